Source: an optimization exercise on an open RTL-to-GDS flow (aim: small area, a short achievable clock period and few clock cycles per item). Production flows keep margins and buffers that such runs may drop. RTL that was checked went through simulation tests only; none was proved equivalent to the original. Runs are listed by start time; runs that overlapped did not see each other's results, and the first one shown may already differ from the original design. The series may have gaps, and a smaller design here may also do less where the tests do not look. The RTL of runs 4, 5, 11 and 12 was laid out without a check of its function.

### design/flow/config.mk
export PLATFORM = sky130hd
export DESIGN_NAME = quadrature_decoder_velocity_core
export DESIGN_NICKNAME = quadrature_decoder_velocity_core
export VERILOG_FILES = /design/flow/design.v
export SDC_FILE = /design/flow/constraint.sdc
export NUM_CORES = 4
export LEC_CHECK = 0
export CAP_MARGIN = 20
export CORE_MARGIN = 2
export CORE_UTILIZATION = 40
export SLEW_MARGIN = 20
### design/flow/constraint.sdc
create_clock -name core_clock -period 8.0 [get_ports {clk}]
set_input_delay 1.6000 -clock core_clock [delete_from_list [all_inputs] [get_ports {clk}]]
set_output_delay 1.6000 -clock core_clock [all_outputs]
set_load 0.01 [all_outputs]
### design/flow/design.v
`default_nettype none
package qdv_pkg;
    typedef enum logic [1:0] {
        OP_EDGE_A = 2'd0,
        OP_EDGE_B = 2'd1,
        OP_QUERY  = 2'd2,
        OP_RESET  = 2'd3
    } op_t;
    typedef enum logic [1:0] {
        ST_IDLE,
        ST_MUL,
        ST_DIV,
        ST_DONE
    } state_t;
    localparam int unsigned CNT_W   = 32;
    localparam int unsigned SCALE_W = 20;
    localparam int unsigned PROD_W  = 51;
    localparam int unsigned STEP_W  = 6;
    localparam logic [SCALE_W-1:0] US_PER_SEC = SCALE_W'(1000000);
    typedef struct packed {
        op_t         opcode;
        logic        level_a;
        logic        level_b;
        logic [31:0] time_us;
    } in_item_t;
    typedef struct packed {
        logic signed [31:0] tick_count;
        logic signed [31:0] velocity;
        logic               velocity_valid;
    } out_item_t;
endpackage
`default_nettype wire
`default_nettype none
module quadrature_decoder_velocity_core
(
    input  wire logic      clk,
    input  wire logic      rst_n,
    input  wire logic      in_valid,
    output logic           in_stall,
    input  wire logic [35:0] in_data_bits,
    output logic           out_valid,
    input  wire logic      out_stall,
    output logic [64:0]    out_data_bits
);
    qdv_pkg::in_item_t  in_data;
    qdv_pkg::out_item_t out_data;
    assign in_data       = qdv_pkg::in_item_t'(in_data_bits);
    assign out_data_bits = out_data;
    qdv_pkg::state_t state_reg, state_next;
    logic [qdv_pkg::CNT_W-1:0] pos_reg, pos_next;
    logic [qdv_pkg::CNT_W-1:0] snap_cnt_reg, snap_cnt_next;
    logic [qdv_pkg::CNT_W-1:0] snap_time_reg, snap_time_next;
    logic [qdv_pkg::CNT_W-1:0]  mag_reg, mag_next;
    logic              neg_reg, neg_next;
    logic [qdv_pkg::CNT_W-1:0]  dt_reg, dt_next;
    logic [qdv_pkg::PROD_W-1:0] quo_reg, quo_next;
    logic [qdv_pkg::CNT_W-1:0]  rem_reg, rem_next;
    logic [qdv_pkg::STEP_W-1:0] step_reg, step_next;
    logic      out_valid_reg, out_valid_next;
    qdv_pkg::out_item_t out_data_reg, out_data_next;
    logic in_fire;
    logic out_fire;
    logic out_free;
    logic [qdv_pkg::CNT_W-1:0] dt_now;
    logic [qdv_pkg::CNT_W-1:0] delta_now;
    logic             same_lvl;
    logic [qdv_pkg::CNT_W+qdv_pkg::SCALE_W-1:0] prod;
    logic [qdv_pkg::CNT_W:0]           rem_shift;
    logic [qdv_pkg::CNT_W+1:0]         trial;
    logic [qdv_pkg::CNT_W-1:0]         vel_sat;
    logic                     div_last;
    assign out_free  = !out_valid_reg || !out_stall;
    assign in_stall  = (state_reg != qdv_pkg::ST_IDLE) || !out_free;
    assign in_fire   = in_valid && !in_stall;
    assign out_fire  = out_valid_reg && !out_stall;
    assign out_valid = out_valid_reg;
    assign out_data  = out_data_reg;
    assign dt_now    = in_data.time_us - snap_time_reg;
    assign delta_now = pos_reg - snap_cnt_reg;
    assign same_lvl  = (in_data.level_a == in_data.level_b);
    assign prod = {{qdv_pkg::SCALE_W{1'b0}}, mag_reg} * {{qdv_pkg::CNT_W{1'b0}}, qdv_pkg::US_PER_SEC};
    assign rem_shift = {rem_reg, quo_reg[qdv_pkg::PROD_W-1]};
    assign trial     = {1'b0, rem_shift} - {2'b00, dt_reg};
    assign div_last  = (step_reg == qdv_pkg::STEP_W'(qdv_pkg::PROD_W - 1));
    always_comb
    begin
        if (!neg_reg)
        begin
            if (|quo_reg[qdv_pkg::PROD_W-1:qdv_pkg::CNT_W-1])
                vel_sat = {1'b0, {(qdv_pkg::CNT_W-1){1'b1}}};
            else
                vel_sat = quo_reg[qdv_pkg::CNT_W-1:0];
        end
        else
        begin
            if ((|quo_reg[qdv_pkg::PROD_W-1:qdv_pkg::CNT_W]) || (quo_reg[qdv_pkg::CNT_W-1] && |quo_reg[qdv_pkg::CNT_W-2:0]))
                vel_sat = {1'b1, {(qdv_pkg::CNT_W-1){1'b0}}};
            else
                vel_sat = qdv_pkg::CNT_W'(0) - quo_reg[qdv_pkg::CNT_W-1:0];
        end
    end
    always_comb
    begin
        state_next = state_reg;
        case (state_reg)
            qdv_pkg::ST_IDLE:
            begin
                if (in_fire && in_data.opcode == qdv_pkg::OP_QUERY && dt_now != '0)
                    state_next = qdv_pkg::ST_MUL;
            end
            qdv_pkg::ST_MUL:
                state_next = qdv_pkg::ST_DIV;
            qdv_pkg::ST_DIV:
            begin
                if (div_last)
                    state_next = qdv_pkg::ST_DONE;
            end
            qdv_pkg::ST_DONE:
            begin
                if (out_free)
                    state_next = qdv_pkg::ST_IDLE;
            end
            default:
                state_next = qdv_pkg::ST_IDLE;
        endcase
    end
    always_comb
    begin
        pos_next       = pos_reg;
        snap_cnt_next  = snap_cnt_reg;
        snap_time_next = snap_time_reg;
        mag_next       = mag_reg;
        neg_next       = neg_reg;
        dt_next        = dt_reg;
        quo_next       = quo_reg;
        rem_next       = rem_reg;
        step_next      = step_reg;
        out_data_next  = out_data_reg;
        out_valid_next = out_fire ? 1'b0 : out_valid_reg;
        case (state_reg)
            qdv_pkg::ST_IDLE:
            begin
                if (in_fire)
                begin
                    out_data_next.velocity       = '0;
                    out_data_next.velocity_valid = 1'b0;
                    out_valid_next               = 1'b1;
                    case (in_data.opcode)
                        qdv_pkg::OP_EDGE_A:
                            pos_next = same_lvl ? pos_reg - qdv_pkg::CNT_W'(1) : pos_reg + qdv_pkg::CNT_W'(1);
                        qdv_pkg::OP_EDGE_B:
                            pos_next = same_lvl ? pos_reg + qdv_pkg::CNT_W'(1) : pos_reg - qdv_pkg::CNT_W'(1);
                        qdv_pkg::OP_QUERY:
                        begin
                            if (dt_now != '0)
                            begin
                                out_valid_next = out_fire ? 1'b0 : out_valid_reg;
                                neg_next       = delta_now[qdv_pkg::CNT_W-1];
                                mag_next       = delta_now[qdv_pkg::CNT_W-1] ?
                                                 qdv_pkg::CNT_W'(0) - delta_now : delta_now;
                                dt_next        = dt_now;
                                snap_cnt_next  = pos_reg;
                                snap_time_next = in_data.time_us;
                            end
                        end
                        qdv_pkg::OP_RESET:
                        begin
                            pos_next       = '0;
                            snap_cnt_next  = '0;
                            snap_time_next = in_data.time_us;
                        end
                        default:
                            pos_next = pos_reg;
                    endcase
                    out_data_next.tick_count = pos_next;
                end
            end
            qdv_pkg::ST_MUL:
            begin
                quo_next  = prod[qdv_pkg::PROD_W-1:0];
                rem_next  = '0;
                step_next = '0;
            end
            qdv_pkg::ST_DIV:
            begin
                if (!trial[qdv_pkg::CNT_W+1])
                begin
                    rem_next = trial[qdv_pkg::CNT_W-1:0];
                    quo_next = {quo_reg[qdv_pkg::PROD_W-2:0], 1'b1};
                end
                else
                begin
                    rem_next = rem_shift[qdv_pkg::CNT_W-1:0];
                    quo_next = {quo_reg[qdv_pkg::PROD_W-2:0], 1'b0};
                end
                step_next = step_reg + qdv_pkg::STEP_W'(1);
            end
            qdv_pkg::ST_DONE:
            begin
                if (out_free)
                begin
                    out_data_next.tick_count     = pos_reg;
                    out_data_next.velocity       = vel_sat;
                    out_data_next.velocity_valid = 1'b1;
                    out_valid_next               = 1'b1;
                end
            end
            default:
                out_valid_next = out_valid_reg;
        endcase
    end
    always_ff @(posedge clk or negedge rst_n)
    begin
        if (!rst_n)
        begin
            state_reg     <= qdv_pkg::ST_IDLE;
            pos_reg       <= '0;
            snap_cnt_reg  <= '0;
            snap_time_reg <= '0;
            out_valid_reg <= 1'b0;
            step_reg      <= '0;
        end
        else
        begin
            state_reg     <= state_next;
            pos_reg       <= pos_next;
            snap_cnt_reg  <= snap_cnt_next;
            snap_time_reg <= snap_time_next;
            out_valid_reg <= out_valid_next;
            step_reg      <= step_next;
        end
    end
    always_ff @(posedge clk)
    begin
        mag_reg      <= mag_next;
        neg_reg      <= neg_next;
        dt_reg       <= dt_next;
        quo_reg      <= quo_next;
        rem_reg      <= rem_next;
        out_data_reg <= out_data_next;
    end
endmodule
`default_nettype wire
### design/flow/run.sh
#!/bin/bash
# synth_recipe.tcl (not shown) runs the flow's synth.tcl, then flattens the netlist and writes it again
# the make line also repeats each setting of config.mk as NAME=value (left out here)
make -C /OpenROAD-flow-scripts/flow DESIGN_CONFIG=/design/flow/config.mk WORK_HOME=/design/flow/orfs CLKGATE_MAP_FILE= SYNTH_SCRIPT=/design/flow/synth_recipe.tcl finish
==> results of run 1 <==
[worst reg2reg max path: stages, from the launching register on]
cell and delay (ns):
edfxtp_1 0.45, inv_1 0.15, fa_1 0.56, inv_1 0.06
fa_1 0.50, fa_1 0.57, fa_1 0.42, ha_1 0.29
inv_1 0.05, fa_1 0.50, inv_1 0.05, ha_1 0.39
a21oi_1 0.29, nand2_1 0.11, a41o_1 0.27, nor4_1 0.37
a2111oi_0 0.24, o41a_1 0.41, a31o_2 0.28, a221o_1 0.32
a21oi_1 0.17, xnor2_1 0.13, o21ai_0 0.08
[final timing paths]
kind                                        from                 to  slack, ns
worst max register to register        mag_reg[7]        quo_reg[50]       1.05
worst min register to register  snap_cnt_reg[29]   snap_cnt_reg[29]       0.51
max in group asynchronous                  rst_n    snap_cnt_reg[2]       5.69
min in group asynchronous                  rst_n  snap_time_reg[12]       1.06
worst max-delay path                  mag_reg[7]        quo_reg[50]       1.05
worst min-delay path            snap_cnt_reg[29]   snap_cnt_reg[29]       0.51
[cells by family (layout without fill, tap and decap cells)]
kind of cell	count (synthesis)	in the layout
and+or+nand+nor	926	926
adders and majority gates	388	388
AOI/OAI and AO/OA	798	798
buffers and inverters	503	558
xor gates and xnor gates	176	176
muxes	60	60
other	0	2
DFF	318	318
[final cells by class]
type | instances | share of cell area (%)
antenna | 2 | 0.0156
clock buffer | 47 | 3.38
multi-input combinational | 2348 | 55.8
tap | 950 | 3.72
timing repair buffer | 130 | 3.85
clock inverter | 28 | 0.927
sequential | 318 | 28.2
inverter | 353 | 4.14
[cells in the final DEF, fill, tap and decap left out, drive strengths merged, types with 13 or more instances in the layout]
| cell | count |
|---|---|
| mux2i | 25 |
| fa | 138 |
| inv | 354 |
| buf | 27 |
| nor2 | 274 |
| a221o | 26 |
| xnor2 | 122 |
| nor3 | 89 |
| o31ai | 22 |
| dfrtp | 105 |
| nor3b | 27 |
| a22o | 36 |
| clkinv | 19 |
| ha | 250 |
| a31oi | 29 |
| and2 | 21 |
| a221oi | 15 |
| o21a | 27 |
| mux2 | 35 |
| o21bai | 13 |
| nand2 | 249 |
| or3 | 37 |
| nor2b | 36 |
| edfxtp | 213 |
| a211oi | 25 |
| a21oi | 214 |
| a31o | 41 |
| xor2 | 54 |
| clkdlybuf4s50 | 103 |
| nand4 | 22 |
| nand3 | 65 |
| o21ai | 201 |
| clkbuf | 47 |
| nand2b | 25 |
| a21o | 51 |
| nor4 | 21 |
| and3 | 16 |
[metal layers]
layer	up-vias	wire [µm]
met5	-	0
met4	0	1420
li1	11292	-
met1	10651	35500
met2	419	30700
met3	77	3140
[through the flow]
step,util (%),hold WS [ns],setup WS [ns],std cells
floorplan,-,0.480,0.830,3169
global placement,43.0,0.495,1.15,4099
detailed placement,43.0,0.500,1.06,4099
CTS,44.9,0.515,1.02,4174
global route,44.9,0.526,0.726,4176
finish,44.9,0.510,1.05,4176
==> out/metrics.cfg, run 1 <==
[finish]
multi_input_area_um2=17800
final_cell_area_um2=32000
regArea_um2=9020
drive_above_1_share_pct=6.67
syn_to_final_growth_pct=11.5
largest_register_ffs=65
final_nets=3620
n_fill_cell=6940

[logic_synthesis]
synthSimpleGateAreaFrac_pct=15.6
synthMuxAreaShare_pct=2.25
ys_seq_elements=318
synthFlopType=edfxtp_1
ys_seq_area_share_pct=31.5
synth_compound_gate_area_share_pct=18.2
synth-xor-area-share_pct=5.37
ys_types=87
synth_common_cells=inv_1, nor2_1, ha_1
synthTopCellsByArea=edfxtp_1, ha_1, fa_1
ys_warn_count=1
synth_edf_count=213
async_flop_share_pct=33.0
synth_area_um2=28700
syn-num-nets=3597
yosysTopAreaCell=edfxtp_1
synth_cells=3169
synth.avg_cell_area_um2=9.05
synthAdderAreaFrac_pct=20.5
synth.most_common_cell=inv_1
synth_comb_area_leader=adder cells
synth_top_area_share_pct=22.3

[critical_path]
cp_cell_sequence=inv_1 > fa_1 > inv_1 > fa_1 > fa_1 > fa_1 > ha_1 > inv_1 > fa_1 > inv_1 > ha_1 > a21oi_1 > nand2_1 > a41o_1 > nor4_1 > a2111oi_0 > o41a_1 > a31o_2 > a221o_1 > a21oi_1 > xnor2_1 > o21ai_0
crit_required_ns=8.28
max_stage_delay_ns=0.57
critPathBufInv=4
worst_path_most_repeated_cell=fa_1
startpoint_type=flop
rr_worst_depth=22
arrival_ns=7.23
crit_cells=22
path_max_fanout=7
slowest_stage=fa_1
crit_family=adder cells
critical_path_class=flop to flop
end_kind=flop

[place]
portBuffers=106
dp_hpwl_mm=52.5
placed_area_um2=30600
gp_congestion=0.879

[clocking]
cts_buffers=41
clk_pin_slew_ns=0.06
cts_root_buffer=clkbuf_16
cts_buffer_depth=3
post_cts_buffers=0
clock_sinks=318
cts_tree=done
ctsHoldBuffers=0
htree_levels=2
ctsResizeCount=0
clock_latency_ns=0.59

[floorplanning]
pin_count=107
die-area_um2=73900
start_util_pct=40.3
row_count=98
coreArea_um2=71200
die_x_um=272
die_height_um=272

[timing]
period_share_pct=86.9
rsz0062_at_grt=no
hold_viol=0
finalSetupTns_ns=0
finalSetupViolations=0
slew_headroom_pct=27.8
slew_viol_final=0
skew_ns=0.0362
max_freq_mhz=144
layout_min_cycle_time_ns=6.95
worstMarginPinSlew_ns=1.08

[global_route]
first_global_vias=21549
antenna_found_initial=2
grt_start_max_net_pins=98
grtUsageMet3_pct=2.76
grt_pass1_wl_mm=116
grt.busiest_layer=met2
met1_usage_pct=28.1
gr-usage-met2_pct=29.1
grt_util_all_layers_pct=19.0
overflow=0

[status]
outcome=timing/DRC/antenna clean

[drt]
wl_mm=70.7
dr.pass1.iters=5
postRouteAntennaNets=0
post_drt_wl_per_cell_um=16.9
vias=22439
drt_iter0_drc=1508
vias_per_cell=5.37
drc=0

[hold_path]
hold_depth=1
worst_hold_path_type=flop to flop

[flow_run]
maxCapViolCount=0

Testbench counts, summed over its fixed seeds: cycles 115,920, items 24,063.
Power of run 1 is not shown: the default activity estimate is doubtful for this run.
==> run 2, diff against run 1 <==
==> design/flow/design.v (replaced) <==
`default_nettype none
package qdv_pkg;
    typedef enum logic [1:0] {
        OP_EDGE_A = 2'd0,
        OP_EDGE_B = 2'd1,
        OP_QUERY  = 2'd2,
        OP_RESET  = 2'd3
    } op_t;
    typedef enum logic [1:0] {
        ST_IDLE,
        ST_MUL,
        ST_DIV,
        ST_DONE
    } state_t;
    localparam int unsigned CNT_W   = 32;
    localparam int unsigned SCALE_W = 20;
    localparam int unsigned PROD_W  = 51;
    localparam int unsigned STEP_W  = 6;
    localparam logic [SCALE_W-1:0] US_PER_SEC = SCALE_W'(1000000);
    typedef struct packed {
        op_t         opcode;
        logic        level_a;
        logic        level_b;
        logic [31:0] time_us;
    } in_item_t;
    typedef struct packed {
        logic signed [31:0] tick_count;
        logic signed [31:0] velocity;
        logic               velocity_valid;
    } out_item_t;
endpackage
`default_nettype wire
`default_nettype none
module quadrature_decoder_velocity_core
(
    input  wire logic      clk,
    input  wire logic      rst_n,
    input  wire logic      in_valid,
    output logic           in_stall,
    input  wire logic [35:0] in_data_bits,
    output logic           out_valid,
    input  wire logic      out_stall,
    output logic [64:0]    out_data_bits
);
    localparam int FA = 4;               
    localparam int FD = 1 << FA;
    localparam int MW = 45;              
    localparam logic [MW-1:0] SCALE  = MW'(15625);           
    localparam logic [MW-1:0] MAG_MIN = MW'(45'h1e8480000000);  
    localparam logic [MW-1:0] MAG_MAX = MW'(45'h1e847fffc2f7);  
    localparam logic [1:0] C_QRY = 2'd0;
    localparam logic [1:0] C_UP  = 2'd1;
    localparam logic [1:0] C_DN  = 2'd2;
    localparam logic [1:0] C_RST = 2'd3;
    logic [1:0]  in_op;
    logic [31:0] in_time;
    logic        in_up;
    logic        in_fire;
    logic        is_query;
    assign in_op    = in_data_bits[35:34];
    assign in_time  = in_data_bits[31:0];
    assign in_up    = in_op[0] ^ (in_data_bits[33] != in_data_bits[32]);
    assign is_query = (in_op == qdv_pkg::OP_QUERY);
    logic [1:0]  fifo_mem [FD];
    logic [FA:0] wptr, rptr;
    logic        fifo_full, fifo_empty;
    logic [1:0]  head;
    logic [1:0]  push_code;
    logic        pop;
    assign fifo_full  = (wptr[FA] != rptr[FA]) && (wptr[FA-1:0] == rptr[FA-1:0]);
    assign fifo_empty = (wptr == rptr);
    assign head       = fifo_mem[rptr[FA-1:0]];
    logic          msgn;
    logic [MW-1:0] mag;
    logic [31:0]   snap_time;
    logic [31:0]   dt_now;
    logic          dt_zero;
    assign dt_now  = in_time - snap_time;
    assign dt_zero = (in_time == snap_time);
    logic        busy, done;
    logic [31:0] dv;             
    logic [31:0] rem;
    logic [32:0] sq;             
    logic [5:0]  cnt;            
    logic        dneg, dzero, dsat;
    assign in_stall = fifo_full || (is_query && busy);
    assign in_fire  = in_valid && !in_stall;
    always_comb
    begin
        case (in_op)
            qdv_pkg::OP_EDGE_A, qdv_pkg::OP_EDGE_B: push_code = in_up ? C_UP : C_DN;
            qdv_pkg::OP_QUERY:                      push_code = C_QRY;
            default:                                push_code = C_RST;
        endcase
    end
    logic          mag_zero, at_min, at_max, mag_add;
    logic [MW-1:0] mag_step;
    logic          sgn_step;
    assign mag_zero = (mag == '0);
    assign at_min   = msgn && (mag == MAG_MIN);
    assign at_max   = !msgn && (mag == MAG_MAX);
    assign mag_add  = mag_zero || (in_up ? !msgn : (msgn && !at_min));
    assign mag_step = mag_add ? mag + SCALE : mag - SCALE;
    always_comb
    begin
        if (mag_zero)
            sgn_step = !in_up;
        else if (at_min && !in_up)
            sgn_step = 1'b0;         
        else if (at_max && in_up)
            sgn_step = 1'b1;         
        else
            sgn_step = msgn;
    end
    always_ff @(posedge clk or negedge rst_n)
    begin
        if (!rst_n)
        begin
            msgn      <= 1'b0;
            mag       <= '0;
            snap_time <= '0;
            wptr      <= '0;
        end
        else if (in_fire)
        begin
            wptr <= wptr + 1'b1;
            case (in_op)
                qdv_pkg::OP_EDGE_A, qdv_pkg::OP_EDGE_B:
                begin
                    mag  <= mag_step;
                    msgn <= sgn_step;
                end
                qdv_pkg::OP_QUERY:
                begin
                    if (!dt_zero)
                    begin
                        mag       <= '0;
                        msgn      <= 1'b0;
                        snap_time <= in_time;
                    end
                end
                default:
                begin
                    mag       <= '0;
                    msgn      <= 1'b0;
                    snap_time <= in_time;
                end
            endcase
        end
    end
    always_ff @(posedge clk)
    begin
        if (in_fire)
            fifo_mem[wptr[FA-1:0]] <= push_code;
    end
    logic [31:0] dv_hi;          
    logic [33:0] trial;
    logic        qbit;
    logic        skip8, skip4;
    always_comb
    begin
        dv_hi[31] = 1'b1;
        for (int p = 30; p >= 0; p--)
            dv_hi[p] = dv_hi[p+1] && !dv[p+1];
    end
    always_comb
    begin
        logic [31:0] m8, m4;
        for (int j = 0; j < 32; j++)
        begin
            m8[j] = (j + 8 >= 32) ? 1'b1 : dv_hi[(j + 8) % 32];
            m4[j] = (j + 4 >= 32) ? 1'b1 : dv_hi[(j + 4) % 32];
        end
        skip8 = (cnt >= 6'd8) && ((rem & m8) == '0) && ((sq[32:25] & dv_hi[7:0]) == '0);
        skip4 = (cnt >= 6'd4) && ((rem & m4) == '0) && ((sq[32:29] & dv_hi[3:0]) == '0);
    end
    assign trial = {1'b0, rem, sq[32]} - {2'b00, dv};
    assign qbit  = !trial[33];
    logic [31:0] quo;
    logic [31:0] vel;
    assign quo = sq[31:0];
    always_comb
    begin
        if (dzero)
            vel = '0;
        else if (dsat || (quo[31] && (!dneg || (quo[30:0] != '0))))
            vel = dneg ? 32'h8000_0000 : 32'h7fff_ffff;
        else
            vel = dneg ? 32'd0 - quo : quo;
    end
    always_ff @(posedge clk or negedge rst_n)
    begin
        if (!rst_n)
        begin
            busy <= 1'b0;
            done <= 1'b0;
        end
        else if (in_fire && is_query)
        begin
            busy <= 1'b1;
            done <= dt_zero;
        end
        else if (pop && head == C_QRY)
        begin
            busy <= 1'b0;
            done <= 1'b0;
        end
        else if (busy && !done)
        begin
            if (!skip8 && !skip4 && (cnt == 6'd1 || (cnt == 6'd33 && qbit)))
                done <= 1'b1;
            if ((skip8 && cnt == 6'd8) || (!skip8 && skip4 && cnt == 6'd4))
                done <= 1'b1;
        end
    end
    always_ff @(posedge clk)
    begin
        if (in_fire && is_query)
        begin
            dv    <= dt_now;
            dzero <= dt_zero;
            dneg  <= msgn;
            dsat  <= 1'b0;
            rem   <= {14'd0, mag[44:27]};
            sq    <= {mag[26:0], 6'd0};
            cnt   <= 6'd33;
        end
        else if (busy && !done)
        begin
            if (skip8)
            begin
                rem <= {rem[23:0], sq[32:25]};
                sq  <= {sq[24:0], 8'd0};
                cnt <= cnt - 6'd8;
            end
            else if (skip4)
            begin
                rem <= {rem[27:0], sq[32:29]};
                sq  <= {sq[28:0], 4'd0};
                cnt <= cnt - 6'd4;
            end
            else
            begin
                rem <= qbit ? trial[31:0] : {rem[30:0], sq[32]};
                sq  <= {sq[31:0], qbit};
                cnt <= cnt - 6'd1;
                if (cnt == 6'd33 && qbit)
                    dsat <= 1'b1;
            end
        end
    end
    logic        ovalid;
    logic [31:0] otick;
    logic [31:0] ovel;
    logic        ovv;
    logic        out_free;
    assign out_free = !ovalid || !out_stall;
    assign pop      = out_free && !fifo_empty && (head != C_QRY || done);
    always_ff @(posedge clk or negedge rst_n)
    begin
        if (!rst_n)
        begin
            ovalid <= 1'b0;
            otick  <= '0;
            rptr   <= '0;
        end
        else if (pop)
        begin
            ovalid <= 1'b1;
            rptr   <= rptr + 1'b1;
            case (head)
                C_UP:    otick <= otick + 32'd1;
                C_DN:    otick <= otick - 32'd1;
                C_RST:   otick <= '0;
                default: otick <= otick;
            endcase
        end
        else if (!out_stall)
            ovalid <= 1'b0;
    end
    always_ff @(posedge clk)
    begin
        if (pop)
        begin
            ovel <= (head == C_QRY) ? vel : '0;
            ovv  <= (head == C_QRY) && !dzero;
        end
    end
    assign out_valid     = ovalid;
    assign out_data_bits = {otick, ovel, ovv};
endmodule
`default_nettype wire
==> run 2 against run 1 <==
Effect of this change:
- still clean on timing, DRC and antenna
- wire length fell by 16%
- utilization up 1.5 points
- final cell count shrank 25%
- via count decreased by 18%
- clock skew is 0.015 ns lower
- clock-buffer cell count unchanged
- hold slack lost 0.012 ns
- worst setup slack better by 0.78 ns
- fmax up 13%
- synthesized cell count shrank 25%
==> out/metrics.cfg, run 2 <==
[status]
outcome=timing/DRC/antenna clean

[logic_synthesis]
yosysTopAreaCell=edfxtp_1
async_flop_share_pct=41.8
synthTopCellsByArea=edfxtp_1, dfrtp_1, ha_1
ys_seq_elements=294
synth_common_cells=nand2_1, o21ai_0, nor2_1
synth_area_um2=21400
synth_edf_count=144
ys_warn_count=1
synth.avg_cell_area_um2=9.03
synth.most_common_cell=nand2_1
ys_types=87
syn-num-nets=2560
synth_top_area_share_pct=20.2
ys_seq_area_share_pct=37.2
synth_cells=2367
synthFlopType=edfxtp_1

[clocking]
cts_buffer_depth=3
htree_levels=2
clock_latency_ns=0.56
clock_sinks=294
cts_root_buffer=clkbuf_16
clk_pin_slew_ns=0.06
ctsResizeCount=0
ctsHoldBuffers=0
cts_buffers=37
post_cts_buffers=0
cts_tree=done

[timing]
finalSetupViolations=0
skew_ns=0.0215
max_freq_mhz=162
hold_viol=0
period_share_pct=77.2
slew_viol_final=0
finalSetupTns_ns=0
worstMarginPinSlew_ns=0.990
rsz0062_at_grt=no
slew_headroom_pct=34.0
layout_min_cycle_time_ns=6.18

[global_route]
antenna_found_initial=0
first_global_vias=17649
grt_start_max_net_pins=66
grt_util_all_layers_pct=21.1
overflow=0
grt_pass1_wl_mm=96.6

[finish]
drive_above_1_share_pct=6.71
final_nets=2624
syn_to_final_growth_pct=14.3
layout_commonest_cell=nand2_1
final_cell_area_um2=24400
layout_common_cells=nand2_1, o21ai_0, nor2_1
final_core_util_pct=46.4
largest_register_ffs=45

[place]
gp_congestion=0.928
portBuffers=106
dp_hpwl_mm=43.1
placed_area_um2=23100

[floorplanning]
die-area_um2=55300
die_height_um=235
start_util_pct=40.6
die_x_um=235
row_count=84
pin_count=107
coreArea_um2=52700

[critical_path]
max_stage_delay_ns=0.78
path_max_fanout=17
r2r_slack_ns=1.82
end_kind=flop
arrival_ns=6.66
startpoint_type=flop
critical_path_class=flop to flop
crit_required_ns=8.49
cp_cell_sequence=mux4_2 > mux4_2 > nand2b_1 > inv_1 > buf_4 > ha_1 > a21o_1 > a221o_1 > or4_1 > a31o_1 > a21o_1 > o41a_1 > a41oi_2 > a21oi_1 > or4_1 > nand4_1
slowest_stage=dfrtp_1

[drt]
drc=0
drt_iter0_drc=1576
postRouteAntennaNets=0
vias=18421
wl_mm=59.4
dr.pass1.iters=6
vias_per_cell=5.85
post_drt_wl_per_cell_um=18.9

[flow_run]
maxCapViolCount=0

[hold_path]
worst_hold_path_type=flop to flop

run 2: cell count changes after synthesis, moves of 54 or more:
| cell | before | now |
|---|---|---|
| edfxtp_1 | 213 | 144 |
| nor2_1 | 274 | 162 |
| fa_1 | 138 | 4 |
| a21oi_1 | 214 | 160 |
| ha_1 | 250 | 149 |
| inv_1 | 351 | 130 |
run 2: logic make-up after synthesis:
group | Yosys count | synth area share (%)
AND/OR/NAND/NOR | 689 | 15.5
XOR/XNOR | 128 | 5.24
buffers and inverters | 239 | 4.33
flip-flops | 294 | 37.2
AO/OA/AOI/OAI | 767 | 23.4
multiplexers | 97 | 5.35
adder cells (fa/ha/maj) | 153 | 9.09
run 2: stage by stage:
stage	hold slack, ns	instances	setup slack (ns)
floorplan	0.454	2367	2.04
global placement	0.471	3079	1.52
detailed placement	0.491	3079	1.48
CTS	0.504	3147	1.76
global route	0.509	3148	1.43
finish	0.499	3149	1.82
run 2: cell type report:
type	instances	area [µm²]
antenna	1	2.50
clock buffer	47	1070
clock inverter	21	220
fill	4937	28200
inverter	133	499
multi-input combinational	1834	12600
sequential	294	7940
tap	688	861
timing repair buffer	131	1260
run 2: routing by layer:
layer | global-route usage (%) | vias up | share of wire, %
met2 | 32.6 | 580 | 44
li1 | - | 8915 | -
met5 | 0 | - | 0
met4 | 5.12 | 0 | 1.9
met3 | 3.58 | 88 | 6.2
met1 | 30.8 | 8838 | 48
run 2: final timing paths:
kind,startpoint,to,cells past startpoint
max,rptr[0],otick[31],16
min,snap_time[0],snap_time[0],2
max reg2reg,rptr[0],otick[31],16
min reg2reg,snap_time[0],snap_time[0],2
max in group asynchronous,rst_n,mag[30],2
min in group asynchronous,rst_n,snap_time[24],1
run 2: critical path: cells and delay by family (launching register included):
kind / cells / cell delay [ns]
AOI/OAI and AO/OA: 7 / 1.74
and+or+nand+nor: 4 / 1.24
muxes: 2 / 1.14
buffers and inverters: 2 / 0.85
DFF: 1 / 0.78
adders and majority gates: 1 / 0.33
Testbench counts for the RTL of run 2, summed over its fixed seeds: cycles 35,580, items 24,063.
Power of run 2 is not shown: the default activity estimate is doubtful for this run.
==> run 3, diff against run 2 <==
--- a/design/flow/design.v
+++ b/design/flow/design.v
@@ -43,10 +43,9 @@
     output logic [64:0]    out_data_bits
 );
-    localparam int FA = 4;               
-    localparam int FD = 1 << FA;
+    localparam int FD = 16;              
     localparam int MW = 45;              
-    localparam logic [MW-1:0] SCALE  = MW'(15625);           
-    localparam logic [MW-1:0] MAG_MIN = MW'(45'h1e8480000000);  
-    localparam logic [MW-1:0] MAG_MAX = MW'(45'h1e847fffc2f7);  
+    localparam logic [MW-1:0] SCALE    = MW'(15625);              
+    localparam logic [MW-1:0] MAG_MAX1 = MW'(45'h1e847fffc2f7);   
+    localparam logic [MW-1:0] MAG_MAX2 = MW'(45'h1e847fff85ee);   
     localparam logic [1:0] C_QRY = 2'd0;
     localparam logic [1:0] C_UP  = 2'd1;
@@ -58,25 +57,32 @@
     logic        in_fire;
     logic        is_query;
-    assign in_op    = in_data_bits[35:34];
-    assign in_time  = in_data_bits[31:0];
-    assign in_up    = in_op[0] ^ (in_data_bits[33] != in_data_bits[32]);
+    logic        is_edge;
+    logic        ivalid;
+    logic [34:0] ibuf;           
+    logic        proc;
+    logic        stall_r;
+    assign in_op    = ibuf[34:33];
+    assign in_time  = ibuf[31:0];
+    assign in_up    = ibuf[32];
     assign is_query = (in_op == qdv_pkg::OP_QUERY);
+    assign is_edge  = !in_op[1];
     logic [1:0]  fifo_mem [FD];
-    logic [FA:0] wptr, rptr;
-    logic        fifo_full, fifo_empty;
+    logic [4:0]  fcnt;
+    logic        fne, ffull;         
+    logic [4:0]  fcnt_n;
     logic [1:0]  head;
     logic [1:0]  push_code;
     logic        pop;
-    assign fifo_full  = (wptr[FA] != rptr[FA]) && (wptr[FA-1:0] == rptr[FA-1:0]);
-    assign fifo_empty = (wptr == rptr);
-    assign head       = fifo_mem[rptr[FA-1:0]];
+    assign head = fifo_mem[0];
     logic          msgn;
     logic [MW-1:0] mag;
+    logic          mzero, mmin, mmax;    
     logic [31:0]   snap_time;
     logic [31:0]   dt_now;
     logic          dt_zero;
-    assign dt_now  = in_time - snap_time;
+    qdv_add #(.N(32)) u_dt (.a(in_time), .b(~snap_time), .ci(1'b1), .y(dt_now), .co());
     assign dt_zero = (in_time == snap_time);
     logic        busy, done;
+    logic        busy_n, busy_keep, busy_pop;
     logic [31:0] dv;             
     logic [31:0] rem;
@@ -84,6 +90,48 @@
     logic [5:0]  cnt;            
     logic        dneg, dzero, dsat;
-    assign in_stall = fifo_full || (is_query && busy);
-    assign in_fire  = in_valid && !in_stall;
+    assign proc     = ivalid && !ffull && !(is_query && busy);
+    assign in_stall = stall_r;
+    assign in_fire  = in_valid && !stall_r;
+    logic ivalid_n, isq_n;
+    assign ivalid_n = in_fire || (ivalid && !proc);
+    assign isq_n    = in_fire ? (in_data_bits[35:34] == qdv_pkg::OP_QUERY) : is_query;
+    logic [4:0] fc_keep, fc_pop;
+    assign fc_keep  = fcnt + {4'd0, proc};
+    assign fc_pop   = fcnt + {4'd0, proc} - 5'd1;
+    assign fcnt_n   = pop ? fc_pop : fc_keep;
+    logic ne_keep, ne_pop, full_keep, full_pop;
+    assign ne_keep   = (fc_keep != '0);
+    assign ne_pop    = (fc_pop != '0);
+    assign full_keep = (fc_keep == 5'(FD));
+    assign full_pop  = (fc_pop == 5'(FD));
+    logic stall_keep, stall_pop;
+    assign stall_keep = ivalid_n && (full_keep || (isq_n && busy_keep));
+    assign stall_pop  = ivalid_n && (full_pop || (isq_n && busy_pop));
+    always_ff @(posedge clk or negedge rst_n)
+    begin
+        if (!rst_n)
+        begin
+            ivalid  <= 1'b0;
+            stall_r <= 1'b0;
+            fcnt    <= '0;
+            fne     <= 1'b0;
+            ffull   <= 1'b0;
+        end
+        else
+        begin
+            ivalid  <= ivalid_n;
+            stall_r <= pop ? stall_pop : stall_keep;
+            fcnt    <= fcnt_n;
+            fne     <= pop ? ne_pop : ne_keep;
+            ffull   <= pop ? full_pop : full_keep;
+        end
+    end
+    always_ff @(posedge clk)
+    begin
+        if (in_fire)
+            ibuf <= {in_data_bits[35:34],
+                     in_data_bits[34] ^ (in_data_bits[33] != in_data_bits[32]),
+                     in_data_bits[31:0]};
+    end
     always_comb
     begin
@@ -94,19 +142,43 @@
         endcase
     end
-    logic          mag_zero, at_min, at_max, mag_add;
+    always_ff @(posedge clk)
+    begin
+        for (int i = 0; i < FD; i++)
+        begin
+            if (pop)
+            begin
+                if (proc && fcnt == 5'(i + 1))
+                    fifo_mem[i] <= push_code;
+                else if (i != FD - 1)
+                    fifo_mem[i] <= fifo_mem[(i + 1) % FD];
+            end
+            else if (proc && fcnt == 5'(i))
+                fifo_mem[i] <= push_code;
+        end
+    end
+    logic          mag_add;
     logic [MW-1:0] mag_step;
     logic          sgn_step;
-    assign mag_zero = (mag == '0);
-    assign at_min   = msgn && (mag == MAG_MIN);
-    assign at_max   = !msgn && (mag == MAG_MAX);
-    assign mag_add  = mag_zero || (in_up ? !msgn : (msgn && !at_min));
-    assign mag_step = mag_add ? mag + SCALE : mag - SCALE;
+    assign mag_add  = mzero || (in_up ? !msgn : (msgn && !mmin));
+    logic [13:0]    lo_add, lo_sub;
+    logic           c_add, c_sub;
+    logic [MW-15:0] t_inc, t_dec;
+    logic [MW-1:0]  mag_inc, mag_dec;
+    qdv_add #(.N(14)) u_mag_add (.a(mag[13:0]), .b(SCALE[13:0]), .ci(1'b0),
+        .y(lo_add), .co(c_add));
+    qdv_add #(.N(14)) u_mag_sub (.a(mag[13:0]), .b(~SCALE[13:0]), .ci(1'b1),
+        .y(lo_sub), .co(c_sub));
+    qdv_pand #(.N(MW-14)) u_mag_inc (.x(mag[MW-1:14]), .t(t_inc));
+    qdv_pand #(.N(MW-14)) u_mag_dec (.x(~mag[MW-1:14]), .t(t_dec));
+    assign mag_inc  = {mag[MW-1:14] ^ (t_inc & {(MW-14){c_add}}), lo_add};
+    assign mag_dec  = {mag[MW-1:14] ^ (t_dec & {(MW-14){!c_sub}}), lo_sub};
+    assign mag_step = mag_add ? mag_inc : mag_dec;
     always_comb
     begin
-        if (mag_zero)
+        if (mzero)
             sgn_step = !in_up;
-        else if (at_min && !in_up)
+        else if (mmin && !in_up)
             sgn_step = 1'b0;         
-        else if (at_max && in_up)
+        else if (mmax && in_up)
             sgn_step = 1'b1;         
         else
@@ -119,10 +191,11 @@
             msgn      <= 1'b0;
             mag       <= '0;
+            mzero     <= 1'b1;
+            mmin      <= 1'b0;
+            mmax      <= 1'b0;
             snap_time <= '0;
-            wptr      <= '0;
         end
-        else if (in_fire)
+        else if (proc)
         begin
-            wptr <= wptr + 1'b1;
             case (in_op)
                 qdv_pkg::OP_EDGE_A, qdv_pkg::OP_EDGE_B:
@@ -130,4 +203,16 @@
                     mag  <= mag_step;
                     msgn <= sgn_step;
+                    if (in_up)
+                    begin
+                        mzero <= msgn && (mag == SCALE);
+                        mmin  <= mmax;
+                        mmax  <= !msgn && (mag == MAG_MAX2);
+                    end
+                    else
+                    begin
+                        mzero <= !msgn && (mag == SCALE);
+                        mmin  <= msgn && (mag == MAG_MAX1);
+                        mmax  <= mmin;
+                    end
                 end
                 qdv_pkg::OP_QUERY:
@@ -137,4 +222,7 @@
                         mag       <= '0;
                         msgn      <= 1'b0;
+                        mzero     <= 1'b1;
+                        mmin      <= 1'b0;
+                        mmax      <= 1'b0;
                         snap_time <= in_time;
                     end
@@ -144,4 +232,7 @@
                     mag       <= '0;
                     msgn      <= 1'b0;
+                    mzero     <= 1'b1;
+                    mmin      <= 1'b0;
+                    mmax      <= 1'b0;
                     snap_time <= in_time;
                 end
@@ -149,13 +240,8 @@
         end
     end
-    always_ff @(posedge clk)
-    begin
-        if (in_fire)
-            fifo_mem[wptr[FA-1:0]] <= push_code;
-    end
     logic [31:0] dv_hi;          
     logic [33:0] trial;
     logic        qbit;
-    logic        skip8, skip4;
+    logic        skip16, skip8, skip4, skip2;
     always_comb
     begin
@@ -166,14 +252,18 @@
     always_comb
     begin
-        logic [31:0] m8, m4;
+        logic [31:0] m16, m8, m4, m2;
         for (int j = 0; j < 32; j++)
         begin
-            m8[j] = (j + 8 >= 32) ? 1'b1 : dv_hi[(j + 8) % 32];
-            m4[j] = (j + 4 >= 32) ? 1'b1 : dv_hi[(j + 4) % 32];
-        end
-        skip8 = (cnt >= 6'd8) && ((rem & m8) == '0) && ((sq[32:25] & dv_hi[7:0]) == '0);
-        skip4 = (cnt >= 6'd4) && ((rem & m4) == '0) && ((sq[32:29] & dv_hi[3:0]) == '0);
+            m16[j] = (j + 16 >= 32) ? 1'b1 : dv_hi[(j + 16) % 32];
+            m8[j]  = (j + 8 >= 32) ? 1'b1 : dv_hi[(j + 8) % 32];
+            m4[j]  = (j + 4 >= 32) ? 1'b1 : dv_hi[(j + 4) % 32];
+            m2[j]  = (j + 2 >= 32) ? 1'b1 : dv_hi[(j + 2) % 32];
+        end
+        skip16 = (cnt >= 6'd16) && ((rem & m16) == '0) && ((sq[32:17] & dv_hi[15:0]) == '0);
+        skip8  = (cnt >= 6'd8)  && ((rem & m8) == '0)  && ((sq[32:25] & dv_hi[7:0]) == '0);
+        skip4  = (cnt >= 6'd4)  && ((rem & m4) == '0)  && ((sq[32:29] & dv_hi[3:0]) == '0);
+        skip2  = (cnt >= 6'd2)  && ((rem & m2) == '0)  && ((sq[32:31] & dv_hi[1:0]) == '0);
     end
-    assign trial = {1'b0, rem, sq[32]} - {2'b00, dv};
+    qdv_add #(.N(34)) u_trial (.a({1'b0, rem, sq[32]}), .b(~{2'b00, dv}), .ci(1'b1), .y(trial), .co());
     assign qbit  = !trial[33];
     logic [31:0] quo;
@@ -189,26 +279,36 @@
             vel = dneg ? 32'd0 - quo : quo;
     end
+    assign busy_keep = (proc && is_query) || busy;
+    assign busy_pop  = (proc && is_query) || (busy && head != C_QRY);
+    assign busy_n    = pop ? busy_pop : busy_keep;
     always_ff @(posedge clk or negedge rst_n)
     begin
         if (!rst_n)
-        begin
             busy <= 1'b0;
+        else
+            busy <= busy_n;
+    end
+    always_ff @(posedge clk or negedge rst_n)
+    begin
+        if (!rst_n)
+        begin
             done <= 1'b0;
         end
-        else if (in_fire && is_query)
+        else if (proc && is_query)
         begin
-            busy <= 1'b1;
             done <= dt_zero;
         end
         else if (pop && head == C_QRY)
         begin
-            busy <= 1'b0;
             done <= 1'b0;
         end
         else if (busy && !done)
         begin
-            if (!skip8 && !skip4 && (cnt == 6'd1 || (cnt == 6'd33 && qbit)))
-                done <= 1'b1;
-            if ((skip8 && cnt == 6'd8) || (!skip8 && skip4 && cnt == 6'd4))
+            if (skip16 || skip8 || skip4 || skip2)
+            begin
+                if (cnt == (skip16 ? 6'd16 : skip8 ? 6'd8 : skip4 ? 6'd4 : 6'd2))
+                    done <= 1'b1;
+            end
+            else if (cnt == 6'd1 || (cnt == 6'd33 && qbit))
                 done <= 1'b1;
         end
@@ -216,5 +316,5 @@
     always_ff @(posedge clk)
     begin
-        if (in_fire && is_query)
+        if (proc && is_query)
         begin
             dv    <= dt_now;
@@ -228,5 +328,11 @@
         else if (busy && !done)
         begin
-            if (skip8)
+            if (skip16)
+            begin
+                rem <= {rem[15:0], sq[32:17]};
+                sq  <= {sq[16:0], 16'd0};
+                cnt <= cnt - 6'd16;
+            end
+            else if (skip8)
             begin
                 rem <= {rem[23:0], sq[32:25]};
@@ -240,4 +346,10 @@
                 cnt <= cnt - 6'd4;
             end
+            else if (skip2)
+            begin
+                rem <= {rem[29:0], sq[32:31]};
+                sq  <= {sq[30:0], 2'd0};
+                cnt <= cnt - 6'd2;
+            end
             else
             begin
@@ -256,5 +368,10 @@
     logic        out_free;
     assign out_free = !ovalid || !out_stall;
-    assign pop      = out_free && !fifo_empty && (head != C_QRY || done);
+    logic [31:0] tick_t;
+    logic [31:0] tick_ti, tick_td;
+    qdv_pand #(.N(32)) u_tick_i (.x(otick), .t(tick_ti));
+    qdv_pand #(.N(32)) u_tick_d (.x(~otick), .t(tick_td));
+    assign tick_t = head[1] ? tick_td : tick_ti;
+    assign pop      = out_free && fne && (head != C_QRY || done);
     always_ff @(posedge clk or negedge rst_n)
     begin
@@ -263,16 +380,12 @@
             ovalid <= 1'b0;
             otick  <= '0;
-            rptr   <= '0;
         end
         else if (pop)
         begin
             ovalid <= 1'b1;
-            rptr   <= rptr + 1'b1;
-            case (head)
-                C_UP:    otick <= otick + 32'd1;
-                C_DN:    otick <= otick - 32'd1;
-                C_RST:   otick <= '0;
-                default: otick <= otick;
-            endcase
+            if (head == C_RST)
+                otick <= '0;
+            else if (head != C_QRY)
+                otick <= otick ^ tick_t;
         end
         else if (!out_stall)
@@ -290,3 +403,46 @@
     assign out_data_bits = {otick, ovel, ovv};
 endmodule
+module qdv_add #(parameter int N = 32)
+(
+    input  wire logic [N-1:0] a,
+    input  wire logic [N-1:0] b,
+    input  wire logic         ci,
+    output logic [N-1:0]      y,
+    output logic              co
+);
+    logic [N-1:0] p, g, gg, pg;
+    always_comb
+    begin
+        p  = a ^ b;
+        g  = a & b;
+        g[0] = g[0] | (p[0] & ci);
+        gg = g;
+        pg = p;
+        for (int l = 1; l < N; l = l * 2)
+            for (int i = 0; i < N; i++)
+                if ((i & l) != 0)
+                begin
+                    gg[i] = gg[i] | (pg[i] & gg[(i & ~(2 * l - 1)) + l - 1]);
+                    pg[i] = pg[i] & pg[(i & ~(2 * l - 1)) + l - 1];
+                end
+    end
+    assign y  = p ^ {gg[N-2:0], ci};
+    assign co = gg[N-1];
+endmodule
+module qdv_pand #(parameter int N = 32)
+(
+    input  wire logic [N-1:0] x,
+    output logic [N-1:0]      t
+);
+    logic [N-1:0] q;
+    always_comb
+    begin
+        q = x;
+        for (int l = 1; l < N; l = l * 2)
+            for (int i = 0; i < N; i++)
+                if ((i & l) != 0)
+                    q[i] = q[i] & q[(i & ~(2 * l - 1)) + l - 1];
+    end
+    assign t = {q[N-2:0], 1'b1};
+endmodule
 `default_nettype wire
==> run 3 against run 2 <==
Effect of this change:
- synthesized cell count grew 7.3%
- global-route usage grew 2.5 points
- sequential share of layout area grew 2.7 points
- sequential cell count grew 37
- via count grew 6.9%
- non-clock buffer count grew 13
- critical path type unchanged
- utilization shrank 1.0 points
- critical path depth shrank 4
- still clean
- area after synthesis grew 3.4%
- critical endpoint is now sq[21]
- clock-buffer cell count grew 14
==> out/metrics.cfg, run 3 <==
[status]
outcome=timing/DRC/antenna clean

[finish]
final_nets=2676
largest_register_ffs=45
regArea_um2=8760
num_antenna_cells=0
n_fill_cell=5319
syn_to_final_growth_pct=12.6
layout_commonest_cell=nand2_1
drive_above_1_share_pct=5.34
fin_cells=3271
final_core_util_pct=45.4
multi_input_area_um2=12100
layout_common_cells=nand2_1, nor2_1, a21oi_1

[critical_path]
end_kind=flop
path_max_fanout=39
startpoint_type=flop
rr_worst_depth=12
arrival_ns=5.03
crit_required_ns=8.42
critical_path_class=flop to flop

[place]
portBuffers=106
gp_congestion=0.899
dp.cells=3199
dp_hpwl_mm=47.6

[logic_synthesis]
synth_top_area_share_pct=20.5
synthMuxAreaShare_pct=4.39
synth_compound_gate_area_share_pct=20.5
yosysTopAreaCell=edfxtp_1
synth_area_um2=22100
synth_common_cells=nand2_1, nor2_1, a21oi_1
synth_edf_count=151
synthFlopType=edfxtp_1
syn-num-nets=2680
async_flop_share_pct=37.8
synthAdderAreaFrac_pct=6.00
ys_types=90
synth-xor-area-share_pct=5.03
synth.avg_cell_area_um2=8.70
ys_warn_count=7
synth_cells=2540
synthSimpleGateAreaFrac_pct=18.7
synth_comb_area_leader=compound AO/OA/AOI/OAI gates
synth.most_common_cell=nand2_1
synthTopCellsByArea=edfxtp_1, dfrtp_1, ha_1
ys_seq_elements=331
ys_seq_area_share_pct=39.6

[clocking]
clk_pin_slew_ns=0.06
cts_buffers=39
ctsHoldBuffers=0
htree_levels=2
clock_latency_ns=0.58
clock_sinks=331
ctsResizeCount=0
cts_root_buffer=clkbuf_16
cts_tree=done
cts_buffer_depth=3
post_cts_buffers=0

[timing]
skew_ns=0.0232
rsz0062_at_grt=no
finalSetupTns_ns=0
layout_min_cycle_time_ns=4.62
period_share_pct=57.7
max_freq_mhz=217
hold_viol=0
slew_viol_final=0
worstMarginPinSlew_ns=1.02
slew_headroom_pct=31.6
finalSetupViolations=0

[floorplanning]
coreArea_um2=54900
die_x_um=239
die_height_um=239
start_util_pct=40.3
die-area_um2=57200
row_count=86
pin_count=107

[drt]
post_drt_wl_per_cell_um=20.9
postRouteAntennaNets=0
wl_mm=68.5
drt_iter0_drc=1930
dr.pass1.iters=6
vias_per_cell=6.02
vias=19687
drc=0

[global_route]
grt_util_all_layers_pct=23.7
antenna_found_initial=1
overflow=0
grt_start_max_net_pins=92
grt_pass1_wl_mm=107
first_global_vias=18634

[flow_run]
maxCapViolCount=0

[hold_path]
worst_hold_path_type=flop to flop
hold_depth=2

-- run 3: changes by cell type after synthesis, sizes merged, moves of 24 or more --
cell,delta
ha,-59
mux2,-31
nor2,+76
o21ai,-39
dfxtp,+28
clkbuf,+69
nand2,+36
o21a,-29
a21o,-60
and2,-24
a21oi,+32
mux2i,+40
-- run 3: area by class of cell --
cell class	instances	area share, %
clock buffer	61	4.67
timing repair buffer	144	5.41
multi-input combinational	1884	48.8
sequential	331	35.2
clock inverter	11	0.362
inverter	136	2.05
tap	704	3.54
-- run 3: routing by layer --
layer / vias to the layer above / share of wire, % / GRT usage (%) / wire [µm]
li1: 9219 / - / - / -
met1: 9466 / 45 / 33.8 / 30500
met2: 846 / 44 / 36.5 / 30300
met3: 154 / 8.4 / 4.15 / 5780
met4: 2 / 2.7 / 7.01 / 1820
met5: - / 0.019 / 0 / 13
-- run 3: worst paths after layout --
| kind | to | slack, ns | startpoint |
|---|---|---|---|
| setup / recovery | sq[21] | 3.38 | dv[29] |
| hold / removal | snap_time[25] | 0.49 | ibuf[25] |
| setup reg to reg | sq[21] | 3.38 | dv[29] |
| hold reg to reg | snap_time[25] | 0.49 | ibuf[25] |
| max in group asynchronous | mag[2] | 5.58 | rst_n |
| min in group asynchronous | snap_time[26] | 1.05 | rst_n |
-- run 3: logic make-up after synthesis --
logic type               count (synthesis)
AND/OR/NAND/NOR                        857
multiplexers                            96
buffers and inverters                  325
AO/OA/AOI/OAI                          704
XOR/XNOR                               127
adder cells (fa/ha/maj)                100
flip-flops                             331
-- run 3: critical path: stages (launching register included) --
cell and delay, ns:
edfxtp_1 0.46, nor4_2 0.55, nand4_1 0.40, nor4b_1 0.82, nand2_1 0.12, nand4_1 0.47, buf_4 0.34, buf_4 0.46
mux2i_1 0.14, a211oi_1 0.29, a21oi_1 0.07, o21a_1 0.20, o22ai_1 0.12
-- run 3: stage by stage --
| step | setup WS [ns] | hold slack [ns] | cell area (µm²) |
|---|---|---|---|
| final | 3.38 | 0.489 | 24900 |
| after global routing | 3.17 | 0.531 | 24900 |
| after CTS | 3.57 | 0.498 | 24900 |
| after detailed placement | 3.20 | 0.486 | 23600 |
| after global placement | 3.29 | 0.469 | 23600 |
| after floorplan | 4.10 | 0.459 | 22100 |
Testbench counts for the RTL of run 3, summed over its fixed seeds: cycles 32,802, items 24,063.
Power of run 3 is not shown: the default activity estimate is doubtful for this run.
==> run 4, diff against run 3 <==
--- a/design/flow/design.v
+++ b/design/flow/design.v
@@ -52,23 +52,23 @@
     localparam logic [1:0] C_DN  = 2'd2;
     localparam logic [1:0] C_RST = 2'd3;
+    logic        ivalid;
+    logic [34:0] ibuf;           
+    logic        eqz;            
+    logic        stall_r;
+    logic        proc;           
+    logic        in_fire;
     logic [1:0]  in_op;
     logic [31:0] in_time;
     logic        in_up;
-    logic        in_fire;
     logic        is_query;
-    logic        is_edge;
-    logic        ivalid;
-    logic [34:0] ibuf;           
-    logic        proc;
-    logic        stall_r;
     assign in_op    = ibuf[34:33];
     assign in_time  = ibuf[31:0];
     assign in_up    = ibuf[32];
     assign is_query = (in_op == qdv_pkg::OP_QUERY);
-    assign is_edge  = !in_op[1];
+    assign in_stall = stall_r;
+    assign in_fire  = in_valid && !stall_r;
     logic [1:0]  fifo_mem [FD];
     logic [4:0]  fcnt;
-    logic        fne, ffull;         
-    logic [4:0]  fcnt_n;
+    logic        fne, ffull;     
     logic [1:0]  head;
     logic [1:0]  push_code;
@@ -80,32 +80,26 @@
     logic [31:0]   snap_time;
     logic [31:0]   dt_now;
-    logic          dt_zero;
+    logic          snap_upd;             
     qdv_add #(.N(32)) u_dt (.a(in_time), .b(~snap_time), .ci(1'b1), .y(dt_now), .co());
-    assign dt_zero = (in_time == snap_time);
     logic        busy, done;
-    logic        busy_n, busy_keep, busy_pop;
     logic [31:0] dv;             
-    logic [31:0] rem;
+    logic [32:0] rem;            
     logic [32:0] sq;             
     logic [5:0]  cnt;            
     logic        dneg, dzero, dsat;
     assign proc     = ivalid && !ffull && !(is_query && busy);
-    assign in_stall = stall_r;
-    assign in_fire  = in_valid && !stall_r;
-    logic ivalid_n, isq_n;
-    assign ivalid_n = in_fire || (ivalid && !proc);
-    assign isq_n    = in_fire ? (in_data_bits[35:34] == qdv_pkg::OP_QUERY) : is_query;
+    assign snap_upd = proc && (in_op == qdv_pkg::OP_RESET || (is_query && !eqz));
+    logic       ivalid_n, isq_n;
     logic [4:0] fc_keep, fc_pop;
-    assign fc_keep  = fcnt + {4'd0, proc};
-    assign fc_pop   = fcnt + {4'd0, proc} - 5'd1;
-    assign fcnt_n   = pop ? fc_pop : fc_keep;
-    logic ne_keep, ne_pop, full_keep, full_pop;
-    assign ne_keep   = (fc_keep != '0);
-    assign ne_pop    = (fc_pop != '0);
-    assign full_keep = (fc_keep == 5'(FD));
-    assign full_pop  = (fc_pop == 5'(FD));
-    logic stall_keep, stall_pop;
-    assign stall_keep = ivalid_n && (full_keep || (isq_n && busy_keep));
-    assign stall_pop  = ivalid_n && (full_pop || (isq_n && busy_pop));
+    logic       busy_keep, busy_pop;
+    logic       stall_keep, stall_pop;
+    assign ivalid_n   = in_fire || (ivalid && !proc);
+    assign isq_n      = in_fire ? (in_data_bits[35:34] == qdv_pkg::OP_QUERY) : is_query;
+    assign fc_keep    = fcnt + {4'd0, proc};
+    assign fc_pop     = fcnt + {4'd0, proc} - 5'd1;
+    assign busy_keep  = (proc && is_query) || busy;
+    assign busy_pop   = (proc && is_query) || (busy && head != C_QRY);
+    assign stall_keep = ivalid_n && ((fc_keep == 5'(FD)) || (isq_n && busy_keep));
+    assign stall_pop  = ivalid_n && ((fc_pop == 5'(FD)) || (isq_n && busy_pop));
     always_ff @(posedge clk or negedge rst_n)
     begin
@@ -117,4 +111,5 @@
             fne     <= 1'b0;
             ffull   <= 1'b0;
+            busy    <= 1'b0;
         end
         else
@@ -122,15 +117,22 @@
             ivalid  <= ivalid_n;
             stall_r <= pop ? stall_pop : stall_keep;
-            fcnt    <= fcnt_n;
-            fne     <= pop ? ne_pop : ne_keep;
-            ffull   <= pop ? full_pop : full_keep;
+            fcnt    <= pop ? fc_pop : fc_keep;
+            fne     <= pop ? (fc_pop != '0) : (fc_keep != '0);
+            ffull   <= pop ? (fc_pop == 5'(FD)) : (fc_keep == 5'(FD));
+            busy    <= pop ? busy_pop : busy_keep;
         end
     end
+    logic eq_old, eq_new;
+    assign eq_old = (in_data_bits[31:0] == snap_time);
+    assign eq_new = (in_data_bits[31:0] == in_time);
     always_ff @(posedge clk)
     begin
         if (in_fire)
+        begin
             ibuf <= {in_data_bits[35:34],
                      in_data_bits[34] ^ (in_data_bits[33] != in_data_bits[32]),
                      in_data_bits[31:0]};
+            eqz  <= snap_upd ? eq_new : eq_old;
+        end
     end
     always_comb
@@ -157,12 +159,12 @@
         end
     end
-    logic          mag_add;
-    logic [MW-1:0] mag_step;
-    logic          sgn_step;
-    assign mag_add  = mzero || (in_up ? !msgn : (msgn && !mmin));
+    logic           mag_add;
+    logic [MW-1:0]  mag_step;
+    logic           sgn_step;
     logic [13:0]    lo_add, lo_sub;
     logic           c_add, c_sub;
     logic [MW-15:0] t_inc, t_dec;
     logic [MW-1:0]  mag_inc, mag_dec;
+    assign mag_add = mzero || (in_up ? !msgn : (msgn && !mmin));
     qdv_add #(.N(14)) u_mag_add (.a(mag[13:0]), .b(SCALE[13:0]), .ci(1'b0),
         .y(lo_add), .co(c_add));
@@ -198,56 +200,47 @@
         else if (proc)
         begin
-            case (in_op)
-                qdv_pkg::OP_EDGE_A, qdv_pkg::OP_EDGE_B:
-                begin
-                    mag  <= mag_step;
-                    msgn <= sgn_step;
-                    if (in_up)
-                    begin
-                        mzero <= msgn && (mag == SCALE);
-                        mmin  <= mmax;
-                        mmax  <= !msgn && (mag == MAG_MAX2);
-                    end
-                    else
-                    begin
-                        mzero <= !msgn && (mag == SCALE);
-                        mmin  <= msgn && (mag == MAG_MAX1);
-                        mmax  <= mmin;
-                    end
-                end
-                qdv_pkg::OP_QUERY:
+            if (!in_op[1])
+            begin
+                mag  <= mag_step;
+                msgn <= sgn_step;
+                if (in_up)
                 begin
-                    if (!dt_zero)
-                    begin
-                        mag       <= '0;
-                        msgn      <= 1'b0;
-                        mzero     <= 1'b1;
-                        mmin      <= 1'b0;
-                        mmax      <= 1'b0;
-                        snap_time <= in_time;
-                    end
+                    mzero <= msgn && (mag == SCALE);
+                    mmin  <= mmax;
+                    mmax  <= !msgn && (mag == MAG_MAX2);
                 end
-                default:
+                else
                 begin
-                    mag       <= '0;
-                    msgn      <= 1'b0;
-                    mzero     <= 1'b1;
-                    mmin      <= 1'b0;
-                    mmax      <= 1'b0;
-                    snap_time <= in_time;
+                    mzero <= !msgn && (mag == SCALE);
+                    mmin  <= msgn && (mag == MAG_MAX1);
+                    mmax  <= mmin;
                 end
-            endcase
+            end
+            else if (snap_upd)
+            begin
+                mag       <= '0;
+                msgn      <= 1'b0;
+                mzero     <= 1'b1;
+                mmin      <= 1'b0;
+                mmax      <= 1'b0;
+                snap_time <= in_time;
+            end
         end
     end
+    logic        rneg;
     logic [31:0] dv_hi;          
+    logic [31:0] dv_rev;
     logic [33:0] trial;
     logic        qbit;
     logic        skip16, skip8, skip4, skip2;
+    assign rneg = rem[32];
     always_comb
-    begin
-        dv_hi[31] = 1'b1;
-        for (int p = 30; p >= 0; p--)
-            dv_hi[p] = dv_hi[p+1] && !dv[p+1];
-    end
+        for (int p = 0; p < 32; p++)
+            dv_rev[p] = !dv[31 - p];
+    logic [31:0] dv_hr;
+    qdv_pand #(.N(32)) u_dvhi (.x(dv_rev), .t(dv_hr));
+    always_comb
+        for (int p = 0; p < 32; p++)
+            dv_hi[p] = dv_hr[31 - p];
     always_comb
     begin
@@ -260,47 +253,36 @@
             m2[j]  = (j + 2 >= 32) ? 1'b1 : dv_hi[(j + 2) % 32];
         end
-        skip16 = (cnt >= 6'd16) && ((rem & m16) == '0) && ((sq[32:17] & dv_hi[15:0]) == '0);
-        skip8  = (cnt >= 6'd8)  && ((rem & m8) == '0)  && ((sq[32:25] & dv_hi[7:0]) == '0);
-        skip4  = (cnt >= 6'd4)  && ((rem & m4) == '0)  && ((sq[32:29] & dv_hi[3:0]) == '0);
-        skip2  = (cnt >= 6'd2)  && ((rem & m2) == '0)  && ((sq[32:31] & dv_hi[1:0]) == '0);
-    end
-    qdv_add #(.N(34)) u_trial (.a({1'b0, rem, sq[32]}), .b(~{2'b00, dv}), .ci(1'b1), .y(trial), .co());
-    assign qbit  = !trial[33];
-    logic [31:0] quo;
+        skip16 = !rneg && (cnt >= 6'd16) && ((rem[31:0] & m16) == '0) && ((sq[32:17] & dv_hi[15:0]) == '0);
+        skip8  = !rneg && (cnt >= 6'd8)  && ((rem[31:0] & m8) == '0)  && ((sq[32:25] & dv_hi[7:0]) == '0);
+        skip4  = !rneg && (cnt >= 6'd4)  && ((rem[31:0] & m4) == '0)  && ((sq[32:29] & dv_hi[3:0]) == '0);
+        skip2  = !rneg && (cnt >= 6'd2)  && ((rem[31:0] & m2) == '0)  && ((sq[32:31] & dv_hi[1:0]) == '0);
+    end
+    qdv_add #(.N(34)) u_trial (.a({rem, sq[32]}),
+        .b(rneg ? {2'b00, dv} : ~{2'b00, dv}), .ci(!rneg), .y(trial), .co());
+    assign qbit = !trial[33];
+    logic [31:0] quo, quo_t, quo_neg;
     logic [31:0] vel;
+    logic        vsat;
     assign quo = sq[31:0];
+    qdv_pand #(.N(32)) u_neg (.x(~quo), .t(quo_t));
+    assign quo_neg = quo ^ ~quo_t;
+    assign vsat    = dsat || (quo[31] && (!dneg || !quo_t[31]));
     always_comb
     begin
         if (dzero)
             vel = '0;
-        else if (dsat || (quo[31] && (!dneg || (quo[30:0] != '0))))
+        else if (vsat)
             vel = dneg ? 32'h8000_0000 : 32'h7fff_ffff;
         else
-            vel = dneg ? 32'd0 - quo : quo;
-    end
-    assign busy_keep = (proc && is_query) || busy;
-    assign busy_pop  = (proc && is_query) || (busy && head != C_QRY);
-    assign busy_n    = pop ? busy_pop : busy_keep;
-    always_ff @(posedge clk or negedge rst_n)
-    begin
-        if (!rst_n)
-            busy <= 1'b0;
-        else
-            busy <= busy_n;
+            vel = dneg ? quo_neg : quo;
     end
     always_ff @(posedge clk or negedge rst_n)
     begin
         if (!rst_n)
-        begin
             done <= 1'b0;
-        end
         else if (proc && is_query)
-        begin
-            done <= dt_zero;
-        end
+            done <= eqz;
         else if (pop && head == C_QRY)
-        begin
             done <= 1'b0;
-        end
         else if (busy && !done)
         begin
@@ -319,8 +301,8 @@
         begin
             dv    <= dt_now;
-            dzero <= dt_zero;
+            dzero <= eqz;
             dneg  <= msgn;
             dsat  <= 1'b0;
-            rem   <= {14'd0, mag[44:27]};
+            rem   <= {15'd0, mag[44:27]};
             sq    <= {mag[26:0], 6'd0};
             cnt   <= 6'd33;
@@ -330,5 +312,5 @@
             if (skip16)
             begin
-                rem <= {rem[15:0], sq[32:17]};
+                rem <= {rem[16:0], sq[32:17]};
                 sq  <= {sq[16:0], 16'd0};
                 cnt <= cnt - 6'd16;
@@ -336,5 +318,5 @@
             else if (skip8)
             begin
-                rem <= {rem[23:0], sq[32:25]};
+                rem <= {rem[24:0], sq[32:25]};
                 sq  <= {sq[24:0], 8'd0};
                 cnt <= cnt - 6'd8;
@@ -342,5 +324,5 @@
             else if (skip4)
             begin
-                rem <= {rem[27:0], sq[32:29]};
+                rem <= {rem[28:0], sq[32:29]};
                 sq  <= {sq[28:0], 4'd0};
                 cnt <= cnt - 6'd4;
@@ -348,5 +330,5 @@
             else if (skip2)
             begin
-                rem <= {rem[29:0], sq[32:31]};
+                rem <= {rem[30:0], sq[32:31]};
                 sq  <= {sq[30:0], 2'd0};
                 cnt <= cnt - 6'd2;
@@ -354,5 +336,5 @@
             else
             begin
-                rem <= qbit ? trial[31:0] : {rem[30:0], sq[32]};
+                rem <= trial[32:0];
                 sq  <= {sq[31:0], qbit};
                 cnt <= cnt - 6'd1;
@@ -366,12 +348,19 @@
     logic [31:0] ovel;
     logic        ovv;
-    logic        out_free;
-    assign out_free = !ovalid || !out_stall;
-    logic [31:0] tick_t;
-    logic [31:0] tick_ti, tick_td;
+    logic        hok;            
+    logic [31:0] tick_ti, tick_td, tick_next;
     qdv_pand #(.N(32)) u_tick_i (.x(otick), .t(tick_ti));
     qdv_pand #(.N(32)) u_tick_d (.x(~otick), .t(tick_td));
-    assign tick_t = head[1] ? tick_td : tick_ti;
-    assign pop      = out_free && fne && (head != C_QRY || done);
+    always_comb
+    begin
+        case (head)
+            C_UP:    tick_next = otick ^ tick_ti;
+            C_DN:    tick_next = otick ^ tick_td;
+            C_RST:   tick_next = '0;
+            default: tick_next = otick;
+        endcase
+    end
+    assign hok = fne && (head != C_QRY || done);
+    assign pop = hok && (!ovalid || !out_stall);
     always_ff @(posedge clk or negedge rst_n)
     begin
@@ -381,14 +370,9 @@
             otick  <= '0;
         end
-        else if (pop)
+        else
         begin
-            ovalid <= 1'b1;
-            if (head == C_RST)
-                otick <= '0;
-            else if (head != C_QRY)
-                otick <= otick ^ tick_t;
+            ovalid <= pop || (ovalid && out_stall);
+            otick  <= pop ? tick_next : otick;
         end
-        else if (!out_stall)
-            ovalid <= 1'b0;
     end
     always_ff @(posedge clk)
==> run 4 against run 3 <==
Effect of this change:
- clock-buffer cell count is 7 lower
- sequential share of layout area decreased by 0.18 points
- global-route usage increased by 0.19 points
- via count shrank 0.82%
- utilization is 0.32 points higher
- area after synthesis increased by 0.96%
- wire length up 0.28%
- register-to-register slack worse by 0.28 ns
- hold slack gained 0.035 ns
- sequential cell count rose by 2
- critical path type unchanged
- largest cell class unchanged
- highest routed layer unchanged
==> out/metrics.cfg, run 4 <==
[status]
outcome=timing/DRC/antenna clean

[logic_synthesis]
synth_cells=2509
async_flop_share_pct=37.5
synthFlopType=edfxtp_1
synthTopCellsByArea=edfxtp_1, dfrtp_1, ha_1
synth_common_cells=nand2_1, nor2_1, a21oi_1
ys_types=108
syn-num-nets=2651
synth.avg_cell_area_um2=8.90
synth.most_common_cell=nand2_1
synth_area_um2=22300
synth_top_area_share_pct=20.4
synth_edf_count=152
ys_warn_count=7
ys_seq_area_share_pct=39.5
yosysTopAreaCell=edfxtp_1
ys_seq_elements=333

[global_route]
overflow=0
gr-usage-met2_pct=37.2
first_global_vias=18571
grtUsageMet3_pct=4.71
grt.busiest_layer=met2
antenna_found_initial=2
grt_util_all_layers_pct=23.9
grt_pass1_wl_mm=108
grt_start_max_net_pins=99
met1_usage_pct=33.0

[finish]
syn_to_final_growth_pct=12.8
drive_above_1_share_pct=5.92
largest_register_ffs=45
final_nets=2659
layout_commonest_cell=nand2_1
layout_common_cells=nand2_1, nor2_1, a21oi_1

[clocking]
cts_buffers=41
clk_pin_slew_ns=0.06
ctsResizeCount=0
post_cts_buffers=0
clock_sinks=333
cts_tree=done
cts_root_buffer=clkbuf_16
clock_latency_ns=0.57
htree_levels=2
ctsHoldBuffers=0
cts_buffer_depth=3

[drt]
drt_iter0_drc=1836
vias=19525
vias_per_cell=5.92
postRouteAntennaNets=0
post_drt_wl_per_cell_um=20.8
wl_mm=68.7
dr.pass1.iters=8
drc=0

[place]
portBuffers=106
gp_congestion=0.961
dp_hpwl_mm=48.6
place_ws_ns=3.09

[floorplanning]
die_x_um=240
die-area_um2=57700
pin_count=107
coreArea_um2=55100
die_height_um=240
start_util_pct=40.5
row_count=86

[timing]
slew_headroom_pct=25.9
worstMarginPinSlew_ns=1.11
period_share_pct=61.2
hold_viol=0
rsz0062_at_grt=no
skew_ns=0.0299
max_freq_mhz=204
slew_viol_final=0
finalSetupTns_ns=0
fin_ws_ns=3.10
layout_min_cycle_time_ns=4.90
finalSetupViolations=0

[critical_path]
critPathBufInv=0
startpoint_type=flop
arrival_ns=5.38
crit_family=compound AO/OA/AOI/OAI gates
cp_cell_sequence=xor2_1 > fa_1 > nand3b_1 > a21o_1 > a2111o_1 > a311oi_1 > nor3_1 > o21bai_1 > a21o_1 > a21oi_1 > fa_1 > nor2b_1 > o211ai_1 > nor2_1 > a221oi_1 > o31ai_1
path_max_fanout=35
crit_required_ns=8.48
end_kind=flop
critical_path_class=flop to flop
slowest_stage=dfxtp_2
max_stage_delay_ns=1.03

[hold_path]
worst_hold_path_type=flop to flop

[flow_run]
maxCapViolCount=0

## run 4: cell types whose count changed in the layout (fill, tap and decap cells not counted), moves of 15 or more
cell      previous run  this run
o21ai_1             11        43
nor3_1              73        52
a222oi_1             0        23
o32ai_1             22         2
a311oi_1            21         6
mux2i_1             88        61
nor2_1             235       212
xnor2_1             68       124
a221oi_1            36        19
a211oi_1            41        15
## run 4: cell families (layout without fill, tap and decap cells)
| logic type | Yosys count | in the layout | share of synthesized area [%] |
|---|---|---|---|
| AOI/OAI and AO/OA | 699 | 699 | 20.3 |
| muxes | 74 | 74 | 3.39 |
| buffers and inverters | 295 | 335 | 5.32 |
| xor gates and xnor gates | 183 | 183 | 7.18 |
| adders and majority gates | 103 | 103 | 6.13 |
| and+or+nand+nor | 822 | 822 | 18.2 |
| other | 0 | 1 | 0 |
| DFF | 333 | 333 | 39.5 |
## run 4: per-layer routing
metal,share of wire [%],routed length (µm)
met5,0.044,30
met4,3.3,2280
met3,8.4,5760
met2,44,30400
met1,44,30200
## run 4: final timing paths
path                       startpoint            end  slack [ns]  depth (start not counted)
setup reg to reg              rem[32]           done        3.10                         16
hold / removal                 ovalid         ovalid        0.52                          2
max in group asynchronous       rst_n         mag[9]        5.62                          2
hold reg to reg                ovalid         ovalid        0.52                          2
min in group asynchronous       rst_n  snap_time[17]        1.06                          1
setup / recovery              rem[32]           done        3.10                         16
## run 4: metrics by stage
stage / hold slack (ns) / std cells / area [µm²] / util [%]
floorplan: 0.451 / 2509 / 22300 / -
global placement: 0.506 / 3221 / 23800 / 43.3
detailed placement: 0.510 / 3222 / 23800 / 43.3
CTS: 0.529 / 3297 / 25200 / 45.7
global route: 0.555 / 3297 / 25200 / 45.7
finish: 0.524 / 3298 / 25200 / 45.7
## run 4: layout make-up
class	instances	area [µm²]
clock buffer	54	1100
antenna	1	2.50
sequential	333	8820
timing repair buffer	131	1250
inverter	129	484
fill	5309	29900
multi-input combinational	1881	12400
clock inverter	21	223
tap	748	936
## run 4: worst reg2reg max path, cell delays in order (launching register included)
cell and delay, ns:
dfxtp_2 1.03, xor2_1 0.26, fa_1 0.49, nand3b_1 0.20, a21o_1 0.21, a2111o_1 0.49, a311oi_1 0.37, nor3_1 0.15
o21bai_1 0.23, a21o_1 0.21, a21oi_1 0.10, fa_1 0.45, nor2b_1 0.17, o211ai_1 0.12, nor2_1 0.11, a221oi_1 0.09
o31ai_1 0.12
Power of run 4 is not shown: the default activity estimate is doubtful for this run.
==> run 5, diff against run 4 <==
--- a/design/flow/config.mk
+++ b/design/flow/config.mk
@@ -8,4 +8,6 @@
 export CAP_MARGIN = 20
 export CORE_MARGIN = 2
-export CORE_UTILIZATION = 40
+export CORE_UTILIZATION = 55
+export PLACE_DENSITY = 0.65
+export SETUP_SLACK_MARGIN = 4.2
 export SLEW_MARGIN = 20
==> run 5 against run 4 <==
Effect of this change:
- sequential cell count stayed put
- non-clock buffer count is 32 higher
- first-iteration DRC count is 37% higher
- clock skew fell by 0.013 ns
- critical path depth is 2 higher
- still clean
- fmax up 25%
- global-route usage up 8.3 points
- hold slack lost 0.031 ns
==> out/metrics.cfg, run 5 <==
[status]
outcome=timing/DRC/antenna clean

[logic_synthesis]
synth_cells=2509
ys_seq_area_share_pct=39.5
synthMuxAreaShare_pct=3.39
synth_comb_area_leader=compound AO/OA/AOI/OAI gates
synth_top_area_share_pct=20.4
ys_seq_elements=333
synth.avg_cell_area_um2=8.90
yosysTopAreaCell=edfxtp_1
ys_warn_count=7
synthTopCellsByArea=edfxtp_1, dfrtp_1, ha_1
synth.most_common_cell=nand2_1
synth_edf_count=152
synthFlopType=edfxtp_1
synth_area_um2=22300
synth_common_cells=nand2_1, nor2_1, a21oi_1
synth_compound_gate_area_share_pct=20.3
async_flop_share_pct=37.5
syn-num-nets=2651
synthAdderAreaFrac_pct=6.13
synth-xor-area-share_pct=7.18
ys_types=108
synthSimpleGateAreaFrac_pct=18.2

[timing]
max_freq_mhz=254
finalSetupTns_ns=0
skew_ns=0.0169
finalSetupViolations=0
slew_headroom_pct=32.6
rsz0062_at_grt=yes
layout_min_cycle_time_ns=3.93
slew_viol_final=0
worstMarginPinSlew_ns=1.01
period_share_pct=49.2
hold_viol=0

[global_route]
grt_util_all_layers_pct=32.2
grt_pass1_wl_mm=106
antenna_found_initial=0
grt_start_max_net_pins=82
first_global_vias=18748
overflow=0

[finish]
final_nets=2691
drive_above_1_share_pct=7.98
syn_to_final_growth_pct=13.4
largest_register_ffs=45
layout_commonest_cell=nand2_1
layout_common_cells=nand2_1, nor2_1, a21oi_1
n_fill_cell=3395
num_antenna_cells=0

[clocking]
cts_tree=done
cts_buffers=39
cts_buffer_depth=3
clk_pin_slew_ns=0.06
clock_sinks=333
ctsHoldBuffers=0
cts_root_buffer=clkbuf_16
clock_latency_ns=0.57
htree_levels=2

[floorplanning]
row_count=73
die-area_um2=42200
die_height_um=205
die_x_um=205
start_util_pct=55.9
pin_count=107
coreArea_um2=39900

[hold_path]
hold_depth=0
worst_hold_path_type=flop to flop

[critical_path]
crit_required_ns=8.48
critical_path_class=flop to flop
path_max_fanout=5
startpoint_type=flop
arrival_ns=4.41
rr_worst_depth=18
end_kind=flop

[flow_run]
maxCapViolCount=0

[drt]
post_drt_wl_per_cell_um=21.9
postRouteAntennaNets=0
drt_iter0_drc=2523
wl_mm=68.0
vias=19839
drc=0
vias_per_cell=6.39
dr.pass1.iters=10

[place]
portBuffers=106
dp_hpwl_mm=46.7
gp_congestion=0.958

run 5: cell types whose count changed in the layout (fill, tap and decap cells not counted), sizes merged:
| cell | delta |
|---|---|
| clkinv | -4 |
| bufinv | -1 |
| diode | -1 |
| buf | +32 |
| clkbuf | -2 |
| inv | +4 |
| and4 | +2 |
run 5: final timing paths:
check | from | to | slack, ns
max in group asynchronous | rst_n | mag[23] | 5.60
min reg2reg | msgn | dneg | 0.49
max reg2reg | rem[32] | done | 4.07
min | msgn | dneg | 0.49
min in group asynchronous | rst_n | done | 1.03
max | rem[32] | done | 4.07
run 5: cell type report:
class / count / area, µm² / area share, %
Clock buffer: 52 / 1120 / 4.41
Clock inverter: 20 / 170 / 0.672
Inverter: 129 / 485 / 1.92
Multi-Input combinational cell: 1883 / 12500 / 49.3
Sequential cell: 333 / 8820 / 34.8
Tap cell: 525 / 657 / 2.59
Timing Repair Buffer: 163 / 1580 / 6.24
run 5: logic make-up after synthesis:
logic type / Yosys count
AOI/OAI and AO/OA: 699
xor gates and xnor gates: 183
adders and majority gates: 103
buffers and inverters: 295
DFF: 333
muxes: 74
and+or+nand+nor: 822
run 5: stage by stage:
step | util, % | std cells | worst slack (ns) | hold WS (ns) | instance area, µm²
final | 63.4 | 3105 | 4.07 | 0.493 | 25300
after detailed placement | 59.0 | 2995 | 3.34 | 0.479 | 23500
after CTS | 62.7 | 3080 | 4.02 | 0.494 | 25000
after global placement | 58.9 | 2995 | 3.39 | 0.484 | 23500
after floorplan | - | 2509 | 4.10 | 0.451 | 22300
after global routing | 63.4 | 3105 | 3.89 | 0.549 | 25300
run 5: worst max-delay path, cell delays in order, from the launching register on:
cell and delay (ns):
dfxtp_4 0.38, buf_16 0.14, nor2_1 0.09, a21oi_1 0.07, fa_2 0.40, nand3b_1 0.19
a21o_1 0.22, a2111o_1 0.50, a311oi_2 0.34, nor3_2 0.09, o21bai_1 0.20, a21o_1 0.18
a21oi_2 0.07, fa_2 0.40, nor2b_2 0.15, o211ai_1 0.10, nor2_1 0.12, a221oi_1 0.09
o31ai_1 0.11
run 5: per-layer routing:
metal | share of wire [%] | global-route usage [%]
met5 | 0 | 0
met4 | 3.9 | 11.7
met3 | 9.9 | 7.17
met2 | 43 | 48.7
met1 | 43 | 45.2
run 5: timing repair:
action / 4_1_cts / 5_1_grt
setup endpoints to repair: 75 / 39
pin swaps: 5 / 11
setup buffers: 12 / 24
gates cloned: 1 / 1
resized for setup: 14 / 21
Power of run 5 is not shown: the default activity estimate is doubtful for this run.
==> run 6, diff against run 5 <==
--- a/design/flow/design.v
+++ b/design/flow/design.v
@@ -88,18 +88,22 @@
     logic [5:0]  cnt;            
     logic        dneg, dzero, dsat;
-    assign proc     = ivalid && !ffull && !(is_query && busy);
-    assign snap_upd = proc && (in_op == qdv_pkg::OP_RESET || (is_query && !eqz));
-    logic       ivalid_n, isq_n;
+    logic       proc_keep, proc_pop;
+    assign proc_keep = ivalid && !ffull && !(is_query && busy);
+    assign proc_pop  = ivalid && !ffull && !(is_query && busy && head != C_QRY);
+    assign proc      = pop ? proc_pop : proc_keep;
+    assign snap_upd  = proc && (in_op == qdv_pkg::OP_RESET || (is_query && !eqz));
+    logic       ivalid_keep, ivalid_pop, isq_n;
     logic [4:0] fc_keep, fc_pop;
     logic       busy_keep, busy_pop;
     logic       stall_keep, stall_pop;
-    assign ivalid_n   = in_fire || (ivalid && !proc);
-    assign isq_n      = in_fire ? (in_data_bits[35:34] == qdv_pkg::OP_QUERY) : is_query;
-    assign fc_keep    = fcnt + {4'd0, proc};
-    assign fc_pop     = fcnt + {4'd0, proc} - 5'd1;
-    assign busy_keep  = (proc && is_query) || busy;
-    assign busy_pop   = (proc && is_query) || (busy && head != C_QRY);
-    assign stall_keep = ivalid_n && ((fc_keep == 5'(FD)) || (isq_n && busy_keep));
-    assign stall_pop  = ivalid_n && ((fc_pop == 5'(FD)) || (isq_n && busy_pop));
+    assign ivalid_keep = in_fire || (ivalid && !proc_keep);
+    assign ivalid_pop  = in_fire || (ivalid && !proc_pop);
+    assign isq_n       = in_fire ? (in_data_bits[35:34] == qdv_pkg::OP_QUERY) : is_query;
+    assign fc_keep     = fcnt + {4'd0, proc_keep};
+    assign fc_pop      = fcnt + {4'd0, proc_pop} - 5'd1;
+    assign busy_keep   = (proc_keep && is_query) || busy;
+    assign busy_pop    = (proc_pop && is_query) || (busy && head != C_QRY);
+    assign stall_keep  = ivalid_keep && ((fc_keep == 5'(FD)) || (isq_n && busy_keep));
+    assign stall_pop   = ivalid_pop && ((fc_pop == 5'(FD)) || (isq_n && busy_pop));
     always_ff @(posedge clk or negedge rst_n)
     begin
@@ -115,5 +119,5 @@
         else
         begin
-            ivalid  <= ivalid_n;
+            ivalid  <= pop ? ivalid_pop : ivalid_keep;
             stall_r <= pop ? stall_pop : stall_keep;
             fcnt    <= pop ? fc_pop : fc_keep;
@@ -287,10 +291,12 @@
         else if (busy && !done)
         begin
-            if (skip16 || skip8 || skip4 || skip2)
+            if (dsat)
+                done <= 1'b1;
+            else if (skip16 || skip8 || skip4 || skip2)
             begin
                 if (cnt == (skip16 ? 6'd16 : skip8 ? 6'd8 : skip4 ? 6'd4 : 6'd2))
                     done <= 1'b1;
             end
-            else if (cnt == 6'd1 || (cnt == 6'd33 && qbit))
+            else if (cnt == 6'd1)
                 done <= 1'b1;
         end
--- a/design/flow/config.mk
+++ b/design/flow/config.mk
@@ -10,4 +10,4 @@
 export CORE_UTILIZATION = 55
 export PLACE_DENSITY = 0.65
-export SETUP_SLACK_MARGIN = 4.2
+export SETUP_SLACK_MARGIN = 4.4
 export SLEW_MARGIN = 20
==> run 6 against run 5 <==
Effect of this change:
- fmax increased by 9.4%
- critical endpoint is now rem[32]
- sequential cell count unchanged
- area after synthesis shrank 0.33%
==> out/metrics.cfg, run 6 <==
[timing]
worstMarginPinSlew_ns=1.03
finalSetupViolations=0
layout_min_cycle_time_ns=3.60
hold_viol=0
period_share_pct=45.0
slew_viol_final=0
finalSetupTns_ns=0
skew_ns=0.0194
rsz0062_at_grt=yes
max_freq_mhz=278
whs_ns=0.510
slew_headroom_pct=30.6

[drt]
post_drt_wl_per_cell_um=21.6
vias_per_cell=6.31
drc=0
wl_mm=67.5
drt_iter0_drc=2018
vias=19757
dr.pass1.iters=7
postRouteAntennaNets=0

[critical_path]
arrival_ns=4.10
r2r-end=rem[32]
worst_path_most_repeated_cell=a21o_1
critical_path_class=flop to flop
rr_worst_depth=14
slowest_stage=fa_2
end_kind=flop
r2r-start=rem[32]
worstSetupStartpoint=rem[32]
cp_cell_sequence=buf_12 > xnor2_1 > ha_1 > a21o_1 > a221o_1 > or3_4 > a31oi_4 > a211oi_2 > o31ai_2 > nand2b_1 > a21o_1 > a21oi_4 > fa_2 > o21ai_1
crit_required_ns=8.50
startpoint_type=flop
r2r_slack_ns=4.40
cp-endpoint=rem[32]
path_max_fanout=7
max_stage_delay_ns=0.47

[logic_synthesis]
synth_top_area_share_pct=20.5
ys_types=83
async_flop_share_pct=37.5
synth_area_um2=22200
synth_common_cells=nor2_1, a21oi_1, nand2_1
synth_edf_count=152
ys_seq_area_share_pct=39.6
ys_warn_count=7
synth_cells=2489
yosysTopAreaCell=edfxtp_1
synth.avg_cell_area_um2=8.94
synthFlopType=edfxtp_1
syn-num-nets=2631
synth.most_common_cell=nor2_1
synthTopCellsByArea=edfxtp_1, dfrtp_1, ha_1
ys_seq_elements=333

[finish]
final_nets=2715
layout_commonest_cell=nor2_1
largest_register_ffs=45
n_fill_cell=3320
layout_common_cells=nor2_1, a21oi_1, nand2_1
final_core_util_pct=65.8
drive_above_1_share_pct=11.9
num_antenna_cells=0
fin_cells=3129
syn_to_final_growth_pct=17.7

[clocking]
clock_sinks=333
clk_pin_slew_ns=0.06
cts_buffers=39
cts_root_buffer=clkbuf_16
clock_latency_ns=0.57
cts_buffer_depth=3
cts_tree=done
ctsHoldBuffers=0
htree_levels=2

[global_route]
first_global_vias=18602
overflow=0
grt_start_max_net_pins=89
antenna_found_initial=1
grt_pass1_wl_mm=105
grt_util_all_layers_pct=31.9

[hold_path]
worst_hold_path_type=flop to flop

[floorplanning]
coreArea_um2=39800
pin_count=107
die_x_um=205
die-area_um2=42100
row_count=73
start_util_pct=55.9
die_height_um=205

[place]
dp.cells=2990
gp_congestion=0.947
dp_hpwl_mm=45.0
portBuffers=106

[status]
outcome=timing/DRC/antenna clean

[flow_run]
maxCapViolCount=0

-- run 6: cell types whose count changed in the layout (fill, tap and decap cells not counted), moves of 22 or more --
| cell | before | now |
|---|---|---|
| mux2_2 | 12 | 36 |
| o21ai_0 | 154 | 181 |
| o21ai_1 | 42 | 5 |
| xor2_1 | 59 | 82 |
| nand2_1 | 253 | 188 |
| mux2i_1 | 61 | 90 |
| xnor2_1 | 124 | 102 |
-- run 6: layout make-up --
class	instances	area (µm²)	area share, %
clock inverters	18	188	0.717
flip-flops and latches	333	8820	33.7
multi-input cells	1890	13000	49.5
well taps	525	657	2.51
repair buffers	193	1980	7.55
clock buffers	54	1150	4.38
inverters	116	445	1.70
-- run 6: how the worst min path moves through the flow --
| stage | startpoint | to | slack [ns] | cells after the start |
|---|---|---|---|---|
| finish | msgn | dneg | 0.51 | 0 |
| global route | msgn | dneg | 0.54 | 0 |
| CTS | msgn | dneg | 0.51 | 0 |
| detailed placement | msgn | dneg | 0.50 | 0 |
| global placement | msgn | dneg | 0.49 | 0 |
| floorplan | rem[29] | rem[29] | 0.46 | 2 |
-- run 6: routing by layer --
layer	track usage [%]	vias to the layer above	part of all wire, %
met5	0	-	0.019
met4	12.8	2	3.9
met3	6.19	190	8.7
met2	48.7	958	44
met1	44.6	9377	43
li1	-	9230	-
-- run 6: cells by family (layout without fill, tap and decap cells) --
| logic type | count (synthesis) | in the layout | synth area share [%] |
|---|---|---|---|
| AO/OA/AOI/OAI | 688 | 688 | 19.4 |
| adder cells (fa/ha/maj) | 102 | 102 | 6.11 |
| AND/OR/NAND/NOR | 785 | 789 | 17.1 |
| multiplexers | 126 | 126 | 5.87 |
| buffers and inverters | 270 | 381 | 4.63 |
| flip-flops | 333 | 333 | 39.6 |
| XOR/XNOR | 185 | 185 | 7.28 |
-- run 6: repair_timing --
| action | CTS | global route |
|---|---|---|
| endpoints found under the hold margin | 0 | 0 |
| setup endpoints to repair | 229 | 159 |
| setup buffers | 28 | 30 |
| cloned | 8 | 1 |
| resized for setup | 71 | 63 |
| pin swaps | 18 | 25 |
-- run 6: worst max-delay path: cells and delay by family (launching register included) --
kind	cells	cell delay, ns
AO/OA/AOI/OAI	8	1.57
flip-flops	1	0.38
adder cells (fa/ha/maj)	2	0.82
AND/OR/NAND/NOR	2	0.46
buffers and inverters	1	0.16
XOR/XNOR	1	0.13
-- run 6: stage by stage --
step                      instance area (µm²)  setup WS, ns
after floorplan                         22300          4.41
after global placement                  23600          3.18
after detailed placement                23600          3.06
after CTS                               25600          4.28
after global routing                    26200          4.25
final                                   26200          4.40
Testbench counts for the RTL of run 6, summed over its fixed seeds: cycles 32,309, items 24,063.
Power of run 6 is not shown: the default activity estimate is doubtful for this run.
==> run 7, diff against run 6 <==
--- a/design/flow/config.mk
+++ b/design/flow/config.mk
@@ -8,6 +8,6 @@
 export CAP_MARGIN = 20
 export CORE_MARGIN = 2
-export CORE_UTILIZATION = 55
-export PLACE_DENSITY = 0.65
-export SETUP_SLACK_MARGIN = 4.4
+export CORE_UTILIZATION = 50
+export PLACE_DENSITY = 0.62
+export SETUP_SLACK_MARGIN = 4.7
 export SLEW_MARGIN = 20
==> run 7 against run 6 <==
Effect of this change:
- cell area increased by 6.8%
- critical path depth unchanged
- clock skew is essentially flat
- synthesized cell count did not move
- clock-buffer cell count up 2
- final cell count grew 5.4%
- die area rose by 9.8%
- non-clock buffer count rose by 100
- sequential share of layout area is 2.0 points lower
- still clean on timing, DRC and antenna
==> out/metrics.cfg, run 7 <==
[finish]
layout_common_cells=nor2_1, a21oi_1, nand2_1
drive_above_1_share_pct=18.7
syn_to_final_growth_pct=25.7
layout_commonest_cell=nor2_1
num_antenna_cells=0
final_nets=2816
final_core_util_pct=63.5
largest_register_ffs=45

[logic_synthesis]
ys_warn_count=7
synthTopCellsByArea=edfxtp_1, dfrtp_1, ha_1
synth_common_cells=nor2_1, a21oi_1, nand2_1
ys_seq_elements=333
async_flop_share_pct=37.5
ys_seq_area_share_pct=39.6
synth_cells=2489
synthFlopType=edfxtp_1
syn-num-nets=2631
synth_area_um2=22200
ys_types=83
synth.most_common_cell=nor2_1
synth_top_area_share_pct=20.5
yosysTopAreaCell=edfxtp_1
synth.avg_cell_area_um2=8.94
synth_edf_count=152

[drt]
dr.pass1.iters=6
drc=0
postRouteAntennaNets=0
drt_iter0_drc=2291
vias_per_cell=6.25
post_drt_wl_per_cell_um=22.4
vias=20591
wl_mm=73.8

[global_route]
grt_start_max_net_pins=84
overflow=0
first_global_vias=19819
grt_util_all_layers_pct=30.9
grt_pass1_wl_mm=113
antenna_found_initial=1

[floorplanning]
die_x_um=215
pin_count=107
die-area_um2=46200
row_count=77
coreArea_um2=44000
start_util_pct=50.5
die_height_um=215

[critical_path]
crit_required_ns=8.50
startpoint_type=flop
critical_path_class=flop to flop
end_kind=flop
path_max_fanout=8
arrival_ns=4.03

[timing]
max_freq_mhz=283
slew_headroom_pct=33.3
slew_viol_final=0
fin_ws_ns=4.47
worstMarginPinSlew_ns=0.997
finalSetupViolations=0
finalSetupTns_ns=0
layout_min_cycle_time_ns=3.53
skew_ns=0.0196
hold_viol=0
whs_ns=0.530
rsz0062_at_grt=yes
period_share_pct=44.2

[place]
dp_hpwl_mm=46.1
gp_congestion=0.918
place_ws_ns=2.84
portBuffers=106

[clocking]
cts_tree=done
ctsHoldBuffers=0
cts_root_buffer=clkbuf_16
clock_latency_ns=0.58
cts_buffer_depth=3
htree_levels=2
clock_sinks=333
clk_pin_slew_ns=0.06
cts_buffers=39

[flow_run]
maxCapViolCount=0

[hold_path]
worst_hold_path_type=flop to flop

[status]
outcome=timing/DRC/antenna clean

## run 7: changes by cell type in the layout (fill, tap and decap cells not counted), moves of 8 or more
cell	delta
mux2_4	+15
buf_4	+68
mux2_2	-15
a21oi_2	+10
dfxtp_1	-8
buf_6	+18
dfrtp_1	-11
nor3_1	-8
o21ai_0	-13
o21ai_1	+9
a21oi_1	-9
dfrtp_2	+11
## run 7: cell families (layout without fill, tap and decap cells)
group                      after synthesis  count (layout)  synth area share, %
xor gates and xnor gates               185             185                 7.28
adders and majority gates              102             102                 6.11
and+or+nand+nor                        785             790                 17.1
AOI/OAI and AO/OA                      688             688                 19.4
muxes                                  126             126                 5.87
DFF                                    333             333                 39.6
buffers and inverters                  270             481                 4.63
## run 7: worst max-delay path: stages, from the launching register on
cell      delay, ns
dfxtp_4        0.37
buf_12         0.16
xnor2_2        0.14
ha_1           0.32
a21o_1         0.19
a221o_1        0.32
or3_4          0.35
a31oi_4        0.25
a211oi_4       0.10
o31ai_2        0.27
nand2b_1       0.11
a21o_1         0.19
a21oi_2        0.13
fa_2           0.45
o21ai_2        0.11
## run 7: area by class of cell
cell class,count,area (µm²)
Clock buffer,56,1140
Clock inverter,16,170
Fill cell,3672,16100
Inverter,116,447
Multi-Input combinational cell,1891,13600
Sequential cell,333,8860
Tap cell,592,741
Timing Repair Buffer,293,3020
## run 7: layer usage
| metal | share of wire (%) | track usage [%] |
|---|---|---|
| met1 | 42 | 41.4 |
| met2 | 45 | 49.0 |
| met3 | 8.3 | 6.13 |
| met4 | 4.5 | 13.0 |
| met5 | 0.0054 | 0 |
## run 7: worst paths after layout
path,cells after the start,end,start,slack [ns]
worst min-delay path,2,fifo_mem[3][0],fifo_mem[3][0],0.53
worst min register to register,2,fifo_mem[3][0],fifo_mem[3][0],0.53
worst max register to register,14,rem[32],rem[32],4.47
max in group asynchronous,2,otick[7],rst_n,5.57
worst max-delay path,14,rem[32],rem[32],4.47
min in group asynchronous,1,snap_time[25],rst_n,0.98
## run 7: what timing repair did
item,4_1_cts,5_1_grt
cloned,17,4
gates resized for setup,195,114
setup buffers,104,42
pin swaps,84,53
endpoints found under the setup margin,336,148
## run 7: stage by stage
step                      instances  area, µm²
after floorplan                2489      22500
after global placement         3058      23800
after detailed placement       3058      23800
after CTS                      3251      27100
after global routing           3297      28000
final                          3297      28000
Power of run 7 is not shown: the default activity estimate is doubtful for this run.
==> run 8, diff against run 7 <==
--- a/design/flow/config.mk
+++ b/design/flow/config.mk
@@ -8,6 +8,7 @@
 export CAP_MARGIN = 20
 export CORE_MARGIN = 2
-export CORE_UTILIZATION = 50
-export PLACE_DENSITY = 0.62
-export SETUP_SLACK_MARGIN = 4.7
+export CORE_UTILIZATION = 55
+export PLACE_DENSITY = 0.65
+export SETUP_SLACK_MARGIN = 4.5
 export SLEW_MARGIN = 20
+export TNS_END_PERCENT = 0
==> run 8 against run 7 <==
Effect of this change:
- still clean
- clock skew up 0.0054 ns
- final cell count down 5.9%
- synthesized cell count unchanged
- via count down 4.8%
- hold slack worse by 0.017 ns
- register-to-register slack worse by 0.18 ns
- die area down 8.9%
- cell area down 7.7%
- utilization up 1.3 points
- critical endpoint is now rem[22]
- highest routed layer unchanged
==> out/metrics.cfg, run 8 <==
[status]
outcome=timing/DRC/antenna clean

[floorplanning]
start_util_pct=55.9
coreArea_um2=39800
die-area_um2=42100
die_x_um=205
pin_count=107
die_height_um=205
row_count=73

[global_route]
antenna_found_initial=1
grt_start_max_net_pins=89
overflow=0
grt_pass1_wl_mm=105
first_global_vias=18744
grt_util_all_layers_pct=31.8

[logic_synthesis]
synth_common_cells=nor2_1, a21oi_1, nand2_1
ys_types=83
synth.avg_cell_area_um2=8.94
async_flop_share_pct=37.5
synth_edf_count=152
synth_area_um2=22200
synth.most_common_cell=nor2_1
synthFlopType=edfxtp_1
syn-num-nets=2631
ys_seq_area_share_pct=39.6
yosysTopAreaCell=edfxtp_1
synth_top_area_share_pct=20.5
ys_warn_count=7
synthTopCellsByArea=edfxtp_1, dfrtp_1, ha_1
ys_seq_elements=333
synth_cells=2489

[clocking]
clk_pin_slew_ns=0.06
htree_levels=2
clock_sinks=333
ctsHoldBuffers=0
clock_latency_ns=0.57
cts_tree=done
cts_buffer_depth=3
cts_root_buffer=clkbuf_16
cts_buffers=39

[timing]
skew_ns=0.0250
rsz0062_at_grt=yes
period_share_pct=46.4
layout_min_cycle_time_ns=3.71
finalSetupViolations=0
slew_headroom_pct=32.3
finalSetupTns_ns=0
max_freq_mhz=269
slew_viol_final=0
worstMarginPinSlew_ns=1.01
hold_viol=0

[drt]
vias_per_cell=6.32
post_drt_wl_per_cell_um=21.4
postRouteAntennaNets=0
drc=0
drt_iter0_drc=2084
dr.pass1.iters=6
wl_mm=66.3
vias=19611

[critical_path]
crit_required_ns=8.41
arrival_ns=4.12
critical_path_class=flop to flop
worstSetupStartpoint=dv[14]
end_kind=flop
r2r-start=dv[14]
path_max_fanout=10
startpoint_type=flop

[place]
portBuffers=106
dp_hpwl_mm=44.8
gp_congestion=0.948
dp.cells=2991

[hold_path]
worst_hold_path_type=flop to flop
min-delay-start=msgn

[finish]
final_nets=2689
drive_above_1_share_pct=9.93
layout_commonest_cell=nor2_1
layout_common_cells=nor2_1, a21oi_1, nand2_1
syn_to_final_growth_pct=16.0
largest_register_ffs=45
num_antenna_cells=0
n_fill_cell=3375
fin_cells=3102

[flow_run]
maxCapViolCount=0

==> run 8: cell counts after synthesis <==
No cell type changed its count.
==> run 8: final cells by class <==
| cell class | count | area [µm²] | share of cell area [%] |
|---|---|---|---|
| sequential | 333 | 8820 | 34.2 |
| clock buffer | 56 | 1150 | 4.47 |
| timing repair buffer | 167 | 1700 | 6.58 |
| clock inverter | 15 | 219 | 0.849 |
| multi-input combinational | 1890 | 12800 | 49.7 |
| tap | 525 | 657 | 2.55 |
| inverter | 116 | 439 | 1.70 |
==> run 8: cell families after synthesis <==
| group | after synthesis | synth area share (%) |
|---|---|---|
| AOI/OAI and AO/OA | 688 | 19.4 |
| xor gates and xnor gates | 185 | 7.28 |
| adders and majority gates | 102 | 6.11 |
| buffers and inverters | 270 | 4.63 |
| DFF | 333 | 39.6 |
| muxes | 126 | 5.87 |
| and+or+nand+nor | 785 | 17.1 |
==> run 8: path summary, 6_finish.rpt <==
kind	endpoint	slack [ns]	cells past startpoint
hold / removal	dneg	0.51	0
setup / recovery	rem[22]	4.29	10
hold reg to reg	dneg	0.51	0
min in group asynchronous	snap_time[24]	1.06	1
max in group asynchronous	mag[37]	5.69	2
setup reg to reg	rem[22]	4.29	10
==> run 8: metrics by stage <==
step                      util (%)  setup WS, ns  hold WS, ns  instance area [µm²]
final                         64.8          4.29        0.513                25800
after global routing          64.8          4.24        0.550                25800
after CTS                     64.5          4.38        0.518                25700
after detailed placement      59.3          2.92        0.502                23600
after global placement        59.3          2.96        0.491                23600
after floorplan                  -          4.46        0.463                22300
==> run 8: timing repair <==
item                       in CTS  in global routing
pin swaps                      28                  7
setup endpoints to repair     232                210
cloned                          6                  1
setup buffers                  31                  2
resized for setup              83                 12
==> run 8: routing by layer <==
| metal | share of wire (%) | GRT usage (%) | vias up | wire [µm] |
|---|---|---|---|---|
| met1 | 44 | 44.9 | 9334 | 29100 |
| met4 | 3.7 | 12.2 | 2 | 2470 |
| met2 | 45 | 49.0 | 917 | 29600 |
| met3 | 7.7 | 4.98 | 184 | 5120 |
| li1 | - | - | 9174 | - |
| met5 | 0.020 | 0 | - | 13 |
==> run 8: critical path, cell delays in order (launching register included) <==
cell,delay [ns]
edfxtp_1,0.50
or4_1,0.57
or4_1,0.51
nor4_4,0.32
nand3b_1,0.21
o41ai_2,0.18
nor3_2,0.11
buf_4,0.21
a22o_1,0.19
a222oi_1,0.55
o21ai_0,0.19
Power of run 8 is not shown: the default activity estimate is doubtful for this run.
==> run 9, diff against run 8 <==
--- a/design/flow/config.mk
+++ b/design/flow/config.mk
@@ -10,5 +10,4 @@
 export CORE_UTILIZATION = 55
 export PLACE_DENSITY = 0.65
-export SETUP_SLACK_MARGIN = 4.5
+export SETUP_SLACK_MARGIN = 4.3
 export SLEW_MARGIN = 20
-export TNS_END_PERCENT = 0
==> run 9 against run 8 <==
Effect of this change:
- still clean
- critical path depth up 4
- utilization up 0.17 points
- synthesized cell count unchanged
- wire length up 1.3%
- largest cell class unchanged
==> out/metrics.cfg, run 9 <==
[drt]
postRouteAntennaNets=0
vias=19574
vias_per_cell=6.29
dr.pass1.iters=6
wl_mm=67.2
post_drt_wl_per_cell_um=21.6
drt_iter0_drc=1959
drc=0

[logic_synthesis]
ys_seq_area_share_pct=39.6
synth_edf_count=152
synth_cells=2489
async_flop_share_pct=37.5
synthFlopType=edfxtp_1
synth_area_um2=22200
yosysTopAreaCell=edfxtp_1
syn-num-nets=2631
ys_warn_count=7
ys_seq_elements=333
synth.most_common_cell=nor2_1
synthTopCellsByArea=edfxtp_1, dfrtp_1, ha_1
synth_common_cells=nor2_1, a21oi_1, nand2_1
ys_types=83
synth_top_area_share_pct=20.5
synth.avg_cell_area_um2=8.94

[clocking]
clock_sinks=333
clock_latency_ns=0.58
cts_tree=done
cts_root_buffer=clkbuf_16
clk_pin_slew_ns=0.06
cts_buffers=39
ctsHoldBuffers=0
cts_buffer_depth=3
htree_levels=2

[place]
gp_congestion=0.951
portBuffers=106
dp_hpwl_mm=45.6

[finish]
layout_commonest_cell=nor2_1
drive_above_1_share_pct=10.4
largest_register_ffs=45
syn_to_final_growth_pct=16.3
final_nets=2700
layout_common_cells=nor2_1, a21oi_1, nand2_1
num_antenna_cells=0

[floorplanning]
start_util_pct=55.9
die-area_um2=42100
coreArea_um2=39800
pin_count=107
die_x_um=205
row_count=73
die_height_um=205

[critical_path]
arrival_ns=4.25
critical_path_class=flop to flop
path_max_fanout=9
slowest_stage=fa_2
critPathBufInv=1
crit_required_ns=8.49
worst_path_most_repeated_cell=a21o_1
end_kind=flop
max_stage_delay_ns=0.47
crit_family=compound AO/OA/AOI/OAI gates
cp_cell_sequence=buf_12 > xnor2_1 > ha_1 > a21o_1 > a221o_1 > or3_4 > a31oi_4 > a211oi_4 > o31ai_2 > nand2b_1 > a21o_1 > a21oi_2 > fa_2 > o21ai_2
startpoint_type=flop

[timing]
rsz0062_at_grt=yes
skew_ns=0.0276
period_share_pct=47.0
worstMarginPinSlew_ns=0.958
slew_viol_final=0
finalSetupTns_ns=0
slew_headroom_pct=35.9
hold_viol=0
finalSetupViolations=0
max_freq_mhz=266
layout_min_cycle_time_ns=3.76

[global_route]
grt_util_all_layers_pct=31.5
first_global_vias=18744
antenna_found_initial=0
overflow=0
grt_pass1_wl_mm=105
grt_start_max_net_pins=84

[flow_run]
maxCapViolCount=0

[status]
outcome=timing/DRC/antenna clean

[hold_path]
worst_hold_path_type=flop to flop

-- run 9: cell counts after synthesis --
Identical to the previous run, type by type.
-- run 9: stage by stage --
step                      instance area (µm²)  std cells  hold WS, ns  setup slack [ns]  utilization, %
after floorplan                         22300       2489        0.463              4.34               -
final                                   25900       3113        0.507              4.24            65.0
after CTS                               25300       3080        0.506              4.14            63.6
after global placement                  23600       2991        0.492              3.18            59.3
after global routing                    25900       3113        0.518              4.13            65.0
after detailed placement                23600       2991        0.494              3.09            59.3
-- run 9: worst paths after layout --
kind                            cells after the start    start  slack (ns)            end
worst max register to register                     14  rem[32]        4.24        rem[32]
min in group asynchronous                           1    rst_n        1.00  snap_time[22]
max in group asynchronous                           2    rst_n        5.67        mag[13]
worst max-delay path                               14  rem[32]        4.24        rem[32]
worst min register to register                      0     msgn        0.51           dneg
worst min-delay path                                0     msgn        0.51           dneg
-- run 9: layout make-up --
cell class / instances / area [µm²]
clock buffer: 61 / 1170
clock inverter: 10 / 144
fill: 3395 / 14000
inverter: 116 / 444
multi-input combinational: 1889 / 12800
sequential: 333 / 8820
tap: 525 / 657
timing repair buffer: 179 / 1780
-- run 9: timing repair --
action                                 CTS  global route
setup endpoints to repair              185           147
endpoints found under the hold margin    0             0
pin swaps                                8            22
setup buffers                           14            29
gates resized for setup                 49            49
cloned                                   4             4
-- run 9: logic make-up after synthesis --
kind of cell             count (synthesis)  synth area share, %
XOR/XNOR                               185                 7.28
AO/OA/AOI/OAI                          688                 19.4
adder cells (fa/ha/maj)                102                 6.11
buffers and inverters                  270                 4.63
multiplexers                           126                 5.87
AND/OR/NAND/NOR                        785                 17.1
flip-flops                             333                 39.6
-- run 9: layer usage --
layer | track usage (%) | share of wire (%) | wire (µm) | up-vias
met1 | 43.7 | 43 | 28900 | 9315
met3 | 6.62 | 8.8 | 5940 | 166
met5 | 0 | 0 | 0 | -
met4 | 10.5 | 3.4 | 2260 | 0
met2 | 49.3 | 45 | 30100 | 905
li1 | - | - | - | 9188
Power of run 9 is not shown: the default activity estimate is doubtful for this run.
==> run 10, diff against run 9 <==
--- a/design/flow/config.mk
+++ b/design/flow/config.mk
@@ -8,6 +8,6 @@
 export CAP_MARGIN = 20
 export CORE_MARGIN = 2
-export CORE_UTILIZATION = 55
-export PLACE_DENSITY = 0.65
-export SETUP_SLACK_MARGIN = 4.3
+export CORE_UTILIZATION = 62
+export PLACE_DENSITY = 0.72
+export SETUP_SLACK_MARGIN = 4.4
 export SLEW_MARGIN = 20
==> run 10 against run 9 <==
Effect of this change:
- sequential cell count stayed put
- via count is 2.1% higher
- register-to-register slack barely moved
- critical path depth up 1
- global-route usage rose by 2.8 points
- clock-buffer cell count decreased by 8
- still clean
==> out/metrics.cfg, run 10 <==
[status]
outcome=timing/DRC/antenna clean

[logic_synthesis]
synth_common_cells=nor2_1, a21oi_1, nand2_1
ys_seq_area_share_pct=39.6
synth_area_um2=22200
synth_cells=2489
synthTopCellsByArea=edfxtp_1, dfrtp_1, ha_1
synth.avg_cell_area_um2=8.94
ys_warn_count=7
ys_seq_elements=333
synth_top_area_share_pct=20.5
synth_edf_count=152
yosysTopAreaCell=edfxtp_1
ys_types=83
synthFlopType=edfxtp_1
syn-num-nets=2631
synth.most_common_cell=nor2_1
async_flop_share_pct=37.5

[critical_path]
rr_worst_depth=15
r2r-end=rem[32]
r2r-start=rem[32]
startpoint_type=flop
crit_required_ns=8.50
critical_path_class=flop to flop
r2r_slack_ns=4.24
arrival_ns=4.25
path_max_fanout=5
end_kind=flop

[timing]
finalSetupViolations=0
finalSetupTns_ns=0
rsz0062_at_grt=yes
worstMarginPinSlew_ns=1.05
layout_min_cycle_time_ns=3.76
slew_viol_final=0
skew_ns=0.0235
hold_viol=0
slew_headroom_pct=29.8
max_freq_mhz=266
period_share_pct=46.9

[finish]
largest_register_ffs=45
final_cell_area_um2=25900
final_nets=2706
layout_common_cells=nor2_1, a21oi_1, nand2_1
layout_commonest_cell=nor2_1
multi_input_area_um2=12900
n_fill_cell=2680
syn_to_final_growth_pct=16.4
drive_above_1_share_pct=11.3
regArea_um2=8820

[place]
portBuffers=106
dp_hpwl_mm=43.9
placed_area_um2=23500
gp_congestion=0.940

[clocking]
ctsHoldBuffers=0
cts_buffer_depth=3
clock_latency_ns=0.57
htree_levels=2
clock_sinks=333
cts_buffers=38
cts_root_buffer=clkbuf_16
clk_pin_slew_ns=0.06
cts_tree=done

[hold_path]
hold_depth=0
min-delay-start=msgn
min_delay_worst_endpoint=dneg
worst_hold_path_type=flop to flop

[floorplanning]
die_x_um=193
coreArea_um2=35500
row_count=69
start_util_pct=62.7
pin_count=107
die_height_um=193
die-area_um2=37400

[global_route]
antenna_found_initial=0
overflow=0
grt_util_all_layers_pct=34.3
grt_pass1_wl_mm=104
grt_start_max_net_pins=89
first_global_vias=18948

[drt]
vias_per_cell=6.54
vias=19982
drc=0
wl_mm=66.1
drt_iter0_drc=1983
postRouteAntennaNets=0
dr.pass1.iters=8
post_drt_wl_per_cell_um=21.6

[flow_run]
maxCapViolCount=0

## run 10: cell counts after synthesis
Identical to the previous run, type by type.
## run 10: area by class of cell
type                       count  area share [%]
antenna                        1         0.00966
clock buffer                  53            4.24
clock inverter                17           0.532
inverter                     116            1.71
multi-input combinational   1890            49.9
sequential                   333            34.1
tap                          461            2.23
timing repair buffer         182            7.20
timing repair inverter         3          0.0870
## run 10: layer usage
metal	up-vias	global-route usage (%)	part of all wire, %
met5	-	0	0
met4	0	12.5	3.5
met3	190	7.79	10
met2	1081	53.1	45
met1	9494	47.4	41
li1	9217	-	-
## run 10: worst max-delay path by stage
| stage | from | end | slack [ns] | depth (start not counted) |
|---|---|---|---|---|
| detailed placement | out_stall | sq[0] | 2.35 | 9 |
| global route | rem[32] | rem[32] | 4.13 | 15 |
| global placement | out_stall | sq[11] | 2.50 | 8 |
| floorplan | rem[32] | rem[32] | 4.41 | 15 |
| CTS | rem[32] | dsat | 4.24 | 15 |
| finish | rem[32] | rem[32] | 4.24 | 15 |
## run 10: timing repair
action | 4_1_cts | 5_1_grt
gates cloned | 10 | 4
gates resized for setup | 75 | 47
setup buffers | 21 | 24
setup endpoints to repair | 179 | 109
pin swaps | 23 | 23
## run 10: cell families (layout without fill, tap and decap cells)
kind of cell | Yosys count | in the layout | synth area share, %
compound gates | 688 | 688 | 19.4
simple gates | 785 | 789 | 17.1
mux | 126 | 126 | 5.87
other cells | 0 | 1 | 0
flops | 333 | 333 | 39.6
fa+ha+maj | 102 | 102 | 6.11
buf+inv | 270 | 371 | 4.63
xor+xnor | 185 | 185 | 7.28
## run 10: critical path: stages, from the launching register on
cell,delay [ns]
dfxtp_4,0.36
buf_8,0.14
buf_12,0.15
xnor2_2,0.14
ha_1,0.35
a21o_1,0.21
a221o_1,0.34
or3_4,0.35
a31oi_4,0.19
a211oi_2,0.11
o31ai_2,0.27
nand2b_1,0.12
a21o_1,0.20
a21oi_2,0.17
fa_2,0.46
o21ai_1,0.13
## run 10: stage by stage
stage               setup WS [ns]  std cells  util [%]  hold slack (ns)
floorplan                    4.41       2489         -            0.463
global placement             2.50       2925      66.3            0.492
detailed placement           2.35       2925      66.3            0.496
CTS                          4.24       3026      71.6            0.510
global route                 4.13       3055      73.0            0.530
finish                       4.24       3056      73.0            0.510
Power of run 10 is not shown: the default activity estimate is doubtful for this run.
==> run 11, diff against run 10 <==
--- a/design/flow/design.v
+++ b/design/flow/design.v
@@ -257,19 +257,25 @@
             m2[j]  = (j + 2 >= 32) ? 1'b1 : dv_hi[(j + 2) % 32];
         end
-        skip16 = !rneg && (cnt >= 6'd16) && ((rem[31:0] & m16) == '0) && ((sq[32:17] & dv_hi[15:0]) == '0);
-        skip8  = !rneg && (cnt >= 6'd8)  && ((rem[31:0] & m8) == '0)  && ((sq[32:25] & dv_hi[7:0]) == '0);
-        skip4  = !rneg && (cnt >= 6'd4)  && ((rem[31:0] & m4) == '0)  && ((sq[32:29] & dv_hi[3:0]) == '0);
-        skip2  = !rneg && (cnt >= 6'd2)  && ((rem[31:0] & m2) == '0)  && ((sq[32:31] & dv_hi[1:0]) == '0);
+        skip16 = !rneg && (cnt > 6'd16) && ((rem[31:0] & m16) == '0) && ((sq[32:17] & dv_hi[15:0]) == '0);
+        skip8  = !rneg && (cnt > 6'd8)   && ((rem[31:0] & m8) == '0)  && ((sq[32:25] & dv_hi[7:0]) == '0);
+        skip4  = !rneg && (cnt > 6'd4)   && ((rem[31:0] & m4) == '0)  && ((sq[32:29] & dv_hi[3:0]) == '0);
+        skip2  = !rneg && (cnt > 6'd2)   && ((rem[31:0] & m2) == '0)  && ((sq[32:31] & dv_hi[1:0]) == '0);
     end
     qdv_add #(.N(34)) u_trial (.a({rem, sq[32]}),
         .b(rneg ? {2'b00, dv} : ~{2'b00, dv}), .ci(!rneg), .y(trial), .co());
     assign qbit = !trial[33];
-    logic [31:0] quo, quo_t, quo_neg;
-    logic [31:0] vel;
+    logic        qlast;
+    logic        fin_now;        
+    logic        qb;
+    logic [30:0] qh, qh_t, qh_neg;
+    logic [31:0] vel, negv;
     logic        vsat;
-    assign quo = sq[31:0];
-    qdv_pand #(.N(32)) u_neg (.x(~quo), .t(quo_t));
-    assign quo_neg = quo ^ ~quo_t;
-    assign vsat    = dsat || (quo[31] && (!dneg || !quo_t[31]));
+    assign fin_now = busy && !done && (cnt == 6'd1);
+    assign qb      = fin_now ? qbit : qlast;
+    assign qh      = sq[30:0];
+    qdv_pand #(.N(31)) u_neg (.x(~qh), .t(qh_t));
+    assign qh_neg  = qh ^ ~qh_t;
+    assign negv    = qb ? {~qh, 1'b1} : {qh_neg, 1'b0};
+    assign vsat    = dsat || (qh[30] && (!dneg || qb || (qh[29:0] != '0)));
     always_comb
     begin
@@ -279,5 +285,5 @@
             vel = dneg ? 32'h8000_0000 : 32'h7fff_ffff;
         else
-            vel = dneg ? quo_neg : quo;
+            vel = dneg ? negv : {qh, qb};
     end
     always_ff @(posedge clk or negedge rst_n)
@@ -340,4 +346,9 @@
                 cnt <= cnt - 6'd2;
             end
+            else if (cnt == 6'd1)
+            begin
+                qlast <= qbit;
+                cnt   <= 6'd0;
+            end
             else
             begin
@@ -367,5 +378,5 @@
         endcase
     end
-    assign hok = fne && (head != C_QRY || done);
+    assign hok = fne && (head != C_QRY || done || fin_now);
     assign pop = hok && (!ovalid || !out_stall);
     always_ff @(posedge clk or negedge rst_n)
--- a/design/flow/config.mk
+++ b/design/flow/config.mk
@@ -8,6 +8,6 @@
 export CAP_MARGIN = 20
 export CORE_MARGIN = 2
-export CORE_UTILIZATION = 62
-export PLACE_DENSITY = 0.72
+export CORE_UTILIZATION = 55
+export PLACE_DENSITY = 0.65
 export SETUP_SLACK_MARGIN = 4.4
 export SLEW_MARGIN = 20
==> run 11 against run 10 <==
Effect of this change:
- critical path depth increased by 4
- clock-buffer cell count is 3 higher
- non-clock buffer count rose by 143
- sequential share of layout area fell by 4.0 points
- area after synthesis up 2.0%
- critical endpoint is now ovel[15]
- largest cell class unchanged
==> out/metrics.cfg, run 11 <==
[global_route]
grt_util_all_layers_pct=36.7
antenna_found_initial=1
grt_pass1_wl_mm=124
overflow=0
grt_start_max_net_pins=82
first_global_vias=20996

[clocking]
htree_levels=2
cts_tree=done
clock_sinks=334
clock_latency_ns=0.61
cts_root_buffer=clkbuf_16
ctsHoldBuffers=0
clk_pin_slew_ns=0.06
cts_buffers=39
cts_buffer_depth=3

[timing]
slew_headroom_pct=23.6
fin_ws_ns=3.08
layout_min_cycle_time_ns=4.92
worstMarginPinSlew_ns=1.14
rsz0062_at_grt=yes
max_freq_mhz=203
finalSetupViolations=0
slew_viol_final=0
period_share_pct=61.6
finalSetupTns_ns=0
skew_ns=0.0268
hold_viol=0

[critical_path]
critPathBufInv=1
end_kind=flop
startpoint_type=flop
critical_path_class=flop to flop
crit_required_ns=8.32
slowest_stage=edfxtp_1
max_stage_delay_ns=0.78
r2r-start=rem[3]
crit_family=compound AO/OA/AOI/OAI gates
cp_cell_sequence=ha_1 > o211ai_1 > a21oi_4 > o211ai_1 > o211a_1 > o41a_1 > o221ai_4 > a31oi_4 > o21bai_2 > a21oi_2 > fa_2 > o31ai_4 > buf_6 > or4_4 > or3_4 > o31ai_4 > xnor2_1 > nand2_1 > a21oi_2
worstSetupStartpoint=rem[3]
arrival_ns=5.25
path_max_fanout=10

[hold_path]
min-delay-start=fne
worst_hold_path_type=flop to flop

[finish]
final_core_util_pct=72.1
drive_above_1_share_pct=19.7
final_nets=2932
layout_common_cells=nand2_1, nor2_1, a21oi_1
layout_commonest_cell=nand2_1
syn_to_final_growth_pct=29.8
fin_cells=3354
largest_register_ffs=45

[drt]
drt_iter0_drc=2837
drc=0
wl_mm=83.6
postRouteAntennaNets=0
dr.pass1.iters=8
vias_per_cell=6.70
post_drt_wl_per_cell_um=24.9
vias=22479

[logic_synthesis]
synthFlopType=edfxtp_1
synth.avg_cell_area_um2=8.77
synth_edf_count=153
ys_warn_count=7
ys_seq_elements=334
synth_area_um2=22700
synth_common_cells=nand2_1, nor2_1, a21oi_1
synthTopCellsByArea=edfxtp_1, dfrtp_1, xnor2_1
synth_cells=2589
ys_types=90
synth_top_area_share_pct=20.2
yosysTopAreaCell=edfxtp_1
syn-num-nets=2731
ys_seq_area_share_pct=39.0
async_flop_share_pct=37.4

[place]
gp_congestion=0.965
dp.cells=3084
portBuffers=106
dp_hpwl_mm=49.0
place_ws_ns=2.17

[floorplanning]
row_count=74
pin_count=107
start_util_pct=55.6
die_x_um=207
die_height_um=207
die-area_um2=42900
coreArea_um2=40800

[status]
outcome=timing/DRC/antenna clean

[flow_run]
maxCapViolCount=0

run 11: changes by cell type after synthesis, sizes merged, moves of 26 or more:
cell    before  now
nand2      195  239
xnor2      103  140
a211oi      21   50
buf         26   55
a221oi      13   39
run 11: worst paths after layout:
kind	endpoint	slack [ns]	cells past startpoint
max in group asynchronous	otick[1]	5.73	2
hold / removal	ovalid	0.51	2
setup reg to reg	ovel[15]	3.08	19
min in group asynchronous	snap_time[31]	1.04	1
setup / recovery	ovel[15]	3.08	19
hold reg to reg	ovalid	0.51	2
run 11: logic make-up after synthesis:
kind of cell             after synthesis  share of synthesized area (%)
adder cells (fa/ha/maj)              102                           5.99
multiplexers                         104                           4.71
AND/OR/NAND/NOR                      833                           17.8
buffers and inverters                313                           5.36
XOR/XNOR                             198                           7.64
flip-flops                           334                           39.0
AO/OA/AOI/OAI                        705                           19.6
run 11: timing repair:
item,4_1_cts,5_1_grt
cloned,35,4
setup endpoints to repair,212,164
setup buffers,86,72
gates resized for setup,276,171
pin swaps,76,111
run 11: routing by layer:
metal	vias to the layer above	global-route usage (%)	share of wire [%]	routed length, µm
met3	474	9.85	11	9500
met2	1459	55.2	43	36200
met1	10722	48.5	39	32500
met4	4	18.9	6.3	5300
li1	9820	-	-	-
met5	-	0.890	0.15	122
run 11: layout make-up:
class                   instances  area (µm²)
diodes                          1        2.50
clock buffers                  56        1120
clock inverters                16         131
fillers                      3025       11400
inverters                     142         556
multi-input cells            1948       14200
flip-flops and latches        334        8850
well taps                     532         666
repair buffers                325        3960
run 11: worst min-delay path, cell delays in order (launching register included):
cell and delay (ns):
dfrtp_1 0.37, nand2_1 0.06, nand2_1 0.06
run 11: stage by stage:
step                      hold slack, ns  cell area (µm²)
after floorplan                    0.463            22900
after global placement             0.482            24100
after detailed placement           0.496            24100
after CTS                          0.514            27900
after global routing               0.538            29500
final                              0.513            29500
Power of run 11 is not shown: the default activity estimate is doubtful for this run.
==> run 12, diff against run 11 <==
--- a/design/flow/design.v
+++ b/design/flow/design.v
@@ -127,7 +127,5 @@
         end
     end
-    logic eq_old, eq_new;
-    assign eq_old = (in_data_bits[31:0] == snap_time);
-    assign eq_new = (in_data_bits[31:0] == in_time);
+    assign eqz = (in_time == snap_time);
     always_ff @(posedge clk)
     begin
@@ -137,5 +135,4 @@
                      in_data_bits[34] ^ (in_data_bits[33] != in_data_bits[32]),
                      in_data_bits[31:0]};
-            eqz  <= snap_upd ? eq_new : eq_old;
         end
     end
@@ -257,25 +254,19 @@
             m2[j]  = (j + 2 >= 32) ? 1'b1 : dv_hi[(j + 2) % 32];
         end
-        skip16 = !rneg && (cnt > 6'd16) && ((rem[31:0] & m16) == '0) && ((sq[32:17] & dv_hi[15:0]) == '0);
-        skip8  = !rneg && (cnt > 6'd8)   && ((rem[31:0] & m8) == '0)  && ((sq[32:25] & dv_hi[7:0]) == '0);
-        skip4  = !rneg && (cnt > 6'd4)   && ((rem[31:0] & m4) == '0)  && ((sq[32:29] & dv_hi[3:0]) == '0);
-        skip2  = !rneg && (cnt > 6'd2)   && ((rem[31:0] & m2) == '0)  && ((sq[32:31] & dv_hi[1:0]) == '0);
+        skip16 = !rneg && (cnt >= 6'd16) && ((rem[31:0] & m16) == '0) && ((sq[32:17] & dv_hi[15:0]) == '0);
+        skip8  = !rneg && (cnt >= 6'd8)  && ((rem[31:0] & m8) == '0)  && ((sq[32:25] & dv_hi[7:0]) == '0);
+        skip4  = !rneg && (cnt >= 6'd4)  && ((rem[31:0] & m4) == '0)  && ((sq[32:29] & dv_hi[3:0]) == '0);
+        skip2  = !rneg && (cnt >= 6'd2)  && ((rem[31:0] & m2) == '0)  && ((sq[32:31] & dv_hi[1:0]) == '0);
     end
     qdv_add #(.N(34)) u_trial (.a({rem, sq[32]}),
         .b(rneg ? {2'b00, dv} : ~{2'b00, dv}), .ci(!rneg), .y(trial), .co());
     assign qbit = !trial[33];
-    logic        qlast;
-    logic        fin_now;        
-    logic        qb;
-    logic [30:0] qh, qh_t, qh_neg;
-    logic [31:0] vel, negv;
+    logic [31:0] quo, quo_t, quo_neg;
+    logic [31:0] vel;
     logic        vsat;
-    assign fin_now = busy && !done && (cnt == 6'd1);
-    assign qb      = fin_now ? qbit : qlast;
-    assign qh      = sq[30:0];
-    qdv_pand #(.N(31)) u_neg (.x(~qh), .t(qh_t));
-    assign qh_neg  = qh ^ ~qh_t;
-    assign negv    = qb ? {~qh, 1'b1} : {qh_neg, 1'b0};
-    assign vsat    = dsat || (qh[30] && (!dneg || qb || (qh[29:0] != '0)));
+    assign quo = sq[31:0];
+    qdv_pand #(.N(32)) u_neg (.x(~quo), .t(quo_t));
+    assign quo_neg = quo ^ ~quo_t;
+    assign vsat    = dsat || (quo[31] && (!dneg || !quo_t[31]));
     always_comb
     begin
@@ -285,5 +276,5 @@
             vel = dneg ? 32'h8000_0000 : 32'h7fff_ffff;
         else
-            vel = dneg ? negv : {qh, qb};
+            vel = dneg ? quo_neg : quo;
     end
     always_ff @(posedge clk or negedge rst_n)
@@ -346,9 +337,4 @@
                 cnt <= cnt - 6'd2;
             end
-            else if (cnt == 6'd1)
-            begin
-                qlast <= qbit;
-                cnt   <= 6'd0;
-            end
             else
             begin
@@ -366,17 +352,15 @@
     logic        ovv;
     logic        hok;            
-    logic [31:0] tick_ti, tick_td, tick_next;
-    qdv_pand #(.N(32)) u_tick_i (.x(otick), .t(tick_ti));
-    qdv_pand #(.N(32)) u_tick_d (.x(~otick), .t(tick_td));
+    logic [31:0] tick_t, tick_next;
+    qdv_pand #(.N(32)) u_tick (.x(head[1] ? ~otick : otick), .t(tick_t));
     always_comb
     begin
         case (head)
-            C_UP:    tick_next = otick ^ tick_ti;
-            C_DN:    tick_next = otick ^ tick_td;
-            C_RST:   tick_next = '0;
-            default: tick_next = otick;
+            C_UP, C_DN: tick_next = otick ^ tick_t;
+            C_RST:      tick_next = '0;
+            default:    tick_next = otick;
         endcase
     end
-    assign hok = fne && (head != C_QRY || done || fin_now);
+    assign hok = fne && (head != C_QRY || done);
     assign pop = hok && (!ovalid || !out_stall);
     always_ff @(posedge clk or negedge rst_n)
==> run 12 against run 11 <==
Effect of this change:
- utilization down 6.3 points
- still clean
- critical endpoint is now rem[32]
- worst setup slack better by 1.1 ns
- synthesized cell count down 4.6%
- hold slack worse by 0.024 ns
- final cell count down 7.3%
- area after synthesis down 4.3%
- wire length down 23%
- cell area down 13%
==> out/metrics.cfg, run 12 <==
[logic_synthesis]
synth_cells=2471
synth_edf_count=151
yosysTopAreaCell=edfxtp_1
synth_area_um2=21700
ys_seq_area_share_pct=40.5
synthFlopType=edfxtp_1
synth.most_common_cell=nand2_1
ys_warn_count=7
synth_common_cells=nand2_1, nor2_1, a21oi_1
synth_top_area_share_pct=20.9
ys_types=96
ys_seq_elements=332
synthTopCellsByArea=edfxtp_1, dfrtp_1, ha_1
async_flop_share_pct=37.7
syn-num-nets=2614
synth.avg_cell_area_um2=8.79

[floorplanning]
coreArea_um2=38800
die_x_um=203
start_util_pct=55.9
die-area_um2=41100
pin_count=107
die_height_um=203
row_count=72

[timing]
finalSetupTns_ns=0
hold_viol=0
slew_headroom_pct=40.9
rsz0062_at_grt=yes
slew_viol_final=0
layout_min_cycle_time_ns=3.78
worstMarginPinSlew_ns=0.880
finalSetupViolations=0
max_freq_mhz=264
period_share_pct=47.3
skew_ns=0.0111

[critical_path]
startpoint_type=flop
path_max_fanout=7
critical_path_class=flop to flop
end_kind=flop
worstSetupStartpoint=rem[3]
r2r-start=rem[3]
arrival_ns=4.26
crit_required_ns=8.48

[drt]
post_drt_wl_per_cell_um=20.6
dr.pass1.iters=9
postRouteAntennaNets=0
vias_per_cell=6.26
vias=19454
wl_mm=64.1
drc=0
drt_iter0_drc=1674

[finish]
largest_register_ffs=45
drive_above_1_share_pct=11.7
syn_to_final_growth_pct=17.8
layout_commonest_cell=nand2_1
layout_common_cells=nand2_1, nor2_1, a21oi_1
num_antenna_cells=0
final_nets=2705

[clocking]
cts_buffer_depth=3
cts_tree=done
cts_root_buffer=clkbuf_16
clock_sinks=332
ctsHoldBuffers=0
htree_levels=2
clock_latency_ns=0.57
clk_pin_slew_ns=0.06
cts_buffers=39

[global_route]
overflow=0
first_global_vias=18792
antenna_found_initial=0
grt_start_max_net_pins=81
grt_util_all_layers_pct=30.9
grt_pass1_wl_mm=102

[place]
portBuffers=106
dp_hpwl_mm=43.4
gp_congestion=0.943

[flow_run]
maxCapViolCount=0

[hold_path]
min-delay-start=ibuf[6]
worst_hold_path_type=flop to flop

[status]
outcome=timing/DRC/antenna clean

-- run 12: final cells by class --
type	instances	area [µm²]
Clock buffer	53	1070
Clock inverter	18	163
Fill cell	3244	13300
Inverter	113	428
Multi-Input combinational cell	1861	12500
Sequential cell	332	8790
Tap cell	518	648
Timing Repair Buffer	214	2020
Timing Repair inverter	1	5.00
-- run 12: worst paths after layout --
check / endpoint / slack [ns] / depth (start not counted)
min in group asynchronous: otick[20] / 0.95 / 1
worst min-delay path: snap_time[6] / 0.49 / 2
worst min register to register: snap_time[6] / 0.49 / 2
worst max-delay path: rem[32] / 4.22 / 13
max in group asynchronous: mag[14] / 5.96 / 2
worst max register to register: rem[32] / 4.22 / 13
-- run 12: metal layers --
layer	up-vias	routed length [µm]	GRT usage (%)
met2	945	28500	48.1
li1	9116	-	-
met4	0	2570	13.3
met1	9172	27000	42.0
met3	221	6010	6.31
met5	-	0	0
-- run 12: logic make-up after synthesis --
logic type	share of synthesized area [%]
buffers and inverters	5.13
adders and majority gates	6.31
muxes	3.38
DFF	40.5
and+or+nand+nor	18.5
xor gates and xnor gates	5.93
AOI/OAI and AO/OA	20.3
-- run 12: critical path: stages, from the launching register on --
cell       delay, ns
edfxtp_1        0.69
ha_1            0.35
a21o_1          0.16
a21o_1          0.18
o21a_4          0.25
o311a_4         0.35
o2111ai_4       0.23
o21ai_1         0.10
o41a_1          0.38
a21oi_2         0.20
inv_2           0.06
a21oi_4         0.16
fa_2            0.43
o21ai_1         0.12
-- run 12: repair_timing --
action / in CTS / in global routing
endpoints found under the hold margin: 0 / 0
gates resized for setup: 68 / 64
setup buffers: 41 / 30
pin swaps: 27 / 35
endpoints found under the setup margin: 248 / 114
cloned: 6 / 1
-- run 12: per-stage QoR --
stage / hold WS [ns] / cell area (µm²) / setup slack (ns) / instances / util, %
floorplan: 0.450 / 21800 / 4.18 / 2471 / -
global placement: 0.473 / 23100 / 2.84 / 2961 / 59.5
detailed placement: 0.479 / 23100 / 2.77 / 2961 / 59.6
CTS: 0.497 / 25100 / 4.21 / 3079 / 64.5
global route: 0.529 / 25600 / 4.09 / 3110 / 65.9
finish: 0.489 / 25600 / 4.22 / 3110 / 65.9
Power of run 12 is not shown: the default activity estimate is doubtful for this run.
==> run 13, diff against run 12 <==
--- a/design/flow/design.v
+++ b/design/flow/design.v
@@ -232,5 +232,6 @@
     logic [31:0] dv_hi;          
     logic [31:0] dv_rev;
-    logic [33:0] trial;
+    logic [32:0] trial;
+    logic        tcarry;
     logic        qbit;
     logic        skip16, skip8, skip4, skip2;
@@ -259,7 +260,7 @@
         skip2  = !rneg && (cnt >= 6'd2)  && ((rem[31:0] & m2) == '0)  && ((sq[32:31] & dv_hi[1:0]) == '0);
     end
-    qdv_add #(.N(34)) u_trial (.a({rem, sq[32]}),
-        .b(rneg ? {2'b00, dv} : ~{2'b00, dv}), .ci(!rneg), .y(trial), .co());
-    assign qbit = !trial[33];
+    qdv_add #(.N(33)) u_trial (.a({rem[31:0], sq[32]}),
+        .b(rneg ? {1'b0, dv} : ~{1'b0, dv}), .ci(!rneg), .y(trial), .co(tcarry));
+    assign qbit = tcarry;
     logic [31:0] quo, quo_t, quo_neg;
     logic [31:0] vel;
@@ -339,5 +340,5 @@
             else
             begin
-                rem <= trial[32:0];
+                rem <= {!tcarry, trial[31:0]};
                 sq  <= {sq[31:0], qbit};
                 cnt <= cnt - 6'd1;
==> run 13 against run 12 <==
Effect of this change:
- still clean
- sequential share of layout area down 0.44 points
- fmax up 2.9%
- register-to-register slack better by 0.11 ns
- clock skew up 0.027 ns
- wire length up 6.8%
- final cell count up 1.2%
- cell area up 1.3%
- synthesized cell count up 1.6%
- area after synthesis up 1.1%
- critical path type unchanged
==> out/metrics.cfg, run 13 <==
[clocking]
cts_tree=done
clock_sinks=332
clock_latency_ns=0.59
cts_buffers=40
cts_root_buffer=clkbuf_16
htree_levels=2
cts_buffer_depth=3
clk_pin_slew_ns=0.06

[critical_path]
arrival_ns=4.00
crit_required_ns=8.32
end_kind=flop
path_max_fanout=7
critical_path_class=flop to flop
startpoint_type=flop

[finish]
largest_register_ffs=45
drive_above_1_share_pct=10.9
syn_to_final_growth_pct=18.0
layout_commonest_cell=nand2_1
layout_common_cells=nand2_1, a21oi_1, o21ai_0
final_nets=2733
fin_cells=3147
num_antenna_cells=0
n_fill_cell=3309

[global_route]
first_global_vias=18685
grt_start_max_net_pins=99
overflow=0
grt_pass1_wl_mm=106
antenna_found_initial=0
grt_util_all_layers_pct=32.3

[logic_synthesis]
ys_seq_elements=332
synthFlopType=edfxtp_1
synth_common_cells=nand2_1, a21oi_1, o21ai_0
synth_top_area_share_pct=20.6
ys_warn_count=7
yosysTopAreaCell=edfxtp_1
syn-num-nets=2654
synth.avg_cell_area_um2=8.75
synth_cells=2511
async_flop_share_pct=37.7
synth_area_um2=22000
synth.most_common_cell=nand2_1
ys_types=99
ys_seq_area_share_pct=40.0
synth_edf_count=151
synthTopCellsByArea=edfxtp_1, dfrtp_1, ha_1

[timing]
max_freq_mhz=272
finalSetupTns_ns=0
slew_headroom_pct=23.5
worstMarginPinSlew_ns=1.14
rsz0062_at_grt=yes
layout_min_cycle_time_ns=3.68
hold_viol=0
finalSetupViolations=0
slew_viol_final=0
period_share_pct=46.0
skew_ns=0.0378

[hold_path]
worst_hold_path_type=flop to flop

[drt]
postRouteAntennaNets=0
dr.pass1.iters=10
post_drt_wl_per_cell_um=21.7
vias_per_cell=6.35
drt_iter0_drc=2243
vias=19977
drc=0
wl_mm=68.4

[floorplanning]
die_height_um=204
die-area_um2=41600
row_count=73
pin_count=107
coreArea_um2=39500
start_util_pct=55.5
die_x_um=204

[place]
dp.cells=2999
gp_congestion=0.954
dp_hpwl_mm=45.3
portBuffers=106

[flow_run]
maxCapViolCount=0

[status]
outcome=timing/DRC/antenna clean

[run 13: cell types whose count changed after synthesis, sizes merged, moves of 13 or more]
cell and delta:
nor2 -35, o21ai +32, xnor2 +30, o22ai -17
a31oi +16, buf -14, nor3 -14, a21o +13
clkbuf +13
[run 13: repair_timing]
item / in CTS / in global routing
setup endpoints to repair: 272 / 156
resized for setup: 72 / 60
hold buffers: 0 / 0
pin swaps: 15 / 20
setup buffers: 23 / 39
gates cloned: 8 / 4
[run 13: cells by family after synthesis]
kind of cell               share of synthesized area (%)
buffers and inverters                               5.16
and+or+nand+nor                                     18.1
adders and majority gates                           6.21
muxes                                               2.91
xor gates and xnor gates                            6.62
DFF                                                 40.0
AOI/OAI and AO/OA                                   21.0
[run 13: critical path, cell delays in order (launching register included)]
cell	delay [ns]
dfxtp_4	0.35
buf_12	0.14
buf_6	0.14
xnor2_2	0.20
ha_4	0.24
a2111oi_4	0.43
a21boi_4	0.14
o31ai_4	0.33
and2_4	0.21
clkinvlp_4	0.13
fa_2	0.39
xor2_2	0.17
mux2i_1	0.16
o211ai_1	0.11
o211ai_1	0.11
o311ai_1	0.13
[run 13: final timing paths]
kind	end	cells after the start	slack [ns]	start
worst max-delay path	rem[17]	15	4.32	rem[32]
worst min-delay path	rem[30]	2	0.48	rem[30]
worst max register to register	rem[17]	15	4.32	rem[32]
worst min register to register	rem[30]	2	0.48	rem[30]
max in group asynchronous	mag[3]	3	5.32	rst_n
min in group asynchronous	snap_time[15]	1	0.95	rst_n
[run 13: area by class of cell]
class,instances,area (µm²),share of cell area [%]
clock inverter,19,215,0.831
tap,525,657,2.54
sequential,332,8790,33.9
multi-input combinational,1893,12600,48.7
inverter,125,493,1.90
timing repair buffer,196,1920,7.42
clock buffer,55,1200,4.64
timing repair inverter,2,17.5,0.0676
[run 13: through the flow]
step           area [µm²]  utilization, %  setup slack [ns]  hold WS (ns)
3_3_place_gp        23300            58.8              2.78         0.455
6_report            25900            65.5              4.32         0.480
4_1_cts             25300            64.0              4.34         0.471
5_1_grt             25900            65.5              4.22         0.517
3_5_place_dp        23300            58.8              2.64         0.463
2_1_floorplan       22000               -              4.40         0.443
[run 13: per-layer routing]
layer  GRT usage, %  part of all wire [%]  vias up
met4           12.7                   3.8        0
met3           5.52                   9.1      203
met2           49.5                    45     1006
met1           45.5                    43     9496
met5              0                     0        -
li1               -                     -     9272
Testbench counts for the RTL of run 13, summed over its fixed seeds: cycles 32,309, items 24,063.
Power of run 13 is not shown: the default activity estimate is doubtful for this run.
==> run 14, diff against run 13 <==
--- a/design/flow/config.mk
+++ b/design/flow/config.mk
@@ -10,4 +10,4 @@
 export CORE_UTILIZATION = 55
 export PLACE_DENSITY = 0.65
-export SETUP_SLACK_MARGIN = 4.4
+export SETUP_SLACK_MARGIN = 4.55
 export SLEW_MARGIN = 20
==> run 14 against run 13 <==
Effect of this change:
- sequential share of layout area is 0.32 points lower
- wire length up 3.1%
- final cell count grew 0.57%
- clock skew down 0.015 ns
- non-clock buffer count increased by 22
- synthesized cell count unchanged
- clock-buffer cell count increased by 1
- via count grew 2.0%
- worst setup slack better by 0.042 ns
- critical path depth fell by 2
- highest routed layer unchanged
==> out/metrics.cfg, run 14 <==
[status]
outcome=timing/DRC/antenna clean

[clocking]
cts_root_buffer=clkbuf_16
clk_pin_slew_ns=0.07
ctsHoldBuffers=0
clock_sinks=332
cts_buffers=39
cts_buffer_depth=3
clock_latency_ns=0.57
htree_levels=2
cts_tree=done

[logic_synthesis]
ys_seq_area_share_pct=40.0
syn-num-nets=2654
synth_top_area_share_pct=20.6
synthTopCellsByArea=edfxtp_1, dfrtp_1, ha_1
synth_edf_count=151
synth-xor-area-share_pct=6.62
synth_common_cells=nand2_1, a21oi_1, o21ai_0
yosysTopAreaCell=edfxtp_1
synthMuxAreaShare_pct=2.91
synthAdderAreaFrac_pct=6.21
synthFlopType=edfxtp_1
ys_warn_count=7
synth_compound_gate_area_share_pct=21.0
synth.most_common_cell=nand2_1
ys_seq_elements=332
async_flop_share_pct=37.7
synthSimpleGateAreaFrac_pct=18.1
ys_types=99
synth_comb_area_leader=compound AO/OA/AOI/OAI gates
synth_area_um2=22000
synth.avg_cell_area_um2=8.75
synth_cells=2511

[timing]
rsz0062_at_grt=yes
finalSetupTns_ns=0
slew_viol_final=0
worstMarginPinSlew_ns=1.12
layout_min_cycle_time_ns=3.64
period_share_pct=45.4
slew_headroom_pct=25.2
skew_ns=0.0225
finalSetupViolations=0
hold_viol=0
max_freq_mhz=275

[finish]
layout_common_cells=nand2_1, a21oi_1, o21ai_0
syn_to_final_growth_pct=19.1
final_cell_area_um2=26200
layout_commonest_cell=nand2_1
fin_cells=3165
largest_register_ffs=45
final_nets=2754
drive_above_1_share_pct=12.1
n_fill_cell=3284

[drt]
drt_iter0_drc=2266
wl_mm=70.5
vias=20377
drc=0
postRouteAntennaNets=0
dr.pass1.iters=9
post_drt_wl_per_cell_um=22.3
vias_per_cell=6.44

[hold_path]
min_delay_worst_endpoint=rem[30]
hold_depth=2
worst_hold_path_type=flop to flop
min-delay-start=rem[30]

[critical_path]
arrival_ns=3.94
rr_worst_depth=13
critical_path_class=flop to flop
r2r-start=rem[8]
path_max_fanout=9
end_kind=flop
r2r_slack_ns=4.36
r2r-end=rem[17]
startpoint_type=flop
crit_required_ns=8.31

[floorplanning]
die_x_um=204
row_count=73
die-area_um2=41600
pin_count=107
die_height_um=204
coreArea_um2=39500
start_util_pct=55.5

[place]
placed_area_um2=23300
portBuffers=106
dp.cells=2998
gp_congestion=0.933
dp_hpwl_mm=45.7

[global_route]
antenna_found_initial=1
grt_util_all_layers_pct=33.5
first_global_vias=19165
grt_pass1_wl_mm=109
grt_start_max_net_pins=99
overflow=0

[flow_run]
maxCapViolCount=0

## run 14: worst max-delay path by stage
stage / slack (ns) / to / startpoint
final: 4.36 / rem[17] / rem[8]
after global routing: 4.28 / rem[17] / dv[6]
after CTS: 4.41 / rem[17] / dv[4]
after detailed placement: 2.88 / rem[17] / out_stall
after global placement: 2.91 / rem[17] / out_stall
after floorplan: 4.52 / cnt[4] / out_stall
## run 14: logic make-up (layout without fill, tap and decap cells)
logic type / after synthesis / after routing
multiplexers: 63 / 63
buffers and inverters: 292 / 414
adder cells (fa/ha/maj): 103 / 103
AND/OR/NAND/NOR: 818 / 823
other: 0 / 1
AO/OA/AOI/OAI: 737 / 738
XOR/XNOR: 166 / 166
flip-flops: 332 / 332
## run 14: critical path, cell delays in order, from the launching register on
cell	delay, ns
edfxtp_1	0.77
ha_1	0.41
and4_1	0.22
o21a_1	0.11
a21boi_2	0.19
o31ai_4	0.34
and2_4	0.22
inv_4	0.04
fa_2	0.39
xor2_4	0.18
mux2i_1	0.16
o211ai_1	0.11
o211ai_1	0.10
o311ai_1	0.12
## run 14: per-stage QoR
step / util [%] / hold WS (ns) / setup slack, ns
global route: 66.1 / 0.509 / 4.28
CTS: 64.7 / 0.479 / 4.41
global placement: 58.9 / 0.458 / 2.91
finish: 66.1 / 0.485 / 4.36
floorplan: - / 0.443 / 4.52
detailed placement: 58.9 / 0.471 / 2.88
## run 14: final cells by class
type | count | area [µm²] | area share [%]
Sequential cell | 332 | 8790 | 33.6
Timing Repair inverter | 2 | 17.5 | 0.0670
Timing Repair Buffer | 218 | 2160 | 8.26
Antenna cell | 1 | 2.50 | 0.00957
Clock inverter | 13 | 123 | 0.469
Multi-Input combinational cell | 1893 | 12800 | 49.0
Tap cell | 525 | 657 | 2.51
Clock buffer | 56 | 1090 | 4.17
Inverter | 125 | 494 | 1.89
## run 14: what timing repair did
item,4_1_cts,5_1_grt
pin swaps,29,31
setup endpoints to repair,242,119
setup buffers,57,26
gates cloned,11,3
resized for setup,104,65
## run 14: routing by layer
metal,global-route usage [%],vias to the layer above,part of all wire (%)
li1,-,9316,-
met5,0,-,0
met3,8.31,249,11
met1,45.5,9696,41
met2,50.9,1116,43
met4,14.3,0,4.7
Power of run 14 is not shown: the default activity estimate is doubtful for this run.
==> run 15, diff against run 14 <==
--- a/design/flow/design.v
+++ b/design/flow/design.v
@@ -127,5 +127,7 @@
         end
     end
-    assign eqz = (in_time == snap_time);
+    logic eq_old, eq_new;
+    assign eq_old = (in_data_bits[31:0] == snap_time);
+    assign eq_new = (in_data_bits[31:0] == in_time);
     always_ff @(posedge clk)
     begin
@@ -135,4 +137,5 @@
                      in_data_bits[34] ^ (in_data_bits[33] != in_data_bits[32]),
                      in_data_bits[31:0]};
+            eqz  <= snap_upd ? eq_new : eq_old;
         end
     end
@@ -232,6 +235,5 @@
     logic [31:0] dv_hi;          
     logic [31:0] dv_rev;
-    logic [32:0] trial;
-    logic        tcarry;
+    logic [33:0] trial;
     logic        qbit;
     logic        skip16, skip8, skip4, skip2;
@@ -260,7 +262,7 @@
         skip2  = !rneg && (cnt >= 6'd2)  && ((rem[31:0] & m2) == '0)  && ((sq[32:31] & dv_hi[1:0]) == '0);
     end
-    qdv_add #(.N(33)) u_trial (.a({rem[31:0], sq[32]}),
-        .b(rneg ? {1'b0, dv} : ~{1'b0, dv}), .ci(!rneg), .y(trial), .co(tcarry));
-    assign qbit = tcarry;
+    qdv_add #(.N(34)) u_trial (.a({rem, sq[32]}),
+        .b(rneg ? {2'b00, dv} : ~{2'b00, dv}), .ci(!rneg), .y(trial), .co());
+    assign qbit = !trial[33];
     logic [31:0] quo, quo_t, quo_neg;
     logic [31:0] vel;
@@ -340,5 +342,5 @@
             else
             begin
-                rem <= {!tcarry, trial[31:0]};
+                rem <= trial[32:0];
                 sq  <= {sq[31:0], qbit};
                 cnt <= cnt - 6'd1;
@@ -353,12 +355,14 @@
     logic        ovv;
     logic        hok;            
-    logic [31:0] tick_t, tick_next;
-    qdv_pand #(.N(32)) u_tick (.x(head[1] ? ~otick : otick), .t(tick_t));
+    logic [31:0] tick_ti, tick_td, tick_next;
+    qdv_pand #(.N(32)) u_tick_i (.x(otick), .t(tick_ti));
+    qdv_pand #(.N(32)) u_tick_d (.x(~otick), .t(tick_td));
     always_comb
     begin
         case (head)
-            C_UP, C_DN: tick_next = otick ^ tick_t;
-            C_RST:      tick_next = '0;
-            default:    tick_next = otick;
+            C_UP:    tick_next = otick ^ tick_ti;
+            C_DN:    tick_next = otick ^ tick_td;
+            C_RST:   tick_next = '0;
+            default: tick_next = otick;
         endcase
     end
--- a/design/flow/config.mk
+++ b/design/flow/config.mk
@@ -9,5 +9,7 @@
 export CORE_MARGIN = 2
 export CORE_UTILIZATION = 55
+export CTS_CLUSTER_DIAMETER = 100
+export CTS_CLUSTER_SIZE = 30
 export PLACE_DENSITY = 0.65
-export SETUP_SLACK_MARGIN = 4.55
+export SETUP_SLACK_MARGIN = 4.4
 export SLEW_MARGIN = 20
==> run 15 against run 14 <==
Effect of this change:
- highest routed layer is now met5
- sequential share of layout area is 1.2 points higher
- non-clock buffer count fell by 29
- wire length shrank 5.3%
- global-route usage is 2.2 points lower
- final cell count fell by 2.7%
- sequential cell count rose by 1
- clock skew is 0.0079 ns higher
- still clean on timing, DRC and antenna
- largest cell class unchanged
- first-iteration DRC count decreased by 6.8%
- clock-buffer cell count decreased by 35
==> out/metrics.cfg, run 15 <==
[status]
outcome=timing/DRC/antenna clean

[finish]
drive_above_1_share_pct=10.1
final_core_util_pct=63.7
final_nets=2688
n_fill_cell=3415
num_antenna_cells=0
layout_common_cells=nor2_1, a21oi_1, nand2_1
syn_to_final_growth_pct=14.0
layout_commonest_cell=nor2_1
largest_register_ffs=45

[critical_path]
rr_worst_depth=14
path_max_fanout=14
arrival_ns=4.14
crit_required_ns=8.50
startpoint_type=flop
critical_path_class=flop to flop
end_kind=flop
r2r_slack_ns=4.36

[global_route]
grt_pass1_wl_mm=104
overflow=0
grt_start_max_net_pins=89
antenna_found_initial=2
first_global_vias=18302
grt_util_all_layers_pct=31.2

[logic_synthesis]
yosysTopAreaCell=edfxtp_1
synth_edf_count=152
ys_seq_elements=333
synth.most_common_cell=nor2_1
ys_warn_count=7
ys_types=83
synthFlopType=edfxtp_1
async_flop_share_pct=37.5
synth_area_um2=22200
synthTopCellsByArea=edfxtp_1, dfrtp_1, ha_1
synth_common_cells=nor2_1, a21oi_1, nand2_1
synth_top_area_share_pct=20.5
ys_seq_area_share_pct=39.6
synth_cells=2489
synth.avg_cell_area_um2=8.94
syn-num-nets=2631

[floorplanning]
start_util_pct=55.9
pin_count=107
die-area_um2=42100
row_count=73
coreArea_um2=39800
die_x_um=205
die_height_um=205

[drt]
vias_per_cell=6.33
drt_iter0_drc=2113
post_drt_wl_per_cell_um=21.7
wl_mm=66.8
drc=0
postRouteAntennaNets=0
dr.pass1.iters=8
vias=19518

[timing]
finalSetupViolations=0
worstMarginPinSlew_ns=1.02
max_freq_mhz=275
rsz0062_at_grt=yes
period_share_pct=45.5
layout_min_cycle_time_ns=3.64
skew_ns=0.0304
slew_viol_final=0
slew_headroom_pct=31.5
whs_ns=0.525
hold_viol=0
finalSetupTns_ns=0

[hold_path]
hold_depth=0
worst_hold_path_type=flop to flop

[clocking]
ctsHoldBuffers=0
cts_buffers=16
cts_buffer_depth=3
htree_levels=1
clock_latency_ns=0.56
clock_sinks=333
cts_tree=done
cts_root_buffer=clkbuf_16
clk_pin_slew_ns=0.12

[place]
dp_hpwl_mm=45.0
gp_congestion=0.947
portBuffers=106

[flow_run]
maxCapViolCount=0

-- run 15: timing repair --
item,4_1_cts,5_1_grt
setup endpoints to repair,230,156
gates cloned,7,4
pin swaps,19,17
hold endpoints to repair,0,0
setup buffers,22,30
resized for setup,71,50
-- run 15: critical path: stages (launching register included) --
cell and delay [ns]:
dfxtp_4 0.39, buf_12 0.16, xnor2_1 0.13, ha_1 0.33, a21o_1 0.23, a221o_1 0.32
or3_4 0.34, a31oi_4 0.20, a211oi_2 0.12, o31ai_2 0.22, nand2b_1 0.12, a21o_1 0.21
a21oi_2 0.19, fa_2 0.46, o21ai_1 0.13
-- run 15: layer usage --
| metal | vias to the layer above | share of wire (%) | global-route usage [%] |
|---|---|---|---|
| met5 | - | 0.040 | 0 |
| met4 | 4 | 4.0 | 10.7 |
| met3 | 188 | 8.3 | 5.39 |
| met2 | 884 | 44 | 48.0 |
| met1 | 9290 | 44 | 44.6 |
| li1 | 9152 | - | - |
-- run 15: logic make-up (layout without fill, tap and decap cells) --
| group | after synthesis | after routing | share of synthesized area (%) |
|---|---|---|---|
| buf+inv | 270 | 333 | 4.63 |
| flops | 333 | 333 | 39.6 |
| compound gates | 688 | 688 | 19.4 |
| mux | 126 | 126 | 5.87 |
| fa+ha+maj | 102 | 102 | 6.11 |
| simple gates | 785 | 789 | 17.1 |
| xor+xnor | 185 | 185 | 7.28 |
-- run 15: area by class of cell --
cell class	count	area [µm²]	area share, %
tap	525	657	2.59
timing repair buffer	189	1960	7.73
clock buffer	21	440	1.74
multi-input combinational	1890	12900	51.0
inverter	116	445	1.76
sequential	333	8820	34.8
clock inverter	7	108	0.424
-- run 15: per-stage QoR --
stage                     area, µm²  instances  worst slack [ns]
after global routing          25400       3081              4.19
after detailed placement      23600       2990              3.06
after global placement        23600       2990              3.18
after floorplan               22300       2489              4.41
after CTS                     24800       3047              4.28
final                         25400       3081              4.36
-- run 15: path summary, 6_finish.rpt --
check | end | from
worst max-delay path | rem[32] | rem[32]
worst min-delay path | dneg | msgn
worst max register to register | rem[32] | rem[32]
worst min register to register | dneg | msgn
max in group asynchronous | otick[1] | rst_n
min in group asynchronous | snap_time[23] | rst_n
Testbench counts for the RTL of run 15, summed over its fixed seeds: cycles 32,309, items 24,063.
Power of run 15 is not shown: the default activity estimate is doubtful for this run.
==> run 16, diff against run 15 <==
--- a/design/flow/config.mk
+++ b/design/flow/config.mk
@@ -9,6 +9,6 @@
 export CORE_MARGIN = 2
 export CORE_UTILIZATION = 55
-export CTS_CLUSTER_DIAMETER = 100
-export CTS_CLUSTER_SIZE = 30
+export CTS_CLUSTER_DIAMETER = 80
+export CTS_CLUSTER_SIZE = 20
 export PLACE_DENSITY = 0.65
 export SETUP_SLACK_MARGIN = 4.4
==> run 16 against run 15 <==
Effect of this change:
- worst setup slack gained 0.017 ns
- synthesized cell count is the same
- cell area grew 0.94%
- sequential cell count is the same
- area after synthesis is the same
- register-to-register slack gained 0.02 ns
- first-iteration DRC count grew 1.8%
- clock-buffer cell count grew 9
- utilization grew 0.60 points
- global-route usage grew 0.22 points
==> out/metrics.cfg, run 16 <==
[logic_synthesis]
synth.most_common_cell=nor2_1
syn-num-nets=2631
ys_warn_count=7
synthTopCellsByArea=edfxtp_1, dfrtp_1, ha_1
synth_common_cells=nor2_1, a21oi_1, nand2_1
yosysTopAreaCell=edfxtp_1
synth_top_area_share_pct=20.5
synth_edf_count=152
ys_types=83
synthFlopType=edfxtp_1
synth.avg_cell_area_um2=8.94
synth_cells=2489
ys_seq_elements=333
synth_area_um2=22200
ys_seq_area_share_pct=39.6
async_flop_share_pct=37.5

[floorplanning]
die-area_um2=42100
die_x_um=205
row_count=73
start_util_pct=55.9
pin_count=107
coreArea_um2=39800
die_height_um=205

[finish]
largest_register_ffs=45
layout_commonest_cell=nor2_1
syn_to_final_growth_pct=15.1
layout_common_cells=nor2_1, a21oi_1, nand2_1
final_nets=2697
drive_above_1_share_pct=10.7

[critical_path]
cp_cell_sequence=buf_12 > xnor2_1 > ha_1 > a21o_1 > a221o_1 > or3_4 > a31oi_4 > a211oi_2 > o31ai_2 > nand2b_1 > a21o_1 > a21oi_4 > fa_2 > o21ai_1
startpoint_type=flop
path_max_fanout=6
worst_path_most_repeated_cell=a21o_1
critPathBufInv=1
crit_cells=14
crit_family=compound AO/OA/AOI/OAI gates
max_stage_delay_ns=0.46
r2r_slack_ns=4.38
end_kind=flop
rr_worst_depth=14
r2r-start=rem[32]
critical_path_class=flop to flop
r2r-end=rem[32]
crit_required_ns=8.51
slowest_stage=fa_2
arrival_ns=4.13

[timing]
skew_ns=0.0224
finalSetupTns_ns=0
layout_min_cycle_time_ns=3.62
rsz0062_at_grt=yes
hold_viol=0
slew_viol_final=0
finalSetupViolations=0
slew_headroom_pct=31.4
period_share_pct=45.3
max_freq_mhz=276
worstMarginPinSlew_ns=1.02

[drt]
wl_met2_mm=29.5
wl_met1_mm=29.0
met3_length_mm=5.81
dr.pass1.iters=5
vias=19562
wl_mm=67.0
vias_per_cell=6.31
highest_layer=met4
drc=0
post_drt_wl_per_cell_um=21.6
drt_iter0_drc=2152
postRouteAntennaNets=0

[clocking]
htree_levels=1
ctsHoldBuffers=0
clock_latency_ns=0.59
clock_sinks=333
cts_buffers=25
cts_buffer_depth=3
cts_root_buffer=clkbuf_16
cts_tree=done
clk_pin_slew_ns=0.08

[flow_run]
maxCapViolCount=0

[hold_path]
min-delay-start=msgn
hold_depth=0
min_delay_worst_endpoint=dneg
worst_hold_path_type=flop to flop

[global_route]
grt_util_all_layers_pct=31.5
overflow=0
antenna_found_initial=1
grt_pass1_wl_mm=105
grt_start_max_net_pins=89
first_global_vias=18457

[place]
dp_hpwl_mm=45.0
portBuffers=106
gp_congestion=0.947

[status]
outcome=timing/DRC/antenna clean

-- run 16: through the flow --
| step | utilization (%) | hold WS (ns) | area, µm² | std cells | setup slack, ns |
|---|---|---|---|---|---|
| after CTS | 63.1 | 0.521 | 25100 | 3073 | 4.27 |
| after floorplan | - | 0.463 | 22300 | 2489 | 4.41 |
| after detailed placement | 59.3 | 0.501 | 23600 | 2990 | 3.06 |
| final | 64.3 | 0.517 | 25600 | 3099 | 4.38 |
| after global routing | 64.3 | 0.552 | 25600 | 3098 | 4.21 |
| after global placement | 59.3 | 0.494 | 23600 | 2990 | 3.18 |
-- run 16: logic make-up (layout without fill, tap and decap cells) --
family,count (synthesis),after routing,share of synthesized area [%]
flip-flops,333,333,39.6
multiplexers,126,126,5.87
adder cells (fa/ha/maj),102,102,6.11
AND/OR/NAND/NOR,785,789,17.1
XOR/XNOR,185,185,7.28
buffers and inverters,270,350,4.63
AO/OA/AOI/OAI,688,688,19.4
other,0,1,0
-- run 16: routing by layer --
| metal | GRT usage (%) | vias up |
|---|---|---|
| li1 | - | 9178 |
| met1 | 44.8 | 9316 |
| met5 | 0 | - |
| met2 | 48.4 | 880 |
| met4 | 11.2 | 0 |
| met3 | 5.15 | 188 |
-- run 16: what timing repair did --
action	CTS	global route
cloned	7	2
setup buffers	31	23
resized for setup	69	54
setup endpoints to repair	229	157
pin swaps	18	24
-- run 16: worst register-to-register path, cell delays in order, from the launching register on --
cell,delay [ns]
dfxtp_4,0.39
buf_12,0.16
xnor2_1,0.14
ha_1,0.34
a21o_1,0.21
a221o_1,0.33
or3_4,0.34
a31oi_4,0.20
a211oi_2,0.12
o31ai_2,0.22
nand2b_1,0.12
a21o_1,0.21
a21oi_4,0.18
fa_2,0.46
o21ai_1,0.13
-- run 16: cell type report --
| cell class | instances | area, µm² |
|---|---|---|
| Timing Repair Buffer | 189 | 1940 |
| Clock inverter | 15 | 163 |
| Multi-Input combinational cell | 1890 | 12900 |
| Tap cell | 525 | 657 |
| Sequential cell | 333 | 8820 |
| Inverter | 116 | 445 |
| Clock buffer | 30 | 644 |
| Fill cell | 3399 | 14200 |
| Antenna cell | 1 | 2.50 |
-- run 16: worst max path at each step --
| stage | from | end | slack (ns) |
|---|---|---|---|
| 2_1_floorplan | rem[32] | rem[32] | 4.41 |
| 3_3_place_gp | out_stall | eqz | 3.18 |
| 3_5_place_dp | out_stall | eqz | 3.06 |
| 4_1_cts | rem[32] | rem[32] | 4.27 |
| 5_1_grt | rem[32] | rem[32] | 4.21 |
| 6_report | rem[32] | rem[32] | 4.38 |
Power of run 16 is not shown: the default activity estimate is doubtful for this run.
==> run 17, diff against run 16 <==
--- a/design/flow/design.v
+++ b/design/flow/design.v
@@ -127,7 +127,5 @@
         end
     end
-    logic eq_old, eq_new;
-    assign eq_old = (in_data_bits[31:0] == snap_time);
-    assign eq_new = (in_data_bits[31:0] == in_time);
+    assign eqz = (in_time == snap_time);
     always_ff @(posedge clk)
     begin
@@ -137,5 +135,4 @@
                      in_data_bits[34] ^ (in_data_bits[33] != in_data_bits[32]),
                      in_data_bits[31:0]};
-            eqz  <= snap_upd ? eq_new : eq_old;
         end
     end
@@ -235,5 +232,6 @@
     logic [31:0] dv_hi;          
     logic [31:0] dv_rev;
-    logic [33:0] trial;
+    logic [32:0] trial;
+    logic        tcarry;
     logic        qbit;
     logic        skip16, skip8, skip4, skip2;
@@ -262,7 +260,7 @@
         skip2  = !rneg && (cnt >= 6'd2)  && ((rem[31:0] & m2) == '0)  && ((sq[32:31] & dv_hi[1:0]) == '0);
     end
-    qdv_add #(.N(34)) u_trial (.a({rem, sq[32]}),
-        .b(rneg ? {2'b00, dv} : ~{2'b00, dv}), .ci(!rneg), .y(trial), .co());
-    assign qbit = !trial[33];
+    qdv_add #(.N(33)) u_trial (.a({rem[31:0], sq[32]}),
+        .b(rneg ? {1'b0, dv} : ~{1'b0, dv}), .ci(!rneg), .y(trial), .co(tcarry));
+    assign qbit = tcarry;
     logic [31:0] quo, quo_t, quo_neg;
     logic [31:0] vel;
@@ -342,5 +340,5 @@
             else
             begin
-                rem <= trial[32:0];
+                rem <= {!tcarry, trial[31:0]};
                 sq  <= {sq[31:0], qbit};
                 cnt <= cnt - 6'd1;
@@ -355,14 +353,12 @@
     logic        ovv;
     logic        hok;            
-    logic [31:0] tick_ti, tick_td, tick_next;
-    qdv_pand #(.N(32)) u_tick_i (.x(otick), .t(tick_ti));
-    qdv_pand #(.N(32)) u_tick_d (.x(~otick), .t(tick_td));
+    logic [31:0] tick_t, tick_next;
+    qdv_pand #(.N(32)) u_tick (.x(head[1] ? ~otick : otick), .t(tick_t));
     always_comb
     begin
         case (head)
-            C_UP:    tick_next = otick ^ tick_ti;
-            C_DN:    tick_next = otick ^ tick_td;
-            C_RST:   tick_next = '0;
-            default: tick_next = otick;
+            C_UP, C_DN: tick_next = otick ^ tick_t;
+            C_RST:      tick_next = '0;
+            default:    tick_next = otick;
         endcase
     end
==> run 17 against run 16 <==
Effect of this change:
- still clean on timing, DRC and antenna
- non-clock buffer count down 4
- area after synthesis down 1.3%
- hold slack worse by 0.035 ns
- wire length up 0.89%
- clock-buffer cell count up 3
- critical path depth down 1
- worst setup slack worse by 0.11 ns
- final cell count up 0.35%
- largest cell class unchanged
==> out/metrics.cfg, run 17 <==
[timing]
layout_min_cycle_time_ns=3.73
period_share_pct=46.6
slew_viol_final=0
slew_headroom_pct=19.1
finalSetupTns_ns=0
worstMarginPinSlew_ns=1.21
rsz0062_at_grt=yes
fin_ws_ns=4.27
max_freq_mhz=268
finalSetupViolations=0
hold_viol=0
skew_ns=0.0192

[finish]
num_antenna_cells=0
largest_register_ffs=45
layout_common_cells=nand2_1, a21oi_1, o21ai_0
layout_commonest_cell=nand2_1
syn_to_final_growth_pct=15.0
final_cell_area_um2=25300
final_nets=2709
drive_above_1_share_pct=9.71
fin_cells=3110

[clocking]
cts_tree=done
clock_sinks=332
cts_root_buffer=clkbuf_16
ctsHoldBuffers=0
cts_buffers=25
clk_pin_slew_ns=0.08
clock_latency_ns=0.57
htree_levels=1
cts_buffer_depth=3

[logic_synthesis]
synth_common_cells=nand2_1, a21oi_1, o21ai_0
yosysTopAreaCell=edfxtp_1
synth.most_common_cell=nand2_1
synthFlopType=edfxtp_1
async_flop_share_pct=37.7
synth_area_um2=22000
syn-num-nets=2654
ys_seq_elements=332
ys_seq_area_share_pct=40.0
synthTopCellsByArea=edfxtp_1, dfrtp_1, ha_1
synth_top_area_share_pct=20.6
synth.avg_cell_area_um2=8.75
ys_types=99
ys_warn_count=7
synth_cells=2511
synth_edf_count=151

[place]
dp_hpwl_mm=45.3
placed_area_um2=23300
portBuffers=106
gp_congestion=0.954
dp.cells=2999
place_ws_ns=2.64

[drt]
post_drt_wl_per_cell_um=21.7
vias=19732
vias_per_cell=6.34
postRouteAntennaNets=0
dr.pass1.iters=9
wl_mm=67.6
drc=0
drt_iter0_drc=2127

[critical_path]
crit_family=compound AO/OA/AOI/OAI gates
critPathBufInv=1
worst_path_most_repeated_cell=o211ai_1
worstSetupStartpoint=rem[2]
r2r_slack_ns=4.27
max_stage_delay_ns=0.64
cp_cell_sequence=ha_1 > a21o_1 > a2111oi_4 > a21boi_4 > o31ai_4 > and2_4 > clkinvlp_4 > fa_2 > xor2_2 > mux2i_1 > o211ai_1 > o211ai_1 > o311ai_1
r2r-start=rem[2]
slowest_stage=edfxtp_1
path_max_fanout=9
crit_required_ns=8.31
arrival_ns=4.04
end_kind=flop
critical_path_class=flop to flop
startpoint_type=flop

[floorplanning]
coreArea_um2=39500
die_height_um=204
pin_count=107
start_util_pct=55.5
die-area_um2=41600
row_count=73
die_x_um=204

[status]
outcome=timing/DRC/antenna clean

[global_route]
first_global_vias=18633
grt_pass1_wl_mm=105
grt_start_max_net_pins=99
grt_util_all_layers_pct=31.9
antenna_found_initial=0
overflow=0

[flow_run]
maxCapViolCount=0

[hold_path]
worst_hold_path_type=flop to flop
min-delay-start=rem[30]

[run 17: changes by cell type after synthesis, sizes merged, moves of 18 or more]
cell / change
mux2i: -34
nand2: +80
a21o: +18
mux2: -29
nor2: -25
nor4: -19
nor3: -18
a31oi: +19
xor2: -35
o21ai: +22
[run 17: through the flow]
| step | util [%] | hold slack [ns] |
|---|---|---|
| final | 63.9 | 0.481 |
| after detailed placement | 58.8 | 0.463 |
| after CTS | 62.6 | 0.474 |
| after global routing | 63.9 | 0.522 |
| after global placement | 58.8 | 0.455 |
| after floorplan | - | 0.443 |
[run 17: logic make-up after synthesis]
logic type                 share of synthesized area [%]
muxes                                               2.91
buffers and inverters                               5.16
xor gates and xnor gates                            6.62
and+or+nand+nor                                     18.1
DFF                                                 40.0
AOI/OAI and AO/OA                                   21.0
adders and majority gates                           6.21
[run 17: path summary, 6_finish.rpt]
kind | to | cells past startpoint
min reg2reg | rem[30] | 2
min | rem[30] | 2
max in group asynchronous | mag[8] | 3
max reg2reg | rem[17] | 13
min in group asynchronous | snap_time[15] | 1
max | rem[17] | 13
[run 17: final cells by class]
class | count | area (µm²)
multi-input cells | 1895 | 12700
clock inverters | 13 | 136
flip-flops and latches | 332 | 8790
repair inverters | 2 | 17.5
well taps | 525 | 657
repair buffers | 185 | 1830
fillers | 3379 | 14300
inverters | 125 | 490
clock buffers | 33 | 676
[run 17: worst min-delay path: stages (launching register included)]
cell     delay (ns)
dfxtp_1        0.33
nand2_1        0.06
o21ai_1        0.05
[run 17: metal layers]
layer / vias to the layer above / GRT usage, % / wire length (µm)
met3: 191 / 5.13 / 6420
met2: 974 / 49.7 / 30100
met5: - / 0 / 0
met4: 0 / 11.7 / 2490
met1: 9371 / 45.1 / 28600
li1: 9196 / - / -
[run 17: repair_timing]
item / 4_1_cts / 5_1_grt
setup endpoints to repair: 275 / 168
pin swaps: 16 / 18
gates cloned: 9 / 5
hold endpoints to repair: 0 / 0
resized for setup: 76 / 59
setup buffers: 25 / 26
Testbench counts for the RTL of run 17, summed over its fixed seeds: cycles 32,309, items 24,063.
Power of run 17 is not shown: the default activity estimate is doubtful for this run.

## what the ideal ports hide
The results above use ideal ports. As a check the final layouts listed here were re-extracted and re-timed, cells and wires unchanged. Step 1 (the two cells are an assumption about what drives the block):
set clk [get_ports {clk}]
set_driving_cell -lib_cell sky130_fd_sc_hd__clkbuf_16 $clk
set_driving_cell -lib_cell sky130_fd_sc_hd__buf_2 [delete_from_list [all_inputs] $clk]
Step 2, shift: input delay + t, output delay - t, t = (earliest + latest rising clock arrival at the registers) / 2. This alone moves slack from input paths to output paths. Slacks: ideal / step 1 / step 2; pairs: ideal / step 1.
run	t (ns)	setup slack, ns	worst setup path after step 2	latest minus earliest clock arrival (ns)	cell pins on the clock port's net
run 1	0.629	1.048 / 1.048 / 1.048	register to register	0.037 / 0.037	1
run 2	0.608	1.824 / 1.824 / 1.377	input to register	0.024 / 0.024	1
run 3	0.631	3.383 / 3.383 / 3.231	input to register	0.024 / 0.023	1
run 4	0.619	3.103 / 3.103 / 3.103	register to register	0.032 / 0.032	1
run 5	0.613	4.067 / 4.067 / 3.967	input to register	0.018 / 0.017	1
run 6	0.620	4.403 / 4.403 / 4.156	input to register	0.020 / 0.020	1
run 7	0.631	4.466 / 4.466 / 4.108	input to register	0.020 / 0.019	1
run 8	0.615	4.289 / 4.289 / 3.763	input to register	0.025 / 0.025	1
run 9	0.625	4.243 / 4.243 / 3.771	input to register	0.029 / 0.029	1
run 10	0.613	4.244 / 4.244 / 3.874	input to register	0.024 / 0.024	1
run 11	0.651	3.076 / 3.076 / 3.076	register to register	0.029 / 0.029	1
run 12	0.615	4.217 / 4.217 / 3.902	input to register	0.011 / 0.012	1
run 13	0.625	4.322 / 4.322 / 3.908	input to register	0.039 / 0.039	1
run 14	0.609	4.364 / 4.364 / 4.086	input to register	0.024 / 0.024	1
run 15	0.607	4.362 / 4.362 / 4.045	input to register	0.031 / 0.031	1
run 16	0.643	4.378 / 4.378 / 4.164	input to register	0.023 / 0.023	1
run 17	0.619	4.271 / 4.271 / 4.170	input to register	0.019 / 0.019	1
After both steps setup and hold are still met in every run listed. For run 8, which loses most, drivers alone change the setup slack by 0.000 ns; drivers and shift together by -0.526 ns.
